Context: an optimization exercise on an open-source flow, tuned for small area. The choices shown serve that exercise and are no tape-out recipe.
RTL that was checked went through simulation tests only; none was proved equivalent to the original.
Order is by start time. A run may have started before the one above it ended, and the first run may already hold edits.
Not every run is shown, and edits may drop behaviour that the tests do not exercise.
The RTL of runs 6, 7, 14, 17 and 23 was laid out without a check of its function.
No activity file was given, so power comes from the tool's default toggle rates.

### design/flow/run.sh
#!/bin/bash
# synth_recipe.tcl (not shown) runs the flow's synth.tcl, then flattens the netlist and writes it again
# the make line also repeats each setting of config.mk as NAME=value (left out here)
make -C /OpenROAD-flow-scripts/flow DESIGN_CONFIG=/design/flow/config.mk WORK_HOME=/design/flow/orfs CLKGATE_MAP_FILE= SYNTH_SCRIPT=/design/flow/synth_recipe.tcl finish
### design/flow/config.mk
export PLATFORM = sky130hd
export DESIGN_NAME = stackCalculator
export DESIGN_NICKNAME = stackCalculator
export VERILOG_FILES = /design/flow/design.v
export SDC_FILE = /design/flow/constraint.sdc
export NUM_CORES = 4
export LEC_CHECK = 0
export CAP_MARGIN = 20
export CORE_MARGIN = 2
export CORE_UTILIZATION = 40
export SLEW_MARGIN = 20
### design/flow/constraint.sdc
create_clock -name core_clock -period 6.0 [get_ports {CLK}]
set_input_delay 1.2000 -clock core_clock [delete_from_list [all_inputs] [get_ports {CLK}]]
set_output_delay 1.2000 -clock core_clock [all_outputs]
set_load 0.01 [all_outputs]
### design/flow/design.v
`default_nettype none
package stackPkg;
    localparam int DEFAULT_ADDR_WIDTH = 7;    
    localparam int DATA_WIDTH = 8;
    typedef logic [DATA_WIDTH-1:0] dataWord;
endpackage
`default_nettype wire
`default_nettype none
package commandPkg;
    typedef logic [3:0] buttonCode;
    typedef enum logic [2:0] {
        cmdNone,
        cmdPush,      
        cmdPop,       
        cmdAdd,       
        cmdSub,       
        cmdTop,       
        cmdIncAddr,   
        cmdDecAddr    
    } calcCommand;
    localparam buttonCode BTN_RELEASED = 4'b0000;   
    localparam buttonCode BTN_CLEAR    = 4'b1010;   
    localparam buttonCode BTN_PUSH     = 4'b0001;
    localparam buttonCode BTN_POP      = 4'b0010;
    localparam buttonCode BTN_ADD      = 4'b0101;
    localparam buttonCode BTN_SUB      = 4'b0110;
    localparam buttonCode BTN_TOP      = 4'b1001;
    localparam buttonCode BTN_DEC_ADDR = 4'b1110;
    localparam buttonCode BTN_INC_ADDR = 4'b1101;
    typedef enum logic [3:0] {
        stIdle,
        stPushWrite,       
        stReadFirst,       
        stCaptureFirst,    
        stClearFirst,      
        stReadSecond,      
        stCaptureSecond,   
        stWriteResult,     
        stPopWrite         
    } seqState;
endpackage
`default_nettype wire
`default_nettype none
import commandPkg::*;
module commandDecoder
(
    input  commandPkg::buttonCode       buttons,
    input  wire logic       CLK,
    input  wire logic       rst,
    output logic            cmdStrobe,
    output commandPkg::calcCommand      cmd,
    output logic            clearLevel
);
    commandPkg::buttonCode  buttonsReg;    
    commandPkg::calcCommand decoded;       
    logic       armed;         
    always_comb
    begin
        case (buttonsReg)
            BTN_PUSH:     decoded = cmdPush;
            BTN_POP:      decoded = cmdPop;
            BTN_ADD:      decoded = cmdAdd;
            BTN_SUB:      decoded = cmdSub;
            BTN_TOP:      decoded = cmdTop;
            BTN_INC_ADDR: decoded = cmdIncAddr;
            BTN_DEC_ADDR: decoded = cmdDecAddr;
            default:      decoded = cmdNone;    
        endcase
    end
    always_ff @(posedge CLK)
    begin
        if (rst)
        begin
            buttonsReg <= BTN_RELEASED;
            armed      <= 1'b1;
            cmdStrobe  <= 1'b0;
            cmd        <= cmdNone;
            clearLevel <= 1'b0;
        end
        else
        begin
            buttonsReg <= buttons;
            cmdStrobe  <= 1'b0;                          
            cmd        <= cmdNone;
            clearLevel <= (buttonsReg == BTN_CLEAR);     
            if (buttonsReg == BTN_RELEASED)
            begin
                armed <= 1'b1;                           
            end
            else if (armed && (decoded != cmdNone))
            begin
                cmdStrobe <= 1'b1;
                cmd       <= decoded;
                armed     <= 1'b0;                       
            end
        end
    end
endmodule
`default_nettype wire
`default_nettype none
import stackPkg::*;
module stackMemory
#(
    parameter int ADDR_WIDTH = DEFAULT_ADDR_WIDTH
) (
    input  wire logic                  CLK,
    input  wire logic                  cs,
    input  wire logic                  we,
    input  wire logic [ADDR_WIDTH-1:0] addr,
    input  stackPkg::dataWord                    wrData,
    output stackPkg::dataWord                    rdData,
    input  wire logic [ADDR_WIDTH-1:0] dispAddr,
    output stackPkg::dataWord                    dispRdData
);
    localparam int DEPTH = 2 ** ADDR_WIDTH;
    stackPkg::dataWord mem [DEPTH];
    always_ff @(posedge CLK)
    begin
        if (cs)
        begin
            if (we)
                mem[addr] <= wrData;
            rdData <= mem[addr];    
        end
    end
    always_ff @(posedge CLK)
    begin
        dispRdData <= mem[dispAddr];
    end
endmodule
`default_nettype wire
`default_nettype none
import stackPkg::*;
import commandPkg::*;
module stackSequencer
#(
    parameter int ADDR_WIDTH = DEFAULT_ADDR_WIDTH
) (
    input  wire logic                  CLK,
    input  wire logic                  rst,
    input  wire logic                  cmdStrobe,
    input  commandPkg::calcCommand                 cmd,
    input  wire logic                  clearLevel,
    input  stackPkg::dataWord                    switches,
    input  stackPkg::dataWord                    memRdData,
    output logic                       memCs,
    output logic                       memWe,
    output logic [ADDR_WIDTH-1:0]      memAddr,
    output stackPkg::dataWord                    memWrData,
    output logic [ADDR_WIDTH-1:0]      stackPtr,
    output logic                       refreshTop,
    output logic                       stackEmpty
);
    localparam logic [ADDR_WIDTH-1:0] EMPTY_ADDR    = '1;
    localparam logic [ADDR_WIDTH-1:0] ONE_LEFT_ADDR = EMPTY_ADDR - 1'b1;
    commandPkg::seqState               state;
    stackPkg::dataWord               operand;      
    logic                  opIsSub;      
    logic [ADDR_WIDTH-1:0] topAddr;      
    logic                  canCombine;   
    assign topAddr    = stackPtr + 1'b1;    
    assign stackEmpty = (stackPtr == EMPTY_ADDR);
    assign canCombine = (stackPtr != EMPTY_ADDR) && (stackPtr != ONE_LEFT_ADDR);
    always_ff @(posedge CLK)
    begin
        if (rst || clearLevel)
        begin
            state      <= stIdle;
            stackPtr   <= EMPTY_ADDR;
            memCs      <= 1'b0;
            memWe      <= 1'b0;
            refreshTop <= 1'b0;
        end
        else
        begin
            memCs      <= 1'b0;    
            memWe      <= 1'b0;
            refreshTop <= 1'b0;
            case (state)
                stIdle:
                begin
                    if (cmdStrobe)
                    begin
                        case (cmd)
                            cmdPush:
                            begin
                                memCs      <= 1'b1;
                                memWe      <= 1'b1;
                                memAddr    <= stackPtr;      
                                memWrData  <= switches;
                                stackPtr   <= stackPtr - 1'b1;
                                refreshTop <= 1'b1;          
                                state      <= stPushWrite;
                            end
                            cmdPop:
                            begin
                                if (!stackEmpty)             
                                begin
                                    memCs      <= 1'b1;
                                    memWe      <= 1'b1;
                                    memAddr    <= topAddr;
                                    memWrData  <= '0;        
                                    stackPtr   <= topAddr;
                                    refreshTop <= 1'b1;
                                    state      <= stPopWrite;
                                end
                            end
                            cmdAdd, cmdSub:
                            begin
                                if (canCombine)
                                begin
                                    memCs   <= 1'b1;         
                                    memAddr <= topAddr;
                                    opIsSub <= (cmd == cmdSub);
                                    state   <= stReadFirst;
                                end
                            end
                            default:
                            begin
                                state <= stIdle;             
                            end
                        endcase
                    end
                end
                stPushWrite, stPopWrite:
                begin
                    state <= stIdle;    
                end
                stReadFirst:
                begin
                    state <= stCaptureFirst;    
                end
                stCaptureFirst:
                begin
                    operand   <= memRdData;
                    memCs     <= 1'b1;
                    memWe     <= 1'b1;
                    memAddr   <= topAddr;       
                    memWrData <= '0;
                    stackPtr  <= topAddr;
                    state     <= stClearFirst;
                end
                stClearFirst:
                begin
                    memCs   <= 1'b1;
                    memAddr <= topAddr;         
                    state   <= stReadSecond;
                end
                stReadSecond:
                begin
                    state <= stCaptureSecond;
                end
                stCaptureSecond:
                begin
                    memCs <= 1'b1;
                    memWe <= 1'b1;              
                    if (opIsSub)
                        memWrData <= memRdData - operand;    
                    else
                        memWrData <= memRdData + operand;    
                    state <= stWriteResult;
                end
                stWriteResult:
                begin
                    refreshTop <= 1'b1;         
                    state      <= stIdle;
                end
                default:
                begin
                    state <= stIdle;
                end
            endcase
        end
    end
endmodule
`default_nettype wire
`default_nettype none
import stackPkg::*;
import commandPkg::*;
module displayTracker
#(
    parameter int ADDR_WIDTH = DEFAULT_ADDR_WIDTH
) (
    input  wire logic                  CLK,
    input  wire logic                  rst,
    input  wire logic                  cmdStrobe,
    input  commandPkg::calcCommand                 cmd,
    input  wire logic                  clearLevel,
    input  wire logic                  refreshTop,
    input  wire logic [ADDR_WIDTH-1:0] stackPtr,
    input  stackPkg::dataWord                    dispRdData,
    output logic [ADDR_WIDTH-1:0]      dispAddr,
    output stackPkg::dataWord                    displayValue
);
    logic [1:0] pending;       
    logic       loadTop;
    logic       stepUp;
    logic       stepDown;
    assign loadTop  = refreshTop || (cmdStrobe && (cmd == cmdTop));
    assign stepUp   = cmdStrobe && (cmd == cmdIncAddr);
    assign stepDown = cmdStrobe && (cmd == cmdDecAddr);
    always_ff @(posedge CLK)
    begin
        if (rst || clearLevel)
        begin
            dispAddr     <= '0;
            displayValue <= '0;
            pending      <= 2'd0;
        end
        else
        begin
            if (loadTop)
            begin
                dispAddr <= stackPtr + 1'b1;    
                pending  <= 2'd2;
            end
            else if (stepUp)
            begin
                dispAddr <= dispAddr + 1'b1;    
                pending  <= 2'd2;
            end
            else if (stepDown)
            begin
                dispAddr <= dispAddr - 1'b1;
                pending  <= 2'd2;
            end
            else if (pending != 2'd0)
            begin
                pending <= pending - 2'd1;
            end
            if (pending == 2'd1)
                displayValue <= dispRdData;
        end
    end
endmodule
`default_nettype wire
`default_nettype none
import stackPkg::*;
import commandPkg::*;
module stackCalculator
#(
    parameter int ADDR_WIDTH = DEFAULT_ADDR_WIDTH
) (
    input  wire logic      CLK,
    input  wire logic      rst,
    input  commandPkg::buttonCode      buttons,
    input  stackPkg::dataWord        switches,
    output logic [7:0]     leds,
    output stackPkg::dataWord        displayValue
);
    logic                  cmdStrobe;
    commandPkg::calcCommand            cmd;
    logic                  clearLevel;
    logic                  memCs;
    logic                  memWe;
    logic [ADDR_WIDTH-1:0] memAddr;
    stackPkg::dataWord               memWrData;
    stackPkg::dataWord               memRdData;
    logic [ADDR_WIDTH-1:0] stackPtr;
    logic                  refreshTop;
    logic                  stackEmpty;
    logic [ADDR_WIDTH-1:0] dispAddr;
    stackPkg::dataWord               dispRdData;
    assign leds = {stackEmpty, 7'(dispAddr)};
    commandDecoder i_commandDecoder (
        .CLK        (CLK),
        .rst        (rst),
        .buttons    (buttons),
        .cmdStrobe  (cmdStrobe),
        .cmd        (cmd),
        .clearLevel (clearLevel)
    );
    stackSequencer #(.ADDR_WIDTH(ADDR_WIDTH)) i_stackSequencer (
        .CLK        (CLK),
        .rst        (rst),
        .cmdStrobe  (cmdStrobe),
        .cmd        (cmd),
        .clearLevel (clearLevel),
        .switches   (switches),
        .memRdData  (memRdData),
        .memCs      (memCs),
        .memWe      (memWe),
        .memAddr    (memAddr),
        .memWrData  (memWrData),
        .stackPtr   (stackPtr),
        .refreshTop (refreshTop),
        .stackEmpty (stackEmpty)
    );
    stackMemory #(.ADDR_WIDTH(ADDR_WIDTH)) i_stackMemory (
        .CLK        (CLK),
        .cs         (memCs),
        .we         (memWe),
        .addr       (memAddr),
        .wrData     (memWrData),
        .rdData     (memRdData),
        .dispAddr   (dispAddr),       
        .dispRdData (dispRdData)
    );
    displayTracker #(.ADDR_WIDTH(ADDR_WIDTH)) i_displayTracker (
        .CLK          (CLK),
        .rst          (rst),
        .cmdStrobe    (cmdStrobe),
        .cmd          (cmd),
        .clearLevel   (clearLevel),
        .refreshTop   (refreshTop),
        .stackPtr     (stackPtr),
        .dispRdData   (dispRdData),
        .dispAddr     (dispAddr),
        .displayValue (displayValue)
    );
endmodule
`default_nettype wire
==> flow_summary.json, run 1 <==
{
  "outcome": "timing/DRC/antenna clean",
  "setup_ws_ns": 1.74,
  "period_share_pct": 71.0,
  "htreeDepth": 3,
  "numCtsBuffers": 114,
  "syn_to_final_growth_pct": 11.7,
  "drc": 0,
  "track_usage_pct": 27.7,
  "drtPass1Iterations": 6,
  "synth-seq-cells": 1105,
  "ys_types": 76,
  "yosysTopAreaCell": "edfxtp_1",
  "drv_cap": 0,
  "critical_path_class": "reg2reg",
  "ys_warn_count": 4,
  "ant_nets": 0,
  "ctsResizeCount": 0,
  "tightestPinTransition_ns": 1.32,
  "grt-ovfl-total": 0,
  "netlist_area_sq_um": 51900,
  "fin_util_pct": 44.9,
  "clock-sinks": 1105,
  "fin_crit_ns": 4.26,
  "rsz0062_at_grt": "false",
  "synth_area_leaders": "edfxtp_1 61%, mux4_2 16%, mux2i_1 2.3%",
  "gp_congestion": 0.995,
  "clk_pin_slew_ns": 0.07,
  "ctsHoldBuffers": 0,
  "portBuffers": 29,
  "dieArea_sq_um": 133000,
  "vias": 33800,
  "r2r_start": "i_stackSequencer.memAddr[3]",
  "drt_wl_total_mm": 184,
  "yosysMostFrequentCell": "edfxtp_1",
  "fill_cells": 11200,
  "min-delay-start": "i_displayTracker.pending[0]",
  "slew_headroom_pct": 12.0,
  "syn_area_per_cell_sq_um": 16.4,
  "skew_ns": 0.0477,
  "initial_utilization_pct": 40.2,
  "crit_arrival_ns": 4.74,
  "holdPathEnd": "i_displayTracker.pending[0]",
  "layout-drive-gt1-share_pct": 23.2,
  "hold_depth": 1,
  "layout.nets": 3185,
  "cts_buffer_depth": 3,
  "reg2reg_to": "i_stackMemory.rdData[2]",
  "hold_path_class": "reg2reg",
  "grt_max_degree": 96,
  "dp_hpwl_mm": 123,
  "rrSetupSlack_ns": 1.74,
  "cp_max_fo": 15,
  "final-hold-violation-count": 0,
  "grt_pass1_vias": 32700,
  "cp.required_ns": 6.48,
  "setup-tns-final_ns": 0,
  "clock_latency_ns": 0.76,
  "setup_viol": 0,
  "synth_cells": 3168,
  "clock.fmax_mhz": 235,
  "die_height_um": 364,
  "cts_tree": "built",
  "hold_slack_ns": 0.449,
  "dp_slack_ns": 2.04,
  "ios": 30,
  "synth_top_area_share_pct": 61.1,
  "fp-row-count": 132,
  "avgRoutedWirePerCell_um": 37.0,
  "core_sq_um": 129000,
  "cp-end-kind": "flop",
  "ys_seq_area_share_pct": 63.0,
  "grt_pass1_wl_mm": 257,
  "dieWidth_um": 364,
  "antenna_found_initial": 8,
  "viasPerCell": 6.78,
  "cp-start-kind": "flop",
  "drtIter0Drc": 5851,
  "final-max-slew-violation-count": 0,
  "cts_root_buffer": "clkbuf_16",
  "ys_async_sr_fraction_pct": 0,
  "synthTopCellsByCount": "1056 x edfxtp_1, 370 x mux4_2, 227 x nor2_1, 127 x clkbuf_1, 127 x nand2_1",
  "synth_edf_count": 1056,
  "rr_worst_depth": 6,
  "ys.flop_type": "edfxtp_1",
  "cts_setup_buffers": 0
}
## how the worst max path moves through the flow
stage                                      start                       end  slack [ns]  cells after the start
floorplan            i_stackSequencer.memAddr[0]  i_stackMemory.mem[81][0]        3.26                      9
global placement     i_stackSequencer.memAddr[0]  i_stackMemory.mem[85][6]        2.12                      4
detailed placement   i_stackSequencer.memAddr[0]  i_stackMemory.mem[85][6]        2.04                      4
CTS                 i_stackSequencer.stackPtr[1]                   leds[7]        1.93                      5
global route        i_stackSequencer.stackPtr[1]                   leds[7]        1.79                      5
finish               i_stackSequencer.memAddr[3]   i_stackMemory.rdData[2]        1.74                      6
## critical path, cell delays in order (launching register included)
cell       delay [ns]
edfxtp_1         0.88
nor2b_1          0.42
nand2_1          0.55
a21oi_1          0.22
a2111oi_0        1.00
nand4_1          0.30
or4_1            0.59
## metrics by stage
stage          cells  area [sq um]
6_report        4992         58000
5_1_grt         4989         57900
4_1_cts         4987         57900
3_5_place_dp    4777         54100
3_3_place_gp    4777         54100
2_1_floorplan   3168         51900
## cell families after synthesis
family                   Yosys count  synth area share (%)
adder cells (fa/ha/maj)           18                 0.463
buffers and inverters            279                  2.41
multiplexers                     565                  20.1
AO/OA/AOI/OAI                    614                  8.47
AND/OR/NAND/NOR                  551                  4.91
flip-flops                      1105                  63.0
XOR/XNOR                          36                 0.608
## flip-flops by register name (all words and copies together), names as in the netlist
name / flops
i_stackMemory.mem: 1024
i_displayTracker.displayValue: 8
i_stackMemory.dispRdData: 8
i_stackMemory.rdData: 8
i_stackSequencer.memWrData: 8
i_stackSequencer.operand: 8
i_displayTracker.dispAddr: 7
i_stackSequencer.memAddr: 7
i_stackSequencer.stackPtr: 7
i_commandDecoder.buttonsReg: 4
i_stackSequencer.state: 4
i_commandDecoder.cmd: 3
i_displayTracker.pending: 2
i_commandDecoder.armed: 1
i_commandDecoder.clearLevel: 1
i_commandDecoder.cmdStrobe: 1
i_stackSequencer.memCs: 1
i_stackSequencer.memWe: 1
i_stackSequencer.opIsSub: 1
i_stackSequencer.refreshTop: 1
## final cells by class
cell class                      count  area, sq um  area share, %
Antenna cell                        3         7.51         0.0130
Clock buffer                      135         3050           5.25
Sequential cell                  1105        32700           56.4
Multi-Input combinational cell   1784        18000           31.1
Tap cell                         1742         2180           3.76
Inverter                           20         75.1          0.130
Clock inverter                     75          727           1.25
Timing Repair Buffer              128         1200           2.08
## routing by layer
layer	vias to the layer above	track usage [%]	wire, um
met5	-	0	39
met4	6	13.2	10300
met3	541	9.65	26300
met2	2782	40.3	79600
li1	13200	-	-
met1	17300	37.2	68400
## cells in the final DEF (no fill, tap or decap), types with 23 or more instances in the layout
cell type	n
mux4_2	370
edfxtp_1	1056
a22oi_1	99
clkdlybuf4s50_1	29
nor2b_1	23
nand3_1	41
a22o_1	30
clkinv_1	24
a221oi_1	99
buf_4	86
xnor2_1	23
o22ai_1	56
nor2_1	222
nor3_1	24
nand2_1	124
dfxtp_1	46
mux2_2	71
mux2i_1	120
a21oi_1	102
clkbuf_16	117
o21ai_0	74
Power of run 1 is not shown: the default activity estimate is doubtful for this run.
==> run 2, diff against run 1 <==
==> design/flow/design.v (replaced) <==
`default_nettype none
package stackPkg;
    localparam int DEFAULT_ADDR_WIDTH = 7;    
    localparam int DATA_WIDTH = 8;
    typedef logic [DATA_WIDTH-1:0] dataWord;
endpackage
`default_nettype wire
`default_nettype none
package commandPkg;
    typedef logic [3:0] buttonCode;
    typedef enum logic [2:0] {
        cmdNone,
        cmdPush,      
        cmdPop,       
        cmdAdd,       
        cmdSub,       
        cmdTop,       
        cmdIncAddr,   
        cmdDecAddr    
    } calcCommand;
    localparam buttonCode BTN_RELEASED = 4'b0000;   
    localparam buttonCode BTN_CLEAR    = 4'b1010;   
    localparam buttonCode BTN_PUSH     = 4'b0001;
    localparam buttonCode BTN_POP      = 4'b0010;
    localparam buttonCode BTN_ADD      = 4'b0101;
    localparam buttonCode BTN_SUB      = 4'b0110;
    localparam buttonCode BTN_TOP      = 4'b1001;
    localparam buttonCode BTN_DEC_ADDR = 4'b1110;
    localparam buttonCode BTN_INC_ADDR = 4'b1101;
    typedef enum logic [3:0] {
        stIdle,
        stPushWrite,       
        stReadFirst,       
        stCaptureFirst,    
        stClearFirst,      
        stReadSecond,      
        stCaptureSecond,   
        stWriteResult,     
        stPopWrite         
    } seqState;
endpackage
`default_nettype wire
`default_nettype none
module stackMemory
(
    input  wire logic         CLK,
    input  wire logic [7:0]   tapWe,      
    input  wire logic [7:0]   wrData,     
    output logic [7:0][7:0]   tapRd       
);
    logic [127:0][7:0] ring;
    always_comb
    begin
        for (int j = 0; j < 8; j++)
            tapRd[j] = ring[(16 * j + 127) % 128];
    end
    logic [127:0][7:0] ringNext;
    always_comb
    begin
        for (int i = 0; i < 128; i++)
        begin
            if ((i % 16) == 0)
                ringNext[i] = tapWe[i / 16] ? wrData : ring[(i + 127) % 128];
            else
                ringNext[i] = ring[i - 1];
        end
    end
    always_ff @(posedge CLK)
    begin
        ring <= ringNext;
    end
endmodule
`default_nettype wire
`default_nettype none
import stackPkg::*;
import commandPkg::*;
module stackCalculator
(
    input  wire logic      CLK,
    input  wire logic      rst,
    input  commandPkg::buttonCode      buttons,
    input  stackPkg::dataWord        switches,
    output logic [7:0]     leds,
    output stackPkg::dataWord        displayValue
);
    localparam logic [6:0] EMPTY_ADDR = 7'h7F;
    localparam logic [1:0] K_PUSH = 2'd0;    
    localparam logic [1:0] K_SHOW = 2'd1;    
    localparam logic [1:0] K_ADD  = 2'd2;    
    localparam logic [1:0] K_SUB  = 2'd3;    
    logic [6:0] rot;           
    logic       armed;
    logic [6:0] sp;
    logic [6:0] da;
    stackPkg::dataWord dv;
    logic       pendZ;         
    logic       pendD;         
    logic       sFirst;        
    logic [1:0] kind;
    stackPkg::dataWord opnd;   
    logic isPush, isPop, isAdd, isSub, isTop, isInc, isDec, isClear, isCmd, fire;
    assign isPush  = (buttons == BTN_PUSH);
    assign isPop   = (buttons == BTN_POP);
    assign isAdd   = (buttons == BTN_ADD);
    assign isSub   = (buttons == BTN_SUB);
    assign isTop   = (buttons == BTN_TOP);
    assign isInc   = (buttons == BTN_INC_ADDR);
    assign isDec   = (buttons == BTN_DEC_ADDR);
    assign isClear = (buttons == BTN_CLEAR);
    assign isCmd   = isPush | isPop | isAdd | isSub | isTop | isInc | isDec;
    assign fire    = armed & isCmd;
    logic empty, canCombine;
    assign empty      = (sp == EMPTY_ADDR);
    assign canCombine = (sp != EMPTY_ADDR) && (sp != (EMPTY_ADDR - 7'd1));
    logic [6:0] spN, daN;
    logic       pendZN, pendDN, sFirstN, dvSet;
    logic [1:0] kindN;
    always_comb
    begin
        spN     = sp;
        daN     = da;
        pendZN  = pendZ;
        pendDN  = pendD;
        sFirstN = sFirst;
        kindN   = kind;
        dvSet   = 1'b0;
        if (fire)
        begin
            pendZN  = 1'b0;
            pendDN  = 1'b0;
            sFirstN = 1'b0;
            if (isPush)
            begin
                spN    = sp - 7'd1;
                daN    = sp;
                pendDN = 1'b1;
                kindN  = K_PUSH;
                dvSet  = 1'b1;
            end
            else if ((isPop && !empty) || ((isAdd || isSub) && canCombine))
            begin
                spN    = sp + 7'd1;
                daN    = sp + 7'd2;
                pendZN = 1'b1;
                pendDN = 1'b1;
                kindN  = isAdd ? K_ADD : (isSub ? K_SUB : K_SHOW);
            end
            else if (isTop || isInc || isDec)
            begin
                daN    = isTop ? (sp + 7'd1) : (isInc ? (da + 7'd1) : (da - 7'd1));
                pendDN = 1'b1;
                kindN  = K_SHOW;
            end
        end
    end
    logic hitZ, hitD;
    logic [2:0] tap;
    logic [7:0][7:0] tapRd;
    stackPkg::dataWord rd;
    assign hitZ = pendZN && (rot[3:0] == spN[3:0]);
    assign hitD = pendDN && (rot[3:0] == daN[3:0]);
    assign tap  = rot[6:4] - (hitZ ? spN[6:4] : daN[6:4]);
    assign rd   = tapRd[tap];
    logic isSubK;
    stackPkg::dataWord result;
    assign isSubK = (kindN == K_SUB);
    always_comb
    begin
        if (!isSubK)
            result = rd + opnd;
        else if (hitZ)
            result = ~(rd + opnd);       
        else
            result = rd - opnd;          
    end
    logic       we;
    stackPkg::dataWord wrData;
    always_comb
    begin
        we     = 1'b0;
        wrData = '0;
        if (hitZ)
        begin
            we = 1'b1;                   
        end
        else if (hitD)
        begin
            case (kindN)
                K_PUSH:
                begin
                    we     = 1'b1;
                    wrData = switches;
                end
                K_ADD, K_SUB:
                begin
                    if (!pendZN)
                    begin
                        we     = 1'b1;
                        wrData = sFirstN ? dv : result;
                    end
                end
                default: ;
            endcase
        end
    end
    logic [7:0] tapWe;
    always_comb
    begin
        tapWe = '0;
        tapWe[tap] = we;
    end
    stackMemory i_stackMemory (
        .CLK    (CLK),
        .tapWe  (tapWe),
        .wrData (wrData),
        .tapRd  (tapRd)
    );
    always_ff @(posedge CLK)
    begin
        rot <= rot + 7'd1;
    end
    always_ff @(posedge CLK)
    begin
        if (rst)
        begin
            armed  <= 1'b1;
            sp     <= EMPTY_ADDR;
            da     <= '0;
            dv     <= '0;
            pendZ  <= 1'b0;
            pendD  <= 1'b0;
        end
        else
        begin
            if (buttons == BTN_RELEASED)
                armed <= 1'b1;
            else if (isCmd)
                armed <= 1'b0;
            pendZ  <= pendZN;
            pendD  <= pendDN;
            sFirst <= sFirstN;
            kind   <= kindN;
            if (hitZ)
            begin
                pendZ <= 1'b0;
                if (kindN[1])
                begin
                    if (sFirstN)
                        dv <= result;    
                    else
                        opnd <= rd;      
                end
            end
            else if (hitD)
            begin
                if (kindN == K_PUSH || kindN == K_SHOW)
                begin
                    pendD <= 1'b0;
                    if (kindN == K_SHOW)
                        dv <= rd;
                end
                else if (pendZN)
                begin
                    sFirst <= 1'b1;      
                    opnd   <= isSubK ? ~rd : rd;
                end
                else
                begin
                    pendD <= 1'b0;
                    if (!sFirstN)
                        dv <= result;
                end
            end
            if (isClear)
            begin
                sp <= EMPTY_ADDR;
                da <= '0;
                dv <= '0;
            end
            else
            begin
                sp <= spN;
                da <= daN;
                if (dvSet)
                    dv <= switches;
            end
        end
    end
    assign leds         = {empty, da};
    assign displayValue = dv;
endmodule
`default_nettype wire
==> run 2 against run 1 <==
Compared with the run above: setup slack lost 3.1 ns; global-route usage down 13 points; clock skew shrank 0.0062 ns; hold slack got worse by 0.16 ns; critical path depth is 26 higher; design area down 42%; first-iteration DRC count is 88% lower; via count down 62%; the layout now fails its checks (setup timing); register-to-register slack lost 2.8 ns.
==> flow_summary.json, run 2 <==
{
  "synth_cells": 1697,
  "layout.nets": 2063,
  "period_share_pct": 122,
  "failed_checks": "setup timing",
  "antenna_found_initial": 4,
  "cts_tree": "built",
  "reg2reg_to": "i_stackMemory.ring[391]",
  "syn_to_final_growth_pct": 27.8,
  "clock-sinks": 1067,
  "ys_async_sr_fraction_pct": 0,
  "clk_pin_slew_ns": 0.06,
  "gp_congestion": 0.885,
  "synthTopCellsByCount": "1056 x dfxtp_1, 61 x mux2_2, 60 x nor2_1, 49 x nand2_1, 43 x a21oi_1",
  "clock.fmax_mhz": 136,
  "swShare_pct": 20.6,
  "dieArea_sq_um": 67600,
  "multiInputGateArea_sq_um": 5230,
  "min-delay-start": "i_stackMemory.ring[729]",
  "fill_cells": 5348,
  "track_usage_pct": 14.8,
  "final_design_area_no_fill_sq_um": 33500,
  "ant_nets": 0,
  "core_sq_um": 64700,
  "crit_end": "i_stackMemory.ring[391]",
  "ios": 30,
  "rr_worst_depth": 29,
  "crit_cells": 32,
  "dieWidth_um": 260,
  "internal_power_w": 0.0111,
  "die_height_um": 260,
  "fp-row-count": 93,
  "skew_ns": 0.0415,
  "critical_path_class": "in2reg",
  "htreeDepth": 3,
  "cp.required_ns": 6.56,
  "regMostFlops": "i_stackMemory.ring",
  "cpMaxStageDelayCell": "fa_1",
  "yosysMostFrequentCell": "dfxtp_1",
  "grt_pass1_wl_mm": 74.8,
  "tightestPinTransition_ns": 1.09,
  "clock_latency_ns": 0.66,
  "grt-ovfl-total": 0,
  "cp-start-kind": "input pin",
  "worst_path_largest_cell_delay_ns": 0.52,
  "r2r_start": "sp[1]",
  "fin_crit_ns": 7.33,
  "outcome": "failed layout checks",
  "path_common_cell": "buf_6",
  "grt_max_degree": 21,
  "synth-seq-cells": 1067,
  "ctsHoldBuffers": 0,
  "cp-end-kind": "flop",
  "numCtsBuffers": 94,
  "dpl-instance-area_sq_um": 29100,
  "critical-path-top-delay-family": "simple AND/OR/NAND/NOR gates",
  "reg_top3": "i_stackMemory.ring: 1024 flops, dv: 8 flops, opnd: 8 flops",
  "final-max-slew-violation-count": 0,
  "ys_warn_count": 2,
  "dp_slack_ns": -2.56,
  "cp_max_fo": 8,
  "ys_types": 90,
  "final-hold-violation-count": 0,
  "rsz0062_at_grt": "true",
  "regArea_sq_um": 21500,
  "vias": 12800,
  "startpoint": "buttons[1]",
  "layout-drive-gt1-share_pct": 28.4,
  "drt_wl_total_mm": 49.5,
  "clock_power_share_pct": 45.0,
  "p_switching_w": 0.00287,
  "p_leak_nw": 13.7,
  "cts_root_buffer": "clkbuf_16",
  "ys.flop_type": "dfxtp_1",
  "portBuffers": 29,
  "drc": 0,
  "slew_headroom_pct": 27.4,
  "netlist_area_sq_um": 26200,
  "syn_area_per_cell_sq_um": 15.5,
  "viasPerCell": 4.34,
  "cts_buffer_depth": 3,
  "drv_cap": 0,
  "power_density_nw_per_um2": 415,
  "initial_utilization_pct": 40.5,
  "dp_hpwl_mm": 33.1,
  "drtIter0Drc": 675,
  "crit_arrival_ns": 7.90,
  "hold_path_class": "reg2reg",
  "ys_seq_area_share_pct": 81.9,
  "synth_top_area_share_pct": 80.6,
  "setup_viol": 71,
  "yosysTopAreaCell": "dfxtp_1",
  "grt_pass1_vias": 13000,
  "peakVddDrop_v": 0.000262,
  "setup_ws_ns": -1.33,
  "final_cell_mix": "1056 x dfxtp_1, 205 x buf_4, 95 x clkbuf_16, 52 x nor2_1, 49 x mux2_4",
  "fin_util_pct": 51.8,
  "drtPass1Iterations": 5,
  "synth_edf_count": 11,
  "path_buf_inv": 8,
  "rrSetupSlack_ns": -1.10,
  "pwr-share-seq_pct": 51.1,
  "final_common_cell": "dfxtp_1",
  "synth_area_leaders": "dfxtp_1 81%, mux2_2 2.6%, ha_1 1.4%",
  "combPwrFrac_pct": 3.9,
  "avgRoutedWirePerCell_um": 16.7,
  "largest_register_ffs": 1024
}
-- run 2: cell types whose count changed in the layout (fill, tap and decap cells not counted), sizes merged, moves of 110 or more --
cell | previous run | this run
edfxtp | 1056 | 11
buf | 99 | 234
nor2 | 227 | 60
dfxtp | 49 | 1056
mux2i | 120 | 10
mux4 | 374 | 16
-- run 2: final cells by class --
type,count,area share [%]
Timing Repair Buffer,259,6.54
Clock inverter,45,1.92
Antenna cell,7,0.0522
Tap cell,855,3.19
Inverter,39,0.459
Sequential cell,1067,64.0
Clock buffer,131,8.21
Multi-Input combinational cell,554,15.6
-- run 2: power groups by stage --
stage | clock network (W) | registers (W) | logic, W
4_1_cts | 0.00643 | 0.00711 | 0.000528
5_1_grt | 0.00671 | 0.00711 | 0.000578
3_3_place_gp | 0 | 0.00727 | 0.000466
3_5_place_dp | 0 | 0.00727 | 0.000465
2_1_floorplan | 0 | 0.00727 | 0.000259
6_report | 0.00627 | 0.00711 | 0.000539
-- run 2: layer usage --
layer	vias to the layer above	global-route usage, %	routed length, um
li1	6321	-	-
met1	6158	20.3	24100
met2	262	22.7	21400
met3	95	3.17	2360
met4	0	6.22	1570
met5	-	0	0
-- run 2: worst reg2reg max path, delay by kind of cell, from the launching register on --
kind            cells  cell delay (ns)
compound gates     10             1.77
xor+xnor            1             0.25
fa+ha+maj           4             1.31
buf+inv             5             0.51
flops               1             0.39
mux                 4             1.19
simple gates        5             1.61
-- run 2: logic make-up after synthesis --
logic type / Yosys count / share of synthesized area (%)
flip-flops: 1067 / 81.9
AO/OA/AOI/OAI: 174 / 4.69
multiplexers: 94 / 4.77
adder cells (fa/ha/maj): 34 / 1.74
AND/OR/NAND/NOR: 210 / 4.21
buffers and inverters: 76 / 1.24
XOR/XNOR: 42 / 1.49
-- run 2: what timing repair did --
item,4_1_cts,5_1_grt
pin swaps,48,38
setup buffers,31,12
setup endpoints to repair,72,72
gates cloned,2,0
resized for setup,132,48
-- run 2: worst min path at each step --
| stage | to | slack, ns | cells after the start |
|---|---|---|---|
| after floorplan | i_stackMemory.ring[1000] | 0.31 | 0 |
| after global placement | i_stackMemory.ring[394] | 0.31 | 0 |
| after detailed placement | i_stackMemory.ring[781] | 0.31 | 0 |
| after CTS | i_stackMemory.ring[737] | 0.28 | 0 |
| after global routing | i_stackMemory.ring[473] | 0.30 | 0 |
| final | i_stackMemory.ring[737] | 0.29 | 0 |
-- run 2: metrics by stage --
stage	setup TNS, ns	hold slack (ns)	total power, W	instances
2_1_floorplan	-67.24	0.310	0.00753	1697
3_3_place_gp	-139.94	0.310	0.00774	2738
3_5_place_dp	-143.93	0.312	0.00774	2738
4_1_cts	-48.04	0.280	0.0141	2945
5_1_grt	-71.19	0.297	0.0144	2951
6_report	-53.52	0.292	0.0139	2957
==> run 3, diff against run 2 <==
--- a/design/flow/design.v
+++ b/design/flow/design.v
@@ -98,6 +98,9 @@
     logic       sFirst;        
     logic [1:0] kind;
     stackPkg::dataWord opnd;   
+    logic       planZ;         
+    logic       planD;         
+    logic [2:0] planTap;
     logic isPush, isPop, isAdd, isSub, isTop, isInc, isDec, isClear, isCmd, fire;
     assign isPush  = (buttons == BTN_PUSH);
     assign isPop   = (buttons == BTN_POP);
@@ -112,9 +115,27 @@
     logic empty, canCombine;
     assign empty      = (sp == EMPTY_ADDR);
     assign canCombine = (sp != EMPTY_ADDR) && (sp != (EMPTY_ADDR - 7'd1));
+    logic [6:0] rotNext;
+    assign rotNext = rot + 7'd1;
+    logic [7:0][7:0] tapRd;
+    stackPkg::dataWord rdPlan, rdFire;
+    assign rdPlan = tapRd[planTap];
+    logic isSubK;
+    stackPkg::dataWord sum, result;
+    assign isSubK = (kind == K_SUB);
+    assign sum    = rdPlan + opnd + {7'd0, isSubK && !sFirst};    
+    assign result = (isSubK && sFirst) ? ~sum : sum;              
     logic [6:0] spN, daN;
-    logic       pendZN, pendDN, sFirstN, dvSet;
+    logic       pendZN, pendDN, sFirstN, armedN;
     logic [1:0] kindN;
+    stackPkg::dataWord dvN, opndN;
+    logic       hitZ, hitD;
+    logic [2:0] tapFire, tap;
+    logic       we;
+    stackPkg::dataWord wrData;
+    logic       planZN, planDN;
+    logic [2:0] planTapN;
+    assign rdFire = tapRd[tapFire];
     always_comb
     begin
         spN     = sp;
@@ -123,7 +144,18 @@
         pendDN  = pendD;
         sFirstN = sFirst;
         kindN   = kind;
-        dvSet   = 1'b0;
+        dvN     = dv;
+        opndN   = opnd;
+        armedN  = armed;
+        we      = 1'b0;
+        wrData  = '0;
+        hitZ    = 1'b0;
+        hitD    = 1'b0;
+        tapFire = '0;
+        if (buttons == BTN_RELEASED)
+            armedN = 1'b1;
+        else if (isCmd)
+            armedN = 1'b0;
         if (fire)
         begin
             pendZN  = 1'b0;
@@ -135,7 +167,7 @@
                 daN    = sp;
                 pendDN = 1'b1;
                 kindN  = K_PUSH;
-                dvSet  = 1'b1;
+                dvN    = switches;
             end
             else if ((isPop && !empty) || ((isAdd || isSub) && canCombine))
             begin
@@ -151,57 +183,105 @@
                 pendDN = 1'b1;
                 kindN  = K_SHOW;
             end
+            hitZ    = pendZN && (rot[3:0] == spN[3:0]);
+            hitD    = pendDN && (rot[3:0] == daN[3:0]);
+            tapFire = rot[6:4] - (hitZ ? spN[6:4] : daN[6:4]);
+            tap     = tapFire;
+            if (hitZ)
+            begin
+                we     = 1'b1;                           
+                pendZN = 1'b0;
+                if (kindN[1])
+                    opndN = kindN[0] ? ~rdFire : rdFire;  
+            end
+            else if (hitD)
+            begin
+                case (kindN)
+                    K_PUSH:
+                    begin
+                        we     = 1'b1;
+                        wrData = switches;
+                        pendDN = 1'b0;
+                    end
+                    K_SHOW:
+                    begin
+                        dvN    = rdFire;
+                        pendDN = 1'b0;
+                    end
+                    default:
+                    begin
+                        opndN   = kindN[0] ? ~rdFire : rdFire;   
+                        sFirstN = 1'b1;
+                    end
+                endcase
+            end
         end
-    end
-    logic hitZ, hitD;
-    logic [2:0] tap;
-    logic [7:0][7:0] tapRd;
-    stackPkg::dataWord rd;
-    assign hitZ = pendZN && (rot[3:0] == spN[3:0]);
-    assign hitD = pendDN && (rot[3:0] == daN[3:0]);
-    assign tap  = rot[6:4] - (hitZ ? spN[6:4] : daN[6:4]);
-    assign rd   = tapRd[tap];
-    logic isSubK;
-    stackPkg::dataWord result;
-    assign isSubK = (kindN == K_SUB);
-    always_comb
-    begin
-        if (!isSubK)
-            result = rd + opnd;
-        else if (hitZ)
-            result = ~(rd + opnd);       
         else
-            result = rd - opnd;          
-    end
-    logic       we;
-    stackPkg::dataWord wrData;
-    always_comb
-    begin
-        we     = 1'b0;
-        wrData = '0;
-        if (hitZ)
         begin
-            we = 1'b1;                   
-        end
-        else if (hitD)
-        begin
-            case (kindN)
-                K_PUSH:
+            tap = planTap;
+            if (planZ)
+            begin
+                we     = 1'b1;
+                pendZN = 1'b0;
+                if (kind[1])
                 begin
-                    we     = 1'b1;
-                    wrData = switches;
+                    if (sFirst)
+                        dvN = result;                    
+                    else
+                        opndN = kind[0] ? ~rdPlan : rdPlan;
                 end
-                K_ADD, K_SUB:
-                begin
-                    if (!pendZN)
+            end
+            else if (planD)
+            begin
+                case (kind)
+                    K_PUSH:
                     begin
                         we     = 1'b1;
-                        wrData = sFirstN ? dv : result;
+                        wrData = switches;
+                        pendDN = 1'b0;
                     end
-                end
-                default: ;
-            endcase
+                    K_SHOW:
+                    begin
+                        dvN    = rdPlan;
+                        pendDN = 1'b0;
+                    end
+                    default:
+                    begin
+                        if (pendZ)
+                        begin
+                            opndN   = kind[0] ? ~rdPlan : rdPlan;
+                            sFirstN = 1'b1;
+                        end
+                        else
+                        begin
+                            we     = 1'b1;
+                            wrData = sFirst ? dv : result;
+                            pendDN = 1'b0;
+                            if (!sFirst)
+                                dvN = result;
+                        end
+                    end
+                endcase
+            end
+        end
+        if (isClear)
+        begin
+            spN = EMPTY_ADDR;
+            daN = '0;
+            dvN = '0;
+        end
+        if (rst)
+        begin
+            armedN = 1'b1;
+            spN    = EMPTY_ADDR;
+            daN    = '0;
+            dvN    = '0;
+            pendZN = 1'b0;
+            pendDN = 1'b0;
         end
+        planZN   = pendZN && (rotNext[3:0] == spN[3:0]);
+        planDN   = pendDN && (rotNext[3:0] == daN[3:0]);
+        planTapN = rotNext[6:4] - (planZN ? spN[6:4] : daN[6:4]);
     end
     logic [7:0] tapWe;
     always_comb
@@ -217,74 +297,19 @@
     );
     always_ff @(posedge CLK)
     begin
-        rot <= rot + 7'd1;
-    end
-    always_ff @(posedge CLK)
-    begin
-        if (rst)
-        begin
-            armed  <= 1'b1;
-            sp     <= EMPTY_ADDR;
-            da     <= '0;
-            dv     <= '0;
-            pendZ  <= 1'b0;
-            pendD  <= 1'b0;
-        end
-        else
-        begin
-            if (buttons == BTN_RELEASED)
-                armed <= 1'b1;
-            else if (isCmd)
-                armed <= 1'b0;
-            pendZ  <= pendZN;
-            pendD  <= pendDN;
-            sFirst <= sFirstN;
-            kind   <= kindN;
-            if (hitZ)
-            begin
-                pendZ <= 1'b0;
-                if (kindN[1])
-                begin
-                    if (sFirstN)
-                        dv <= result;    
-                    else
-                        opnd <= rd;      
-                end
-            end
-            else if (hitD)
-            begin
-                if (kindN == K_PUSH || kindN == K_SHOW)
-                begin
-                    pendD <= 1'b0;
-                    if (kindN == K_SHOW)
-                        dv <= rd;
-                end
-                else if (pendZN)
-                begin
-                    sFirst <= 1'b1;      
-                    opnd   <= isSubK ? ~rd : rd;
-                end
-                else
-                begin
-                    pendD <= 1'b0;
-                    if (!sFirstN)
-                        dv <= result;
-                end
-            end
-            if (isClear)
-            begin
-                sp <= EMPTY_ADDR;
-                da <= '0;
-                dv <= '0;
-            end
-            else
-            begin
-                sp <= spN;
-                da <= daN;
-                if (dvSet)
-                    dv <= switches;
-            end
-        end
+        rot     <= rotNext;
+        armed   <= armedN;
+        sp      <= spN;
+        da      <= daN;
+        dv      <= dvN;
+        pendZ   <= pendZN;
+        pendD   <= pendDN;
+        sFirst  <= sFirstN;
+        kind    <= kindN;
+        opnd    <= opndN;
+        planZ   <= planZN;
+        planD   <= planDN;
+        planTap <= planTapN;
     end
     assign leds         = {empty, da};
     assign displayValue = dv;
==> run 3 against run 2 <==
Compared with the run above: the run now finishes clean; die area grew 3.9%; core utilization fell by 3.7 points; clock power is 5.1% lower; combinational power grew about 10%; highest routed layer is now met5; via count increased by 5.1%; critical path depth fell by 11; final cell count grew 0.61%; register-to-register slack better by 1.8 ns; critical endpoint is now i_stackMemory.ring[518]; flip-flop and latch count rose by 5; largest cell class unchanged; design area fell by 3.5%; largest power group unchanged; synthesized cell count rose by 10%.
==> flow_summary.json, run 3 <==
{
  "outcome": "timing/DRC/antenna clean",
  "synth_edf_count": 11,
  "antenna_found_initial": 7,
  "dieArea_sq_um": 70200,
  "crit_chain": "clkdlybuf4s50_1 -> buf_4 -> xor2_1 -> nand2_1 -> or4_1 -> and4_1 -> a311oi_2 -> nand3_4 -> inv_2 -> mux2i_1 -> ha_1 -> fa_1 -> nor2_1 -> a21o_1 -> inv_1 -> ha_1 -> nor3_2 -> buf_4 -> nand3_2 -> buf_4 -> mux2_2",
  "skew_ns": 0.0316,
  "drv_cap": 0,
  "cp_max_fo": 8,
  "final_design_area_no_fill_sq_um": 32400,
  "grt_pass1_vias": 13500,
  "cpMaxStageDelayCell": "clkdlybuf4s50_1",
  "synthTopCellsByCount": "1061 x dfxtp_1, 92 x nand2_1, 78 x a21oi_1, 69 x mux2_2, 47 x o21ai_0",
  "fin_util_pct": 48.1,
  "cts_buffer_depth": 3,
  "setup_viol": 0,
  "synth_top_area_share_pct": 77.9,
  "avgRoutedWirePerCell_um": 17.2,
  "ios": 30,
  "portBuffers": 29,
  "cp-end-kind": "flop",
  "gp_congestion": 0.835,
  "ys_async_sr_fraction_pct": 0,
  "drt-met1-wl_mm": 24.8,
  "ys_types": 77,
  "setup-tns-final_ns": 0,
  "htreeDepth": 3,
  "hold_path_class": "reg2reg",
  "clock-sinks": 1072,
  "numCtsBuffers": 94,
  "worst_path_largest_cell_delay_ns": 0.62,
  "grt_max_degree": 41,
  "layout-drive-gt1-share_pct": 17.5,
  "initial_utilization_pct": 40.5,
  "final_cell_count_no_fill": 2975,
  "final-hold-violation-count": 0,
  "fp-row-count": 95,
  "cts_setup_buffers": 0,
  "final_cell_mix": "1061 x dfxtp_1, 95 x clkbuf_16, 92 x nand2_1, 92 x buf_4, 78 x a21oi_1",
  "dpl-instance-area_sq_um": 29200,
  "clock_latency_ns": 0.64,
  "critical_path_class": "in2reg",
  "period_share_pct": 94.9,
  "grt_pass1_wl_mm": 78.0,
  "largest_register_ffs": 1024,
  "power_density_nw_per_um2": 424,
  "fin_crit_ns": 5.69,
  "cp-start-kind": "input pin",
  "synth_area_leaders": "dfxtp_1 78%, mux2_2 2.9%, a21oi_1 1.4%",
  "dp_hpwl_mm": 33.9,
  "syn_area_per_cell_sq_um": 14.6,
  "yosysMostFrequentCell": "dfxtp_1",
  "tightestPinTransition_ns": 0.950,
  "yosysTopAreaCell": "dfxtp_1",
  "crit_arrival_ns": 6.20,
  "regMostFlops": "i_stackMemory.ring",
  "grt-ovfl-total": 0,
  "synth_cells": 1867,
  "clock.fmax_mhz": 176,
  "viasPerCell": 4.54,
  "p_leak_nw": 12.9,
  "path_common_cell": "buf_4",
  "clk_pin_slew_ns": 0.06,
  "core_sq_um": 67300,
  "routed-wl-met3_mm": 3.16,
  "final-max-slew-violation-count": 0,
  "netlist_area_sq_um": 27300,
  "synth-seq-cells": 1072,
  "ant_nets": 0,
  "die_height_um": 265,
  "layout.nets": 2070,
  "dp_cells": 2806,
  "top_layer_used": "met5",
  "track_usage_pct": 14.7,
  "drtPass1Iterations": 5,
  "reg_top3": "i_stackMemory.ring: 1024 flops, dv: 8 flops, opnd: 8 flops",
  "drc": 0,
  "slew_headroom_pct": 36.2,
  "dr_wl_met2_mm": 21.5,
  "cts_root_buffer": "clkbuf_16",
  "vias": 13500,
  "drtIter0Drc": 932,
  "ys.flop_type": "dfxtp_1",
  "rsz0062_at_grt": "false",
  "cts_tree": "built",
  "cp.required_ns": 6.51,
  "ys_warn_count": 2,
  "final_common_cell": "dfxtp_1",
  "drt_wl_total_mm": 51.2,
  "peakVddDrop_v": 0.000258,
  "syn_to_final_growth_pct": 18.7,
  "dieWidth_um": 265,
  "ys_seq_area_share_pct": 79.1
}
==> run 3: cell count changes in the layout (fill, tap and decap cells not counted), moves of 23 or more <==
| cell | before | now |
|---|---|---|
| nand2_1 | 46 | 92 |
| buf_4 | 205 | 92 |
| mux2_2 | 18 | 69 |
| mux2_4 | 49 | 10 |
| mux2i_1 | 5 | 28 |
| a21oi_1 | 31 | 78 |
==> run 3: worst paths after layout <==
check	startpoint	to	slack, ns	cells after the start
worst max-delay path	buttons[1]	i_stackMemory.ring[518]	0.31	21
worst min-delay path	i_stackMemory.ring[369]	i_stackMemory.ring[377]	0.31	0
worst max register to register	sp[0]	i_stackMemory.ring[518]	0.68	21
worst min register to register	i_stackMemory.ring[369]	i_stackMemory.ring[377]	0.31	0
==> run 3: logic make-up after synthesis <==
family,synth area share (%)
AO/OA/AOI/OAI,5.44
adder cells (fa/ha/maj),1.38
buffers and inverters,1.44
AND/OR/NAND/NOR,4.62
flip-flops,79.1
multiplexers,5.83
XOR/XNOR,2.15
==> run 3: layout make-up <==
cell class / instances / area, sq um
sequential: 1072 / 21600
multi-input combinational: 697 / 5330
tap: 873 / 1090
clock inverter: 33 / 423
fill: 5780 / 34900
antenna: 1 / 2.50
timing repair buffer: 126 / 1080
clock buffer: 135 / 2720
inverter: 38 / 143
==> run 3: what timing repair did <==
item | in CTS | in global routing
gates resized for setup | 0 | 2
endpoints found under the setup margin | 0 | 5
hold buffers | 0 | 0
==> run 3: per-stage QoR <==
stage	hold slack [ns]	total power, W	worst slack (ns)
2_1_floorplan	0.310	0.00768	0.0830
3_3_place_gp	0.310	0.00792	-0.116
3_5_place_dp	0.312	0.00792	-0.301
4_1_cts	0.308	0.0139	0.346
5_1_grt	0.314	0.0142	0.0465
6_report	0.306	0.0137	0.307
==> run 3: power breakdown <==
group          leakage (nW)  switching, W  internal [W]  total [W]
registers              8.64     0.0000294       0.00715    0.00717
logic                  2.74      0.000349      0.000246   0.000595
clock network          1.54       0.00248       0.00348    0.00595
total                  12.9       0.00286        0.0109     0.0137
==> run 3: worst max-delay path, delay by kind of cell <==
family          cells  cell delay [ns]
compound gates      2             0.55
xor+xnor            1             0.20
simple gates        7             1.50
buf+inv             6             1.32
fa+ha+maj           3             0.96
mux                 2             0.48
==> run 3: layer usage <==
| layer | vias to the layer above | GRT usage (%) |
|---|---|---|
| met3 | 118 | 3.39 |
| met5 | - | 0 |
| met2 | 372 | 21.6 |
| li1 | 6594 | - |
| met4 | 2 | 6.50 |
| met1 | 6410 | 20.8 |
==> run 4, diff against run 3 <==
--- a/design/flow/config.mk
+++ b/design/flow/config.mk
@@ -7,5 +7,6 @@
 export LEC_CHECK = 0
 export CAP_MARGIN = 20
 export CORE_MARGIN = 2
-export CORE_UTILIZATION = 40
+export CORE_UTILIZATION = 65
+export PLACE_DENSITY = 0.75
 export SLEW_MARGIN = 20
==> run 4 against run 3 <==
Compared with the run above: sequential share of layout area rose by 1.1 points; first-iteration DRC count grew 22%; critical endpoint is now opnd[3]; final cell count fell by 11%; synthesized cell count did not move; critical path type unchanged; clock skew down 0.0094 ns; largest power group unchanged; core utilization grew 28 points; setup slack got worse by 0.014 ns; flip-flop and latch count is the same; via count rose by 6.5%; count of clock-buffer cells in the layout decreased by 6.
==> flow_summary.json, run 4 <==
{
  "outcome": "timing/DRC/antenna clean",
  "htreeDepth": 3,
  "final-hold-violation-count": 0,
  "dieArea_sq_um": 43600,
  "period_share_pct": 95.1,
  "drtPass1Iterations": 6,
  "crit_arrival_ns": 6.06,
  "synthTopCellsByCount": "1061 x dfxtp_1, 92 x nand2_1, 78 x a21oi_1, 69 x mux2_2, 47 x o21ai_0",
  "internal_power_w": 0.0107,
  "synth_cells": 1867,
  "grt_max_degree": 41,
  "ctsHoldBuffers": 0,
  "cts_root_buffer": "clkbuf_16",
  "dieWidth_um": 209,
  "layout.nets": 2062,
  "cp_max_fo": 40,
  "busiest_layer": "met2",
  "vias": 14400,
  "power_density_nw_per_um2": 432,
  "ys_warn_count": 2,
  "synth_top_area_share_pct": 77.9,
  "syn_area_per_cell_sq_um": 14.6,
  "fp-row-count": 75,
  "die_height_um": 209,
  "power_w": 0.0138,
  "drt_wl_total_mm": 61.0,
  "ys_seq_area_share_pct": 79.1,
  "track_usage_pct": 28.6,
  "drtIter0Drc": 1136,
  "netlist_area_sq_um": 27300,
  "cp-start-kind": "input pin",
  "viasPerCell": 5.45,
  "yosysMostFrequentCell": "dfxtp_1",
  "slew_headroom_pct": 39.3,
  "p_leak_nw": 12.9,
  "portBuffers": 29,
  "cpMaxStageDelayCell": "or4b_4",
  "setup_viol": 0,
  "avgRoutedWirePerCell_um": 23.1,
  "combPwrFrac_pct": 4.4,
  "numCtsBuffers": 92,
  "core_sq_um": 41700,
  "ys_async_sr_fraction_pct": 0,
  "crit_chain": "clkdlybuf4s50_1 -> or4b_4 -> a311oi_1 -> a221oi_1 -> and4_1 -> a311oi_2 -> nand3_4 -> inv_2 -> mux2i_1 -> ha_1 -> fa_1 -> buf_6 -> nor2b_1 -> a2111oi_1 -> a21oi_1 -> mux2_2 -> xnor2_1 -> a21oi_1",
  "skew_ns": 0.0223,
  "dp_cells": 2466,
  "final_cell_mix": "1061 x dfxtp_1, 94 x clkbuf_16, 92 x nand2_1, 82 x buf_4, 78 x a21oi_1",
  "clock.fmax_mhz": 175,
  "ant_nets": 0,
  "yosysTopAreaCell": "dfxtp_1",
  "fin_util_pct": 76.5,
  "cts_tree": "built",
  "ys_types": 77,
  "regMostFlops": "i_stackMemory.ring",
  "final_design_area_no_fill_sq_um": 31900,
  "clock_power_share_pct": 43.4,
  "worst_path_largest_cell_delay_ns": 0.59,
  "path_common_cell": "a21oi_1",
  "final-max-slew-violation-count": 0,
  "path_buf_inv": 3,
  "clock-sinks": 1072,
  "pwr-share-seq_pct": 52.2,
  "grt_pass1_wl_mm": 92.4,
  "synth_area_leaders": "dfxtp_1 78%, mux2_2 2.9%, a21oi_1 1.4%",
  "syn_to_final_growth_pct": 16.9,
  "drv_cap": 0,
  "met2_usage_pct": 47.5,
  "initial_utilization_pct": 65.4,
  "dpl-instance-area_sq_um": 28800,
  "synth-seq-cells": 1072,
  "clk_pin_slew_ns": 0.07,
  "cp.required_ns": 6.36,
  "final_common_cell": "dfxtp_1",
  "ctsResizeCount": 0,
  "grt-ovfl-total": 0,
  "hold_path_class": "reg2reg",
  "dp_hpwl_mm": 34.9,
  "ys.flop_type": "dfxtp_1",
  "ios": 30,
  "drc": 0,
  "cp-end-kind": "flop",
  "p_switching_w": 0.00301,
  "critical-path-top-delay-family": "compound AO/OA/AOI/OAI gates",
  "met1_usage_pct": 36.4,
  "fin_crit_ns": 5.71,
  "final_cell_count_no_fill": 2636,
  "tightestPinTransition_ns": 0.910,
  "gp_congestion": 0.908,
  "reg_top3": "i_stackMemory.ring: 1024 flops, dv: 8 flops, opnd: 8 flops",
  "cts_buffer_depth": 3,
  "peakVddDrop_v": 0.000413,
  "grt_pass1_vias": 15100,
  "critical_path_class": "in2reg",
  "cts_setup_buffers": 0,
  "gr-usage-met3_pct": 6.22,
  "antenna_found_initial": 4,
  "layout-drive-gt1-share_pct": 17.3,
  "synth_edf_count": 11,
  "clock_latency_ns": 0.63,
  "largest_register_ffs": 1024,
  "swShare_pct": 21.9
}
run 4: cell counts after synthesis:
No cell type changed its count.
run 4: cell type report:
cell class / count / area (sq um)
inverter: 38 / 143
multi-input combinational: 697 / 5310
sequential: 1072 / 21600
clock inverter: 40 / 439
clock buffer: 129 / 2630
fill: 2276 / 9810
tap: 539 / 674
timing repair buffer: 120 / 1080
antenna: 1 / 2.50
run 4: path summary, 6_finish.rpt:
path | startpoint | end | slack [ns] | cells past startpoint
worst max-delay path | buttons[3] | opnd[3] | 0.29 | 18
worst min register to register | i_stackMemory.ring[112] | i_stackMemory.ring[120] | 0.32 | 0
worst min-delay path | i_stackMemory.ring[112] | i_stackMemory.ring[120] | 0.32 | 0
worst max register to register | sp[1] | opnd[3] | 0.59 | 19
run 4: through the flow:
stage	hold WS [ns]	setup slack (ns)	TNS [ns]
after floorplan	0.310	0.0830	0
after global placement	0.310	-0.133	-5.65
after detailed placement	0.312	-0.164	-7.82
after CTS	0.313	0.267	0
after global routing	0.316	-0.0192	-0.0192
final	0.316	0.294	0
run 4: metal layers:
metal  share of wire [%]  vias up
met5               0.021        -
met4                 4.3        2
met3                 6.6      189
met2                  48      598
met1                  41     7016
li1                    -     6574
run 4: logic make-up (layout without fill, tap and decap cells):
kind of cell    Yosys count  count (layout)  share of synthesized area, %
flops                  1072            1072                          79.1
compound gates          235             235                          5.44
fa+ha+maj                27              27                          1.38
mux                     124             124                          5.83
other cells               0               1                             0
simple gates            245             245                          4.62
xor+xnor                 66              66                          2.15
buf+inv                  98             327                          1.44
run 4: power groups by stage:
| stage | sequential, W | combinational [W] | clock [W] |
|---|---|---|---|
| global placement | 0.00734 | 0.000576 | 0 |
| global route | 0.00717 | 0.000633 | 0.00631 |
| finish | 0.00717 | 0.000602 | 0.00597 |
| floorplan | 0.00731 | 0.000364 | 0 |
| CTS | 0.00717 | 0.000588 | 0.00606 |
| detailed placement | 0.00734 | 0.000578 | 0 |
==> run 5, diff against run 4 <==
--- a/design/flow/config.mk
+++ b/design/flow/config.mk
@@ -7,6 +7,7 @@
 export LEC_CHECK = 0
 export CAP_MARGIN = 20
 export CORE_MARGIN = 2
-export CORE_UTILIZATION = 65
-export PLACE_DENSITY = 0.75
+export CORE_UTILIZATION = 40
+export CTS_BUF_LIST = sky130_fd_sc_hd__clkbuf_8
+export CTS_CLUSTER_SIZE = 30
 export SLEW_MARGIN = 20
==> run 5 against run 4 <==
Compared with the run above: synthesized area is the same; power shrank 1.8%; design area grew 1.8%; wire length shrank 15%; maximum frequency grew 2.4%; synthesized cell count is the same; hold slack lost 0.019 ns; count of clock-buffer cells in the layout grew 60; register-to-register slack gained 0.08 ns; combinational power shrank 1%.
==> flow_summary.json, run 5 <==
{
  "grt_max_degree": 41,
  "met2_usage_pct": 21.5,
  "dieArea_sq_um": 70200,
  "final-hold-violation-count": 0,
  "netlist_area_sq_um": 27300,
  "synthMuxAreaShare_pct": 5.83,
  "viasPerCell": 4.51,
  "busiest_layer": "met2",
  "synth_edf_count": 11,
  "peakVddDrop_v": 0.000296,
  "fin_crit_ns": 5.57,
  "critical_path_class": "in2reg",
  "synth_compound_area_share_pct": 5.44,
  "clk_pin_slew_ns": 0.06,
  "cts_tree": "built",
  "period_share_pct": 92.9,
  "skew_ns": 0.0352,
  "ios": 30,
  "fp-row-count": 95,
  "cp.required_ns": 6.49,
  "yosysTopAreaCell": "dfxtp_1",
  "met1_usage_pct": 20.4,
  "clock.fmax_mhz": 179,
  "cts_buffer_depth": 3,
  "synth_area_leaders": "dfxtp_1 78%, mux2_2 2.9%, a21oi_1 1.4%",
  "vias": 13900,
  "gp_congestion": 0.835,
  "ctsResizeCount": 0,
  "numCtsBuffers": 154,
  "outcome": "timing/DRC/antenna clean",
  "largest_register_ffs": 1024,
  "syn_to_final_growth_pct": 18.9,
  "ys_async_sr_fraction_pct": 0,
  "cp-end-kind": "flop",
  "ctsHoldBuffers": 0,
  "yosysMostFrequentCell": "dfxtp_1",
  "cp-start-kind": "input pin",
  "dp_hpwl_mm": 33.9,
  "dieWidth_um": 265,
  "syn_area_per_cell_sq_um": 14.6,
  "reg_top3": "i_stackMemory.ring: 1024 flops, dv: 8 flops, opnd: 8 flops",
  "synth_top_area_share_pct": 77.9,
  "antenna_found_initial": 7,
  "cts_root_buffer": "clkbuf_8",
  "synth-adder-area-share_pct": 1.38,
  "drtIter0Drc": 915,
  "ys_seq_area_share_pct": 79.1,
  "portBuffers": 29,
  "die_height_um": 265,
  "drtPass1Iterations": 5,
  "crit_arrival_ns": 6.06,
  "avgRoutedWirePerCell_um": 16.8,
  "layout-drive-gt1-share_pct": 20.2,
  "layout.nets": 2130,
  "drt_wl_total_mm": 51.7,
  "htreeDepth": 4,
  "ant_nets": 0,
  "clock_latency_ns": 0.79,
  "ys.flop_type": "dfxtp_1",
  "synth_comb_area_leader": "multiplexers",
  "grt_pass1_wl_mm": 78.8,
  "rsz0062_at_grt": "false",
  "rrSetupSlack_ns": 0.67,
  "hold_path_class": "reg2reg",
  "initial_utilization_pct": 40.5,
  "synth-xor-area-share_pct": 2.15,
  "final_common_cell": "dfxtp_1",
  "synth_cells": 1867,
  "power_density_nw_per_um2": 417,
  "drv_cap": 0,
  "drc": 0,
  "clock-sinks": 1072,
  "ys_warn_count": 2,
  "final-max-slew-violation-count": 0,
  "synthSimpleGateAreaFrac_pct": 4.62,
  "final_cell_mix": "1061 x dfxtp_1, 189 x clkbuf_8, 92 x nand2_1, 92 x buf_4, 82 x inv_1",
  "synth-seq-cells": 1072,
  "track_usage_pct": 15.0,
  "synthTopCellsByCount": "1061 x dfxtp_1, 92 x nand2_1, 78 x a21oi_1, 69 x mux2_2, 47 x o21ai_0",
  "grt-ovfl-total": 0,
  "ys_types": 77,
  "cts_setup_buffers": 0,
  "gr-usage-met3_pct": 4.39,
  "dp_cells": 2806,
  "tightestPinTransition_ns": 0.844,
  "final_cell_count_no_fill": 3080,
  "p_leak_nw": 13.2,
  "grt_pass1_vias": 14000,
  "setup_viol": 0,
  "regMostFlops": "i_stackMemory.ring",
  "setup-tns-final_ns": 0,
  "core_sq_um": 67300,
  "slew_headroom_pct": 43.7,
  "cp_max_fo": 8
}
-- run 5: cell counts after synthesis --
No cell type changed its count.
-- run 5: final timing paths --
kind / startpoint / to / cells past startpoint
setup / recovery: buttons[1] / opnd[3] / 20
hold / removal: i_stackMemory.ring[29] / i_stackMemory.ring[37] / 0
setup reg to reg: sp[0] / opnd[3] / 20
hold reg to reg: i_stackMemory.ring[29] / i_stackMemory.ring[37] / 0
-- run 5: stage by stage --
| step | util (%) | cell area (sq um) | setup slack (ns) | total power (W) | hold slack (ns) |
|---|---|---|---|---|---|
| detailed placement | 43.4 | 29200 | -0.301 | 0.00792 | 0.312 |
| global placement | 43.4 | 29200 | -0.116 | 0.00792 | 0.310 |
| CTS | 48.2 | 32400 | 0.547 | 0.0137 | 0.298 |
| global route | 48.2 | 32400 | 0.148 | 0.0141 | 0.301 |
| finish | 48.2 | 32400 | 0.428 | 0.0135 | 0.297 |
| floorplan | - | 27300 | 0.0830 | 0.00768 | 0.310 |
-- run 5: power by group --
| part | internal (W) | switching, W |
|---|---|---|
| sequential | 0.00715 | 0.0000293 |
| combinational | 0.000245 | 0.000351 |
| clock | 0.00314 | 0.00259 |
-- run 5: critical path, cell delays in order --
cell and delay [ns]:
clkdlybuf4s50_1 0.54, buf_4 0.21, nor4b_2 0.39, nor2_1 0.10, a221oi_1 0.35, a31oi_1 0.16
a311oi_2 0.43, nand3_4 0.13, inv_2 0.09, mux2i_1 0.08, ha_1 0.21, fa_1 0.38
xor2_1 0.29, buf_4 0.18, nand4_1 0.09, mux2_4 0.33, nand2_2 0.26, mux2_2 0.40
xnor2_1 0.14, a21oi_1 0.09
-- run 5: cell type report --
type	count	area [sq um]
sequential	1072	21600
timing repair buffer	126	1080
clock buffer	189	2600
antenna	1	2.50
inverter	38	143
fill	5776	34900
clock inverter	84	616
multi-input combinational	697	5310
tap	873	1090
-- run 5: cell families (layout without fill, tap and decap cells) --
group / count (synthesis) / in the layout
mux: 124 / 124
fa+ha+maj: 27 / 27
buf+inv: 98 / 437
flops: 1072 / 1072
compound gates: 235 / 235
simple gates: 245 / 245
xor+xnor: 66 / 66
other cells: 0 / 1
-- run 5: routing by layer --
| metal | wire length (um) | up-vias | share of wire, % |
|---|---|---|---|
| met4 | 2030 | 2 | 3.9 |
| met1 | 24900 | 6588 | 48 |
| met2 | 21800 | 409 | 42 |
| met5 | 10 | - | 0.019 |
| met3 | 2970 | 150 | 5.7 |
| li1 | - | 6737 | - |
==> run 6, diff against run 5 <==
==> design/flow/design.v (replaced) <==
`default_nettype none
package stackPkg;
    localparam int DEFAULT_ADDR_WIDTH = 7;    
    localparam int DATA_WIDTH = 8;
    typedef logic [DATA_WIDTH-1:0] dataWord;
endpackage
`default_nettype wire
`default_nettype none
package commandPkg;
    typedef logic [3:0] buttonCode;
    typedef enum logic [2:0] {
        cmdNone,
        cmdPush,      
        cmdPop,       
        cmdAdd,       
        cmdSub,       
        cmdTop,       
        cmdIncAddr,   
        cmdDecAddr    
    } calcCommand;
    localparam buttonCode BTN_RELEASED = 4'b0000;   
    localparam buttonCode BTN_CLEAR    = 4'b1010;   
    localparam buttonCode BTN_PUSH     = 4'b0001;
    localparam buttonCode BTN_POP      = 4'b0010;
    localparam buttonCode BTN_ADD      = 4'b0101;
    localparam buttonCode BTN_SUB      = 4'b0110;
    localparam buttonCode BTN_TOP      = 4'b1001;
    localparam buttonCode BTN_DEC_ADDR = 4'b1110;
    localparam buttonCode BTN_INC_ADDR = 4'b1101;
    typedef enum logic [3:0] {
        stIdle,
        stPushWrite,       
        stReadFirst,       
        stCaptureFirst,    
        stClearFirst,      
        stReadSecond,      
        stCaptureSecond,   
        stWriteResult,     
        stPopWrite         
    } seqState;
endpackage
`default_nettype wire
`default_nettype none
module stackMemory
(
    input  wire logic         CLK,
    input  wire logic [7:0]   tapWe,      
    input  wire logic [7:0]   wrData,     
    output logic [7:0][7:0]   tapRd       
);
    logic [127:0][7:0] ring;
    always_comb
    begin
        for (int j = 0; j < 8; j++)
            tapRd[j] = ring[(16 * j + 127) % 128];
    end
    logic [127:0][7:0] ringNext;
    always_comb
    begin
        for (int i = 0; i < 128; i++)
        begin
            if ((i % 16) == 0)
                ringNext[i] = tapWe[i / 16] ? wrData : ring[(i + 127) % 128];
            else
                ringNext[i] = ring[i - 1];
        end
    end
    always_ff @(posedge CLK)
    begin
        ring <= ringNext;
    end
endmodule
`default_nettype wire
`default_nettype none
import stackPkg::*;
import commandPkg::*;
module stackCalculator
(
    input  wire logic      CLK,
    input  wire logic      rst,
    input  commandPkg::buttonCode      buttons,
    input  stackPkg::dataWord        switches,
    output logic [7:0]     leds,
    output stackPkg::dataWord        displayValue
);
    localparam logic [1:0] K_PUSH = 2'd0;    
    localparam logic [1:0] K_SHOW = 2'd1;    
    localparam logic [1:0] K_ADD  = 2'd2;    
    localparam logic [1:0] K_SUB  = 2'd3;    
    logic [6:0] rot;           
    logic       armed;
    logic [6:0] top;           
    logic [6:0] da;
    stackPkg::dataWord dv;     
    logic       pendZ;         
    logic       pendD;         
    logic       sFirst;        
    logic [1:0] kind;
    logic isPush, isPop, isAdd, isSub, isTop, isInc, isDec, isClear, isCmd, fire;
    assign isPush  = (buttons == BTN_PUSH);
    assign isPop   = (buttons == BTN_POP);
    assign isAdd   = (buttons == BTN_ADD);
    assign isSub   = (buttons == BTN_SUB);
    assign isTop   = (buttons == BTN_TOP);
    assign isInc   = (buttons == BTN_INC_ADDR);
    assign isDec   = (buttons == BTN_DEC_ADDR);
    assign isClear = (buttons == BTN_CLEAR);
    assign isCmd   = isPush | isPop | isAdd | isSub | isTop | isInc | isDec;
    assign fire    = armed & isCmd;
    logic empty, canCombine;
    assign empty      = (top == 7'd0);
    assign canCombine = (top != 7'd0) && (top != 7'h7F);
    logic [6:0] rotNext, f, e;
    assign rotNext = rot + 7'd1;
    assign f       = rotNext - top;
    assign e       = rotNext - da;
    logic       useE;
    logic [2:0] tap;
    logic [7:0][7:0] tapRd;
    stackPkg::dataWord rd;
    assign tap = useE ? e[6:4] : f[6:4];
    assign rd  = tapRd[tap];
    logic isSubK;
    stackPkg::dataWord sum, result, capt;
    assign isSubK = (kind == K_SUB);
    assign sum    = rd + dv + {7'd0, isSubK && !sFirst};     
    assign result = (isSubK && sFirst) ? ~sum : sum;         
    logic [6:0] topN, daN, step;
    logic       pendZN, pendDN, sFirstN, armedN;
    logic [1:0] kindN;
    stackPkg::dataWord dvN;
    logic       we;
    stackPkg::dataWord wrData;
    logic       fHit0, fHit1, fHit2, eHit0, eHit1, eHit2;
    assign fHit0 = (f[3:0] == 4'd0);
    assign fHit1 = (f[3:0] == 4'd1);
    assign fHit2 = (f[3:0] == 4'd2);
    assign eHit0 = (e[3:0] == 4'd0);
    assign eHit1 = (e[3:0] == 4'd1);
    assign eHit2 = (e[3:0] == 4'd2);
    assign step = ((isInc || isDec) ? da : top) + ((isPush || isDec) ? 7'h7F : 7'd1);
    always_comb
    begin
        topN    = top;
        daN     = da;
        pendZN  = pendZ;
        pendDN  = pendD;
        sFirstN = sFirst;
        kindN   = kind;
        dvN     = dv;
        armedN  = armed;
        we      = 1'b0;
        wrData  = '0;
        useE    = 1'b0;
        if (buttons == BTN_RELEASED)
            armedN = 1'b1;
        else if (isCmd)
            armedN = 1'b0;
        if (fire)
        begin
            pendZN  = 1'b0;
            pendDN  = 1'b0;
            sFirstN = 1'b0;
            useE    = isInc || isDec;
            if (isPush)
            begin
                topN   = step;
                daN    = step;
                dvN    = switches;
                kindN  = K_PUSH;
                we     = fHit0;
                wrData = switches;
                pendDN = !fHit0;
            end
            else if ((isPop && !empty) || ((isAdd || isSub) && canCombine))
            begin
                topN   = step;
                daN    = step;
                kindN  = isAdd ? K_ADD : (isSub ? K_SUB : K_SHOW);
                we     = fHit1;
                pendZN = !fHit1;
                pendDN = !fHit2;
                if (fHit1 && !isPop)
                    dvN = isSub ? ~rd : rd;              
                if (fHit2)
                begin
                    if (isPop)
                        dvN = rd;
                    else
                    begin
                        dvN     = isSub ? ~rd : rd;      
                        sFirstN = 1'b1;
                        pendDN  = 1'b1;
                    end
                end
            end
            else if (isTop)
            begin
                daN    = top;
                kindN  = K_SHOW;
                pendDN = !fHit1;
                if (fHit1)
                    dvN = rd;
            end
            else if (isInc || isDec)
            begin
                daN    = step;
                kindN  = K_SHOW;
                pendDN = !(isInc ? eHit2 : eHit0);
                if (isInc ? eHit2 : eHit0)
                    dvN = rd;
            end
        end
        else if (pendZ && fHit0)
        begin
            we     = 1'b1;
            pendZN = 1'b0;
            if (kind[1])
                dvN = sFirst ? result : (isSubK ? ~rd : rd);
        end
        else if (pendD && eHit1)
        begin
            useE = 1'b1;
            case (kind)
                K_PUSH:
                begin
                    we     = 1'b1;
                    wrData = switches;
                    pendDN = 1'b0;
                end
                K_SHOW:
                begin
                    dvN    = rd;
                    pendDN = 1'b0;
                end
                default:
                begin
                    we     = 1'b1;
                    wrData = sFirst ? dv : result;
                    pendDN = 1'b0;
                    if (!sFirst)
                        dvN = result;
                end
            endcase
        end
        if (isClear)
        begin
            topN = '0;
            daN  = '0;
            dvN  = '0;
        end
        if (rst)
        begin
            armedN = 1'b1;
            topN   = '0;
            daN    = '0;
            dvN    = '0;
            pendZN = 1'b0;
            pendDN = 1'b0;
        end
    end
    logic [7:0] tapWe;
    always_comb
    begin
        tapWe = '0;
        tapWe[tap] = we;
    end
    stackMemory i_stackMemory (
        .CLK    (CLK),
        .tapWe  (tapWe),
        .wrData (wrData),
        .tapRd  (tapRd)
    );
    always_ff @(posedge CLK)
    begin
        rot    <= rotNext;
        armed  <= armedN;
        top    <= topN;
        da     <= daN;
        dv     <= dvN;
        pendZ  <= pendZN;
        pendD  <= pendDN;
        sFirst <= sFirstN;
        kind   <= kindN;
    end
    assign leds         = {empty, da};
    assign displayValue = dv;
endmodule
`default_nettype wire
--- a/design/flow/config.mk
+++ b/design/flow/config.mk
@@ -9,5 +9,6 @@
 export CORE_MARGIN = 2
 export CORE_UTILIZATION = 40
 export CTS_BUF_LIST = sky130_fd_sc_hd__clkbuf_8
-export CTS_CLUSTER_SIZE = 30
+export CTS_CLUSTER_DIAMETER = 50
+export CTS_CLUSTER_SIZE = 18
 export SLEW_MARGIN = 20
==> run 6 against run 5 <==
Compared with the run above: core utilization fell by 1.9 points; critical path depth rose by 6; largest cell class unchanged; synthesized area fell by 3.5%; hold slack improved by 0.0072 ns; first-iteration DRC count fell by 9.6%; setup slack got worse by 0.14 ns; via count fell by 7.2%; highest routed layer is now met4; wire length fell by 15%; power fell by 16%; still clean on timing, DRC and antenna; combinational power fell by about 40%; design area fell by 7.7%.
==> flow_summary.json, run 6 <==
{
  "core_sq_um": 64700,
  "grt_pass1_vias": 12400,
  "fp-row-count": 93,
  "dp_hpwl_mm": 30.4,
  "startpoint": "rot[0]",
  "power_density_nw_per_um2": 378,
  "final_common_cell": "dfxtp_1",
  "p_leak_nw": 11.8,
  "dieArea_sq_um": 67800,
  "rr_worst_depth": 26,
  "htreeDepth": 3,
  "final_cell_count_no_fill": 2911,
  "cp-start-kind": "flop",
  "cts_root_buffer": "clkbuf_8",
  "critical-path-top-delay-family": "compound AO/OA/AOI/OAI gates",
  "layout-drive-gt1-share_pct": 13.8,
  "fill_cells": 5742,
  "initial_utilization_pct": 40.6,
  "path_buf_inv": 3,
  "clock-sinks": 1059,
  "hold_slack_ns": 0.304,
  "ctsHoldBuffers": 0,
  "rrSetupSlack_ns": 0.28,
  "drc": 0,
  "track_usage_pct": 13.2,
  "dp_slack_ns": -0.260,
  "numCtsBuffers": 80,
  "ys.flop_type": "dfxtp_1",
  "ant_nets": 0,
  "dp_cells": 2775,
  "cpMaxStageDelayCell": "or3_4",
  "hold_path_class": "reg2reg",
  "layout.nets": 2052,
  "synth-seq-cells": 1059,
  "power_w": 0.0113,
  "drtPass1Iterations": 5,
  "antenna_found_initial": 2,
  "ys_warn_count": 2,
  "period_share_pct": 95.3,
  "ios": 30,
  "crit_arrival_ns": 6.31,
  "cts_tree": "built",
  "multiInputGateArea_sq_um": 4750,
  "critical_path_class": "reg2reg",
  "clock.fmax_mhz": 175,
  "crit_end": "i_stackMemory.ring[775]",
  "vias": 12900,
  "slew_headroom_pct": 27.8,
  "synth_cells": 1849,
  "final_cell_mix": "1053 x dfxtp_1, 112 x nand2_1, 91 x buf_4, 89 x nor2_1, 86 x clkbuf_8",
  "grt_max_degree": 24,
  "final-max-slew-violation-count": 0,
  "dieWidth_um": 260,
  "reg_top3": "i_stackMemory.ring: 1024 flops, dv: 8 flops",
  "synth_area_leaders": "dfxtp_1 80%, nand2_1 1.6%, nor2_1 1.3%",
  "crit_cells": 26,
  "clock_latency_ns": 0.71,
  "outcome": "timing/DRC/antenna clean",
  "tightestPinTransition_ns": 1.08,
  "fin_crit_ns": 5.72,
  "setup_ws_ns": 0.283,
  "final-hold-violation-count": 0,
  "ys_seq_area_share_pct": 80.8,
  "regArea_sq_um": 21200,
  "avgRoutedWirePerCell_um": 15.2,
  "die_height_um": 260,
  "regMostFlops": "i_stackMemory.ring",
  "r2r_start": "rot[0]",
  "worst_path_largest_cell_delay_ns": 0.40,
  "cp.required_ns": 6.60,
  "syn_to_final_growth_pct": 13.8,
  "largest_register_ffs": 1024,
  "synth_top_area_share_pct": 80.4,
  "cp_max_fo": 8,
  "syn_area_per_cell_sq_um": 14.2,
  "yosysMostFrequentCell": "dfxtp_1",
  "netlist_area_sq_um": 26300,
  "yosysTopAreaCell": "dfxtp_1",
  "setup_viol": 0,
  "ys_types": 89,
  "grt-ovfl-total": 0,
  "min-delay-start": "i_stackMemory.ring[911]",
  "cts_buffer_depth": 3,
  "path_common_cell": "a21boi_1",
  "portBuffers": 29,
  "grt_pass1_wl_mm": 68.3,
  "ys_async_sr_fraction_pct": 0,
  "setup-tns-final_ns": 0,
  "synthTopCellsByCount": "1056 x dfxtp_1, 112 x nand2_1, 89 x nor2_1, 65 x a21oi_1, 65 x o21ai_0",
  "cp-end-kind": "flop",
  "drv_cap": 0,
  "synth_edf_count": 3,
  "reg2reg_to": "i_stackMemory.ring[775]",
  "skew_ns": 0.0443,
  "drt_wl_total_mm": 44.2,
  "drtIter0Drc": 827,
  "viasPerCell": 4.43,
  "clk_pin_slew_ns": 0.10,
  "gp_congestion": 0.866,
  "peakVddDrop_v": 0.000168
}
==> run 6: changes by cell type after synthesis, moves of 19 or more <==
cell	delta
clkbuf_1	-19
nor2_1	+46
nand2_1	+20
mux2_2	-57
xnor2_1	-27
o211ai_1	-19
a211oi_1	+23
==> run 6: where the power goes <==
part	internal (W)	switching (W)	leakage, nW	total (W)
logic	0.000154	0.000200	2.40	0.000355
clock network	0.00155	0.00224	0.846	0.00379
registers	0.00713	0.0000509	8.54	0.00718
total	0.00883	0.00249	11.8	0.0113
==> run 6: area by class of cell <==
cell class	instances	area share, %
clock buffer	86	3.96
inverter	42	0.527
antenna	2	0.0167
clock inverter	42	1.51
sequential	1059	71.0
timing repair buffer	125	3.56
tap	855	3.58
multi-input combinational	700	15.9
==> run 6: cells by family after synthesis <==
kind of cell | Yosys count | share of synthesized area, %
flip-flops | 1059 | 80.8
AO/OA/AOI/OAI | 284 | 7.39
multiplexers | 46 | 1.86
AND/OR/NAND/NOR | 309 | 5.57
adder cells (fa/ha/maj) | 30 | 1.57
XOR/XNOR | 31 | 1.28
buffers and inverters | 90 | 1.58
==> run 6: timing repair <==
action / 4_1_cts / 5_1_grt
pin swaps: 0 / 4
setup buffers: 2 / 4
endpoints found under the setup margin: 9 / 30
resized for setup: 5 / 19
==> run 6: worst min-delay path by stage <==
stage / slack, ns / cells past startpoint / endpoint
after floorplan: 0.31 / 0 / i_stackMemory.ring[1000]
after global placement: 0.31 / 0 / i_stackMemory.ring[299]
after detailed placement: 0.31 / 0 / i_stackMemory.ring[1000]
after CTS: 0.30 / 0 / i_stackMemory.ring[446]
after global routing: 0.30 / 0 / i_stackMemory.ring[360]
final: 0.30 / 0 / i_stackMemory.ring[919]
==> run 6: metrics by stage <==
step / util (%) / instance area (sq um)
2_1_floorplan: - / 26300
3_3_place_gp: 43.5 / 28100
3_5_place_dp: 43.5 / 28100
4_1_cts: 46.1 / 29800
5_1_grt: 46.2 / 29900
6_report: 46.2 / 29900
==> run 6: metal layers <==
metal	vias up	share of wire, %	GRT usage [%]
met5	-	0	0
li1	6474	-	-
met4	0	2.1	4.79
met3	68	4.8	2.85
met1	6071	50	18.4
met2	269	43	20.1
==> run 7, diff against run 6 <==
--- a/design/flow/config.mk
+++ b/design/flow/config.mk
@@ -7,8 +7,9 @@
 export LEC_CHECK = 0
 export CAP_MARGIN = 20
 export CORE_MARGIN = 2
-export CORE_UTILIZATION = 40
+export CORE_UTILIZATION = 65
 export CTS_BUF_LIST = sky130_fd_sc_hd__clkbuf_8
-export CTS_CLUSTER_DIAMETER = 50
-export CTS_CLUSTER_SIZE = 18
+export CTS_CLUSTER_DIAMETER = 45
+export CTS_CLUSTER_SIZE = 22
+export PLACE_DENSITY = 0.75
 export SLEW_MARGIN = 20
==> run 7 against run 6 <==
Compared with the run above: synthesized cell count is the same; core utilization up 26 points; still clean on timing, DRC and antenna; combinational power shrank 1%; final cell count shrank 13%; sequential power about the same; maximum frequency is 1.1% lower; register-to-register slack got worse by 0.06 ns; die area is 38% lower; non-clock buffer count shrank 19; first-iteration DRC count down 16%; hold slack gained 0.011 ns; global-route usage rose by 9.6 points.
==> flow_summary.json, run 7 <==
{
  "outcome": "timing/DRC/antenna clean",
  "synthSimpleGateAreaFrac_pct": 5.57,
  "initial_utilization_pct": 66.0,
  "fp-row-count": 73,
  "internal_power_w": 0.00848,
  "power_density_nw_per_um2": 375,
  "crit_arrival_ns": 6.39,
  "netlist_area_sq_um": 26300,
  "fin_crit_ns": 5.78,
  "reg_top3": "i_stackMemory.ring: 1024 flops, dv: 8 flops",
  "syn_area_per_cell_sq_um": 14.2,
  "ant_nets": 0,
  "dieArea_sq_um": 42100,
  "grt-ovfl-total": 0,
  "antenna_found_initial": 1,
  "final-max-slew-violation-count": 0,
  "grt_pass1_wl_mm": 71.4,
  "ys_async_sr_fraction_pct": 0,
  "swShare_pct": 21.6,
  "synth_cells": 1849,
  "syn_to_final_growth_pct": 9.92,
  "vias": 13000,
  "cp_max_fo": 9,
  "setup-tns-final_ns": 0,
  "cp.required_ns": 6.61,
  "final_common_cell": "dfxtp_1",
  "synth-seq-cells": 1059,
  "drtIter0Drc": 697,
  "die_height_um": 205,
  "ios": 30,
  "synthTopCellsByCount": "1056 x dfxtp_1, 112 x nand2_1, 89 x nor2_1, 65 x a21oi_1, 65 x o21ai_0",
  "regMostFlops": "i_stackMemory.ring",
  "layout.nets": 2020,
  "drtPass1Iterations": 5,
  "peakVddDrop_v": 0.000323,
  "dp_hpwl_mm": 31.9,
  "ys_seq_area_share_pct": 80.8,
  "ys_types": 89,
  "critical_path_class": "reg2reg",
  "synthMuxAreaShare_pct": 1.86,
  "portBuffers": 29,
  "grt_max_degree": 24,
  "synth_comb_area_leader": "compound AO/OA/AOI/OAI gates",
  "viasPerCell": 5.13,
  "drc": 0,
  "power_w": 0.0108,
  "cp-start-kind": "flop",
  "p_leak_nw": 11.5,
  "clock_power_share_pct": 30.3,
  "final_cell_count_no_fill": 2526,
  "setup_ws_ns": 0.221,
  "clock.fmax_mhz": 173,
  "synth-adder-area-share_pct": 1.57,
  "htreeDepth": 3,
  "synth-xor-area-share_pct": 1.28,
  "largest_register_ffs": 1024,
  "cp-end-kind": "flop",
  "synth_top_area_share_pct": 80.4,
  "yosysMostFrequentCell": "dfxtp_1",
  "setup_viol": 0,
  "synth_edf_count": 3,
  "grt_pass1_vias": 12900,
  "dp_slack_ns": -0.318,
  "clock_latency_ns": 0.66,
  "skew_ns": 0.0516,
  "rrSetupSlack_ns": 0.22,
  "clock-sinks": 1059,
  "final_cell_mix": "1056 x dfxtp_1, 112 x nand2_1, 88 x nor2_1, 75 x buf_4, 68 x clkbuf_8",
  "core_sq_um": 39800,
  "clk_pin_slew_ns": 0.12,
  "p_switching_w": 0.00234,
  "tightestPinTransition_ns": 1.06,
  "fill_cells": 2586,
  "pwr-share-seq_pct": 66.4,
  "synth_area_leaders": "dfxtp_1 80%, nand2_1 1.6%, nor2_1 1.3%",
  "dp_cells": 2431,
  "drt_wl_total_mm": 46.7,
  "dieWidth_um": 205,
  "fin_util_pct": 72.6,
  "cts_tree": "built",
  "cts_root_buffer": "clkbuf_8",
  "layout-drive-gt1-share_pct": 11.7,
  "hold_path_class": "reg2reg",
  "final-hold-violation-count": 0,
  "period_share_pct": 96.3,
  "cts_buffer_depth": 3,
  "numCtsBuffers": 67,
  "combPwrFrac_pct": 3.2,
  "yosysTopAreaCell": "dfxtp_1",
  "ys.flop_type": "dfxtp_1",
  "avgRoutedWirePerCell_um": 18.5,
  "drv_cap": 0,
  "slew_headroom_pct": 28.9,
  "gp_congestion": 0.883,
  "synth_compound_area_share_pct": 7.39,
  "ys_warn_count": 2,
  "diodes": 0,
  "track_usage_pct": 22.8
}
[run 7: cell counts after synthesis]
No cell type changed its count.
[run 7: area by class of cell]
class                      instances  area, sq um  share of cell area [%]
inverter                          42          158                   0.546
timing repair buffer             106          893                    3.09
clock inverter                    26          282                   0.974
clock buffer                      68          936                    3.24
tap                              525          657                    2.27
sequential                      1059        21200                    73.5
multi-input combinational        700         4740                    16.4
[run 7: worst max-delay path, stage by stage, from the launching register on]
cell and delay (ns):
dfxtp_1 0.36, ha_2 0.23, xor2_2 0.21, ha_4 0.25, and3b_4 0.21, or3_4 0.37, a211o_4 0.39, nor2_8 0.11
a22o_4 0.16, mux2i_4 0.26, buf_12 0.17, mux2i_1 0.22, mux2i_1 0.10, mux2_2 0.30, ha_1 0.26, nor2b_1 0.12
o21ai_1 0.15, a21boi_1 0.11, o21ai_1 0.16, a21boi_0 0.13, o21a_2 0.24, or2_2 0.29, mux2_2 0.28, a21boi_2 0.17
o211ai_4 0.28, mux2_2 0.22
[run 7: what timing repair did]
action	in CTS	in global routing
setup buffers	0	1
pin swaps	1	3
resized for setup	2	20
endpoints found under the setup margin	8	26
hold buffers	0	0
[run 7: logic make-up after synthesis]
group           count (synthesis)
compound gates                284
xor+xnor                       31
fa+ha+maj                      30
buf+inv                        90
flops                        1059
mux                            46
simple gates                  309
[run 7: worst paths after layout]
check,start,endpoint,cells past startpoint
max,rot[1],i_stackMemory.ring[647],25
min,i_stackMemory.ring[559],i_stackMemory.ring[567],0
max reg2reg,rot[1],i_stackMemory.ring[647],25
min reg2reg,i_stackMemory.ring[559],i_stackMemory.ring[567],0
[run 7: power by group through the flow]
stage	combinational [W]	sequential [W]	clock (W)
finish	0.000350	0.00719	0.00328
global route	0.000380	0.00720	0.00361
CTS	0.000343	0.00719	0.00338
detailed placement	0.000340	0.00735	0
global placement	0.000334	0.00734	0
floorplan	0.000213	0.00732	0
[run 7: stage by stage]
step	area [sq um]	hold slack (ns)
2_1_floorplan	26300	0.310
3_3_place_gp	27600	0.310
3_5_place_dp	27600	0.312
4_1_cts	28800	0.315
5_1_grt	28900	0.310
6_report	28900	0.315
[run 7: metal layers]
| layer | GRT usage (%) | routed length, um | share of wire [%] |
|---|---|---|---|
| met4 | 8.32 | 1360 | 2.9 |
| met5 | 0 | 0 | 0 |
| met3 | 3.75 | 2130 | 4.6 |
| met2 | 38.5 | 22100 | 47 |
| met1 | 29.8 | 21000 | 45 |
==> run 8, diff against run 7 <==
--- a/design/flow/design.v
+++ b/design/flow/design.v
@@ -48,21 +48,16 @@
     input  wire logic [7:0]   wrData,     
     output logic [7:0][7:0]   tapRd       
 );
-    logic [127:0][7:0] ring;
+    logic [7:0][15:0][7:0] ring;
+    logic [7:0][15:0][7:0] ringNext;
     always_comb
     begin
-        for (int j = 0; j < 8; j++)
-            tapRd[j] = ring[(16 * j + 127) % 128];
-    end
-    logic [127:0][7:0] ringNext;
-    always_comb
-    begin
-        for (int i = 0; i < 128; i++)
-        begin
-            if ((i % 16) == 0)
-                ringNext[i] = tapWe[i / 16] ? wrData : ring[(i + 127) % 128];
-            else
-                ringNext[i] = ring[i - 1];
+        for (int r = 0; r < 8; r++)
+        begin
+            tapRd[r]       = ring[r][15];
+            ringNext[r][0] = tapWe[r] ? wrData : ring[r][15];
+            for (int s = 1; s < 16; s++)
+                ringNext[r][s] = ring[r][s - 1];
         end
     end
     always_ff @(posedge CLK)
@@ -87,7 +82,7 @@
     localparam logic [1:0] K_SHOW = 2'd1;    
     localparam logic [1:0] K_ADD  = 2'd2;    
     localparam logic [1:0] K_SUB  = 2'd3;    
-    logic [6:0] rot;           
+    logic [3:0] phase;         
     logic       armed;
     logic [6:0] top;           
     logic [6:0] da;
@@ -110,35 +105,41 @@
     logic empty, canCombine;
     assign empty      = (top == 7'd0);
     assign canCombine = (top != 7'd0) && (top != 7'h7F);
-    logic [6:0] rotNext, f, e;
-    assign rotNext = rot + 7'd1;
-    assign f       = rotNext - top;
-    assign e       = rotNext - da;
+    logic [6:0] topM1, topP1, daM1, daP1;
+    assign topM1 = top - 7'd1;
+    assign topP1 = top + 7'd1;
+    assign daM1  = da - 7'd1;
+    assign daP1  = da + 7'd1;
+    logic [3:0] g, h;
+    assign g = phase - top[3:0];
+    assign h = phase - da[3:0];
+    logic gM1, g0, gP1, hM1, h0, hP1;
+    assign gM1 = (g == 4'hF);
+    assign g0  = (g == 4'h0);
+    assign gP1 = (g == 4'h1);
+    assign hM1 = (h == 4'hF);
+    assign h0  = (h == 4'h0);
+    assign hP1 = (h == 4'h1);
+    logic [2:0] tapF, tapE;
+    assign tapF = gM1 ? topM1[6:4] : (gP1 ? topP1[6:4] : top[6:4]);
+    assign tapE = hM1 ? daM1[6:4] : (hP1 ? daP1[6:4] : da[6:4]);
     logic       useE;
     logic [2:0] tap;
     logic [7:0][7:0] tapRd;
     stackPkg::dataWord rd;
-    assign tap = useE ? e[6:4] : f[6:4];
+    assign tap = useE ? tapE : tapF;
     assign rd  = tapRd[tap];
     logic isSubK;
     stackPkg::dataWord sum, result, capt;
     assign isSubK = (kind == K_SUB);
     assign sum    = rd + dv + {7'd0, isSubK && !sFirst};     
     assign result = (isSubK && sFirst) ? ~sum : sum;         
-    logic [6:0] topN, daN, step;
+    logic [6:0] topN, daN;
     logic       pendZN, pendDN, sFirstN, armedN;
     logic [1:0] kindN;
     stackPkg::dataWord dvN;
     logic       we;
     stackPkg::dataWord wrData;
-    logic       fHit0, fHit1, fHit2, eHit0, eHit1, eHit2;
-    assign fHit0 = (f[3:0] == 4'd0);
-    assign fHit1 = (f[3:0] == 4'd1);
-    assign fHit2 = (f[3:0] == 4'd2);
-    assign eHit0 = (e[3:0] == 4'd0);
-    assign eHit1 = (e[3:0] == 4'd1);
-    assign eHit2 = (e[3:0] == 4'd2);
-    assign step = ((isInc || isDec) ? da : top) + ((isPush || isDec) ? 7'h7F : 7'd1);
     always_comb
     begin
         topN    = top;
@@ -164,25 +165,25 @@
             useE    = isInc || isDec;
             if (isPush)
             begin
-                topN   = step;
-                daN    = step;
+                topN   = topM1;
+                daN    = topM1;
                 dvN    = switches;
                 kindN  = K_PUSH;
-                we     = fHit0;
+                we     = gM1;
                 wrData = switches;
-                pendDN = !fHit0;
+                pendDN = !gM1;
             end
             else if ((isPop && !empty) || ((isAdd || isSub) && canCombine))
             begin
-                topN   = step;
-                daN    = step;
+                topN   = topP1;
+                daN    = topP1;
                 kindN  = isAdd ? K_ADD : (isSub ? K_SUB : K_SHOW);
-                we     = fHit1;
-                pendZN = !fHit1;
-                pendDN = !fHit2;
-                if (fHit1 && !isPop)
+                we     = g0;
+                pendZN = !g0;
+                pendDN = !gP1;
+                if (g0 && !isPop)
                     dvN = isSub ? ~rd : rd;              
-                if (fHit2)
+                if (gP1)
                 begin
                     if (isPop)
                         dvN = rd;
@@ -198,27 +199,27 @@
             begin
                 daN    = top;
                 kindN  = K_SHOW;
-                pendDN = !fHit1;
-                if (fHit1)
+                pendDN = !g0;
+                if (g0)
                     dvN = rd;
             end
             else if (isInc || isDec)
             begin
-                daN    = step;
+                daN    = isInc ? daP1 : daM1;
                 kindN  = K_SHOW;
-                pendDN = !(isInc ? eHit2 : eHit0);
-                if (isInc ? eHit2 : eHit0)
+                pendDN = !(isInc ? hP1 : hM1);
+                if (isInc ? hP1 : hM1)
                     dvN = rd;
             end
         end
-        else if (pendZ && fHit0)
+        else if (pendZ && gM1)
         begin
             we     = 1'b1;
             pendZN = 1'b0;
             if (kind[1])
                 dvN = sFirst ? result : (isSubK ? ~rd : rd);
         end
-        else if (pendD && eHit1)
+        else if (pendD && h0)
         begin
             useE = 1'b1;
             case (kind)
@@ -273,7 +274,7 @@
     );
     always_ff @(posedge CLK)
     begin
-        rot    <= rotNext;
+        phase  <= phase + 4'd1;
         armed  <= armedN;
         top    <= topN;
         da     <= daN;
--- a/design/flow/config.mk
+++ b/design/flow/config.mk
@@ -10,6 +10,6 @@
 export CORE_UTILIZATION = 65
 export CTS_BUF_LIST = sky130_fd_sc_hd__clkbuf_8
 export CTS_CLUSTER_DIAMETER = 45
-export CTS_CLUSTER_SIZE = 22
+export CTS_CLUSTER_SIZE = 18
 export PLACE_DENSITY = 0.75
 export SLEW_MARGIN = 20
==> run 8 against run 7 <==
Compared with the run above: combinational power decreased by 33%; critical path depth unchanged; flip-flop and latch count decreased by 3; synthesized cell count decreased by 3.6%; design area down 2.1%; hold slack lost 0.0030 ns; first-iteration DRC count grew 0.57%; setup slack better by 0.17 ns; critical path type unchanged; non-clock buffer count shrank 11; core utilization up 0.29 points; die area fell by 2.5%; global-route usage grew 0.57 points.
==> flow_summary.json, run 8 <==
{
  "final_cell_count_no_fill": 2457,
  "grt_pass1_vias": 13000,
  "cp.required_ns": 6.62,
  "core_sq_um": 38800,
  "internal_power_w": 0.00843,
  "period_share_pct": 93.5,
  "antenna_found_initial": 0,
  "synth_top_area_share_pct": 82.2,
  "ys_seq_area_share_pct": 82.6,
  "final_design_area_no_fill_sq_um": 28300,
  "crit_arrival_ns": 6.23,
  "ys_warn_count": 2,
  "final_cell_mix": "1051 x dfxtp_1, 114 x nand2_1, 83 x o21ai_0, 82 x clkbuf_8, 71 x nor2_1",
  "fp-row-count": 72,
  "fin_crit_ns": 5.61,
  "synth-seq-cells": 1056,
  "regMostFlops": "i_stackMemory.ring",
  "synthTopCellsByCount": "1053 x dfxtp_1, 115 x nand2_1, 84 x o21ai_0, 72 x nor2_1, 70 x a21oi_1",
  "netlist_area_sq_um": 25600,
  "fin_util_pct": 72.9,
  "cp-end-kind": "flop",
  "final_common_cell": "dfxtp_1",
  "track_usage_pct": 23.4,
  "clock-sinks": 1056,
  "dieWidth_um": 203,
  "ys_async_sr_fraction_pct": 0,
  "portBuffers": 29,
  "dp_hpwl_mm": 29.8,
  "yosysTopAreaCell": "dfxtp_1",
  "drc": 0,
  "drtIter0Drc": 701,
  "dp_cells": 2351,
  "final-max-slew-violation-count": 0,
  "rrSetupSlack_ns": 0.39,
  "htreeDepth": 3,
  "final-hold-violation-count": 0,
  "viasPerCell": 5.05,
  "p_leak_nw": 11.4,
  "tightestPinTransition_ns": 0.826,
  "swShare_pct": 21.5,
  "rsz0062_at_grt": "false",
  "diodes": 0,
  "clk_pin_slew_ns": 0.11,
  "syn_area_per_cell_sq_um": 14.4,
  "clock_power_share_pct": 32.2,
  "initial_utilization_pct": 66.0,
  "outcome": "timing/DRC/antenna clean",
  "cts_buffer_depth": 3,
  "p_switching_w": 0.00230,
  "combPwrFrac_pct": 2.2,
  "ys.flop_type": "dfxtp_1",
  "grt_pass1_wl_mm": 72.1,
  "syn_to_final_growth_pct": 10.4,
  "pwr-share-seq_pct": 65.6,
  "slew_headroom_pct": 44.9,
  "hold_slack_ns": 0.312,
  "dpl-instance-area_sq_um": 26900,
  "synth_area_leaders": "dfxtp_1 82%, mux2i_1 2.3%, nand2_1 1.7%",
  "die_height_um": 203,
  "setup_viol": 0,
  "numCtsBuffers": 76,
  "grt-ovfl-total": 0,
  "reg_top3": "i_stackMemory.ring: 1024 flops, dv: 8 flops",
  "avgRoutedWirePerCell_um": 19.0,
  "grt_max_degree": 30,
  "layout-drive-gt1-share_pct": 10.4,
  "ys_types": 68,
  "synth_cells": 1783,
  "cts_tree": "built",
  "drv_cap": 0,
  "layout.nets": 1952,
  "cp-start-kind": "flop",
  "peakVddDrop_v": 0.000342,
  "yosysMostFrequentCell": "dfxtp_1",
  "drtPass1Iterations": 8,
  "skew_ns": 0.0363,
  "synth_edf_count": 3,
  "cts_root_buffer": "clkbuf_8",
  "cp_max_fo": 10,
  "dieArea_sq_um": 41000,
  "gp_congestion": 0.899,
  "ios": 30,
  "drt_wl_total_mm": 46.6,
  "critical_path_class": "reg2reg",
  "power_density_nw_per_um2": 380,
  "clock.fmax_mhz": 178,
  "largest_register_ffs": 1024,
  "vias": 12400,
  "hold_path_class": "reg2reg",
  "clock_latency_ns": 0.67,
  "ant_nets": 0
}
-- run 8: changes by cell type after synthesis, sizes merged, moves of 5 or more --
cell	change
a211oi	-21
a21boi	-7
a21o	-12
a311o	-9
buf	-10
ha	-6
inv	-20
mux2i	+27
nor2	-17
o211a	-5
o21ai	+11
or3	+6
xnor2	+9
-- run 8: what timing repair did --
action / 4_1_cts / 5_1_grt
hold buffers: 0 / 0
setup buffers: 0 / 3
hold endpoints to repair: 0 / 0
resized for setup: 0 / 6
setup endpoints to repair: 0 / 33
-- run 8: power by group through the flow --
stage | combinational (W) | clock (W) | sequential, W
after global placement | 0.000227 | 0 | 0.00721
after floorplan | 0.000149 | 0 | 0.00720
after CTS | 0.000232 | 0.00355 | 0.00704
after detailed placement | 0.000230 | 0 | 0.00721
final | 0.000236 | 0.00346 | 0.00704
after global routing | 0.000256 | 0.00378 | 0.00705
-- run 8: cells by family after synthesis --
group	count (synthesis)	share of synthesized area, %
XOR/XNOR	40	1.37
adder cells (fa/ha/maj)	23	1.24
multiplexers	73	2.92
flip-flops	1056	82.6
AND/OR/NAND/NOR	297	5.36
AO/OA/AOI/OAI	230	5.44
buffers and inverters	64	1.08
-- run 8: worst paths after layout --
check                                from                      end  cells past startpoint
setup / recovery                 phase[0]  i_stackMemory.ring[263]                     25
hold / removal    i_stackMemory.ring[929]  i_stackMemory.ring[937]                      0
setup reg to reg                 phase[0]  i_stackMemory.ring[263]                     25
hold reg to reg   i_stackMemory.ring[929]  i_stackMemory.ring[937]                      0
-- run 8: routing by layer --
| layer | track usage, % | up-vias | part of all wire, % | wire length [um] |
|---|---|---|---|---|
| li1 | - | 6108 | - | - |
| met5 | 0 | - | 0 | 0 |
| met3 | 4.08 | 108 | 3.4 | 1580 |
| met4 | 11.1 | 0 | 4.1 | 1930 |
| met1 | 29.3 | 5942 | 44 | 20600 |
| met2 | 39.7 | 255 | 48 | 22500 |
-- run 8: area by class of cell --
| class | instances | area (sq um) |
|---|---|---|
| Clock inverter | 20 | 209 |
| Multi-Input combinational cell | 663 | 4200 |
| Fill cell | 2340 | 10500 |
| Sequential cell | 1056 | 21200 |
| Timing Repair Buffer | 95 | 841 |
| Inverter | 23 | 87.6 |
| Tap cell | 518 | 648 |
| Clock buffer | 82 | 1130 |
-- run 8: through the flow --
stage	power [W]	setup TNS [ns]	setup slack [ns]
2_1_floorplan	0.00735	0	0.000607
3_3_place_gp	0.00743	0	0.0172
3_5_place_dp	0.00744	-1.23	-0.145
4_1_cts	0.0108	0	0.106
5_1_grt	0.0111	0	0.0317
6_report	0.0107	0	0.388
-- run 8: critical path, cell delays in order, from the launching register on --
cell,delay (ns)
dfxtp_1,0.36
inv_1,0.11
ha_1,0.22
fa_1,0.41
xor2_1,0.19
or3_1,0.37
nor3_1,0.24
buf_4,0.18
a311o_1,0.11
nand3_1,0.26
mux2i_1,0.37
inv_2,0.13
buf_12,0.17
mux2i_1,0.11
mux2_2,0.29
ha_1,0.33
o21ai_0,0.12
a21boi_0,0.20
o21ai_1,0.11
a21oi_1,0.24
buf_4,0.19
and3_1,0.21
nor3_4,0.06
buf_12,0.18
or3_1,0.34
nand3_1,0.08
==> run 9, diff against run 8 <==
--- a/design/flow/config.mk
+++ b/design/flow/config.mk
@@ -7,9 +7,8 @@
 export LEC_CHECK = 0
 export CAP_MARGIN = 20
 export CORE_MARGIN = 2
-export CORE_UTILIZATION = 65
+export CORE_UTILIZATION = 40
 export CTS_BUF_LIST = sky130_fd_sc_hd__clkbuf_8
-export CTS_CLUSTER_DIAMETER = 45
+export CTS_CLUSTER_DIAMETER = 50
 export CTS_CLUSTER_SIZE = 18
-export PLACE_DENSITY = 0.75
 export SLEW_MARGIN = 20
==> run 9 against run 8 <==
Compared with the run above: power is 0.36% higher; sequential power about the same; global-route usage shrank 11 points; synthesized area unchanged; largest cell class unchanged; still clean; flip-flop and latch count did not move; setup slack got worse by 0.026 ns; final cell count is 14% higher; first-iteration DRC count shrank 2.4%; maximum frequency is 0.46% lower; die area increased by 61%.
==> flow_summary.json, run 9 <==
{
  "synth-adder-area-share_pct": 1.24,
  "synth_area_leaders": "dfxtp_1 82%, mux2i_1 2.3%, nand2_1 1.7%",
  "dieWidth_um": 257,
  "critical_path_class": "reg2reg",
  "synth_cells": 1783,
  "syn_to_final_growth_pct": 12.2,
  "ios": 30,
  "outcome": "timing/DRC/antenna clean",
  "p_leak_nw": 11.4,
  "core_sq_um": 63200,
  "antenna_found_initial": 1,
  "ys.flop_type": "dfxtp_1",
  "synth_edf_count": 3,
  "combPwrFrac_pct": 2.2,
  "yosysTopAreaCell": "dfxtp_1",
  "crit_arrival_ns": 6.17,
  "portBuffers": 29,
  "synthMuxAreaShare_pct": 2.92,
  "synth_compound_area_share_pct": 5.44,
  "setup_ws_ns": 0.362,
  "synth_comb_area_leader": "compound AO/OA/AOI/OAI gates",
  "reg_top3": "i_stackMemory.ring: 1024 flops, dv: 8 flops",
  "cp_max_fo": 35,
  "track_usage_pct": 12.7,
  "layout.nets": 1955,
  "peakVddDrop_v": 0.000227,
  "drtPass1Iterations": 5,
  "dieArea_sq_um": 66100,
  "dp_hpwl_mm": 26.7,
  "drc": 0,
  "p_switching_w": 0.00228,
  "ant_nets": 0,
  "internal_power_w": 0.00850,
  "syn_area_per_cell_sq_um": 14.4,
  "cp-start-kind": "flop",
  "netlist_area_sq_um": 25600,
  "final-hold-violation-count": 0,
  "viasPerCell": 4.39,
  "layout-drive-gt1-share_pct": 10.6,
  "clock_power_share_pct": 32.4,
  "power_density_nw_per_um2": 375,
  "synthTopCellsByCount": "1053 x dfxtp_1, 115 x nand2_1, 84 x o21ai_0, 72 x nor2_1, 70 x a21oi_1",
  "min-delay-start": "i_stackMemory.ring[309]",
  "slew_headroom_pct": 40.1,
  "fp-row-count": 92,
  "cts_buffer_depth": 3,
  "setup-tns-final_ns": 0,
  "ys_async_sr_fraction_pct": 0,
  "final_design_area_no_fill_sq_um": 28800,
  "synth_top_area_share_pct": 82.2,
  "tightestPinTransition_ns": 0.891,
  "reg2reg_to": "i_stackMemory.ring[132]",
  "clock.fmax_mhz": 177,
  "swShare_pct": 21.1,
  "grt_max_degree": 36,
  "clk_pin_slew_ns": 0.10,
  "ctsHoldBuffers": 0,
  "initial_utilization_pct": 40.6,
  "yosysMostFrequentCell": "dfxtp_1",
  "dpl-instance-area_sq_um": 27300,
  "ys_seq_area_share_pct": 82.6,
  "cp.required_ns": 6.53,
  "cts_setup_buffers": 0,
  "clock-sinks": 1056,
  "ys_types": 68,
  "ctsResizeCount": 0,
  "rr_worst_depth": 25,
  "die_height_um": 257,
  "numCtsBuffers": 76,
  "gp_congestion": 0.852,
  "regMostFlops": "i_stackMemory.ring",
  "drv_cap": 0,
  "ys_warn_count": 2,
  "grt_pass1_wl_mm": 65.5,
  "power_w": 0.0108,
  "rrSetupSlack_ns": 0.36,
  "largest_register_ffs": 1024,
  "vias": 12300,
  "holdPathEnd": "i_stackMemory.ring[317]",
  "hold_path_class": "reg2reg",
  "drtIter0Drc": 684,
  "fin_util_pct": 45.5,
  "r2r_start": "phase[0]",
  "grt-ovfl-total": 0,
  "fin_crit_ns": 5.64,
  "synthSimpleGateAreaFrac_pct": 5.36,
  "skew_ns": 0.0412,
  "synth-xor-area-share_pct": 1.37,
  "cp-end-kind": "flop",
  "period_share_pct": 94.0,
  "drt_wl_total_mm": 41.5,
  "final_cell_mix": "1052 x dfxtp_1, 114 x nand2_1, 84 x o21ai_0, 81 x clkbuf_8, 72 x nor2_1",
  "grt_pass1_vias": 11900,
  "synth-seq-cells": 1056,
  "setup_viol": 0,
  "final_common_cell": "dfxtp_1",
  "final-max-slew-violation-count": 0,
  "htreeDepth": 3,
  "dp_slack_ns": -0.110,
  "avgRoutedWirePerCell_um": 14.9,
  "cts_tree": "built",
  "clock_latency_ns": 0.69,
  "pwr-share-seq_pct": 65.4,
  "cts_root_buffer": "clkbuf_8",
  "hold_depth": 0
}
==> run 9: final cells by class <==
class | count | area (sq um)
inverter | 23 | 87.6
clock inverter | 23 | 277
timing repair buffer | 98 | 833
fill | 5539 | 34400
clock buffer | 81 | 1110
tap | 846 | 1060
multi-input combinational | 663 | 4220
sequential | 1056 | 21200
antenna | 3 | 7.51
==> run 9: through the flow <==
stage / std cells / hold WS [ns]
floorplan: 1783 / 0.310
global placement: 2686 / 0.310
detailed placement: 2686 / 0.312
CTS: 2790 / 0.314
global route: 2792 / 0.315
finish: 2793 / 0.312
==> run 9: how the worst max path moves through the flow <==
stage                          start                       to  slack (ns)  cells past startpoint
after global routing        phase[0]  i_stackMemory.ring[262]       -0.04                     27
final                       phase[0]  i_stackMemory.ring[132]        0.36                     25
after floorplan           buttons[2]  i_stackMemory.ring[391]      0.0006                     21
after detailed placement  buttons[0]  i_stackMemory.ring[262]       -0.11                     25
after global placement    buttons[3]  i_stackMemory.ring[134]       -0.07                     25
after CTS                   phase[0]  i_stackMemory.ring[262]        0.16                     27
==> run 9: layer usage <==
metal	up-vias	GRT usage, %	routed length, um
li1	6139	-	-
met1	5816	18.1	21100
met2	216	18.5	17400
met3	88	2.96	1710
met4	0	5.17	1320
met5	-	0	0
==> run 9: worst max-delay path, cell delays in order, from the launching register on <==
cell and delay [ns]:
dfxtp_1 0.37, inv_1 0.10, ha_1 0.22, fa_1 0.42, xor2_1 0.19, and4_1 0.24, o21ai_1 0.19, o32a_1 0.33
o31ai_4 0.14, a22oi_4 0.27, buf_12 0.29, mux2i_1 0.24, mux2i_1 0.11, mux2i_2 0.27, fa_1 0.25, inv_1 0.06
fa_1 0.40, nand2_1 0.08, nand2_1 0.05, a21oi_1 0.23, xnor2_1 0.19, mux2i_1 0.13, nor2_1 0.13, a21oi_1 0.09
buf_12 0.17, o21ai_0 0.34
==> run 9: logic make-up after synthesis <==
kind of cell / Yosys count
AO/OA/AOI/OAI: 230
XOR/XNOR: 40
adder cells (fa/ha/maj): 23
buffers and inverters: 64
flip-flops: 1056
multiplexers: 73
AND/OR/NAND/NOR: 297
==> run 9: power groups by stage <==
stage / Sequential [W] / Combinational [W] / Clock [W]
2_1_floorplan: 0.00720 / 0.000149 / 0
3_3_place_gp: 0.00721 / 0.000231 / 0
3_5_place_dp: 0.00721 / 0.000233 / 0
4_1_cts: 0.00704 / 0.000234 / 0.00364
5_1_grt: 0.00705 / 0.000259 / 0.00390
6_report: 0.00704 / 0.000237 / 0.00350
==> run 10, diff against run 9 <==
--- a/design/flow/config.mk
+++ b/design/flow/config.mk
@@ -11,4 +11,5 @@
 export CTS_BUF_LIST = sky130_fd_sc_hd__clkbuf_8
 export CTS_CLUSTER_DIAMETER = 50
 export CTS_CLUSTER_SIZE = 18
+export GPL_TIMING_DRIVEN = 0
 export SLEW_MARGIN = 20
==> run 10 against run 9 <==
Compared with the run above: wire length is 0.99% higher; still clean; synthesized cell count unchanged; largest power group unchanged; core utilization is essentially flat; hold slack got worse by 0.0021 ns; largest cell class unchanged.
==> flow_summary.json, run 10 <==
{
  "outcome": "timing/DRC/antenna clean",
  "slew_headroom_pct": 29.6,
  "synth_edf_count": 3,
  "setup_viol": 0,
  "rsz0062_at_grt": "false",
  "netlist_area_sq_um": 25600,
  "combPwrFrac_pct": 2.3,
  "regMostFlops": "i_stackMemory.ring",
  "final_cell_mix": "1048 x dfxtp_1, 114 x nand2_1, 81 x clkbuf_8, 72 x nor2_1, 70 x o21ai_0",
  "avgRoutedWirePerCell_um": 15.1,
  "drc": 0,
  "cpMaxStageDelayCell": "or3_1",
  "ios": 30,
  "reg_top3": "i_stackMemory.ring: 1024 flops, dv: 8 flops",
  "ys_warn_count": 2,
  "p_leak_nw": 11.3,
  "yosysTopAreaCell": "dfxtp_1",
  "cts_root_buffer": "clkbuf_8",
  "busiest_layer": "met1",
  "initial_utilization_pct": 40.6,
  "p_switching_w": 0.00225,
  "dieWidth_um": 257,
  "core_sq_um": 63200,
  "clock.fmax_mhz": 174,
  "crit_cells": 28,
  "internal_power_w": 0.00849,
  "drv_cap": 0,
  "grt_pass1_wl_mm": 65.4,
  "worst_path_largest_cell_delay_ns": 0.43,
  "critical_path_class": "reg2reg",
  "final_common_cell": "dfxtp_1",
  "layout.nets": 1943,
  "pwr-share-seq_pct": 65.6,
  "antenna_found_initial": 1,
  "drtPass1Iterations": 5,
  "setup-tns-final_ns": 0,
  "syn_to_final_growth_pct": 12.3,
  "ctsHoldBuffers": 0,
  "die_height_um": 257,
  "drt_wl_total_mm": 41.9,
  "fp-row-count": 92,
  "cp.required_ns": 6.55,
  "path_common_cell": "mux2i_2",
  "grt_pass1_vias": 11900,
  "final-hold-violation-count": 0,
  "grt_max_degree": 19,
  "rr_worst_depth": 28,
  "gp_congestion": 0.841,
  "cts_buffer_depth": 3,
  "cp-start-kind": "flop",
  "dp_cells": 2658,
  "multiInputGateArea_sq_um": 4410,
  "hold_depth": 0,
  "drtIter0Drc": 709,
  "grt-ovfl-total": 0,
  "yosysMostFrequentCell": "dfxtp_1",
  "track_usage_pct": 12.8,
  "cts_tree": "built",
  "ys.flop_type": "dfxtp_1",
  "synth_top_area_share_pct": 82.2,
  "fill_cells": 5570,
  "synth_cells": 1783,
  "peakVddDrop_v": 0.000292,
  "skew_ns": 0.0285,
  "numCtsBuffers": 75,
  "ys_seq_area_share_pct": 82.6,
  "viasPerCell": 4.41,
  "final-max-slew-violation-count": 0,
  "gr-usage-met3_pct": 3.07,
  "ys_types": 68,
  "hold_path_class": "reg2reg",
  "met2_usage_pct": 18.0,
  "final_cell_count_no_fill": 2779,
  "cp_max_fo": 10,
  "power_density_nw_per_um2": 373,
  "met1_usage_pct": 18.5,
  "clock-sinks": 1056,
  "regArea_sq_um": 21200,
  "period_share_pct": 95.8,
  "htreeDepth": 3,
  "clock_power_share_pct": 32.2,
  "path_buf_inv": 8,
  "syn_area_per_cell_sq_um": 14.4,
  "portBuffers": 28,
  "critical-path-top-delay-family": "compound AO/OA/AOI/OAI gates",
  "dieArea_sq_um": 66100,
  "synthTopCellsByCount": "1053 x dfxtp_1, 115 x nand2_1, 84 x o21ai_0, 72 x nor2_1, 70 x a21oi_1",
  "vias": 12300,
  "ant_nets": 0,
  "crit_arrival_ns": 6.30,
  "clk_pin_slew_ns": 0.10,
  "layout-drive-gt1-share_pct": 10.6,
  "swShare_pct": 20.9,
  "ys_async_sr_fraction_pct": 0,
  "clock_latency_ns": 0.68,
  "dp_hpwl_mm": 27.2,
  "largest_register_ffs": 1024,
  "fin_crit_ns": 5.75,
  "synth_area_leaders": "dfxtp_1 82%, mux2i_1 2.3%, nand2_1 1.7%",
  "synth-seq-cells": 1056,
  "tightestPinTransition_ns": 1.05,
  "cp-end-kind": "flop"
}
run 10: cell counts after synthesis:
Identical to the previous run, type by type.
run 10: worst paths after layout:
check | start | endpoint | slack, ns
max reg2reg | top[2] | i_stackMemory.ring[262] | 0.25
min | i_stackMemory.ring[106] | i_stackMemory.ring[114] | 0.31
min reg2reg | i_stackMemory.ring[106] | i_stackMemory.ring[114] | 0.31
max | top[2] | i_stackMemory.ring[262] | 0.25
run 10: metal layers:
| layer | wire, um | vias up |
|---|---|---|
| li1 | - | 6118 |
| met1 | 21500 | 5809 |
| met2 | 17000 | 240 |
| met3 | 1910 | 92 |
| met4 | 1530 | 0 |
| met5 | 0 | - |
run 10: power groups by stage:
stage | sequential, W | clock [W] | combinational (W)
final | 0.00704 | 0.00345 | 0.000242
after global routing | 0.00705 | 0.00385 | 0.000264
after CTS | 0.00704 | 0.00361 | 0.000233
after detailed placement | 0.00720 | 0 | 0.000226
after global placement | 0.00720 | 0 | 0.000224
after floorplan | 0.00720 | 0 | 0.000149
run 10: area by class of cell:
cell class | count | area share, %
diodes | 2 | 0.0174
plain buffers | 40 | 0.778
clock buffers | 81 | 3.87
clock inverters | 21 | 0.857
inverters | 23 | 0.317
multi-input cells | 663 | 15.3
flip-flops and latches | 1056 | 73.6
well taps | 846 | 3.68
repair buffers | 47 | 1.56
run 10: cells by family after synthesis:
kind of cell,synth area share (%)
flip-flops,82.6
adder cells (fa/ha/maj),1.24
AND/OR/NAND/NOR,5.36
buffers and inverters,1.08
multiplexers,2.92
AO/OA/AOI/OAI,5.44
XOR/XNOR,1.37
run 10: through the flow:
| stage | util, % | hold WS, ns | power [W] | worst slack (ns) | area (sq um) |
|---|---|---|---|---|---|
| floorplan | - | 0.310 | 0.00735 | 0.000607 | 25600 |
| global placement | 42.7 | 0.310 | 0.00742 | -1.88 | 27000 |
| detailed placement | 42.7 | 0.312 | 0.00743 | -1.94 | 27000 |
| CTS | 45.2 | 0.316 | 0.0109 | 0.0189 | 28600 |
| global route | 45.5 | 0.316 | 0.0112 | 0.0229 | 28800 |
| finish | 45.5 | 0.310 | 0.0107 | 0.255 | 28800 |
run 10: timing repair:
| action | 4_1_cts | 5_1_grt |
|---|---|---|
| endpoints found under the setup margin | 70 | 54 |
| pin swaps | 10 | 7 |
| hold endpoints to repair | 0 | 0 |
| resized for setup | 40 | 43 |
| setup buffers | 13 | 5 |
run 10: worst reg2reg max path, delay by kind of cell, from the launching register on:
| kind | cells | cell delay (ns) |
|---|---|---|
| buffers and inverters | 8 | 1.22 |
| DFF | 1 | 0.36 |
| and+or+nand+nor | 4 | 0.79 |
| xor gates and xnor gates | 1 | 0.11 |
| AOI/OAI and AO/OA | 9 | 1.74 |
| adders and majority gates | 3 | 0.87 |
| muxes | 3 | 0.52 |
==> run 11, diff against run 10 <==
--- a/design/flow/design.v
+++ b/design/flow/design.v
@@ -105,11 +105,8 @@
     logic empty, canCombine;
     assign empty      = (top == 7'd0);
     assign canCombine = (top != 7'd0) && (top != 7'h7F);
-    logic [6:0] topM1, topP1, daM1, daP1;
-    assign topM1 = top - 7'd1;
-    assign topP1 = top + 7'd1;
-    assign daM1  = da - 7'd1;
-    assign daP1  = da + 7'd1;
+    logic [6:0] step;
+    assign step = ((isInc || isDec) ? da : top) + ((isPush || isDec) ? 7'h7F : 7'd1);
     logic [3:0] g, h;
     assign g = phase - top[3:0];
     assign h = phase - da[3:0];
@@ -121,8 +118,8 @@
     assign h0  = (h == 4'h0);
     assign hP1 = (h == 4'h1);
     logic [2:0] tapF, tapE;
-    assign tapF = gM1 ? topM1[6:4] : (gP1 ? topP1[6:4] : top[6:4]);
-    assign tapE = hM1 ? daM1[6:4] : (hP1 ? daP1[6:4] : da[6:4]);
+    assign tapF = top[6:4] + ((gM1 && top[3:0] == 4'h0) ? 3'h7 : {2'd0, gP1 && top[3:0] == 4'hF});
+    assign tapE = da[6:4] + ((hM1 && da[3:0] == 4'h0) ? 3'h7 : {2'd0, hP1 && da[3:0] == 4'hF});
     logic       useE;
     logic [2:0] tap;
     logic [7:0][7:0] tapRd;
@@ -130,7 +127,7 @@
     assign tap = useE ? tapE : tapF;
     assign rd  = tapRd[tap];
     logic isSubK;
-    stackPkg::dataWord sum, result, capt;
+    stackPkg::dataWord sum, result;
     assign isSubK = (kind == K_SUB);
     assign sum    = rd + dv + {7'd0, isSubK && !sFirst};     
     assign result = (isSubK && sFirst) ? ~sum : sum;         
@@ -165,8 +162,8 @@
             useE    = isInc || isDec;
             if (isPush)
             begin
-                topN   = topM1;
-                daN    = topM1;
+                topN   = step;
+                daN    = step;
                 dvN    = switches;
                 kindN  = K_PUSH;
                 we     = gM1;
@@ -175,8 +172,8 @@
             end
             else if ((isPop && !empty) || ((isAdd || isSub) && canCombine))
             begin
-                topN   = topP1;
-                daN    = topP1;
+                topN   = step;
+                daN    = step;
                 kindN  = isAdd ? K_ADD : (isSub ? K_SUB : K_SHOW);
                 we     = g0;
                 pendZN = !g0;
@@ -205,7 +202,7 @@
             end
             else if (isInc || isDec)
             begin
-                daN    = isInc ? daP1 : daM1;
+                daN    = step;
                 kindN  = K_SHOW;
                 pendDN = !(isInc ? hP1 : hM1);
                 if (isInc ? hP1 : hM1)
--- a/design/flow/config.mk
+++ b/design/flow/config.mk
@@ -11,5 +11,4 @@
 export CTS_BUF_LIST = sky130_fd_sc_hd__clkbuf_8
 export CTS_CLUSTER_DIAMETER = 50
 export CTS_CLUSTER_SIZE = 18
-export GPL_TIMING_DRIVEN = 0
 export SLEW_MARGIN = 20
==> run 11 against run 10 <==
Compared with the run above: synthesized cell count decreased by 5.4%; clock power increased by 5%; still clean on timing, DRC and antenna; largest cell class unchanged; non-clock buffer count increased by 32; wire length decreased by 5.0%; via count decreased by 4.5%; power increased by 4.8%; core utilization increased by 1.0 points; highest routed layer unchanged; setup slack got worse by 0.15 ns; design area increased by 0.25%; final cell count decreased by 1.7%; maximum frequency decreased by 2.6%.
==> flow_summary.json, run 11 <==
{
  "hold_path_class": "reg2reg",
  "met2_usage_pct": 18.2,
  "grt_pass1_wl_mm": 60.6,
  "clock.fmax_mhz": 170,
  "peakVddDrop_v": 0.000174,
  "r2r_start": "phase[0]",
  "outcome": "timing/DRC/antenna clean",
  "pwr-share-seq_pct": 64.6,
  "combPwrFrac_pct": 3.2,
  "ys_warn_count": 2,
  "synth_edf_count": 3,
  "reg_top3": "i_stackMemory.ring: 1024 flops, dv: 8 flops",
  "drc": 0,
  "ys_async_sr_fraction_pct": 0,
  "gp_congestion": 0.842,
  "yosysTopAreaCell": "dfxtp_1",
  "cts_root_buffer": "clkbuf_8",
  "ant_nets": 0,
  "synth-seq-cells": 1056,
  "internal_power_w": 0.00885,
  "critical-path-top-delay-family": "adder cells",
  "clock_power_share_pct": 32.2,
  "layout-drive-gt1-share_pct": 14.4,
  "final_design_area_no_fill_sq_um": 28800,
  "startpoint": "phase[0]",
  "netlist_area_sq_um": 25200,
  "dp_hpwl_mm": 26.1,
  "clock_latency_ns": 0.69,
  "avgRoutedWirePerCell_um": 14.6,
  "hold_depth": 0,
  "syn_to_final_growth_pct": 14.6,
  "initial_utilization_pct": 40.6,
  "holdPathEnd": "i_stackMemory.ring[359]",
  "busiest_layer": "met2",
  "rr_worst_depth": 27,
  "ys_types": 64,
  "clock-sinks": 1056,
  "p_leak_nw": 11.6,
  "largest_register_ffs": 1024,
  "grt-ovfl-total": 0,
  "regMostFlops": "i_stackMemory.ring",
  "cp-end-kind": "flop",
  "rsz0062_at_grt": "true",
  "fin_util_pct": 46.6,
  "critical_path_class": "reg2reg",
  "layout.nets": 1898,
  "power_density_nw_per_um2": 390,
  "die_height_um": 255,
  "ctsHoldBuffers": 0,
  "tightestPinTransition_ns": 0.971,
  "path_buf_inv": 6,
  "final_cell_mix": "1050 x dfxtp_1, 96 x nand2_1, 86 x clkbuf_8, 83 x buf_4, 59 x nor2_1",
  "cts_tree": "built",
  "htreeDepth": 3,
  "cpMaxStageDelayCell": "fa_2",
  "period_share_pct": 98.3,
  "clk_pin_slew_ns": 0.10,
  "worst_path_largest_cell_delay_ns": 0.54,
  "synth_area_leaders": "dfxtp_1 84%, mux2i_1 2.1%, o21ai_0 1.5%",
  "drtPass1Iterations": 5,
  "final_common_cell": "dfxtp_1",
  "drv_cap": 0,
  "track_usage_pct": 12.3,
  "grt_max_degree": 22,
  "synthTopCellsByCount": "1053 x dfxtp_1, 96 x nand2_1, 77 x o21ai_0, 59 x nor2_1, 56 x a21oi_1",
  "slew_headroom_pct": 35.2,
  "cp-start-kind": "flop",
  "met1_usage_pct": 17.4,
  "setup_viol": 0,
  "yosysMostFrequentCell": "dfxtp_1",
  "final-max-slew-violation-count": 0,
  "vias": 11700,
  "core_sq_um": 61900,
  "fin_crit_ns": 5.90,
  "gr-usage-met3_pct": 2.81,
  "crit_cells": 27,
  "synth_top_area_share_pct": 83.8,
  "dieArea_sq_um": 64900,
  "min-delay-start": "i_stackMemory.ring[351]",
  "ios": 30,
  "numCtsBuffers": 78,
  "ys_seq_area_share_pct": 84.1,
  "rrSetupSlack_ns": 0.10,
  "p_switching_w": 0.00240,
  "dpl-instance-area_sq_um": 27000,
  "drt_wl_total_mm": 39.8,
  "drtIter0Drc": 591,
  "path_common_cell": "inv_2",
  "swShare_pct": 21.3,
  "cp.required_ns": 6.55,
  "fp-row-count": 91,
  "portBuffers": 29,
  "final-hold-violation-count": 0,
  "ys.flop_type": "dfxtp_1",
  "cp_max_fo": 8,
  "reg2reg_to": "i_stackMemory.ring[7]",
  "crit_arrival_ns": 6.45,
  "skew_ns": 0.0448,
  "syn_area_per_cell_sq_um": 14.9,
  "grt_pass1_vias": 11000,
  "dieWidth_um": 255,
  "cts_buffer_depth": 3,
  "viasPerCell": 4.29,
  "antenna_found_initial": 2,
  "synth_cells": 1686
}
-- run 11: changes by cell type in the layout (fill, tap and decap cells not counted), moves of 7 or more --
cell | before | now
o211ai_1 | 10 | 2
a22oi_1 | 3 | 14
nor3_1 | 11 | 4
nand2_1 | 114 | 96
o21ai_0 | 70 | 58
mux2_2 | 13 | 6
xnor2_1 | 26 | 17
inv_1 | 22 | 31
a21oi_1 | 62 | 51
nor2_1 | 72 | 59
or3_1 | 12 | 3
nand3_1 | 27 | 13
clkbuf_1 | 26 | 0
buf_4 | 16 | 83
-- run 11: logic make-up after synthesis --
family          Yosys count  synth area share [%]
simple gates            240                  4.53
compound gates          204                  4.97
fa+ha+maj                28                  1.60
xor+xnor                 32                  1.11
mux                      64                  2.60
buf+inv                  62                  1.07
flops                  1056                  84.1
-- run 11: area by class of cell --
cell class	count	area, sq um
diodes	1	2.50
clock buffers	86	1180
clock inverters	31	330
fillers	5452	33100
inverters	33	124
multi-input cells	568	3960
flip-flops and latches	1056	21200
well taps	837	1050
repair buffers	119	1030
-- run 11: timing repair --
item | CTS | global route
gates resized for setup | 4 | 71
setup buffers | 1 | 9
pin swaps | 2 | 33
gates cloned | 0 | 1
setup endpoints to repair | 19 | 57
-- run 11: power by group through the flow --
stage                     combinational [W]  clock, W  sequential, W
after CTS                          0.000331   0.00378        0.00727
final                              0.000359   0.00363        0.00726
after floorplan                    0.000190         0        0.00740
after global placement             0.000326         0        0.00742
after global routing               0.000390   0.00405        0.00729
after detailed placement           0.000327         0        0.00743
-- run 11: metrics by stage --
step / std cells / power, W / hold WS (ns) / setup TNS, ns / setup slack [ns]
2_1_floorplan: 1686 / 0.00759 / 0.310 / 0 / 0.0264
3_3_place_gp: 2602 / 0.00775 / 0.310 / 0 / 0.0184
3_5_place_dp: 2602 / 0.00776 / 0.312 / -0.325 / -0.0724
4_1_cts: 2720 / 0.0114 / 0.306 / 0 / 0.00367
5_1_grt: 2730 / 0.0117 / 0.314 / -2.05 / -0.150
6_report: 2731 / 0.0113 / 0.312 / 0 / 0.103
-- run 11: how the worst max path moves through the flow --
stage                              endpoint  slack, ns
finish                i_stackMemory.ring[7]       0.10
global route        i_stackMemory.ring[902]      -0.15
CTS                                   dv[7]      0.004
detailed placement    i_stackMemory.ring[7]      -0.07
global placement      i_stackMemory.ring[7]       0.02
floorplan                             dv[7]       0.03
-- run 11: routing by layer --
| layer | routed length [um] | vias to the layer above |
|---|---|---|
| met5 | 0 | - |
| met4 | 1200 | 0 |
| met3 | 2180 | 86 |
| met2 | 16700 | 256 |
| met1 | 19800 | 5522 |
| li1 | - | 5848 |
-- run 11: worst register-to-register path, cell delays in order (launching register included) --
cell,delay (ns)
dfxtp_2,0.33
inv_2,0.09
ha_4,0.15
inv_2,0.04
fa_2,0.54
and3b_1,0.18
or4b_4,0.47
o21ai_2,0.07
ha_2,0.18
inv_2,0.04
fa_2,0.37
xnor2_2,0.23
xnor2_2,0.11
mux2i_4,0.31
buf_8,0.21
buf_12,0.12
clkbuf_16,0.16
mux2i_1,0.22
a22oi_1,0.10
and3_2,0.24
ha_4,0.29
a21boi_2,0.16
o21ai_2,0.09
a21o_1,0.21
nor3_1,0.29
nor4_2,0.12
o21ai_4,0.31
a31oi_1,0.14
==> run 12, diff against run 11 <==
==> design/flow/flow/run.sh (new file) <==
#!/bin/bash
# The standard layout (standard.sh, unchanged synthesis), with two changes:
# clock tree synthesis without dummy loads, and power recovery (downsizing of
# gates off the critical paths) after global routing.
set -euo pipefail
export CTS_ARGS="-sink_clustering_enable -repair_clock_nets -dont_use_dummy_load -sink_clustering_size 18 -sink_clustering_max_diameter 50 -buf_list sky130_fd_sc_hd__clkbuf_8"
export RECOVER_POWER=100
bash standard.sh > standard.log 2>&1
==> design/flow/standard.sh (new file) <==
#!/bin/bash
# synth_recipe.tcl (not shown) runs the flow's synth.tcl, then flattens the netlist and writes it again
# the make line also repeats each setting of config.mk as NAME=value (left out here)
make -C /OpenROAD-flow-scripts/flow DESIGN_CONFIG=/design/flow/config.mk WORK_HOME=/design/flow/orfs CLKGATE_MAP_FILE= SYNTH_SCRIPT=/design/flow/synth_recipe.tcl "${@:-finish}"
removed: design/flow/run.sh
==> run 12 against run 11 <==
Compared with the run above: flip-flop and latch count stayed put; critical path depth is 2 higher; wire length is 1.1% lower; register-to-register slack better by 0.03 ns; setup slack better by 0.028 ns; largest cell class unchanged; largest power group unchanged.
==> flow_summary.json, run 12 <==
{
  "outcome": "timing/DRC/antenna clean",
  "syn_to_final_growth_pct": 12.7,
  "numCtsBuffers": 78,
  "ys_seq_area_share_pct": 84.1,
  "clk_pin_slew_ns": 0.09,
  "ant_nets": 0,
  "portBuffers": 29,
  "yosysMostFrequentCell": "dfxtp_1",
  "regMostFlops": "i_stackMemory.ring",
  "core_sq_um": 61900,
  "antenna_found_initial": 2,
  "cp-end-kind": "flop",
  "drt_wl_total_mm": 39.4,
  "drc": 0,
  "viasPerCell": 4.28,
  "peakVddDrop_v": 0.000162,
  "cts_tree": "built",
  "gp_congestion": 0.842,
  "ys_types": 64,
  "die_height_um": 255,
  "dieArea_sq_um": 64900,
  "ys_async_sr_fraction_pct": 0,
  "power_w": 0.0107,
  "fill_cells": 5465,
  "synth_edf_count": 3,
  "final-hold-violation-count": 0,
  "grt_pass1_wl_mm": 60.2,
  "final-max-slew-violation-count": 0,
  "worst_path_largest_cell_delay_ns": 0.54,
  "power_density_nw_per_um2": 377,
  "rr_worst_depth": 29,
  "rsz0062_at_grt": "true",
  "cp-start-kind": "flop",
  "path_common_cell": "o21ai_2",
  "reg_top3": "i_stackMemory.ring: 1024 flops, dv: 8 flops",
  "synthMuxAreaShare_pct": 2.60,
  "cts_root_buffer": "clkbuf_8",
  "ys.flop_type": "dfxtp_1",
  "drv_cap": 0,
  "cp.required_ns": 6.46,
  "grt-ovfl-total": 0,
  "ctsHoldBuffers": 0,
  "critical_path_class": "reg2reg",
  "grt_max_degree": 22,
  "fin_crit_ns": 5.87,
  "cts_buffer_depth": 3,
  "clock_latency_ns": 0.68,
  "synth_area_leaders": "dfxtp_1 84%, mux2i_1 2.1%, o21ai_0 1.5%",
  "synth-adder-area-share_pct": 1.60,
  "initial_utilization_pct": 40.6,
  "dp_hpwl_mm": 26.1,
  "setup-tns-final_ns": 0,
  "fp-row-count": 91,
  "htreeDepth": 3,
  "synthTopCellsByCount": "1053 x dfxtp_1, 96 x nand2_1, 77 x o21ai_0, 59 x nor2_1, 56 x a21oi_1",
  "crit_cells": 29,
  "synth-seq-cells": 1056,
  "clock.fmax_mhz": 170,
  "synth_cells": 1686,
  "dieWidth_um": 255,
  "ios": 30,
  "hold_path_class": "reg2reg",
  "grt_pass1_vias": 10900,
  "cpMaxStageDelayCell": "fa_2",
  "drtPass1Iterations": 5,
  "synth-xor-area-share_pct": 1.11,
  "netlist_area_sq_um": 25200,
  "crit_arrival_ns": 6.33,
  "cp_max_fo": 4,
  "synthSimpleGateAreaFrac_pct": 4.53,
  "period_share_pct": 97.8,
  "yosysTopAreaCell": "dfxtp_1",
  "synth_top_area_share_pct": 83.8,
  "hold_depth": 0,
  "synth_comb_area_leader": "compound AO/OA/AOI/OAI gates",
  "skew_ns": 0.111,
  "avgRoutedWirePerCell_um": 14.6,
  "synth_compound_area_share_pct": 4.97,
  "drtIter0Drc": 682,
  "tightestPinTransition_ns": 0.948,
  "setup_viol": 0,
  "ys_warn_count": 2,
  "layout.nets": 1896,
  "slew_headroom_pct": 36.8,
  "path_buf_inv": 4,
  "clock-sinks": 1056,
  "track_usage_pct": 12.3,
  "vias": 11500,
  "p_leak_nw": 11.3,
  "final_common_cell": "dfxtp_1",
  "critical-path-top-delay-family": "adder cells",
  "syn_area_per_cell_sq_um": 14.9,
  "layout-drive-gt1-share_pct": 12.6,
  "largest_register_ffs": 1024,
  "final_cell_mix": "1050 x dfxtp_1, 96 x nand2_1, 83 x buf_4, 78 x clkbuf_8, 62 x o21ai_0"
}
-- run 12: through the flow --
stage / worst slack (ns) / utilization, % / area, sq um / hold WS [ns] / std cells
floorplan: 0.0264 / - / 25200 / 0.310 / 1686
global placement: 0.0184 / 43.6 / 27000 / 0.310 / 2602
detailed placement: -0.0724 / 43.6 / 27000 / 0.312 / 2602
CTS: 0.00136 / 45.3 / 28100 / 0.281 / 2681
global route: -0.126 / 45.8 / 28400 / 0.272 / 2689
finish: 0.131 / 45.8 / 28400 / 0.283 / 2690
-- run 12: logic make-up (layout without fill, tap and decap cells) --
group,Yosys count,count (layout)
flip-flops,1056,1056
AND/OR/NAND/NOR,240,240
AO/OA/AOI/OAI,204,204
multiplexers,64,64
buffers and inverters,62,228
XOR/XNOR,32,32
adder cells (fa/ha/maj),28,28
other,0,1
-- run 12: final timing paths --
check | start | endpoint | slack (ns)
setup reg to reg | phase[0] | dv[7] | 0.13
hold / removal | i_stackMemory.ring[951] | i_stackMemory.ring[959] | 0.28
setup / recovery | phase[0] | dv[7] | 0.13
hold reg to reg | i_stackMemory.ring[951] | i_stackMemory.ring[959] | 0.28
-- run 12: area by class of cell --
cell class              instances  area (sq um)  share of cell area (%)
well taps                     837          1050                    3.69
diodes                          1          2.50                 0.00882
flip-flops and latches       1056         21200                    74.6
multi-input cells             568          3950                    13.9
repair buffers                117           996                    3.51
clock buffers                  78          1070                    3.78
inverters                      33           124                   0.437
-- run 12: where the power goes --
group,switching (W),total (W),internal [W]
clock,0.00191,0.00307,0.00117
sequential,0.0000586,0.00726,0.00721
combinational,0.000182,0.000357,0.000175
-- run 12: routing by layer --
layer  part of all wire (%)  up-vias  wire, um  global-route usage (%)
met4                    2.8        0      1090                    5.26
met3                    5.0       80      1960                    2.75
met1                     50     5434     19700                    17.3
li1                       -     5792         -                       -
met2                     42      212     16600                    18.1
met5                      0        -         0                       0
-- run 12: timing repair --
| item | 4_1_cts | 5_1_grt |
|---|---|---|
| gates cloned | 0 | 1 |
| setup endpoints to repair | 10 | 52 |
| pin swaps | 2 | 32 |
| setup buffers | 1 | 7 |
| resized for setup | 4 | 66 |
-- run 12: worst register-to-register path: cells and delay by family (launching register included) --
| kind | cells | cell delay (ns) |
|---|---|---|
| compound gates | 10 | 1.29 |
| mux | 3 | 0.88 |
| buf+inv | 4 | 0.31 |
| xor+xnor | 3 | 0.50 |
| fa+ha+maj | 5 | 1.54 |
| flops | 1 | 0.32 |
| simple gates | 4 | 0.87 |
==> run 13, diff against run 12 <==
--- a/design/flow/design.v
+++ b/design/flow/design.v
@@ -107,19 +107,31 @@
     assign canCombine = (top != 7'd0) && (top != 7'h7F);
     logic [6:0] step;
     assign step = ((isInc || isDec) ? da : top) + ((isPush || isDec) ? 7'h7F : 7'd1);
-    logic [3:0] g, h;
-    assign g = phase - top[3:0];
-    assign h = phase - da[3:0];
+    logic [3:0] phaseNext, topLoP1, daLoP1;
+    assign phaseNext = phase + 4'd1;
+    assign topLoP1   = top[3:0] + 4'd1;
+    assign daLoP1    = da[3:0] + 4'd1;
     logic gM1, g0, gP1, hM1, h0, hP1;
-    assign gM1 = (g == 4'hF);
-    assign g0  = (g == 4'h0);
-    assign gP1 = (g == 4'h1);
-    assign hM1 = (h == 4'hF);
-    assign h0  = (h == 4'h0);
-    assign hP1 = (h == 4'h1);
+    assign gM1 = (phaseNext == top[3:0]);      
+    assign g0  = (phase == top[3:0]);          
+    assign gP1 = (phase == topLoP1);           
+    assign hM1 = (phaseNext == da[3:0]);       
+    assign h0  = (phase == da[3:0]);           
+    assign hP1 = (phase == daLoP1);            
     logic [2:0] tapF, tapE;
-    assign tapF = top[6:4] + ((gM1 && top[3:0] == 4'h0) ? 3'h7 : {2'd0, gP1 && top[3:0] == 4'hF});
-    assign tapE = da[6:4] + ((hM1 && da[3:0] == 4'h0) ? 3'h7 : {2'd0, hP1 && da[3:0] == 4'hF});
+    always_comb
+    begin
+        tapF = top[6:4];
+        if (gM1 && top[3:0] == 4'h0)
+            tapF = top[6:4] - 3'd1;
+        else if (gP1 && top[3:0] == 4'hF)
+            tapF = top[6:4] + 3'd1;
+        tapE = da[6:4];
+        if (hM1 && da[3:0] == 4'h0)
+            tapE = da[6:4] - 3'd1;
+        else if (hP1 && da[3:0] == 4'hF)
+            tapE = da[6:4] + 3'd1;
+    end
     logic       useE;
     logic [2:0] tap;
     logic [7:0][7:0] tapRd;
@@ -209,8 +221,9 @@
                     dvN = rd;
             end
         end
-        else if (pendZ && gM1)
-        begin
+        else if (pendZ && hM1)
+        begin
+            useE   = 1'b1;
             we     = 1'b1;
             pendZN = 1'b0;
             if (kind[1])
@@ -271,7 +284,7 @@
     );
     always_ff @(posedge CLK)
     begin
-        phase  <= phase + 4'd1;
+        phase  <= phaseNext;
         armed  <= armedN;
         top    <= topN;
         da     <= daN;
==> run 13 against run 12 <==
Compared with the run above: combinational power decreased by 23%; clock skew decreased by 0.0094 ns; setup slack improved by 0.27 ns; final cell count up 3.2%; critical path type is now in2reg.
==> flow_summary.json, run 13 <==
{
  "final-max-slew-violation-count": 0,
  "die_height_um": 257,
  "drt_wl_total_mm": 43.8,
  "period_share_pct": 93.2,
  "gp_congestion": 0.850,
  "synth_edf_count": 3,
  "avgRoutedWirePerCell_um": 15.8,
  "dieWidth_um": 257,
  "cp.required_ns": 6.53,
  "antenna_found_initial": 3,
  "numCtsBuffers": 79,
  "grt_max_degree": 19,
  "layout-drive-gt1-share_pct": 8.29,
  "cp_max_fo": 8,
  "synth_cells": 1795,
  "final_common_cell": "dfxtp_1",
  "slew_headroom_pct": 12.5,
  "syn_to_final_growth_pct": 10.7,
  "drv_cap": 0,
  "synthTopCellsByCount": "1053 x dfxtp_1, 144 x nand2_1, 101 x o21ai_0, 63 x nor2_1, 41 x a21oi_1",
  "syn_area_per_cell_sq_um": 14.3,
  "largest_register_ffs": 1024,
  "clock_power_share_pct": 29.5,
  "clock_latency_ns": 0.69,
  "initial_utilization_pct": 40.6,
  "cp-end-kind": "flop",
  "ctsHoldBuffers": 0,
  "netlist_area_sq_um": 25600,
  "grt_pass1_wl_mm": 67.5,
  "combPwrFrac_pct": 2.6,
  "setup-tns-final_ns": 0,
  "cts_root_buffer": "clkbuf_8",
  "tightestPinTransition_ns": 1.30,
  "regMostFlops": "i_stackMemory.ring",
  "cp-start-kind": "input pin",
  "clock-sinks": 1056,
  "yosysTopAreaCell": "dfxtp_1",
  "ys_warn_count": 2,
  "drc": 0,
  "clk_pin_slew_ns": 0.10,
  "core_sq_um": 63200,
  "peakVddDrop_v": 0.000233,
  "grt-ovfl-total": 0,
  "drtIter0Drc": 737,
  "hold_path_class": "reg2reg",
  "pwr-share-seq_pct": 67.8,
  "rsz0062_at_grt": "false",
  "skew_ns": 0.102,
  "synth_area_leaders": "dfxtp_1 82%, nand2_1 2.1%, o21ai_0 2.0%",
  "ant_nets": 0,
  "ys_types": 75,
  "track_usage_pct": 13.4,
  "ys_async_sr_fraction_pct": 0,
  "dieArea_sq_um": 66200,
  "layout.nets": 1971,
  "synth-seq-cells": 1056,
  "setup_viol": 0,
  "grt_pass1_vias": 12000,
  "internal_power_w": 0.00835,
  "ys.flop_type": "dfxtp_1",
  "vias": 12300,
  "swShare_pct": 20.0,
  "drtPass1Iterations": 5,
  "fp-row-count": 92,
  "fin_crit_ns": 5.59,
  "fin_util_pct": 44.9,
  "reg_top3": "i_stackMemory.ring: 1024 flops, dv: 8 flops",
  "dp_hpwl_mm": 29.7,
  "final_cell_mix": "1053 x dfxtp_1, 144 x nand2_1, 101 x o21ai_0, 79 x clkbuf_8, 63 x nor2_1",
  "cts_tree": "built",
  "power_density_nw_per_um2": 368,
  "critical_path_class": "in2reg",
  "viasPerCell": 4.44,
  "portBuffers": 29,
  "final-hold-violation-count": 0,
  "p_switching_w": 0.00209,
  "p_leak_nw": 11.0,
  "ios": 30,
  "htreeDepth": 3,
  "crit_arrival_ns": 6.13,
  "yosysMostFrequentCell": "dfxtp_1",
  "clock.fmax_mhz": 179,
  "synth_top_area_share_pct": 82.2,
  "ys_seq_area_share_pct": 82.5,
  "outcome": "timing/DRC/antenna clean",
  "cts_buffer_depth": 3
}
[run 13: final cells by class]
| type | count | area [sq um] |
|---|---|---|
| Tap cell | 846 | 1060 |
| Antenna cell | 2 | 5.00 |
| Inverter | 36 | 135 |
| Sequential cell | 1056 | 21200 |
| Fill cell | 5608 | 34800 |
| Timing Repair Buffer | 99 | 788 |
| Multi-Input combinational cell | 659 | 4160 |
| Clock buffer | 79 | 1090 |
[run 13: power by group through the flow]
stage	Combinational, W	Clock, W	Sequential (W)
after global placement	0.000274	0	0.00724
after floorplan	0.000175	0	0.00723
after CTS	0.000278	0.00324	0.00708
final	0.000276	0.00308	0.00708
after global routing	0.000301	0.00350	0.00709
after detailed placement	0.000275	0	0.00724
[run 13: routing by layer]
| metal | global-route usage (%) | part of all wire, % | vias to the layer above |
|---|---|---|---|
| met5 | 0 | 0.030 | - |
| met4 | 5.78 | 3.2 | 2 |
| met3 | 3.30 | 5.7 | 102 |
| met2 | 19.2 | 41 | 316 |
| met1 | 19.1 | 51 | 5793 |
| li1 | - | - | 6121 |
[run 13: critical path, cell delays in order]
cell and delay, ns:
dlygate4sd3_1 0.56, nor2b_1 0.17, o21ai_1 0.17, a22oi_1 0.35
a21boi_2 0.14, o32ai_4 0.40, buf_12 0.18, mux2i_1 0.21
a32oi_1 0.06, and3_1 0.21, ha_1 0.27, nor2b_1 0.13
o21ai_0 0.22, a21oi_1 0.12, o21ai_0 0.22, a21oi_1 0.14
or2_2 0.31, or4_1 0.43, and3_1 0.23, o21ai_4 0.26
a31oi_2 0.13
[run 13: path summary, 6_finish.rpt]
check	start	to	slack, ns	cells after the start
max	buttons[2]	i_stackMemory.ring[7]	0.41	21
min	i_stackMemory.ring[786]	i_stackMemory.ring[794]	0.25	0
max reg2reg	top[0]	i_stackMemory.ring[7]	0.46	21
min reg2reg	i_stackMemory.ring[786]	i_stackMemory.ring[794]	0.25	0
[run 13: what timing repair did]
action | in CTS | in global routing
setup endpoints to repair | 0 | 10
setup buffers | 0 | 0
gates resized for setup | 0 | 2
[run 13: logic make-up after synthesis]
family / after synthesis / share of synthesized area, %
AOI/OAI and AO/OA: 246 / 6.09
xor gates and xnor gates: 45 / 1.65
adders and majority gates: 26 / 1.36
buffers and inverters: 80 / 1.29
DFF: 1056 / 82.5
muxes: 44 / 1.75
and+or+nand+nor: 298 / 5.32
[run 13: stage by stage]
stage / cell area (sq um) / instances / total power (W) / setup WS [ns] / hold slack, ns
floorplan: 25600 / 1795 / 0.00741 / 0.269 / 0.310
global placement: 27400 / 2696 / 0.00752 / -0.0206 / 0.309
detailed placement: 27400 / 2696 / 0.00752 / -0.175 / 0.312
CTS: 28500 / 2775 / 0.0106 / 0.327 / 0.249
global route: 28400 / 2777 / 0.0109 / 0.0123 / 0.246
finish: 28400 / 2777 / 0.0104 / 0.406 / 0.249
==> run 14, diff against run 13 <==
--- a/design/flow/design.v
+++ b/design/flow/design.v
@@ -105,38 +105,17 @@
     logic empty, canCombine;
     assign empty      = (top == 7'd0);
     assign canCombine = (top != 7'd0) && (top != 7'h7F);
+    logic [3:0] phaseNext;
+    assign phaseNext = phase + 4'd1;
     logic [6:0] step;
     assign step = ((isInc || isDec) ? da : top) + ((isPush || isDec) ? 7'h7F : 7'd1);
-    logic [3:0] phaseNext, topLoP1, daLoP1;
-    assign phaseNext = phase + 4'd1;
-    assign topLoP1   = top[3:0] + 4'd1;
-    assign daLoP1    = da[3:0] + 4'd1;
-    logic gM1, g0, gP1, hM1, h0, hP1;
-    assign gM1 = (phaseNext == top[3:0]);      
-    assign g0  = (phase == top[3:0]);          
-    assign gP1 = (phase == topLoP1);           
-    assign hM1 = (phaseNext == da[3:0]);       
-    assign h0  = (phase == da[3:0]);           
-    assign hP1 = (phase == daLoP1);            
-    logic [2:0] tapF, tapE;
-    always_comb
-    begin
-        tapF = top[6:4];
-        if (gM1 && top[3:0] == 4'h0)
-            tapF = top[6:4] - 3'd1;
-        else if (gP1 && top[3:0] == 4'hF)
-            tapF = top[6:4] + 3'd1;
-        tapE = da[6:4];
-        if (hM1 && da[3:0] == 4'h0)
-            tapE = da[6:4] - 3'd1;
-        else if (hP1 && da[3:0] == 4'hF)
-            tapE = da[6:4] + 3'd1;
-    end
-    logic       useE;
+    logic       hitZ, hitD;
+    assign hitZ = pendZ && (phaseNext == top[3:0]);     
+    assign hitD = pendD && (phase == da[3:0]);
     logic [2:0] tap;
     logic [7:0][7:0] tapRd;
     stackPkg::dataWord rd;
-    assign tap = useE ? tapE : tapF;
+    assign tap = hitZ ? (top[6:4] - {2'd0, top[3:0] == 4'h0}) : da[6:4];
     assign rd  = tapRd[tap];
     logic isSubK;
     stackPkg::dataWord sum, result;
@@ -161,7 +140,6 @@
         armedN  = armed;
         we      = 1'b0;
         wrData  = '0;
-        useE    = 1'b0;
         if (buttons == BTN_RELEASED)
             armedN = 1'b1;
         else if (isCmd)
@@ -171,67 +149,44 @@
             pendZN  = 1'b0;
             pendDN  = 1'b0;
             sFirstN = 1'b0;
-            useE    = isInc || isDec;
             if (isPush)
             begin
                 topN   = step;
                 daN    = step;
                 dvN    = switches;
                 kindN  = K_PUSH;
-                we     = gM1;
-                wrData = switches;
-                pendDN = !gM1;
+                pendDN = 1'b1;
             end
             else if ((isPop && !empty) || ((isAdd || isSub) && canCombine))
             begin
                 topN   = step;
                 daN    = step;
                 kindN  = isAdd ? K_ADD : (isSub ? K_SUB : K_SHOW);
-                we     = g0;
-                pendZN = !g0;
-                pendDN = !gP1;
-                if (g0 && !isPop)
-                    dvN = isSub ? ~rd : rd;              
-                if (gP1)
-                begin
-                    if (isPop)
-                        dvN = rd;
-                    else
-                    begin
-                        dvN     = isSub ? ~rd : rd;      
-                        sFirstN = 1'b1;
-                        pendDN  = 1'b1;
-                    end
-                end
+                pendZN = 1'b1;
+                pendDN = 1'b1;
             end
             else if (isTop)
             begin
                 daN    = top;
                 kindN  = K_SHOW;
-                pendDN = !g0;
-                if (g0)
-                    dvN = rd;
+                pendDN = 1'b1;
             end
             else if (isInc || isDec)
             begin
                 daN    = step;
                 kindN  = K_SHOW;
-                pendDN = !(isInc ? hP1 : hM1);
-                if (isInc ? hP1 : hM1)
-                    dvN = rd;
-            end
-        end
-        else if (pendZ && hM1)
-        begin
-            useE   = 1'b1;
+                pendDN = 1'b1;
+            end
+        end
+        else if (hitZ)
+        begin
             we     = 1'b1;
             pendZN = 1'b0;
             if (kind[1])
                 dvN = sFirst ? result : (isSubK ? ~rd : rd);
         end
-        else if (pendD && h0)
-        begin
-            useE = 1'b1;
+        else if (hitD)
+        begin
             case (kind)
                 K_PUSH:
                 begin
@@ -246,11 +201,19 @@
                 end
                 default:
                 begin
-                    we     = 1'b1;
-                    wrData = sFirst ? dv : result;
-                    pendDN = 1'b0;
-                    if (!sFirst)
-                        dvN = result;
+                    if (pendZ)
+                    begin
+                        dvN     = isSubK ? ~rd : rd;     
+                        sFirstN = 1'b1;
+                    end
+                    else
+                    begin
+                        we     = 1'b1;
+                        wrData = sFirst ? dv : result;
+                        pendDN = 1'b0;
+                        if (!sFirst)
+                            dvN = result;
+                    end
                 end
             endcase
         end
@@ -295,6 +258,6 @@
         kind   <= kindN;
     end
     assign leds         = {empty, da};
-    assign displayValue = dv;
+    assign displayValue = dvN;
 endmodule
 `default_nettype wire
==> run 14 against run 13 <==
Compared with the run above: now fails the layout checks on capacitance limit, slew limit, setup timing; clock power shrank 2%; non-clock buffer count up 46; register-to-register slack better by 0.62 ns; die area decreased by 0.64%; via count fell by 1.3%; maximum frequency down 14%; synthesized area shrank 0.65%; largest power group unchanged.
==> flow_summary.json, run 14 <==
{
  "critical_path_class": "reg2out",
  "vias": 12200,
  "rrSetupSlack_ns": 1.08,
  "worst_path_largest_cell_delay_ns": 0.37,
  "initial_utilization_pct": 40.4,
  "peakVddDrop_v": 0.000213,
  "multiInputGateArea_sq_um": 4480,
  "numCtsBuffers": 75,
  "final-hold-violation-count": 0,
  "cp.required_ns": 4.80,
  "final_cell_mix": "1049 x dfxtp_1, 106 x buf_4, 88 x nand2_1, 75 x clkbuf_8, 69 x o21ai_0",
  "die_height_um": 256,
  "cts_tree": "built",
  "ant_nets": 0,
  "ys_seq_area_share_pct": 83.0,
  "skew_ns": 0.0652,
  "dieWidth_um": 256,
  "power_w": 0.0104,
  "crit_chain": "nor4_4 -> ha_2 -> ha_4 -> buf_6 -> xor2_2 -> nand2_1 -> a2111oi_4 -> a311oi_2 -> a32oi_1 -> buf_4 -> o221ai_4 -> fa_2 -> inv_2 -> fa_2 -> a21o_1 -> a21oi_2 -> o21bai_1 -> a2111oi_2 -> a221oi_2 -> o21ai_2 -> mux2_2 -> o21ai_0 -> a221oi_2 -> buf_2",
  "synth_area_leaders": "dfxtp_1 83%, mux2i_1 1.5%, o21ai_0 1.5%",
  "regMostFlops": "i_stackMemory.ring",
  "final_common_cell": "dfxtp_1",
  "clock_latency_ns": 0.67,
  "cp-end-kind": "output pin",
  "cts_root_buffer": "clkbuf_8",
  "synth_edf_count": 2,
  "yosysTopAreaCell": "dfxtp_1",
  "viasPerCell": 4.45,
  "clk_pin_slew_ns": 0.10,
  "clock.fmax_mhz": 154,
  "cpMaxStageDelayCell": "fa_2",
  "power_density_nw_per_um2": 358,
  "gp_congestion": 0.874,
  "layout.nets": 1925,
  "fill_cells": 5664,
  "synth_cells": 1716,
  "portBuffers": 29,
  "reg_top3": "i_stackMemory.ring: 1024 flops, dv: 8 flops",
  "grt_pass1_vias": 11900,
  "core_sq_um": 63100,
  "cp-start-kind": "flop",
  "synth-seq-cells": 1056,
  "dieArea_sq_um": 65700,
  "antenna_found_initial": 0,
  "dp_slack_ns": -0.550,
  "synthTopCellsByCount": "1054 x dfxtp_1, 93 x nand2_1, 74 x o21ai_0, 67 x nor2_1",
  "final-max-slew-violation-count": 17,
  "crit_arrival_ns": 5.27,
  "period_share_pct": 108,
  "cts_buffer_depth": 3,
  "syn_area_per_cell_sq_um": 14.9,
  "p_leak_nw": 11.3,
  "regArea_sq_um": 21200,
  "drt_wl_total_mm": 44.2,
  "grt-ovfl-total": 0,
  "drtIter0Drc": 516,
  "clock-sinks": 1056,
  "track_usage_pct": 13.4,
  "ys_types": 80,
  "hold_path_class": "reg2reg",
  "tightestPinTransition_ns": 1.82,
  "outcome": "failed layout checks",
  "critical-path-top-delay-family": "compound AO/OA/AOI/OAI gates",
  "dp_hpwl_mm": 29.2,
  "failed_checks": "capacitance limit, slew limit, setup timing",
  "ys.flop_type": "dfxtp_1",
  "setup_viol": 7,
  "yosysMostFrequentCell": "dfxtp_1",
  "fin_crit_ns": 6.47,
  "netlist_area_sq_um": 25500,
  "setup_ws_ns": -0.473,
  "cp_max_fo": 3,
  "syn_to_final_growth_pct": 14.1,
  "ys_warn_count": 2,
  "drtPass1Iterations": 4,
  "drc": 0,
  "drv_cap": 1,
  "avgRoutedWirePerCell_um": 16.1,
  "layout-drive-gt1-share_pct": 16.8,
  "ys_async_sr_fraction_pct": 0,
  "synth_top_area_share_pct": 82.8,
  "grt_max_degree": 28,
  "path_buf_inv": 4,
  "largest_register_ffs": 1024,
  "rsz0062_at_grt": "true",
  "slew_headroom_pct": -21.8,
  "htreeDepth": 3,
  "grt_pass1_wl_mm": 66.9,
  "ios": 30,
  "fp-row-count": 92
}
-- run 14: logic make-up after synthesis --
family | Yosys count | share of synthesized area (%)
mux | 55 | 2.58
flops | 1056 | 83.0
buf+inv | 85 | 1.41
fa+ha+maj | 18 | 0.972
simple gates | 239 | 4.33
compound gates | 229 | 6.31
xor+xnor | 34 | 1.36
-- run 14: routing by layer --
metal  up-vias  GRT usage (%)  part of all wire [%]
li1       5976              -                     -
met1      5824           19.1                    50
met2       259           19.1                    41
met3       112           3.78                   5.7
met4         0           5.30                   3.6
met5         -              0                     0
-- run 14: what timing repair did --
item | CTS | global route
endpoints found under the setup margin | 8 | 8
resized for setup | 96 | 60
hold buffers | 0 | 0
setup buffers | 4 | 6
pin swaps | 38 | 34
-- run 14: path summary, 6_finish.rpt --
path | startpoint | end | cells after the start
worst max register to register | top[2] | i_stackMemory.ring[646] | 24
worst max-delay path | top[2] | displayValue[6] | 24
worst min register to register | i_stackMemory.ring[265] | i_stackMemory.ring[273] | 0
worst min-delay path | i_stackMemory.ring[265] | i_stackMemory.ring[273] | 0
-- run 14: final cells by class --
| type | instances | area share, % |
|---|---|---|
| multi-input cells | 575 | 15.4 |
| well taps | 846 | 3.64 |
| flip-flops and latches | 1056 | 72.8 |
| repair buffers | 145 | 4.09 |
| diodes | 1 | 0.00860 |
| inverters | 40 | 0.516 |
| clock buffers | 75 | 3.55 |
-- run 14: power by group --
group | total, W | switching [W] | internal [W]
registers | 0.00703 | 0.0000180 | 0.00702
clock network | 0.00303 | 0.00191 | 0.00113
logic | 0.000344 | 0.000184 | 0.000160
total | 0.0104 | 0.00211 | 0.00830
-- run 14: through the flow --
stage               TNS, ns  hold WS, ns  instances  cell area, sq um  utilization [%]
floorplan                 0        0.310       1716             25500                -
detailed placement    -2.61        0.312       2653             27500             43.5
global placement      -2.33        0.310       2653             27500             43.5
finish                -2.19        0.283       2738             29100             46.1
global route          -4.04        0.272       2737             29100             46.1
CTS                   -2.84        0.281       2731             28800             45.6
==> run 15, diff against run 14 <==
--- a/design/flow/design.v
+++ b/design/flow/design.v
@@ -105,17 +105,38 @@
     logic empty, canCombine;
     assign empty      = (top == 7'd0);
     assign canCombine = (top != 7'd0) && (top != 7'h7F);
-    logic [3:0] phaseNext;
-    assign phaseNext = phase + 4'd1;
     logic [6:0] step;
     assign step = ((isInc || isDec) ? da : top) + ((isPush || isDec) ? 7'h7F : 7'd1);
-    logic       hitZ, hitD;
-    assign hitZ = pendZ && (phaseNext == top[3:0]);     
-    assign hitD = pendD && (phase == da[3:0]);
+    logic [3:0] phaseNext, topLoP1, daLoP1;
+    assign phaseNext = phase + 4'd1;
+    assign topLoP1   = top[3:0] + 4'd1;
+    assign daLoP1    = da[3:0] + 4'd1;
+    logic gM1, g0, gP1, hM1, h0, hP1;
+    assign gM1 = (phaseNext == top[3:0]);      
+    assign g0  = (phase == top[3:0]);          
+    assign gP1 = (phase == topLoP1);           
+    assign hM1 = (phaseNext == da[3:0]);       
+    assign h0  = (phase == da[3:0]);           
+    assign hP1 = (phase == daLoP1);            
+    logic [2:0] tapF, tapE;
+    always_comb
+    begin
+        tapF = top[6:4];
+        if (gM1 && top[3:0] == 4'h0)
+            tapF = top[6:4] - 3'd1;
+        else if (gP1 && top[3:0] == 4'hF)
+            tapF = top[6:4] + 3'd1;
+        tapE = da[6:4];
+        if (hM1 && da[3:0] == 4'h0)
+            tapE = da[6:4] - 3'd1;
+        else if (hP1 && da[3:0] == 4'hF)
+            tapE = da[6:4] + 3'd1;
+    end
+    logic       useE;
     logic [2:0] tap;
     logic [7:0][7:0] tapRd;
     stackPkg::dataWord rd;
-    assign tap = hitZ ? (top[6:4] - {2'd0, top[3:0] == 4'h0}) : da[6:4];
+    assign tap = useE ? tapE : tapF;
     assign rd  = tapRd[tap];
     logic isSubK;
     stackPkg::dataWord sum, result;
@@ -127,6 +148,7 @@
     logic [1:0] kindN;
     stackPkg::dataWord dvN;
     logic       we;
+    logic       wrZero;
     stackPkg::dataWord wrData;
     always_comb
     begin
@@ -139,7 +161,8 @@
         dvN     = dv;
         armedN  = armed;
         we      = 1'b0;
-        wrData  = '0;
+        wrZero  = 1'b0;
+        useE    = 1'b0;
         if (buttons == BTN_RELEASED)
             armedN = 1'b1;
         else if (isCmd)
@@ -149,50 +172,73 @@
             pendZN  = 1'b0;
             pendDN  = 1'b0;
             sFirstN = 1'b0;
+            useE    = isInc || isDec;
             if (isPush)
             begin
                 topN   = step;
                 daN    = step;
                 dvN    = switches;
                 kindN  = K_PUSH;
-                pendDN = 1'b1;
+                we     = gM1;
+                pendDN = !gM1;
             end
             else if ((isPop && !empty) || ((isAdd || isSub) && canCombine))
             begin
                 topN   = step;
                 daN    = step;
                 kindN  = isAdd ? K_ADD : (isSub ? K_SUB : K_SHOW);
-                pendZN = 1'b1;
-                pendDN = 1'b1;
+                we     = g0;
+                wrZero = 1'b1;
+                pendZN = !g0;
+                pendDN = !gP1;
+                if (g0 && !isPop)
+                    dvN = isSub ? ~rd : rd;              
+                if (gP1)
+                begin
+                    if (isPop)
+                        dvN = rd;
+                    else
+                    begin
+                        dvN     = isSub ? ~rd : rd;      
+                        sFirstN = 1'b1;
+                        pendDN  = 1'b1;
+                    end
+                end
             end
             else if (isTop)
             begin
                 daN    = top;
                 kindN  = K_SHOW;
-                pendDN = 1'b1;
+                pendDN = !g0;
+                if (g0)
+                    dvN = rd;
             end
             else if (isInc || isDec)
             begin
                 daN    = step;
                 kindN  = K_SHOW;
-                pendDN = 1'b1;
+                pendDN = !(isInc ? hP1 : hM1);
+                if (isInc ? hP1 : hM1)
+                    dvN = rd;
             end
         end
-        else if (hitZ)
-        begin
+        else if (pendZ && hM1)
+        begin
+            useE   = 1'b1;
             we     = 1'b1;
+            wrZero = 1'b1;
             pendZN = 1'b0;
             if (kind[1])
                 dvN = sFirst ? result : (isSubK ? ~rd : rd);
         end
-        else if (hitD)
-        begin
+        else if (pendD && h0)
+        begin
+            useE = 1'b1;
             case (kind)
                 K_PUSH:
                 begin
                     we     = 1'b1;
-                    wrData = switches;
-                    pendDN = 1'b0;
+                        pendDN = 1'b0;
                 end
                 K_SHOW:
                 begin
@@ -201,19 +247,10 @@
                 end
                 default:
                 begin
-                    if (pendZ)
-                    begin
-                        dvN     = isSubK ? ~rd : rd;     
-                        sFirstN = 1'b1;
-                    end
-                    else
-                    begin
-                        we     = 1'b1;
-                        wrData = sFirst ? dv : result;
-                        pendDN = 1'b0;
-                        if (!sFirst)
-                            dvN = result;
-                    end
+                    we     = 1'b1;
+                    pendDN = 1'b0;
+                    if (!sFirst)
+                        dvN = result;
                 end
             endcase
         end
@@ -233,6 +270,7 @@
             pendDN = 1'b0;
         end
     end
+    assign wrData = wrZero ? '0 : dvN;
     logic [7:0] tapWe;
     always_comb
     begin
@@ -258,6 +296,6 @@
         kind   <= kindN;
     end
     assign leds         = {empty, da};
-    assign displayValue = dvN;
+    assign displayValue = dv;
 endmodule
 `default_nettype wire
==> design/flow/flow/run.sh (replaced) <==
#!/bin/bash
# The standard layout (standard.sh, unchanged synthesis), with these changes:
# the port buffers are the smallest buffer cell, clock tree synthesis uses no
# dummy loads, and power recovery (downsizing of gates off the critical paths)
# runs after global routing.
set -euo pipefail
export BUFFER_PORTS_ARGS="-buffer_cell sky130_fd_sc_hd__buf_1"
export CTS_ARGS="-sink_clustering_enable -repair_clock_nets -dont_use_dummy_load -sink_clustering_size 18 -sink_clustering_max_diameter 50 -buf_list sky130_fd_sc_hd__clkbuf_8"
export RECOVER_POWER=100
bash standard.sh > standard.log 2>&1
==> run 15 against run 14 <==
Compared with the run above: register-to-register slack got worse by 0.71 ns; largest power group unchanged; non-clock buffer count decreased by 62; highest routed layer unchanged; global-route usage decreased by 0.69 points; count of clock-buffer cells in the layout increased by 5; critical endpoint is now i_stackMemory.ring[899]; critical path depth increased by 1; setup slack improved by 0.84 ns; via count decreased by 4.3%; synthesized area increased by 0.69%; flip-flop and latch count unchanged; synthesized cell count decreased by 2.0%; combinational power decreased by 18%; the run now finishes clean; hold slack got worse by 0.0045 ns.
==> flow_summary.json, run 15 <==
{
  "fill_cells": 5572,
  "viasPerCell": 4.37,
  "syn_to_final_growth_pct": 9.81,
  "ios": 30,
  "cpMaxStageDelayCell": "a221oi_1",
  "reg_top3": "i_stackMemory.ring: 1024 flops, dv: 8 flops",
  "drtPass1Iterations": 5,
  "avgRoutedWirePerCell_um": 15.5,
  "dieWidth_um": 257,
  "final-max-slew-violation-count": 0,
  "cts_root_buffer": "clkbuf_8",
  "grt-ovfl-total": 0,
  "tightestPinTransition_ns": 1.13,
  "grt_pass1_vias": 11500,
  "internal_power_w": 0.00840,
  "core_sq_um": 63200,
  "cp-start-kind": "flop",
  "synthMuxAreaShare_pct": 5.10,
  "yosysTopAreaCell": "dfxtp_1",
  "numCtsBuffers": 80,
  "ys_warn_count": 2,
  "synth_area_leaders": "dfxtp_1 82%, mux2_2 2.8%, mux2i_1 1.8%",
  "period_share_pct": 93.8,
  "ys_types": 84,
  "ant_nets": 0,
  "final_cell_mix": "1053 x dfxtp_1, 80 x clkbuf_8, 63 x nand2_1, 62 x nor2_1, 56 x mux2_2",
  "cp_max_fo": 8,
  "clock_latency_ns": 0.68,
  "clock.fmax_mhz": 178,
  "synthSimpleGateAreaFrac_pct": 4.14,
  "portBuffers": 29,
  "crit_arrival_ns": 6.21,
  "synthTopCellsByCount": "1053 x dfxtp_1, 64 x mux2_2, 63 x nand2_1, 62 x nor2_1, 46 x mux2i_1",
  "drtIter0Drc": 629,
  "dieArea_sq_um": 66200,
  "p_switching_w": 0.00212,
  "die_height_um": 257,
  "ys_seq_area_share_pct": 82.5,
  "power_w": 0.0105,
  "fin_crit_ns": 5.63,
  "gp_congestion": 0.900,
  "slew_headroom_pct": 24.2,
  "critical_path_class": "reg2reg",
  "clock_power_share_pct": 29.5,
  "final-hold-violation-count": 0,
  "layout-drive-gt1-share_pct": 11.5,
  "dpl-instance-area_sq_um": 27100,
  "antenna_found_initial": 1,
  "ys.flop_type": "dfxtp_1",
  "vias": 11600,
  "yosysMostFrequentCell": "dfxtp_1",
  "power_density_nw_per_um2": 373,
  "regMostFlops": "i_stackMemory.ring",
  "cp-end-kind": "flop",
  "drt_wl_total_mm": 41.4,
  "syn_area_per_cell_sq_um": 15.3,
  "combPwrFrac_pct": 2.7,
  "cts_buffer_depth": 3,
  "worst_path_largest_cell_delay_ns": 0.47,
  "swShare_pct": 20.1,
  "cts_tree": "built",
  "clock-sinks": 1056,
  "layout.nets": 1854,
  "synth_cells": 1681,
  "largest_register_ffs": 1024,
  "grt_max_degree": 23,
  "synth-xor-area-share_pct": 1.66,
  "pwr-share-seq_pct": 67.8,
  "synth-seq-cells": 1056,
  "grt_pass1_wl_mm": 64.3,
  "skew_ns": 0.0765,
  "dp_hpwl_mm": 27.6,
  "htreeDepth": 3,
  "hold_path_class": "reg2reg",
  "clk_pin_slew_ns": 0.10,
  "synth-adder-area-share_pct": 1.36,
  "ys_async_sr_fraction_pct": 0,
  "drv_cap": 0,
  "fp-row-count": 92,
  "rsz0062_at_grt": "false",
  "synth_edf_count": 3,
  "track_usage_pct": 12.7,
  "setup_viol": 0,
  "synth_compound_area_share_pct": 4.17,
  "final_common_cell": "dfxtp_1",
  "drc": 0,
  "peakVddDrop_v": 0.000142,
  "p_leak_nw": 11.1,
  "synth_top_area_share_pct": 82.2,
  "cp.required_ns": 6.58,
  "final_design_area_no_fill_sq_um": 28200,
  "outcome": "timing/DRC/antenna clean",
  "netlist_area_sq_um": 25700,
  "synth_comb_area_leader": "multiplexers",
  "initial_utilization_pct": 40.6
}
-- run 15: changes by cell type after synthesis, sizes merged, moves of 8 or more --
cell,delta
o21ai,-33
a32oi,-15
xor2,+12
nand3,-11
clkbuf,-10
mux2i,+11
a31oi,-9
nand2,-29
ha,+8
mux2,+56
nand2b,+10
o31a,-9
inv,-10
-- run 15: power groups by stage --
stage               combinational [W]  sequential, W  clock [W]
global placement             0.000284        0.00729          0
CTS                          0.000287        0.00713    0.00328
finish                       0.000282        0.00713    0.00311
detailed placement           0.000286        0.00729          0
global route                 0.000310        0.00714    0.00352
floorplan                    0.000188        0.00728          0
-- run 15: kinds of logic (layout without fill, tap and decap cells) --
family / count (synthesis) / in the layout
DFF: 1056 / 1056
and+or+nand+nor: 215 / 215
buffers and inverters: 63 / 194
muxes: 117 / 117
xor gates and xnor gates: 47 / 47
adders and majority gates: 26 / 26
AOI/OAI and AO/OA: 157 / 157
other: 0 / 4
-- run 15: area by class of cell --
cell class,count,area (sq um),area share [%]
Inverter,31,116,0.413
Clock buffer,80,1100,3.91
Multi-Input combinational cell,562,4210,14.9
Antenna cell,4,10.0,0.0355
Tap cell,846,1060,3.76
Sequential cell,1056,21200,75.1
Timing Repair Buffer,83,512,1.82
-- run 15: critical path: cells and delay by family (launching register included) --
| kind | cells | cell delay [ns] |
|---|---|---|
| simple gates | 8 | 1.57 |
| compound gates | 6 | 1.22 |
| buf+inv | 5 | 0.81 |
| fa+ha+maj | 2 | 0.66 |
| mux | 3 | 0.59 |
| xor+xnor | 1 | 0.35 |
| flops | 1 | 0.32 |
-- run 15: through the flow --
step                      setup TNS, ns  utilization [%]  cells  setup WS [ns]  hold WS (ns)
after floorplan                       0                -   1681          0.188         0.310
after global placement            -1.23             42.9   2577         -0.125         0.310
after detailed placement          -2.17             42.9   2577         -0.148         0.312
after CTS                             0             44.6   2657          0.200         0.283
after global routing                  0             44.6   2659        0.00659         0.281
final                                 0             44.6   2662          0.369         0.278
-- run 15: path summary, 6_finish.rpt --
| kind | start | to | slack, ns | cells past startpoint |
|---|---|---|---|---|
| worst max register to register | phase[0] | i_stackMemory.ring[899] | 0.37 | 25 |
| worst min register to register | i_stackMemory.ring[692] | i_stackMemory.ring[700] | 0.28 | 0 |
| worst min-delay path | i_stackMemory.ring[692] | i_stackMemory.ring[700] | 0.28 | 0 |
| worst max-delay path | phase[0] | i_stackMemory.ring[899] | 0.37 | 25 |
-- run 15: repair_timing --
item,4_1_cts,5_1_grt
hold buffers,0,0
setup buffers,0,1
gates resized for setup,0,4
setup endpoints to repair,0,34
-- run 15: metal layers --
layer | vias to the layer above | global-route usage [%] | share of wire (%)
li1 | 5762 | - | -
met1 | 5537 | 18.1 | 50
met2 | 256 | 18.3 | 41
met3 | 90 | 3.30 | 6.0
met4 | 0 | 4.94 | 2.6
met5 | - | 0 | 0
==> run 16, diff against run 15 <==
==> design/flow/flow/run.sh (replaced) <==
#!/bin/bash
# The standard layout (standard.sh, unchanged synthesis), with these changes:
# the port buffers are the smallest buffer cell, clock tree synthesis uses no
# dummy loads, and power recovery (downsizing of gates off the critical paths)
# runs after global routing.
set -euo pipefail
export BUFFER_PORTS_ARGS="-buffer_cell sky130_fd_sc_hd__buf_1"
export CTS_ARGS="-sink_clustering_enable -repair_clock_nets -dont_use_dummy_load -sink_clustering_size 10 -sink_clustering_max_diameter 35 -buf_list sky130_fd_sc_hd__clkbuf_4"
export RECOVER_POWER=100
bash standard.sh > standard.log 2>&1
--- a/design/flow/config.mk
+++ b/design/flow/config.mk
@@ -8,7 +8,5 @@
 export CAP_MARGIN = 20
 export CORE_MARGIN = 2
 export CORE_UTILIZATION = 40
-export CTS_BUF_LIST = sky130_fd_sc_hd__clkbuf_8
-export CTS_CLUSTER_DIAMETER = 50
-export CTS_CLUSTER_SIZE = 18
+export GPL_TIMING_DRIVEN = 0
 export SLEW_MARGIN = 20
==> run 16 against run 15 <==
Compared with the run above: still clean; synthesized area unchanged; final cell count rose by 2.1%; clock power fell by 2%; first-iteration DRC count shrank 10%; critical path type unchanged; highest routed layer unchanged.
==> flow_summary.json, run 16 <==
{
  "outcome": "timing/DRC/antenna clean",
  "drc": 0,
  "setup_viol": 0,
  "r2r_start": "phase[0]",
  "rr_worst_depth": 24,
  "vias": 12000,
  "synth-seq-cells": 1056,
  "cp-end-kind": "flop",
  "final-hold-violation-count": 0,
  "ctsHoldBuffers": 0,
  "drv_cap": 0,
  "final_common_cell": "dfxtp_1",
  "crit_arrival_ns": 6.54,
  "reg_top3": "i_stackMemory.ring: 1024 flops, dv: 8 flops",
  "grt_max_degree": 17,
  "skew_ns": 0.103,
  "final-max-slew-violation-count": 0,
  "final_cell_mix": "1052 x dfxtp_1, 141 x clkbuf_4, 63 x nand2_1, 62 x mux2_2, 61 x nor2_1",
  "clk_pin_slew_ns": 0.09,
  "dieWidth_um": 257,
  "ys_warn_count": 2,
  "grt-ovfl-total": 0,
  "met1_usage_pct": 18.3,
  "synth_cells": 1681,
  "syn_area_per_cell_sq_um": 15.3,
  "layout.nets": 1914,
  "core_sq_um": 63200,
  "numCtsBuffers": 141,
  "busiest_layer": "met1",
  "netlist_area_sq_um": 25700,
  "cts_root_buffer": "clkbuf_4",
  "power_density_nw_per_um2": 370,
  "ys_async_sr_fraction_pct": 0,
  "clock-sinks": 1056,
  "hold_path_class": "reg2reg",
  "tightestPinTransition_ns": 1.12,
  "clock_latency_ns": 0.97,
  "gr-usage-met3_pct": 4.28,
  "cts_buffer_depth": 3,
  "peakVddDrop_v": 0.000125,
  "drtPass1Iterations": 5,
  "dp_hpwl_mm": 26.9,
  "grt_pass1_vias": 11900,
  "layout-drive-gt1-share_pct": 16.2,
  "fin_crit_ns": 5.76,
  "ys_seq_area_share_pct": 82.5,
  "dp_cells": 2556,
  "grt_pass1_wl_mm": 65.2,
  "met2_usage_pct": 17.9,
  "initial_utilization_pct": 40.6,
  "min-delay-start": "i_stackMemory.ring[175]",
  "fp-row-count": 92,
  "p_leak_nw": 11.2,
  "gp_congestion": 0.872,
  "synth_area_leaders": "dfxtp_1 82%, mux2_2 2.8%, mux2i_1 1.8%",
  "period_share_pct": 95.9,
  "avgRoutedWirePerCell_um": 15.5,
  "track_usage_pct": 13.1,
  "clock.fmax_mhz": 174,
  "largest_register_ffs": 1024,
  "die_height_um": 257,
  "rsz0062_at_grt": "true",
  "portBuffers": 29,
  "syn_to_final_growth_pct": 10.3,
  "fill_cells": 5622,
  "yosysMostFrequentCell": "dfxtp_1",
  "regMostFlops": "i_stackMemory.ring",
  "ios": 30,
  "critical_path_class": "reg2reg",
  "drt_wl_total_mm": 42.1,
  "drtIter0Drc": 564,
  "ys.flop_type": "dfxtp_1",
  "antenna_found_initial": 1,
  "slew_headroom_pct": 24.3,
  "cp-start-kind": "flop",
  "cp.required_ns": 6.79,
  "synth_top_area_share_pct": 82.2,
  "viasPerCell": 4.42,
  "setup-tns-final_ns": 0,
  "startpoint": "phase[0]",
  "dieArea_sq_um": 66200,
  "synthTopCellsByCount": "1053 x dfxtp_1, 64 x mux2_2, 63 x nand2_1, 62 x nor2_1, 46 x mux2i_1",
  "hold_depth": 0,
  "htreeDepth": 4,
  "cts_tree": "built",
  "synth_edf_count": 3,
  "cp_max_fo": 6,
  "ant_nets": 0,
  "final_cell_count_no_fill": 2719,
  "ys_types": 84,
  "yosysTopAreaCell": "dfxtp_1"
}
## run 16: logic make-up after synthesis
group	synth area share, %
AO/OA/AOI/OAI	4.17
XOR/XNOR	1.66
adder cells (fa/ha/maj)	1.36
buffers and inverters	1.07
flip-flops	82.5
multiplexers	5.10
AND/OR/NAND/NOR	4.14
## run 16: area by class of cell
type | count | area, sq um | share of cell area, %
timing repair buffer | 52 | 297 | 1.05
tap | 846 | 1060 | 3.74
inverter | 31 | 119 | 0.420
buffer | 30 | 171 | 0.605
multi-input combinational | 562 | 4430 | 15.7
clock buffer | 141 | 1060 | 3.74
sequential | 1056 | 21200 | 74.8
antenna | 1 | 2.50 | 0.00884
## run 16: metal layers
metal | part of all wire (%) | wire length [um] | up-vias
met4 | 4.2 | 1780 | 0
met1 | 50 | 21000 | 5687
met5 | 0 | 0 | -
met2 | 40 | 16900 | 297
met3 | 5.7 | 2400 | 113
li1 | - | - | 5911
## run 16: metrics by stage
step	power [W]	worst slack [ns]	hold WS [ns]	util (%)	area [sq um]
after floorplan	0.00747	0.188	0.310	-	25700
after global placement	0.00756	-1.63	0.310	42.5	26800
after detailed placement	0.00756	-1.67	0.312	42.5	26800
after CTS	0.0107	0.00287	0.223	44.5	28100
after global routing	0.0110	-0.0136	0.232	44.8	28300
final	0.0105	0.244	0.232	44.8	28300
## run 16: repair_timing
| action | in CTS | in global routing |
|---|---|---|
| pin swaps | 3 | 9 |
| setup endpoints to repair | 61 | 43 |
| gates cloned | 0 | 0 |
| setup buffers | 12 | 11 |
| gates resized for setup | 29 | 30 |
## run 16: critical path: stages, from the launching register on
cell	delay (ns)
dfxtp_1	0.34
ha_4	0.18
xor3_1	0.34
or3_4	0.35
or3b_1	0.34
buf_2	0.18
o211ai_4	0.27
mux2i_4	0.40
buf_4	0.18
buf_8	0.09
buf_6	0.15
mux2i_1	0.20
mux2i_1	0.09
mux2_4	0.31
ha_1	0.33
a21boi_1	0.16
o21ai_1	0.14
nand2b_1	0.12
a21o_1	0.22
a21oi_2	0.17
xnor2_2	0.11
o2111a_1	0.28
mux2i_4	0.21
nor2_2	0.10
mux2_2	0.31
## run 16: worst paths after layout
path                        endpoint  slack [ns]
min          i_stackMemory.ring[183]        0.23
min reg2reg  i_stackMemory.ring[183]        0.23
max          i_stackMemory.ring[263]        0.24
max reg2reg  i_stackMemory.ring[263]        0.24
## run 16: where the power goes
| part | internal [W] | switching (W) | leakage (nW) |
|---|---|---|---|
| Combinational | 0.000118 | 0.000189 | 1.99 |
| Sequential | 0.00709 | 0.0000340 | 8.52 |
| Clock | 0.00108 | 0.00197 | 0.649 |
==> run 17, diff against run 16 <==
--- a/design/flow/design.v
+++ b/design/flow/design.v
@@ -138,11 +138,24 @@
     stackPkg::dataWord rd;
     assign tap = useE ? tapE : tapF;
     assign rd  = tapRd[tap];
-    logic isSubK;
+    logic       popAdd, kPush, kShow, kArith, kSub, pZ, pD, sF;
+    assign popAdd = (isPop && !empty) || ((isAdd || isSub) && canCombine);
+    assign kPush  = fire ? isPush : (kind == K_PUSH);
+    assign kShow  = fire ? (isPop || isTop || isInc || isDec) : (kind == K_SHOW);
+    assign kArith = fire ? (isAdd || isSub) : kind[1];
+    assign kSub   = fire ? isSub : (kind == K_SUB);
+    assign pZ     = fire ? popAdd : pendZ;
+    assign pD     = fire ? (isPush || popAdd || isTop || isInc || isDec) : pendD;
+    assign sF     = !fire && sFirst;
+    logic hitZ, hitD;
+    assign hitZ = pZ && (fire ? g0 : hM1);
+    assign hitD = pD && (fire ? ((isPush && gM1) || (popAdd && gP1) || (isTop && g0) ||
+                                 (isInc && hP1) || (isDec && hM1))
+                              : h0);
+    assign useE = !fire || isInc || isDec;
     stackPkg::dataWord sum, result;
-    assign isSubK = (kind == K_SUB);
-    assign sum    = rd + dv + {7'd0, isSubK && !sFirst};     
-    assign result = (isSubK && sFirst) ? ~sum : sum;         
+    assign sum    = rd + dv + {7'd0, kSub && !sF};      
+    assign result = (kSub && sF) ? ~sum : sum;          
     logic [6:0] topN, daN;
     logic       pendZN, pendDN, sFirstN, armedN;
     logic [1:0] kindN;
@@ -154,105 +167,65 @@
     begin
         topN    = top;
         daN     = da;
-        pendZN  = pendZ;
-        pendDN  = pendD;
-        sFirstN = sFirst;
+        pendZN  = pZ;
+        pendDN  = pD;
+        sFirstN = sF;
         kindN   = kind;
         dvN     = dv;
         armedN  = armed;
         we      = 1'b0;
         wrZero  = 1'b0;
-        useE    = 1'b0;
         if (buttons == BTN_RELEASED)
             armedN = 1'b1;
         else if (isCmd)
             armedN = 1'b0;
         if (fire)
         begin
-            pendZN  = 1'b0;
-            pendDN  = 1'b0;
-            sFirstN = 1'b0;
-            useE    = isInc || isDec;
+            kindN = isPush ? K_PUSH : (isAdd ? K_ADD : (isSub ? K_SUB : K_SHOW));
+            if (isPush || popAdd)
+            begin
+                topN = step;
+                daN  = step;
+            end
+            else if (isTop)
+                daN = top;
+            else if (isInc || isDec)
+                daN = step;
             if (isPush)
-            begin
-                topN   = step;
-                daN    = step;
-                dvN    = switches;
-                kindN  = K_PUSH;
-                we     = gM1;
-                pendDN = !gM1;
-            end
-            else if ((isPop && !empty) || ((isAdd || isSub) && canCombine))
-            begin
-                topN   = step;
-                daN    = step;
-                kindN  = isAdd ? K_ADD : (isSub ? K_SUB : K_SHOW);
-                we     = g0;
-                wrZero = 1'b1;
-                pendZN = !g0;
-                pendDN = !gP1;
-                if (g0 && !isPop)
-                    dvN = isSub ? ~rd : rd;              
-                if (gP1)
-                begin
-                    if (isPop)
-                        dvN = rd;
-                    else
-                    begin
-                        dvN     = isSub ? ~rd : rd;      
-                        sFirstN = 1'b1;
-                        pendDN  = 1'b1;
-                    end
-                end
-            end
-            else if (isTop)
-            begin
-                daN    = top;
-                kindN  = K_SHOW;
-                pendDN = !g0;
-                if (g0)
-                    dvN = rd;
-            end
-            else if (isInc || isDec)
-            begin
-                daN    = step;
-                kindN  = K_SHOW;
-                pendDN = !(isInc ? hP1 : hM1);
-                if (isInc ? hP1 : hM1)
-                    dvN = rd;
-            end
-        end
-        else if (pendZ && hM1)
-        begin
-            useE   = 1'b1;
+                dvN = switches;                  
+        end
+        if (hitZ)
+        begin
             we     = 1'b1;
             wrZero = 1'b1;
             pendZN = 1'b0;
-            if (kind[1])
-                dvN = sFirst ? result : (isSubK ? ~rd : rd);
-        end
-        else if (pendD && h0)
-        begin
-            useE = 1'b1;
-            case (kind)
-                K_PUSH:
-                begin
-                    we     = 1'b1;
-                        pendDN = 1'b0;
-                end
-                K_SHOW:
-                begin
-                    dvN    = rd;
-                    pendDN = 1'b0;
-                end
-                default:
-                begin
-                    we     = 1'b1;
-                    pendDN = 1'b0;
-                    if (!sFirst)
-                        dvN = result;
-                end
-            endcase
+            if (kArith)
+                dvN = sF ? result : (kSub ? ~rd : rd);
+        end
+        else if (hitD)
+        begin
+            if (kPush)
+            begin
+                we     = 1'b1;                   
+                pendDN = 1'b0;
+            end
+            else if (kShow)
+            begin
+                dvN    = rd;
+                pendDN = 1'b0;
+            end
+            else if (pZ)
+            begin
+                dvN     = kSub ? ~rd : rd;       
+                sFirstN = 1'b1;
+            end
+            else
+            begin
+                we     = 1'b1;
+                pendDN = 1'b0;
+                if (!sF)
+                    dvN = result;
+            end
         end
         if (isClear)
         begin
--- a/design/flow/config.mk
+++ b/design/flow/config.mk
@@ -8,5 +8,7 @@
 export CAP_MARGIN = 20
 export CORE_MARGIN = 2
 export CORE_UTILIZATION = 40
-export GPL_TIMING_DRIVEN = 0
+export CTS_BUF_LIST = sky130_fd_sc_hd__clkbuf_8
+export CTS_CLUSTER_DIAMETER = 50
+export CTS_CLUSTER_SIZE = 18
 export SLEW_MARGIN = 20
==> run 17 against run 16 <==
Compared with the run above: now fails the layout checks on capacitance limit, slew limit; via count increased by 5.7%; clock skew up 0.0061 ns; clock power down 3%; die area is 1.9% higher; maximum frequency grew 3.6%; flip-flop and latch count did not move; critical path depth is 1 lower; design area is 0.40% higher.
==> flow_summary.json, run 17 <==
{
  "outcome": "failed layout checks",
  "failed_checks": "capacitance limit, slew limit",
  "ys_types": 78,
  "ctsHoldBuffers": 0,
  "tightestPinTransition_ns": 1.75,
  "yosysTopAreaCell": "dfxtp_1",
  "grt_max_degree": 31,
  "gp_congestion": 0.875,
  "cp_max_fo": 30,
  "peakVddDrop_v": 0.000161,
  "regMostFlops": "i_stackMemory.ring",
  "fp-row-count": 93,
  "crit_arrival_ns": 6.32,
  "clk_pin_slew_ns": 0.09,
  "final_cell_mix": "1054 x dfxtp_1, 133 x clkbuf_4, 102 x nand2_1, 67 x nor2_1, 40 x nand4_1",
  "initial_utilization_pct": 40.5,
  "reg_top3": "i_stackMemory.ring: 1024 flops, dv: 8 flops",
  "path_buf_inv": 3,
  "drv_cap": 1,
  "p_leak_nw": 11.2,
  "cp.required_ns": 6.77,
  "hold_path_class": "reg2reg",
  "drtPass1Iterations": 5,
  "htreeDepth": 4,
  "setup_viol": 0,
  "slew_headroom_pct": -17.8,
  "netlist_area_sq_um": 26100,
  "ys_seq_area_share_pct": 80.9,
  "syn_to_final_growth_pct": 8.71,
  "rrSetupSlack_ns": 0.44,
  "power_density_nw_per_um2": 360,
  "grt_pass1_wl_mm": 68.2,
  "grt-ovfl-total": 0,
  "rr_worst_depth": 23,
  "ys_async_sr_fraction_pct": 0,
  "cp-end-kind": "flop",
  "dp_cells": 2650,
  "synth_area_leaders": "dfxtp_1 81%, mux2_2 2.8%, nand2_1 1.5%",
  "track_usage_pct": 13.3,
  "synth_cells": 1779,
  "layout.nets": 1975,
  "antenna_found_initial": 3,
  "fin_crit_ns": 5.56,
  "core_sq_um": 64600,
  "critical-path-top-delay-family": "simple AND/OR/NAND/NOR gates",
  "final-max-slew-violation-count": 11,
  "ys_warn_count": 2,
  "drc": 0,
  "vias": 12700,
  "crit_end": "i_stackMemory.ring[647]",
  "numCtsBuffers": 133,
  "layout-drive-gt1-share_pct": 12.0,
  "final_common_cell": "dfxtp_1",
  "largest_register_ffs": 1024,
  "crit_chain": "inv_1 -> ha_1 -> or3b_1 -> or2_4 -> or4_1 -> o311ai_0 -> o22a_2 -> buf_6 -> nand2_1 -> nand4_1 -> nand4_1 -> inv_1 -> ha_1 -> nor2b_1 -> o21ai_0 -> a21oi_1 -> o41ai_1 -> xnor2_1 -> nor3_1 -> a22o_1 -> nor2_1 -> a31oi_4 -> mux2_2",
  "viasPerCell": 4.54,
  "drtIter0Drc": 669,
  "yosysMostFrequentCell": "dfxtp_1",
  "cts_root_buffer": "clkbuf_4",
  "portBuffers": 29,
  "ios": 30,
  "clock-sinks": 1056,
  "skew_ns": 0.110,
  "reg2reg_to": "i_stackMemory.ring[647]",
  "grt_pass1_vias": 12400,
  "synth_edf_count": 2,
  "worst_path_largest_cell_delay_ns": 0.51,
  "syn_area_per_cell_sq_um": 14.7,
  "cts_buffer_depth": 3,
  "dp_hpwl_mm": 28.8,
  "power_w": 0.0102,
  "critical_path_class": "reg2reg",
  "dieWidth_um": 260,
  "clock.fmax_mhz": 180,
  "startpoint": "top[1]",
  "avgRoutedWirePerCell_um": 15.6,
  "dieArea_sq_um": 67400,
  "fin_util_pct": 44.0,
  "ys.flop_type": "dfxtp_1",
  "dpl-instance-area_sq_um": 27400,
  "crit_cells": 23,
  "synthTopCellsByCount": "1054 x dfxtp_1, 102 x nand2_1, 65 x mux2_2, 63 x nor2_1, 40 x nand4_1",
  "drt_wl_total_mm": 43.6,
  "final-hold-violation-count": 0,
  "final_cell_count_no_fill": 2795,
  "r2r_start": "top[1]",
  "synth-seq-cells": 1056,
  "synth_top_area_share_pct": 80.7,
  "cpMaxStageDelayCell": "or4_1",
  "cp-start-kind": "flop",
  "clock_latency_ns": 0.98,
  "ant_nets": 0,
  "cts_tree": "built",
  "final_design_area_no_fill_sq_um": 28400,
  "period_share_pct": 92.6,
  "die_height_um": 260
}
## run 17: changes by cell type in the layout (fill, tap and decap cells not counted), moves of 15 or more
cell and delta:
buf_4 +15, mux2_1 +31, mux2_2 -26, nand2_1 +39, nand4_1 +38, o2111ai_1 +23
or4_1 +23
## run 17: what timing repair did
action                                  CTS  global route
endpoints found under the setup margin    0            17
setup buffers                             0             4
gates resized for setup                   0             5
## run 17: worst min-delay path by stage
stage                                        from                        to  cells after the start
after floorplan           i_stackMemory.ring[992]  i_stackMemory.ring[1000]                      0
after global placement     i_stackMemory.ring[81]    i_stackMemory.ring[89]                      0
after detailed placement  i_stackMemory.ring[392]   i_stackMemory.ring[400]                      0
after CTS                  i_stackMemory.ring[27]    i_stackMemory.ring[35]                      0
after global routing       i_stackMemory.ring[27]    i_stackMemory.ring[35]                      0
final                      i_stackMemory.ring[27]    i_stackMemory.ring[35]                      0
## run 17: where the power goes
part           switching (W)  internal [W]  total, W
combinational       0.000158     0.0000807  0.000238
sequential         0.0000131       0.00702   0.00703
clock                0.00194       0.00102   0.00296
## run 17: logic make-up (layout without fill, tap and decap cells)
kind of cell,Yosys count,in the layout,synth area share (%)
AO/OA/AOI/OAI,147,148,4.11
adder cells (fa/ha/maj),26,26,1.33
AND/OR/NAND/NOR,316,316,6.21
multiplexers,109,109,4.63
other,0,7,0
XOR/XNOR,46,46,1.54
flip-flops,1056,1056,80.9
buffers and inverters,79,232,1.26
## run 17: final cells by class
cell class	instances	area, sq um
antenna	7	17.5
multi-input combinational	645	4670
inverter	27	101
fill	5819	36200
clock buffer	133	998
timing repair buffer	72	413
tap	855	1070
sequential	1056	21200
## run 17: per-layer routing
layer | routed length [um] | global-route usage [%] | share of wire (%)
met4 | 1390 | 6.70 | 3.2
met3 | 2550 | 3.93 | 5.9
met1 | 21100 | 18.3 | 49
met5 | 0 | 0 | 0
met2 | 18500 | 19.0 | 42
## run 17: per-stage QoR
stage | hold WS, ns | setup TNS [ns] | setup WS (ns)
finish | 0.236 | 0 | 0.445
global route | 0.216 | -0.0120 | -0.00841
CTS | 0.212 | 0 | 0.271
detailed placement | 0.312 | 0 | 0.163
global placement | 0.310 | 0 | 0.247
floorplan | 0.310 | 0 | 0.483
==> run 18, diff against run 17 <==
==> design/flow/design.v: back to that of run 15 <==
==> run 18 against run 17 <==
Compared with the run above: now clean on timing, DRC and antenna; power up 2.3%; critical path type unchanged; hold slack worse by 0.014 ns; setup slack worse by 0.078 ns; via count down 5.8%; largest cell class unchanged.
==> flow_summary.json, run 18 <==
{
  "outcome": "timing/DRC/antenna clean",
  "cp-start-kind": "flop",
  "viasPerCell": 4.39,
  "rr_worst_depth": 25,
  "drtPass1Iterations": 5,
  "syn_to_final_growth_pct": 9.63,
  "numCtsBuffers": 142,
  "dpl-instance-area_sq_um": 27100,
  "rrSetupSlack_ns": 0.37,
  "synth_edf_count": 3,
  "clk_pin_slew_ns": 0.09,
  "initial_utilization_pct": 40.6,
  "largest_register_ffs": 1024,
  "ys.flop_type": "dfxtp_1",
  "cp_max_fo": 8,
  "combPwrFrac_pct": 2.7,
  "clock_latency_ns": 0.96,
  "ios": 30,
  "skew_ns": 0.113,
  "gr-usage-met3_pct": 4.52,
  "pwr-share-seq_pct": 68.2,
  "min-delay-start": "i_stackMemory.ring[974]",
  "fill_cells": 5618,
  "grt_pass1_wl_mm": 65.6,
  "antenna_found_initial": 2,
  "syn_area_per_cell_sq_um": 15.3,
  "hold_path_class": "reg2reg",
  "grt-ovfl-total": 0,
  "hold_slack_ns": 0.222,
  "drtIter0Drc": 602,
  "synth-seq-cells": 1056,
  "yosysTopAreaCell": "dfxtp_1",
  "cp.required_ns": 6.74,
  "synthTopCellsByCount": "1053 x dfxtp_1, 64 x mux2_2, 63 x nand2_1, 62 x nor2_1, 46 x mux2i_1",
  "peakVddDrop_v": 0.000124,
  "period_share_pct": 93.9,
  "swShare_pct": 20.7,
  "p_leak_nw": 11.2,
  "portBuffers": 29,
  "p_switching_w": 0.00217,
  "grt_max_degree": 23,
  "dieArea_sq_um": 66200,
  "dp_hpwl_mm": 27.6,
  "synth_area_leaders": "dfxtp_1 82%, mux2_2 2.8%, mux2i_1 1.8%",
  "ys_seq_area_share_pct": 82.5,
  "final_common_cell": "dfxtp_1",
  "power_w": 0.0105,
  "htreeDepth": 4,
  "final_design_area_no_fill_sq_um": 28100,
  "regMostFlops": "i_stackMemory.ring",
  "holdPathEnd": "i_stackMemory.ring[982]",
  "power_density_nw_per_um2": 372,
  "synth_top_area_share_pct": 82.2,
  "yosysMostFrequentCell": "dfxtp_1",
  "hold_depth": 0,
  "reg_top3": "i_stackMemory.ring: 1024 flops, dv: 8 flops",
  "clock_power_share_pct": 29.1,
  "critical_path_class": "reg2reg",
  "r2r_start": "phase[0]",
  "met1_usage_pct": 17.8,
  "cts_buffer_depth": 3,
  "cp-end-kind": "flop",
  "grt_pass1_vias": 12100,
  "core_sq_um": 63200,
  "avgRoutedWirePerCell_um": 15.4,
  "netlist_area_sq_um": 25700,
  "die_height_um": 257,
  "final-max-slew-violation-count": 0,
  "rsz0062_at_grt": "false",
  "drv_cap": 0,
  "tightestPinTransition_ns": 1.08,
  "fin_crit_ns": 5.63,
  "internal_power_w": 0.00829,
  "reg2reg_to": "i_stackMemory.ring[260]",
  "cts_root_buffer": "clkbuf_4",
  "track_usage_pct": 13.1,
  "setup_viol": 0,
  "dieWidth_um": 257,
  "fp-row-count": 92,
  "synth_cells": 1681,
  "vias": 11900,
  "ant_nets": 0,
  "slew_headroom_pct": 27.7,
  "ys_types": 84,
  "ys_warn_count": 2,
  "clock-sinks": 1056,
  "layout.nets": 1916,
  "crit_arrival_ns": 6.38,
  "cts_tree": "built",
  "drt_wl_total_mm": 42.0,
  "busiest_layer": "met2",
  "met2_usage_pct": 18.7,
  "drc": 0,
  "layout-drive-gt1-share_pct": 14.4,
  "ys_async_sr_fraction_pct": 0,
  "gp_congestion": 0.900,
  "clock.fmax_mhz": 178,
  "final_cell_mix": "1053 x dfxtp_1, 145 x clkbuf_4, 63 x nor2_1, 63 x nand2_1, 56 x mux2_2",
  "final-hold-violation-count": 0
}
[run 18: worst max-delay path by stage]
stage          slack, ns                 endpoint  cells past startpoint  startpoint
5_1_grt            0.002  i_stackMemory.ring[261]                     28      top[1]
3_5_place_dp       -0.15  i_stackMemory.ring[519]                     24  buttons[1]
3_3_place_gp       -0.13                    dv[7]                     25  buttons[1]
6_report            0.37  i_stackMemory.ring[260]                     25    phase[0]
4_1_cts             0.16  i_stackMemory.ring[259]                     27      top[1]
2_1_floorplan       0.19  i_stackMemory.ring[391]                     23  buttons[0]
[run 18: cell families (layout without fill, tap and decap cells)]
kind of cell,count (synthesis),count (layout),share of synthesized area [%]
multiplexers,117,117,5.10
adder cells (fa/ha/maj),26,26,1.36
buffers and inverters,63,256,1.07
flip-flops,1056,1056,82.5
AO/OA/AOI/OAI,157,157,4.17
AND/OR/NAND/NOR,215,215,4.14
XOR/XNOR,47,47,1.66
other,0,2,0
[run 18: metrics by stage]
step                cells  TNS (ns)  util [%]  setup slack (ns)
floorplan            1681         0         -             0.188
global placement     2577     -1.23      42.9            -0.125
detailed placement   2577     -2.17      42.9            -0.148
CTS                  2719         0      44.6             0.157
global route         2721         0      44.5           0.00150
finish               2722         0      44.5             0.366
[run 18: what timing repair did]
action,CTS,global route
setup buffers,0,1
hold buffers,0,0
gates resized for setup,0,4
setup endpoints to repair,0,31
[run 18: final cells by class]
| type | instances | area [sq um] | area share (%) |
|---|---|---|---|
| multi-input combinational | 562 | 4200 | 14.9 |
| antenna | 2 | 5.00 | 0.0178 |
| clock buffer | 142 | 1070 | 3.79 |
| tap | 846 | 1060 | 3.76 |
| timing repair buffer | 83 | 514 | 1.83 |
| sequential | 1056 | 21200 | 75.3 |
| inverter | 31 | 116 | 0.414 |
[run 18: worst max-delay path, stage by stage (launching register included)]
cell      delay [ns]
dfxtp_1         0.32
ha_1            0.23
xor3_1          0.35
or3_1           0.35
or3b_4          0.45
o211ai_4        0.31
mux2i_4         0.30
buf_12          0.15
mux2i_1         0.20
mux2i_1         0.13
mux2i_4         0.18
fa_1            0.23
inv_1           0.06
fa_1            0.39
nand2_1         0.10
nand2_1         0.06
a21oi_1         0.18
clkbuf_4        0.16
xnor2_1         0.13
nor2_1          0.06
a21oi_1         0.13
a22oi_1         0.08
o221a_2         0.26
o211ai_1        0.12
or2_0           0.36
o21ai_0         0.17
[run 18: power groups by stage]
| stage | clock (W) | sequential (W) | combinational [W] |
|---|---|---|---|
| floorplan | 0 | 0.00728 | 0.000188 |
| global placement | 0 | 0.00729 | 0.000284 |
| detailed placement | 0 | 0.00729 | 0.000286 |
| CTS | 0.00324 | 0.00713 | 0.000287 |
| global route | 0.00351 | 0.00714 | 0.000309 |
| finish | 0.00305 | 0.00713 | 0.000282 |
[run 18: per-layer routing]
metal	wire, um	share of wire, %	vias up
met1	21100	50	5664
met5	0	0	-
li1	-	-	5930
met2	17500	42	263
met3	2310	5.5	92
met4	1060	2.5	0
==> run 19, diff against run 18 <==
==> design/flow/config.mk (replaced) <==
export PLATFORM = sky130hd
export DESIGN_NAME = stackCalculator
export DESIGN_NICKNAME = stackCalculator
export VERILOG_FILES = /design/flow/design.v
export SDC_FILE = /design/flow/constraint.sdc
export NUM_CORES = 4
export LEC_CHECK = 0
export CAP_MARGIN = 20
export CORE_MARGIN = 2
export CORE_UTILIZATION = 60
export PLACE_DENSITY = 0.7
export SLEW_MARGIN = 20
==> run 19 against run 18 <==
Compared with the run above: still clean; first-iteration DRC count up 19%; critical path depth down 1; count of clock-buffer cells in the layout fell by 11; wire length shrank 4.4%; maximum frequency is 0.35% higher; register-to-register slack gained 0.02 ns; critical path type unchanged; largest cell class unchanged.
==> flow_summary.json, run 19 <==
{
  "rr_worst_depth": 24,
  "netlist_area_sq_um": 25700,
  "portBuffers": 29,
  "final-max-slew-violation-count": 0,
  "syn_area_per_cell_sq_um": 15.3,
  "min-delay-start": "i_stackMemory.ring[29]",
  "fp-row-count": 75,
  "syn_to_final_growth_pct": 7.87,
  "swShare_pct": 20.5,
  "pwr-share-seq_pct": 69.0,
  "path_buf_inv": 1,
  "ctsResizeCount": 0,
  "gp_congestion": 0.878,
  "drt_wl_total_mm": 40.2,
  "cts_tree": "built",
  "regMostFlops": "i_stackMemory.ring",
  "synthSimpleGateAreaFrac_pct": 4.14,
  "yosysMostFrequentCell": "dfxtp_1",
  "synth_comb_area_leader": "multiplexers",
  "antenna_found_initial": 2,
  "cp-end-kind": "flop",
  "ios": 30,
  "clock_latency_ns": 0.93,
  "slew_headroom_pct": 33.8,
  "final-hold-violation-count": 0,
  "dp_slack_ns": -0.172,
  "initial_utilization_pct": 61.0,
  "avgRoutedWirePerCell_um": 16.7,
  "dieArea_sq_um": 44400,
  "clk_pin_slew_ns": 0.10,
  "cts_root_buffer": "clkbuf_4",
  "p_leak_nw": 11.1,
  "ant_nets": 0,
  "cp.required_ns": 6.80,
  "layout-drive-gt1-share_pct": 13.9,
  "cpMaxStageDelayCell": "or3b_4",
  "peakVddDrop_v": 0.000261,
  "power_density_nw_per_um2": 373,
  "setup_viol": 0,
  "numCtsBuffers": 131,
  "grt_pass1_wl_mm": 62.4,
  "hold_path_class": "reg2reg",
  "rsz0062_at_grt": "false",
  "cp-start-kind": "flop",
  "outcome": "timing/DRC/antenna clean",
  "synth_compound_area_share_pct": 4.17,
  "clock-sinks": 1056,
  "ys_async_sr_fraction_pct": 0,
  "core_sq_um": 42000,
  "viasPerCell": 4.90,
  "cp_max_fo": 9,
  "cts_setup_buffers": 0,
  "drv_cap": 0,
  "dp_hpwl_mm": 27.1,
  "combPwrFrac_pct": 2.7,
  "yosysTopAreaCell": "dfxtp_1",
  "ys_warn_count": 2,
  "critical_path_class": "reg2reg",
  "setup_ws_ns": 0.386,
  "r2r_start": "phase[0]",
  "grt_pass1_vias": 11800,
  "hold_depth": 0,
  "synth-xor-area-share_pct": 1.66,
  "internal_power_w": 0.00821,
  "ys.flop_type": "dfxtp_1",
  "rrSetupSlack_ns": 0.39,
  "cts_buffer_depth": 3,
  "drc": 0,
  "ys_seq_area_share_pct": 82.5,
  "grt_max_degree": 23,
  "fin_crit_ns": 5.61,
  "path_common_cell": "mux2i_1",
  "htreeDepth": 4,
  "holdPathEnd": "i_stackMemory.ring[37]",
  "skew_ns": 0.0868,
  "synth-adder-area-share_pct": 1.36,
  "period_share_pct": 93.6,
  "layout.nets": 1904,
  "synthMuxAreaShare_pct": 5.10,
  "synth_top_area_share_pct": 82.2,
  "clock_power_share_pct": 28.3,
  "vias": 11800,
  "synthTopCellsByCount": "1053 x dfxtp_1, 64 x mux2_2, 63 x nand2_1, 62 x nor2_1, 46 x mux2i_1",
  "grt-ovfl-total": 0,
  "die_height_um": 211,
  "synth_cells": 1681,
  "final_common_cell": "dfxtp_1",
  "critical-path-top-delay-family": "compound AO/OA/AOI/OAI gates",
  "crit_chain": "ha_1 -> xor2_1 -> or3_1 -> or3b_4 -> o211ai_4 -> a211oi_1 -> a31oi_2 -> buf_4 -> mux2i_1 -> mux2i_1 -> mux2_2 -> ha_1 -> nor2b_1 -> o21ai_1 -> a21boi_0 -> o21ai_0 -> nand2b_1 -> a21o_1 -> a21oi_1 -> xnor2_1 -> o2111a_1 -> mux2i_1 -> nor2_2 -> mux2_2",
  "track_usage_pct": 19.0,
  "final_cell_mix": "1053 x dfxtp_1, 135 x clkbuf_4, 63 x nand2_1, 62 x nor2_1, 53 x mux2_2",
  "drtIter0Drc": 718,
  "synth_area_leaders": "dfxtp_1 82%, mux2_2 2.8%, mux2i_1 1.8%",
  "clock.fmax_mhz": 178,
  "largest_register_ffs": 1024,
  "ctsHoldBuffers": 0,
  "reg2reg_to": "i_stackMemory.ring[7]",
  "dieWidth_um": 211,
  "p_switching_w": 0.00212,
  "synth_edf_count": 3,
  "crit_arrival_ns": 6.41,
  "fill_cells": 3027,
  "reg_top3": "i_stackMemory.ring: 1024 flops, dv: 8 flops",
  "fin_util_pct": 65.8,
  "tightestPinTransition_ns": 0.986,
  "synth-seq-cells": 1056,
  "drtPass1Iterations": 5,
  "ys_types": 84,
  "worst_path_largest_cell_delay_ns": 0.45
}
-- run 19: cell count changes in the layout (fill, tap and decap cells not counted), sizes merged --
cell	previous run	this run
diode	2	5
buf	64	71
clkbuf	161	142
-- run 19: layout make-up --
cell class | count | area, sq um | share of cell area [%]
Antenna cell | 5 | 12.5 | 0.0452
Tap cell | 539 | 674 | 2.44
Sequential cell | 1056 | 21200 | 76.5
Multi-Input combinational cell | 562 | 4220 | 15.2
Clock buffer | 131 | 983 | 3.55
Timing Repair Buffer | 82 | 505 | 1.83
Inverter | 31 | 116 | 0.420
-- run 19: logic make-up (layout without fill, tap and decap cells) --
family                     after synthesis  after routing
DFF                                   1056           1056
and+or+nand+nor                        215            215
AOI/OAI and AO/OA                      157            157
muxes                                  117            117
buffers and inverters                   63            244
xor gates and xnor gates                47             47
adders and majority gates               26             26
other                                    0              5
-- run 19: how the worst max path moves through the flow --
stage / startpoint / end / depth (start not counted)
floorplan: buttons[0] / i_stackMemory.ring[391] / 23
global placement: buttons[1] / i_stackMemory.ring[391] / 24
detailed placement: buttons[1] / i_stackMemory.ring[391] / 24
CTS: phase[0] / i_stackMemory.ring[7] / 24
global route: top[1] / i_stackMemory.ring[132] / 28
finish: phase[0] / i_stackMemory.ring[7] / 24
-- run 19: power groups by stage --
| stage | Clock [W] | Combinational (W) | Sequential (W) |
|---|---|---|---|
| after detailed placement | 0 | 0.000281 | 0.00730 |
| after global routing | 0.00335 | 0.000305 | 0.00714 |
| after floorplan | 0 | 0.000188 | 0.00728 |
| after CTS | 0.00307 | 0.000282 | 0.00713 |
| final | 0.00292 | 0.000279 | 0.00713 |
| after global placement | 0 | 0.000277 | 0.00729 |
-- run 19: metal layers --
metal / GRT usage, % / wire length [um]
met1: 26.1 / 20000
met2: 27.9 / 17100
met3: 5.10 / 1940
met4: 9.81 / 1100
met5: 0 / 0
-- run 19: per-stage QoR --
step           cell area [sq um]  hold slack (ns)  setup TNS [ns]  cells  total power, W
6_report                   27700            0.281               0   2406          0.0103
2_1_floorplan              25700            0.310               0   1681         0.00747
3_5_place_dp               26700            0.312           -1.73   2270         0.00758
3_3_place_gp               26700            0.310               0   2270         0.00757
4_1_cts                    27700            0.275               0   2401          0.0105
5_1_grt                    27700            0.277               0   2406          0.0108
==> run 20, diff against run 19 <==
==> design/flow/flow/run.sh (replaced) <==
#!/bin/bash
# The standard layout (standard.sh, unchanged synthesis), with these changes:
# the port buffers are the smallest buffer cell, clock tree synthesis uses no
# dummy loads, and power recovery (downsizing of gates off the critical paths)
# runs after global routing.
set -euo pipefail
export BUFFER_PORTS_ARGS="-buffer_cell sky130_fd_sc_hd__buf_1"
export CTS_ARGS="-sink_clustering_enable -repair_clock_nets -dont_use_dummy_load -sink_clustering_size 12 -sink_clustering_max_diameter 40 -buf_list sky130_fd_sc_hd__clkbuf_4"
export RECOVER_POWER=100
bash standard.sh > standard.log 2>&1
--- a/design/flow/config.mk
+++ b/design/flow/config.mk
@@ -7,6 +7,8 @@
 export LEC_CHECK = 0
 export CAP_MARGIN = 20
 export CORE_MARGIN = 2
-export CORE_UTILIZATION = 60
-export PLACE_DENSITY = 0.7
+export CORE_UTILIZATION = 40
+export CTS_BUF_LIST = sky130_fd_sc_hd__clkbuf_8
+export CTS_CLUSTER_DIAMETER = 50
+export CTS_CLUSTER_SIZE = 18
 export SLEW_MARGIN = 20
==> run 20 against run 19 <==
Compared with the run above: wire length is 3.2% higher; critical endpoint unchanged; non-clock buffer count rose by 1; largest cell class unchanged; clock skew rose by 0.063 ns; power decreased by 1.8%; first-iteration DRC count decreased by 17%; synthesized cell count did not move.
==> flow_summary.json, run 20 <==
{
  "final-hold-violation-count": 0,
  "synth-seq-cells": 1056,
  "setup_ws_ns": 0.399,
  "clock_power_share_pct": 27.0,
  "cp_max_fo": 8,
  "peakVddDrop_v": 0.000130,
  "synth_edf_count": 3,
  "fin_crit_ns": 5.60,
  "drt_wl_total_mm": 41.5,
  "combPwrFrac_pct": 2.8,
  "fp-row-count": 92,
  "ys_warn_count": 2,
  "p_switching_w": 0.00209,
  "ys_seq_area_share_pct": 82.5,
  "portBuffers": 29,
  "initial_utilization_pct": 40.6,
  "outcome": "timing/DRC/antenna clean",
  "track_usage_pct": 12.8,
  "viasPerCell": 4.40,
  "die_height_um": 257,
  "synth_cells": 1681,
  "swShare_pct": 20.6,
  "cts_root_buffer": "clkbuf_4",
  "hold_depth": 0,
  "layout-drive-gt1-share_pct": 12.8,
  "htreeDepth": 3,
  "reg_top3": "i_stackMemory.ring: 1024 flops, dv: 8 flops",
  "power_density_nw_per_um2": 364,
  "syn_area_per_cell_sq_um": 15.3,
  "final-max-slew-violation-count": 0,
  "p_leak_nw": 11.0,
  "dpl-instance-area_sq_um": 27100,
  "tightestPinTransition_ns": 1.11,
  "ios": 30,
  "period_share_pct": 93.4,
  "multiInputGateArea_sq_um": 4190,
  "regArea_sq_um": 21200,
  "clk_pin_slew_ns": 0.09,
  "power_w": 0.0101,
  "grt_max_degree": 23,
  "syn_to_final_growth_pct": 8.65,
  "rr_worst_depth": 24,
  "clock_latency_ns": 0.90,
  "largest_register_ffs": 1024,
  "clock.fmax_mhz": 179,
  "grt_pass1_vias": 11800,
  "grt_pass1_wl_mm": 64.8,
  "rsz0062_at_grt": "false",
  "internal_power_w": 0.00805,
  "cp-start-kind": "flop",
  "drv_cap": 0,
  "grt-ovfl-total": 0,
  "cp.required_ns": 6.68,
  "synthTopCellsByCount": "1053 x dfxtp_1, 64 x mux2_2, 63 x nand2_1, 62 x nor2_1, 46 x mux2i_1",
  "ys_types": 84,
  "slew_headroom_pct": 25.3,
  "synth_top_area_share_pct": 82.2,
  "netlist_area_sq_um": 25700,
  "cp-end-kind": "flop",
  "critical_path_class": "reg2reg",
  "synth_area_leaders": "dfxtp_1 82%, mux2_2 2.8%, mux2i_1 1.8%",
  "crit_arrival_ns": 6.28,
  "dieWidth_um": 257,
  "drc": 0,
  "drtIter0Drc": 596,
  "yosysTopAreaCell": "dfxtp_1",
  "skew_ns": 0.150,
  "layout.nets": 1885,
  "fill_cells": 5633,
  "hold_path_class": "reg2reg",
  "antenna_found_initial": 3,
  "drtPass1Iterations": 5,
  "core_sq_um": 63200,
  "vias": 11800,
  "cts_buffer_depth": 3,
  "dieArea_sq_um": 66200,
  "pwr-share-seq_pct": 70.3,
  "regMostFlops": "i_stackMemory.ring",
  "numCtsBuffers": 111,
  "yosysMostFrequentCell": "dfxtp_1",
  "final_common_cell": "dfxtp_1",
  "avgRoutedWirePerCell_um": 15.4,
  "cts_tree": "built",
  "dp_hpwl_mm": 27.6,
  "final_design_area_no_fill_sq_um": 27900,
  "final_cell_mix": "1053 x dfxtp_1, 114 x clkbuf_4, 63 x nor2_1, 63 x nand2_1, 56 x mux2_2",
  "gp_congestion": 0.900,
  "ant_nets": 0,
  "dp_slack_ns": -0.148,
  "setup_viol": 0,
  "ys_async_sr_fraction_pct": 0,
  "clock-sinks": 1056,
  "ys.flop_type": "dfxtp_1"
}
run 20: cell types whose count changed in the layout (fill, tap and decap cells not counted), moves of 2 or more:
cell / before / now
clkbuf_4: 135 / 114
clkbuf_1: 7 / 17
diode_2: 5 / 2
buf_1: 29 / 23
mux2_1: 13 / 10
buf_4: 40 / 36
mux2_2: 53 / 56
nor4_2: 0 / 2
run 20: kinds of logic after synthesis:
logic type      share of synthesized area (%)
mux                                      5.10
buf+inv                                  1.07
compound gates                           4.17
flops                                    82.5
xor+xnor                                 1.66
fa+ha+maj                                1.36
simple gates                             4.14
run 20: cell type report:
| cell class | count | share of cell area [%] |
|---|---|---|
| Timing Repair Buffer | 83 | 1.82 |
| Clock buffer | 111 | 2.99 |
| Sequential cell | 1056 | 75.9 |
| Antenna cell | 2 | 0.0180 |
| Tap cell | 846 | 3.80 |
| Multi-Input combinational cell | 562 | 15.0 |
| Inverter | 31 | 0.417 |
run 20: layer usage:
layer  global-route usage, %  wire length (um)  part of all wire [%]  up-vias
met5                       0                 0                     0        -
met4                    6.20              1230                   3.0        0
met3                    3.22              2390                   5.8       86
met2                    18.4             17200                    42      282
met1                    17.9             20600                    50     5598
li1                        -                 -                     -     5864
run 20: worst paths after layout:
path                      startpoint                      end  slack (ns)
max                         phase[0]    i_stackMemory.ring[7]        0.40
min          i_stackMemory.ring[962]  i_stackMemory.ring[970]        0.23
max reg2reg                 phase[0]    i_stackMemory.ring[7]        0.40
min reg2reg  i_stackMemory.ring[962]  i_stackMemory.ring[970]        0.23
run 20: power groups by stage:
stage	Combinational (W)	Sequential [W]	Clock, W
final	0.000279	0.00713	0.00273
after global routing	0.000307	0.00714	0.00318
after CTS	0.000287	0.00713	0.00292
after detailed placement	0.000286	0.00729	0
after global placement	0.000284	0.00729	0
after floorplan	0.000188	0.00728	0
run 20: what timing repair did:
action | CTS | global route
hold endpoints to repair | 0 | 0
hold buffers | 0 | 0
setup buffers | 0 | 1
setup endpoints to repair | 0 | 22
gates resized for setup | 0 | 4
run 20: critical path, stage by stage, from the launching register on:
cell      delay [ns]
dfxtp_1         0.31
ha_1            0.23
xor3_1          0.35
or3_1           0.35
or3b_4          0.45
o211ai_4        0.27
mux2i_1         0.32
buf_12          0.17
mux2_2          0.33
nand2_1         0.06
o21ai_0         0.09
a21oi_2         0.16
inv_1           0.06
ha_1            0.31
o21ai_1         0.13
a21boi_0        0.15
o21ai_0         0.17
nand2b_1        0.09
a21o_1          0.18
a21oi_1         0.24
xnor2_1         0.14
o2111a_1        0.25
mux2i_1         0.19
nor2_1          0.14
mux2_2          0.28
run 20: metrics by stage:
stage / hold WS [ns] / util [%] / setup TNS, ns / std cells
2_1_floorplan: 0.310 / - / 0 / 1681
3_3_place_gp: 0.310 / 42.9 / -1.23 / 2577
3_5_place_dp: 0.312 / 42.9 / -2.17 / 2577
4_1_cts: 0.200 / 44.2 / 0 / 2688
5_1_grt: 0.190 / 44.1 / 0 / 2690
6_report: 0.228 / 44.1 / 0 / 2691
==> run 21, diff against run 20 <==
==> design/flow/config.mk (replaced) <==
export PLATFORM = sky130hd
export DESIGN_NAME = stackCalculator
export DESIGN_NICKNAME = stackCalculator
export VERILOG_FILES = /design/flow/design.v
export SDC_FILE = /design/flow/constraint.sdc
export NUM_CORES = 4
export LEC_CHECK = 0
export CAP_MARGIN = 20
export CORE_MARGIN = 2
export CORE_UTILIZATION = 60
export PLACE_DENSITY = 0.7
export SLEW_MARGIN = 20
==> run 21 against run 20 <==
Compared with the run above: critical path depth rose by 1; hold slack improved by 0.0074 ns; clock skew fell by 0.045 ns; non-clock buffer count fell by 1; synthesized area did not move; clock power fell by 2%; critical path type unchanged.
==> flow_summary.json, run 21 <==
{
  "clock_power_share_pct": 26.5,
  "dieArea_sq_um": 44400,
  "grt_pass1_wl_mm": 61.8,
  "drtPass1Iterations": 5,
  "critical-path-top-delay-family": "simple AND/OR/NAND/NOR gates",
  "combPwrFrac_pct": 2.8,
  "dp_slack_ns": -0.172,
  "final_cell_count_no_fill": 2382,
  "htreeDepth": 3,
  "synth_area_leaders": "dfxtp_1 82%, mux2_2 2.8%, mux2i_1 1.8%",
  "syn_area_per_cell_sq_um": 15.3,
  "yosysTopAreaCell": "dfxtp_1",
  "layout-drive-gt1-share_pct": 13.3,
  "final_cell_mix": "1053 x dfxtp_1, 107 x clkbuf_4, 63 x nand2_1, 62 x nor2_1, 60 x mux2_2",
  "ctsHoldBuffers": 0,
  "cpMaxStageDelayCell": "or3b_4",
  "power_density_nw_per_um2": 367,
  "cp_max_fo": 8,
  "worst_path_largest_cell_delay_ns": 0.45,
  "antenna_found_initial": 4,
  "clock.fmax_mhz": 177,
  "power_w": 0.0101,
  "dp_hpwl_mm": 27.1,
  "die_height_um": 211,
  "synthTopCellsByCount": "1053 x dfxtp_1, 64 x mux2_2, 63 x nand2_1, 62 x nor2_1, 46 x mux2i_1",
  "final-max-slew-violation-count": 0,
  "dpl-instance-area_sq_um": 26700,
  "cp-start-kind": "flop",
  "cts_buffer_depth": 3,
  "gp_congestion": 0.878,
  "rr_worst_depth": 25,
  "critical_path_class": "reg2reg",
  "ctsResizeCount": 0,
  "slew_headroom_pct": 31.3,
  "reg_top3": "i_stackMemory.ring: 1024 flops, dv: 8 flops",
  "ys.flop_type": "dfxtp_1",
  "peakVddDrop_v": 0.000281,
  "layout.nets": 1880,
  "avgRoutedWirePerCell_um": 16.7,
  "final_common_cell": "dfxtp_1",
  "crit_arrival_ns": 6.31,
  "min-delay-start": "i_stackMemory.ring[4]",
  "pwr-share-seq_pct": 70.7,
  "grt-ovfl-total": 0,
  "hold_depth": 0,
  "outcome": "timing/DRC/antenna clean",
  "ios": 30,
  "ant_nets": 0,
  "p_leak_nw": 11.0,
  "holdPathEnd": "i_stackMemory.ring[12]",
  "fp-row-count": 75,
  "viasPerCell": 4.90,
  "synth_edf_count": 3,
  "portBuffers": 29,
  "clk_pin_slew_ns": 0.11,
  "drt_wl_total_mm": 39.7,
  "ys_async_sr_fraction_pct": 0,
  "cts_setup_buffers": 0,
  "largest_register_ffs": 1024,
  "cp-end-kind": "flop",
  "setup_ws_ns": 0.339,
  "drtIter0Drc": 724,
  "cp.required_ns": 6.65,
  "ys_warn_count": 2,
  "tightestPinTransition_ns": 1.02,
  "grt_max_degree": 23,
  "dieWidth_um": 211,
  "vias": 11700,
  "synth-seq-cells": 1056,
  "clock_latency_ns": 0.86,
  "netlist_area_sq_um": 25700,
  "p_switching_w": 0.00206,
  "cts_root_buffer": "clkbuf_4",
  "fin_crit_ns": 5.66,
  "drc": 0,
  "cts_tree": "built",
  "period_share_pct": 94.3,
  "numCtsBuffers": 107,
  "synth_cells": 1681,
  "reg2reg_to": "i_stackMemory.ring[4]",
  "synth_top_area_share_pct": 82.2,
  "initial_utilization_pct": 61.0,
  "core_sq_um": 42000,
  "setup-tns-final_ns": 0,
  "ys_types": 84,
  "internal_power_w": 0.00803,
  "rrSetupSlack_ns": 0.34,
  "track_usage_pct": 18.6,
  "hold_path_class": "reg2reg",
  "regMostFlops": "i_stackMemory.ring",
  "final-hold-violation-count": 0,
  "swShare_pct": 20.4,
  "skew_ns": 0.105,
  "grt_pass1_vias": 11600,
  "syn_to_final_growth_pct": 7.22,
  "clock-sinks": 1056,
  "drv_cap": 0,
  "ys_seq_area_share_pct": 82.5,
  "dp_cells": 2270,
  "setup_viol": 0,
  "final_design_area_no_fill_sq_um": 27500,
  "yosysMostFrequentCell": "dfxtp_1",
  "r2r_start": "phase[0]",
  "path_buf_inv": 3
}
==> run 21: cell types whose count changed in the layout (fill, tap and decap cells not counted), sizes merged <==
cell / before / now
clkbuf: 132 / 114
diode: 2 / 5
buf: 62 / 75
==> run 21: final cells by class <==
cell class	instances	area, sq um
sequential	1056	21200
fill	3030	14500
multi-input combinational	562	4230
clock buffer	107	803
tap	539	674
timing repair buffer	82	505
inverter	31	116
antenna	5	12.5
==> run 21: power groups by stage <==
stage          combinational (W)  clock [W]  sequential (W)
2_1_floorplan           0.000188          0         0.00728
3_3_place_gp            0.000277          0         0.00729
3_5_place_dp            0.000281          0         0.00730
4_1_cts                 0.000282    0.00281         0.00714
5_1_grt                 0.000308    0.00308         0.00715
6_report                0.000282    0.00267         0.00713
==> run 21: metal layers <==
metal  share of wire (%)  vias up  track usage [%]
met5                   0        -                0
met4                 1.9        0             7.41
met3                 4.8       62             4.36
met2                  43      244             27.9
met1                  50     5519             26.3
li1                    -     5845                -
==> run 21: kinds of logic (layout without fill, tap and decap cells) <==
logic type / count (synthesis) / count (layout) / synth area share (%)
other cells: 0 / 5 / 0
fa+ha+maj: 26 / 26 / 1.36
buf+inv: 63 / 220 / 1.07
compound gates: 157 / 157 / 4.17
simple gates: 215 / 215 / 4.14
mux: 117 / 117 / 5.10
flops: 1056 / 1056 / 82.5
xor+xnor: 47 / 47 / 1.66
==> run 21: worst max-delay path by stage <==
stage	startpoint	to	cells after the start	slack, ns
floorplan	buttons[0]	i_stackMemory.ring[391]	23	0.19
global placement	buttons[1]	i_stackMemory.ring[391]	24	0.04
detailed placement	buttons[1]	i_stackMemory.ring[391]	24	-0.17
CTS	phase[0]	i_stackMemory.ring[7]	24	0.15
global route	phase[0]	i_stackMemory.ring[774]	24	-0.009
finish	phase[0]	i_stackMemory.ring[4]	25	0.34
==> run 21: through the flow <==
| step | util (%) | hold slack, ns |
|---|---|---|
| 6_report | 65.4 | 0.236 |
| 5_1_grt | 65.4 | 0.215 |
| 4_1_cts | 65.4 | 0.216 |
| 3_5_place_dp | 63.5 | 0.312 |
| 3_3_place_gp | 63.5 | 0.310 |
| 2_1_floorplan | - | 0.310 |
==> run 22, diff against run 21 <==
--- a/design/flow/flow/run.sh
+++ b/design/flow/flow/run.sh
@@ -7,4 +7,6 @@
 export BUFFER_PORTS_ARGS="-buffer_cell sky130_fd_sc_hd__buf_1"
 export CTS_ARGS="-sink_clustering_enable -repair_clock_nets -dont_use_dummy_load -sink_clustering_size 12 -sink_clustering_max_diameter 40 -buf_list sky130_fd_sc_hd__clkbuf_4"
 export RECOVER_POWER=100
+export GPL_KEEP_OVERFLOW=0
+export REMOVE_ABC_BUFFERS=1
 bash standard.sh > standard.log 2>&1
==> run 22 against run 21 <==
Compared with the run above: now fails the layout checks on capacitance limit, slew limit; core utilization down 0.16 points; sequential share of layout area grew 0.20 points; sequential power is essentially flat; count of clock-buffer cells in the layout is 1 lower; first-iteration DRC count is 1.8% lower; design area shrank 0.24%; synthesized area unchanged; power is 0.15% higher; die area did not move; setup slack improved by 0.0013 ns.
==> flow_summary.json, run 22 <==
{
  "cts_root_buffer": "clkbuf_4",
  "rr_worst_depth": 25,
  "die_height_um": 211,
  "final-hold-violation-count": 0,
  "synth_top_area_share_pct": 82.2,
  "cts_buffer_depth": 3,
  "ys_seq_area_share_pct": 82.5,
  "hold_path_class": "reg2reg",
  "grt_max_degree": 24,
  "ys.flop_type": "dfxtp_1",
  "synth_cells": 1681,
  "ys_async_sr_fraction_pct": 0,
  "critical_path_class": "reg2reg",
  "track_usage_pct": 19.5,
  "regArea_sq_um": 21200,
  "r2r_start": "phase[0]",
  "ctsHoldBuffers": 0,
  "drv_cap": 1,
  "slew_headroom_pct": -1.68,
  "fin_crit_ns": 5.66,
  "grt-ovfl-total": 0,
  "numCtsBuffers": 106,
  "gp_congestion": 0.903,
  "crit_end": "i_stackMemory.ring[647]",
  "reg_top3": "i_stackMemory.ring: 1024 flops, dv: 8 flops",
  "fill_cells": 3054,
  "layout.nets": 1846,
  "dieArea_sq_um": 44400,
  "synthTopCellsByCount": "1053 x dfxtp_1, 64 x mux2_2, 63 x nand2_1, 62 x nor2_1, 46 x mux2i_1",
  "dp_cells": 2219,
  "ys_warn_count": 2,
  "skew_ns": 0.114,
  "final-max-slew-violation-count": 15,
  "regMostFlops": "i_stackMemory.ring",
  "grt_pass1_vias": 11600,
  "final_design_area_no_fill_sq_um": 27400,
  "drtIter0Drc": 711,
  "power_w": 0.0101,
  "avgRoutedWirePerCell_um": 17.8,
  "cp-start-kind": "flop",
  "failed_checks": "capacitance limit, slew limit",
  "clock_latency_ns": 0.88,
  "dp_hpwl_mm": 27.1,
  "syn_to_final_growth_pct": 6.96,
  "vias": 11600,
  "outcome": "failed layout checks",
  "dpl-instance-area_sq_um": 26300,
  "viasPerCell": 4.96,
  "initial_utilization_pct": 61.0,
  "htreeDepth": 3,
  "cts_tree": "built",
  "ant_nets": 0,
  "fin_util_pct": 65.3,
  "cp_max_fo": 6,
  "drtPass1Iterations": 4,
  "rrSetupSlack_ns": 0.34,
  "yosysMostFrequentCell": "dfxtp_1",
  "startpoint": "phase[0]",
  "final_cell_count_no_fill": 2348,
  "fp-row-count": 75,
  "clock-sinks": 1056,
  "yosysTopAreaCell": "dfxtp_1",
  "peakVddDrop_v": 0.000231,
  "drc": 0,
  "layout-drive-gt1-share_pct": 12.6,
  "tightestPinTransition_ns": 1.52,
  "synth-seq-cells": 1056,
  "drt_wl_total_mm": 41.8,
  "ios": 30,
  "final_common_cell": "dfxtp_1",
  "power_density_nw_per_um2": 368,
  "final_cell_mix": "1049 x dfxtp_1, 106 x clkbuf_4, 63 x nand2_1, 61 x nor2_1, 51 x mux2_2",
  "clk_pin_slew_ns": 0.11,
  "p_leak_nw": 10.9,
  "core_sq_um": 42000,
  "setup_viol": 0,
  "multiInputGateArea_sq_um": 4370,
  "crit_arrival_ns": 6.41,
  "dieWidth_um": 211,
  "reg2reg_to": "i_stackMemory.ring[647]",
  "synth_area_leaders": "dfxtp_1 82%, mux2_2 2.8%, mux2i_1 1.8%",
  "netlist_area_sq_um": 25700,
  "grt_pass1_wl_mm": 64.5,
  "syn_area_per_cell_sq_um": 15.3,
  "synth_edf_count": 3,
  "cp.required_ns": 6.75,
  "portBuffers": 29,
  "cp-end-kind": "flop",
  "antenna_found_initial": 2,
  "largest_register_ffs": 1024,
  "period_share_pct": 94.3,
  "ys_types": 84,
  "clock.fmax_mhz": 177
}
[run 22: cell counts after synthesis]
No cell type changed its count.
[run 22: power by group]
part / total [W] / switching, W / internal, W / leakage (nW)
sequential: 0.00714 / 0.0000448 / 0.00709 / 8.52
combinational: 0.000282 / 0.000173 / 0.000109 / 1.89
clock: 0.00268 / 0.00187 / 0.000812 / 0.488
total: 0.0101 / 0.00209 / 0.00801 / 10.9
[run 22: worst min path at each step]
stage,from,end,slack (ns),cells after the start
finish,i_stackMemory.ring[903],i_stackMemory.ring[911],0.28,0
global route,i_stackMemory.ring[517],i_stackMemory.ring[525],0.26,0
CTS,i_stackMemory.ring[903],i_stackMemory.ring[911],0.26,0
detailed placement,i_stackMemory.ring[994],i_stackMemory.ring[1002],0.31,0
global placement,i_stackMemory.ring[355],i_stackMemory.ring[363],0.31,0
floorplan,i_stackMemory.ring[992],i_stackMemory.ring[1000],0.31,0
[run 22: logic make-up (layout without fill, tap and decap cells)]
group	after synthesis	count (layout)	synth area share (%)
AO/OA/AOI/OAI	157	157	4.17
XOR/XNOR	47	47	1.66
adder cells (fa/ha/maj)	26	26	1.36
buffers and inverters	63	185	1.07
flip-flops	1056	1056	82.5
multiplexers	117	118	5.10
other	0	5	0
AND/OR/NAND/NOR	215	215	4.14
[run 22: routing by layer]
layer	track usage, %	share of wire, %
met2	28.5	43
met5	0	0
met1	27.2	48
met4	9.71	4.1
met3	5.08	5.3
[run 22: area by class of cell]
class	count	area share, %
Tap cell	539	2.46
Clock buffer	106	2.90
Timing Repair Buffer	48	1.08
Multi-Input combinational cell	563	15.9
Sequential cell	1056	77.2
Inverter	31	0.438
Antenna cell	5	0.0456
[run 22: timing repair]
| action | 4_1_cts | 5_1_grt |
|---|---|---|
| endpoints found under the setup margin | 61 | 46 |
| cloned | 1 | 0 |
| gates resized for setup | 12 | 18 |
| pin swaps | 1 | 3 |
| setup buffers | 7 | 10 |
[run 22: critical path, stage by stage (launching register included)]
cell	delay [ns]
dfxtp_2	0.37
ha_1	0.24
xor2_1	0.21
or4b_1	0.59
nor4_4	0.30
a22oi_1	0.19
xor2_2	0.25
mux2i_4	0.30
buf_4	0.17
mux2_2	0.32
nand2_1	0.06
o21ai_0	0.09
a21oi_2	0.22
inv_1	0.07
ha_1	0.32
o21ai_1	0.13
a21boi_0	0.14
o21ai_0	0.17
nand2b_1	0.11
a21o_1	0.20
a21oi_2	0.20
xnor2_2	0.10
o2111a_1	0.27
mux2i_4	0.21
nor2_2	0.10
mux2_2	0.30
[run 22: metrics by stage]
| stage | setup WS (ns) | TNS [ns] | hold slack, ns |
|---|---|---|---|
| global route | -0.00256 | -0.00256 | 0.265 |
| CTS | 0.0259 | 0 | 0.263 |
| detailed placement | -1.37 | -68.61 | 0.312 |
| global placement | -1.35 | -70.47 | 0.310 |
| finish | 0.340 | 0 | 0.281 |
| floorplan | -0.0954 | -0.561 | 0.310 |
==> run 23, diff against run 22 <==
--- a/design/flow/design.v
+++ b/design/flow/design.v
@@ -141,8 +141,8 @@
     logic isSubK;
     stackPkg::dataWord sum, result;
     assign isSubK = (kind == K_SUB);
-    assign sum    = rd + dv + {7'd0, isSubK && !sFirst};     
-    assign result = (isSubK && sFirst) ? ~sum : sum;         
+    assign sum    = rd + (dv ^ {8{isSubK}}) + {7'd0, isSubK && !sFirst};  
+    assign result = (isSubK && sFirst) ? ~sum : sum;                    
     logic [6:0] topN, daN;
     logic       pendZN, pendDN, sFirstN, armedN;
     logic [1:0] kindN;
@@ -192,14 +192,14 @@
                 pendZN = !g0;
                 pendDN = !gP1;
                 if (g0 && !isPop)
-                    dvN = isSub ? ~rd : rd;              
+                    dvN = rd;                            
                 if (gP1)
                 begin
                     if (isPop)
                         dvN = rd;
                     else
                     begin
-                        dvN     = isSub ? ~rd : rd;      
+                        dvN     = rd;                    
                         sFirstN = 1'b1;
                         pendDN  = 1'b1;
                     end
@@ -229,7 +229,7 @@
             wrZero = 1'b1;
             pendZN = 1'b0;
             if (kind[1])
-                dvN = sFirst ? result : (isSubK ? ~rd : rd);
+                dvN = sFirst ? result : rd;
         end
         else if (pendD && h0)
         begin
@@ -238,7 +238,7 @@
                 K_PUSH:
                 begin
                     we     = 1'b1;
-                        pendDN = 1'b0;
+                    pendDN = 1'b0;
                 end
                 K_SHOW:
                 begin
--- a/design/flow/flow/run.sh
+++ b/design/flow/flow/run.sh
@@ -8,5 +8,4 @@
 export CTS_ARGS="-sink_clustering_enable -repair_clock_nets -dont_use_dummy_load -sink_clustering_size 12 -sink_clustering_max_diameter 40 -buf_list sky130_fd_sc_hd__clkbuf_4"
 export RECOVER_POWER=100
 export GPL_KEEP_OVERFLOW=0
-export REMOVE_ABC_BUFFERS=1
 bash standard.sh > standard.log 2>&1
==> run 23 against run 22 <==
Compared with the run above: now clean on timing, DRC and antenna; critical endpoint is now i_stackMemory.ring[262]; die area up 0.76%; largest power group unchanged; register-to-register slack about the same; count of clock-buffer cells in the layout up 2; wire length up 5.7%.
==> flow_summary.json, run 23 <==
{
  "outcome": "timing/DRC/antenna clean",
  "final_cell_count_no_fill": 2447,
  "synth_area_leaders": "dfxtp_1 82%, nand2_1 1.9%, nand3_1 1.2%",
  "cp.required_ns": 6.75,
  "synth_edf_count": 3,
  "yosysMostFrequentCell": "dfxtp_1",
  "gp_congestion": 0.913,
  "final_common_cell": "dfxtp_1",
  "setup_viol": 0,
  "final-hold-violation-count": 0,
  "dp_hpwl_mm": 29.6,
  "htreeDepth": 3,
  "synthTopCellsByCount": "1053 x dfxtp_1, 129 x nand2_1, 62 x nand3_1, 49 x o21ai_0, 49 x o21ai_1",
  "cts_buffer_depth": 3,
  "ios": 30,
  "fin_util_pct": 64.5,
  "clock.fmax_mhz": 176,
  "ys_async_sr_fraction_pct": 0,
  "cts_tree": "built",
  "final-max-slew-violation-count": 0,
  "vias": 12300,
  "syn_to_final_growth_pct": 6.72,
  "power_density_nw_per_um2": 373,
  "reg_top3": "i_stackMemory.ring: 1024 flops, dv: 8 flops",
  "ant_nets": 0,
  "setup_ws_ns": 0.310,
  "tightestPinTransition_ns": 1.29,
  "numCtsBuffers": 108,
  "synth-seq-cells": 1056,
  "antenna_found_initial": 6,
  "layout.nets": 1939,
  "regMostFlops": "i_stackMemory.ring",
  "power_w": 0.0103,
  "dp_slack_ns": -1.96,
  "drtPass1Iterations": 7,
  "largest_register_ffs": 1024,
  "p_leak_nw": 10.7,
  "drc": 0,
  "netlist_area_sq_um": 25900,
  "fill_cells": 3186,
  "final_design_area_no_fill_sq_um": 27600,
  "initial_utilization_pct": 60.4,
  "drv_cap": 0,
  "dp_cells": 2320,
  "fp-row-count": 76,
  "dpl-instance-area_sq_um": 26500,
  "regArea_sq_um": 21200,
  "ys_types": 88,
  "syn_area_per_cell_sq_um": 14.5,
  "fin_crit_ns": 5.69,
  "cts_root_buffer": "clkbuf_4",
  "skew_ns": 0.0949,
  "drtIter0Drc": 694,
  "grt_pass1_wl_mm": 67.2,
  "avgRoutedWirePerCell_um": 18.0,
  "hold_path_class": "reg2reg",
  "ctsHoldBuffers": 0,
  "yosysTopAreaCell": "dfxtp_1",
  "ys.flop_type": "dfxtp_1",
  "cp-end-kind": "flop",
  "layout-drive-gt1-share_pct": 10.0,
  "crit_arrival_ns": 6.44,
  "track_usage_pct": 20.3,
  "drt_wl_total_mm": 44.1,
  "synth_cells": 1786,
  "critical_path_class": "in2reg",
  "synth_top_area_share_pct": 81.5,
  "clk_pin_slew_ns": 0.11,
  "dieArea_sq_um": 44800,
  "portBuffers": 29,
  "ys_warn_count": 2,
  "core_sq_um": 42800,
  "dieWidth_um": 212,
  "multiInputGateArea_sq_um": 4500,
  "ys_seq_area_share_pct": 81.9,
  "grt_max_degree": 31,
  "peakVddDrop_v": 0.000267,
  "grt-ovfl-total": 0,
  "clock-sinks": 1056,
  "cp-start-kind": "input pin",
  "grt_pass1_vias": 12100,
  "die_height_um": 212,
  "final_cell_mix": "1050 x dfxtp_1, 127 x nand2_1, 108 x clkbuf_4, 67 x o21ai_0, 62 x nand3_1",
  "viasPerCell": 5.04,
  "clock_latency_ns": 0.87,
  "slew_headroom_pct": 13.8,
  "period_share_pct": 94.8,
  "cp_max_fo": 12,
  "rsz0062_at_grt": "false"
}
==> run 23: what timing repair did <==
| action | CTS | global route |
|---|---|---|
| pin swaps | 1 | 7 |
| hold endpoints to repair | 0 | 0 |
| resized for setup | 7 | 22 |
| setup endpoints to repair | 71 | 45 |
| cloned | 1 | 0 |
| setup buffers | 7 | 7 |
==> run 23: cell type report <==
| cell class | count | area share (%) |
|---|---|---|
| antenna | 4 | 0.0363 |
| clock buffer | 108 | 2.94 |
| inverter | 28 | 0.394 |
| multi-input combinational | 658 | 16.3 |
| tap | 546 | 2.48 |
| timing repair buffer | 47 | 1.11 |
| sequential | 1056 | 76.7 |
==> run 23: power breakdown <==
part	switching, W	internal (W)
combinational	0.000268	0.000149
clock	0.00187	0.000826
sequential	0.0000541	0.00712
==> run 23: final timing paths <==
check	from	end	slack, ns	cells past startpoint
hold reg to reg	i_stackMemory.ring[19]	i_stackMemory.ring[27]	0.23	0
setup / recovery	buttons[3]	i_stackMemory.ring[262]	0.31	25
hold / removal	i_stackMemory.ring[19]	i_stackMemory.ring[27]	0.23	0
setup reg to reg	top[0]	i_stackMemory.ring[7]	0.35	23
==> run 23: per-stage QoR <==
step	hold slack (ns)	TNS, ns
floorplan	0.310	0
global placement	0.309	-101.41
detailed placement	0.312	-107.84
CTS	0.205	0
global route	0.200	0
finish	0.233	0
==> run 23: cells by family (layout without fill, tap and decap cells) <==
| group | after synthesis | after routing | synth area share [%] |
|---|---|---|---|
| other | 0 | 4 | 0 |
| multiplexers | 41 | 41 | 1.70 |
| AO/OA/AOI/OAI | 227 | 228 | 6.19 |
| flip-flops | 1056 | 1056 | 81.9 |
| AND/OR/NAND/NOR | 308 | 308 | 5.63 |
| XOR/XNOR | 55 | 55 | 2.03 |
| adder cells (fa/ha/maj) | 26 | 26 | 1.35 |
| buffers and inverters | 73 | 183 | 1.23 |
==> run 23: metal layers <==
metal / global-route usage [%] / up-vias / wire [um]
li1: - / 6107 / -
met1: 28.2 / 5810 / 21400
met2: 30.3 / 316 / 18900
met3: 5.21 / 88 / 2380
met4: 8.50 / 2 / 1390
met5: 0 / - / 16
==> run 23: critical path, cell delays in order <==
cell        delay (ns)
clkbuf_1          0.34
and2b_1           0.30
o21bai_1          0.16
nand2_2           0.28
clkinvlp_4        0.22
o22ai_4           0.31
buf_4             0.22
and2_1            0.15
a32o_2            0.26
nand3_1           0.10
nand4_1           0.25
fa_1              0.26
inv_1             0.06
fa_1              0.40
nand2_1           0.08
nand2_1           0.05
a21oi_1           0.22
o21ai_0           0.12
a21oi_1           0.20
xnor2_1           0.19
o21ai_0           0.15
a31oi_2           0.26
nand2_2           0.14
and3_1            0.21
mux2_1            0.29
==> run 24, diff against run 23 <==
--- a/design/flow/design.v
+++ b/design/flow/design.v
@@ -141,8 +141,8 @@
     logic isSubK;
     stackPkg::dataWord sum, result;
     assign isSubK = (kind == K_SUB);
-    assign sum    = rd + (dv ^ {8{isSubK}}) + {7'd0, isSubK && !sFirst};  
-    assign result = (isSubK && sFirst) ? ~sum : sum;                    
+    assign sum    = rd + dv + {7'd0, isSubK && !sFirst};     
+    assign result = (isSubK && sFirst) ? ~sum : sum;         
     logic [6:0] topN, daN;
     logic       pendZN, pendDN, sFirstN, armedN;
     logic [1:0] kindN;
@@ -192,14 +192,14 @@
                 pendZN = !g0;
                 pendDN = !gP1;
                 if (g0 && !isPop)
-                    dvN = rd;                            
+                    dvN = isSub ? ~rd : rd;              
                 if (gP1)
                 begin
                     if (isPop)
                         dvN = rd;
                     else
                     begin
-                        dvN     = rd;                    
+                        dvN     = isSub ? ~rd : rd;      
                         sFirstN = 1'b1;
                         pendDN  = 1'b1;
                     end
@@ -229,7 +229,7 @@
             wrZero = 1'b1;
             pendZN = 1'b0;
             if (kind[1])
-                dvN = sFirst ? result : rd;
+                dvN = sFirst ? result : (isSubK ? ~rd : rd);
         end
         else if (pendD && h0)
         begin
@@ -238,7 +238,7 @@
                 K_PUSH:
                 begin
                     we     = 1'b1;
-                    pendDN = 1'b0;
+                        pendDN = 1'b0;
                 end
                 K_SHOW:
                 begin
==> run 24 against run 23 <==
Compared with the run above: via count down 5.0%; final cell count down 4.1%; synthesized cell count down 5.9%; critical path type unchanged; power down 2.1%; highest routed layer is now met4; register-to-register slack about the same; largest power group unchanged; design area down 0.73%; synthesized area down 0.76%; critical endpoint is now i_stackMemory.ring[387]; clock power down 1%; still clean.
==> flow_summary.json, run 24 <==
{
  "slew_headroom_pct": 26.8,
  "final_common_cell": "dfxtp_1",
  "synth_cells": 1681,
  "yosysMostFrequentCell": "dfxtp_1",
  "crit_end": "i_stackMemory.ring[387]",
  "synthTopCellsByCount": "1053 x dfxtp_1, 64 x mux2_2, 63 x nand2_1, 62 x nor2_1, 46 x mux2i_1",
  "p_leak_nw": 10.9,
  "power_w": 0.0101,
  "synthMuxAreaShare_pct": 5.10,
  "avgRoutedWirePerCell_um": 17.6,
  "ios": 30,
  "grt_pass1_wl_mm": 64.0,
  "r2r_start": "phase[0]",
  "regMostFlops": "i_stackMemory.ring",
  "core_sq_um": 42000,
  "crit_cells": 21,
  "synth_edf_count": 3,
  "antenna_found_initial": 2,
  "fp-row-count": 75,
  "top_layer_used": "met4",
  "synth_compound_area_share_pct": 4.17,
  "drv_cap": 0,
  "power_density_nw_per_um2": 368,
  "dp_hpwl_mm": 26.7,
  "cp_max_fo": 23,
  "path_buf_inv": 3,
  "drtPass1Iterations": 5,
  "dr_wl_met2_mm": 17.7,
  "clock-sinks": 1056,
  "fin_crit_ns": 5.65,
  "final-max-slew-violation-count": 0,
  "startpoint": "buttons[1]",
  "synth_top_area_share_pct": 82.2,
  "yosysTopAreaCell": "dfxtp_1",
  "rr_worst_depth": 22,
  "clock.fmax_mhz": 177,
  "viasPerCell": 4.99,
  "synth-xor-area-share_pct": 1.66,
  "syn_area_per_cell_sq_um": 15.3,
  "crit_chain": "buf_1 -> nor2b_1 -> a21oi_1 -> nand2b_2 -> clkinvlp_4 -> o211ai_4 -> buf_4 -> or3b_2 -> nand2_8 -> mux2_2 -> ha_1 -> nor2b_1 -> o21ai_1 -> a21boi_0 -> nor2_1 -> nor3_1 -> o21ai_0 -> o21ai_0 -> a221oi_2 -> nor3b_2 -> mux2_2",
  "synthSimpleGateAreaFrac_pct": 4.14,
  "htreeDepth": 3,
  "grt_max_degree": 24,
  "ys_seq_area_share_pct": 82.5,
  "synth_comb_area_leader": "multiplexers",
  "crit_arrival_ns": 6.43,
  "dpl-instance-area_sq_um": 26300,
  "vias": 11700,
  "cp-start-kind": "input pin",
  "cts_tree": "built",
  "period_share_pct": 94.2,
  "ys_async_sr_fraction_pct": 0,
  "drt-met1-wl_mm": 19.9,
  "skew_ns": 0.0980,
  "cts_buffer_depth": 3,
  "drtIter0Drc": 718,
  "track_usage_pct": 19.3,
  "ant_nets": 0,
  "ys_types": 84,
  "drt_wl_total_mm": 41.3,
  "grt_pass1_vias": 11800,
  "synth_area_leaders": "dfxtp_1 82%, mux2_2 2.8%, mux2i_1 1.8%",
  "grt-ovfl-total": 0,
  "critical-path-top-delay-family": "simple AND/OR/NAND/NOR gates",
  "clk_pin_slew_ns": 0.11,
  "ctsHoldBuffers": 0,
  "routed-wl-met3_mm": 2.26,
  "rsz0062_at_grt": "false",
  "portBuffers": 29,
  "hold_path_class": "reg2reg",
  "cpMaxStageDelayCell": "or3b_2",
  "worst_path_largest_cell_delay_ns": 0.51,
  "layout-drive-gt1-share_pct": 12.6,
  "clock_latency_ns": 0.86,
  "peakVddDrop_v": 0.000245,
  "gp_congestion": 0.879,
  "synth-adder-area-share_pct": 1.36,
  "setup_viol": 0,
  "synth-seq-cells": 1056,
  "syn_to_final_growth_pct": 6.75,
  "largest_register_ffs": 1024,
  "numCtsBuffers": 104,
  "fin_util_pct": 65.2,
  "reg_top3": "i_stackMemory.ring: 1024 flops, dv: 8 flops",
  "dieWidth_um": 211,
  "final_cell_mix": "1050 x dfxtp_1, 104 x clkbuf_4, 63 x nand2_1, 61 x nor2_1, 58 x mux2_2",
  "drc": 0,
  "critical_path_class": "in2reg",
  "reg2reg_to": "i_stackMemory.ring[387]",
  "ys.flop_type": "dfxtp_1",
  "cts_root_buffer": "clkbuf_4",
  "initial_utilization_pct": 61.0,
  "netlist_area_sq_um": 25700,
  "outcome": "timing/DRC/antenna clean",
  "cp.required_ns": 6.78,
  "die_height_um": 211,
  "tightestPinTransition_ns": 1.09,
  "final_design_area_no_fill_sq_um": 27400,
  "layout.nets": 1846,
  "final-hold-violation-count": 0,
  "ys_warn_count": 2,
  "cp-end-kind": "flop",
  "dieArea_sq_um": 44400,
  "rrSetupSlack_ns": 0.36
}
run 24: changes by cell type in the layout (fill, tap and decap cells not counted), moves of 7 or more:
cell	change
nand2_1	-64
mux2_2	+55
nand3_1	-48
o21ai_0	-29
o21ai_1	-23
mux2i_1	+20
nor2_1	+15
o22ai_1	-7
o31ai_2	-7
run 24: through the flow:
stage               hold slack, ns  setup TNS [ns]  worst slack (ns)  cells
CTS                          0.285               0           0.00419   2331
global placement             0.309          -68.06             -1.28   2217
floorplan                    0.310               0             0.188   1681
global route                 0.279               0            0.0332   2345
finish                       0.280               0             0.348   2346
detailed placement           0.312          -74.16             -1.39   2218
run 24: cell families after synthesis:
kind of cell	Yosys count
simple gates	215
buf+inv	63
xor+xnor	47
flops	1056
fa+ha+maj	26
mux	117
compound gates	157
run 24: how the worst min path moves through the flow:
stage                                     to  depth (start not counted)  slack [ns]                     from
floorplan           i_stackMemory.ring[1000]                          0        0.31  i_stackMemory.ring[992]
global placement     i_stackMemory.ring[938]                          0        0.31  i_stackMemory.ring[930]
detailed placement   i_stackMemory.ring[165]                          0        0.31  i_stackMemory.ring[157]
CTS                  i_stackMemory.ring[754]                          0        0.29  i_stackMemory.ring[746]
global route         i_stackMemory.ring[291]                          0        0.28  i_stackMemory.ring[283]
finish               i_stackMemory.ring[754]                          0        0.28  i_stackMemory.ring[746]
run 24: layout make-up:
class	count	area [sq um]
diodes	3	7.51
clock buffers	104	781
fillers	3039	14600
inverters	31	120
multi-input cells	563	4350
flip-flops and latches	1056	21200
well taps	539	674
repair buffers	50	284
run 24: what timing repair did:
item / 4_1_cts / 5_1_grt
endpoints found under the setup margin: 61 / 43
endpoints found under the hold margin: 0 / 0
setup buffers: 8 / 12
cloned: 1 / 0
resized for setup: 10 / 18
pin swaps: 1 / 6
run 24: report_power, final:
part | switching [W] | leakage, nW | total [W] | internal [W]
sequential | 0.0000452 | 8.52 | 0.00714 | 0.00709
clock | 0.00186 | 0.478 | 0.00266 | 0.000798
combinational | 0.000168 | 1.88 | 0.000272 | 0.000105
run 24: metal layers:
metal  global-route usage [%]  vias up
li1                         -     5778
met1                     26.6     5566
met2                     28.9      272
met3                     4.79       94
met4                     8.98        0
met5                        0        -
run 24: worst register-to-register path, cell delays in order (launching register included):
cell and delay (ns):
dfxtp_2 0.37, ha_1 0.25, xor2_1 0.22, or4b_1 0.59, nor4_4 0.22, buf_4 0.18
a22oi_1 0.12, xor2_2 0.23, mux2i_4 0.24, buf_12 0.18, buf_4 0.16, mux2i_1 0.20
mux2i_1 0.09, mux2_2 0.33, ha_1 0.33, a21boi_0 0.16, nor2_1 0.20, nor3_1 0.07
o21ai_0 0.16, o21ai_0 0.15, a221oi_2 0.44, nor3b_2 0.50, mux2_2 0.26
==> run 25, diff against run 24 <==
==> design/flow/flow/run.sh (replaced) <==
#!/bin/bash
# The standard layout (standard.sh, with its synthesis unchanged) plus a
# few settings, passed to ORFS through the environment:
#  - port buffers use the smallest buffer cell (every port still gets one);
#  - clock tree synthesis builds sink clusters of at most 12 flip-flops,
#    40 um across, driven by clkbuf_4, and adds no dummy loads;
#  - timing-driven global placement does not keep the buffers it tries out;
#  - power recovery (downsizing gates off the critical paths) runs after
#    global routing.
# All tool output goes to standard.log here and to ORFS's logs under orfs/.
set -euo pipefail
export BUFFER_PORTS_ARGS="-buffer_cell sky130_fd_sc_hd__buf_1"
export CTS_ARGS="-sink_clustering_enable -repair_clock_nets -dont_use_dummy_load -sink_clustering_size 12 -sink_clustering_max_diameter 40 -buf_list sky130_fd_sc_hd__clkbuf_4"
export GPL_KEEP_OVERFLOW=0
export RECOVER_POWER=100
bash standard.sh > standard.log 2>&1
==> run 25 against run 24 <==
Compared with the run above: non-clock buffer count unchanged; flip-flop and latch count unchanged; clock power about the same; hold slack unchanged.
==> flow_summary.json, run 25 <==
{
  "outcome": "timing/DRC/antenna clean",
  "drc": 0,
  "dieWidth_um": 211,
  "yosysMostFrequentCell": "dfxtp_1",
  "vias": 11700,
  "met1_usage_pct": 26.6,
  "clk_pin_slew_ns": 0.11,
  "fin_crit_ns": 5.65,
  "htreeDepth": 3,
  "cts_root_buffer": "clkbuf_4",
  "period_share_pct": 94.2,
  "critical_path_class": "in2reg",
  "synth_top_area_share_pct": 82.2,
  "track_usage_pct": 19.3,
  "multiInputGateArea_sq_um": 4350,
  "drtIter0Drc": 718,
  "met2_usage_pct": 28.9,
  "r2r_start": "phase[0]",
  "fill_cells": 3039,
  "synthTopCellsByCount": "1053 x dfxtp_1, 64 x mux2_2, 63 x nand2_1, 62 x nor2_1, 46 x mux2i_1",
  "cts_tree": "built",
  "numCtsBuffers": 104,
  "antenna_found_initial": 2,
  "grt_max_degree": 24,
  "ios": 30,
  "setup_viol": 0,
  "syn_to_final_growth_pct": 6.75,
  "portBuffers": 29,
  "cp-end-kind": "flop",
  "layout.nets": 1846,
  "cp-start-kind": "input pin",
  "rrSetupSlack_ns": 0.36,
  "reg_top3": "i_stackMemory.ring: 1024 flops, dv: 8 flops",
  "dieArea_sq_um": 44400,
  "core_sq_um": 42000,
  "hold_path_class": "reg2reg",
  "regArea_sq_um": 21200,
  "skew_ns": 0.0980,
  "clock.fmax_mhz": 177,
  "ant_nets": 0,
  "grt_pass1_wl_mm": 64.0,
  "cp_max_fo": 23,
  "final_design_area_no_fill_sq_um": 27400,
  "min-delay-start": "i_stackMemory.ring[746]",
  "avgRoutedWirePerCell_um": 17.6,
  "crit_arrival_ns": 6.43,
  "final_cell_mix": "1050 x dfxtp_1, 104 x clkbuf_4, 63 x nand2_1, 61 x nor2_1, 58 x mux2_2",
  "netlist_area_sq_um": 25700,
  "dp_hpwl_mm": 26.7,
  "synth_area_leaders": "dfxtp_1 82%, mux2_2 2.8%, mux2i_1 1.8%",
  "gp_congestion": 0.879,
  "p_leak_nw": 10.9,
  "layout-drive-gt1-share_pct": 12.6,
  "ys_seq_area_share_pct": 82.5,
  "rsz0062_at_grt": "false",
  "crit_chain": "buf_1 -> nor2b_1 -> a21oi_1 -> nand2b_2 -> clkinvlp_4 -> o211ai_4 -> buf_4 -> or3b_2 -> nand2_8 -> mux2_2 -> ha_1 -> nor2b_1 -> o21ai_1 -> a21boi_0 -> nor2_1 -> nor3_1 -> o21ai_0 -> o21ai_0 -> a221oi_2 -> nor3b_2 -> mux2_2",
  "synth_cells": 1681,
  "drv_cap": 0,
  "slew_headroom_pct": 26.8,
  "power_density_nw_per_um2": 368,
  "grt-ovfl-total": 0,
  "tightestPinTransition_ns": 1.09,
  "reg2reg_to": "i_stackMemory.ring[387]",
  "viasPerCell": 4.99,
  "holdPathEnd": "i_stackMemory.ring[754]",
  "fp-row-count": 75,
  "cp.required_ns": 6.78,
  "rr_worst_depth": 22,
  "clock_latency_ns": 0.86,
  "initial_utilization_pct": 61.0,
  "largest_register_ffs": 1024,
  "ys.flop_type": "dfxtp_1",
  "drtPass1Iterations": 5,
  "busiest_layer": "met2",
  "synth-seq-cells": 1056,
  "cpMaxStageDelayCell": "or3b_2",
  "regMostFlops": "i_stackMemory.ring",
  "syn_area_per_cell_sq_um": 15.3,
  "synth_edf_count": 3,
  "cts_buffer_depth": 3,
  "dpl-instance-area_sq_um": 26300,
  "grt_pass1_vias": 11800,
  "clock-sinks": 1056,
  "fin_util_pct": 65.2,
  "ys_warn_count": 2,
  "ys_async_sr_fraction_pct": 0,
  "ys_types": 84,
  "die_height_um": 211,
  "gr-usage-met3_pct": 4.79,
  "peakVddDrop_v": 0.000245,
  "yosysTopAreaCell": "dfxtp_1",
  "final-hold-violation-count": 0,
  "hold_slack_ns": 0.280,
  "worst_path_largest_cell_delay_ns": 0.51,
  "final-max-slew-violation-count": 0,
  "final_common_cell": "dfxtp_1",
  "drt_wl_total_mm": 41.3,
  "hold_depth": 0
}
-- run 25: cell counts after synthesis --
Identical to the previous run, type by type.
-- run 25: final cells by class --
class / instances / share of cell area, %
Timing Repair Buffer: 50 / 1.04
Sequential cell: 1056 / 77.3
Multi-Input combinational cell: 563 / 15.9
Inverter: 31 / 0.438
Clock buffer: 104 / 2.85
Tap cell: 539 / 2.46
Antenna cell: 3 / 0.0274
-- run 25: layer usage --
metal | vias to the layer above | wire length [um]
met1 | 5566 | 19900
met4 | 0 | 1420
met2 | 272 | 17700
met5 | - | 0
met3 | 94 | 2260
li1 | 5778 | -
-- run 25: worst max-delay path by stage --
stage / end / slack (ns) / from
finish: i_stackMemory.ring[387] / 0.35 / buttons[1]
global route: dv[6] / 0.03 / phase[0]
CTS: dv[6] / 0.004 / phase[0]
detailed placement: i_stackMemory.ring[643] / -1.39 / buttons[3]
global placement: i_stackMemory.ring[647] / -1.28 / buttons[3]
floorplan: i_stackMemory.ring[391] / 0.19 / buttons[0]
-- run 25: logic make-up after synthesis --
kind of cell | Yosys count | share of synthesized area (%)
compound gates | 157 | 4.17
xor+xnor | 47 | 1.66
fa+ha+maj | 26 | 1.36
buf+inv | 63 | 1.07
flops | 1056 | 82.5
mux | 117 | 5.10
simple gates | 215 | 4.14
-- run 25: timing repair --
action / in CTS / in global routing
setup endpoints to repair: 61 / 43
pin swaps: 1 / 6
gates resized for setup: 10 / 18
setup buffers: 8 / 12
cloned: 1 / 0
hold buffers: 0 / 0
-- run 25: power breakdown --
part	switching, W	internal, W
registers	0.0000452	0.00709
clock network	0.00186	0.000798
logic	0.000168	0.000105
total	0.00207	0.00800
-- run 25: critical path, delay by kind of cell --
kind | cells | cell delay [ns]
AOI/OAI and AO/OA | 7 | 1.36
adders and majority gates | 1 | 0.28
buffers and inverters | 3 | 0.59
muxes | 2 | 0.69
and+or+nand+nor | 8 | 2.30
-- run 25: metrics by stage --
stage | setup WS (ns) | instances | setup TNS [ns] | power [W]
detailed placement | -1.39 | 2218 | -74.16 | 0.00755
global placement | -1.28 | 2217 | -68.06 | 0.00755
CTS | 0.00419 | 2331 | 0 | 0.0102
finish | 0.348 | 2346 | 0 | 0.0101
global route | 0.0332 | 2345 | 0 | 0.0105
floorplan | 0.188 | 1681 | 0 | 0.00747

-- static timing again, ports no longer ideal --
Ports are ideal in the flow. The routed layouts listed here were re-timed in OpenROAD.
Step 1 sets driving cells, clkbuf_16 on the clock port and buf_2 on the other inputs (assumed; they add their load-dependent delay and slew).
Step 2 moves the port delays by t, midway between the first and last clock arrival at a register: inputs arrive t later, outputs are due t later. That takes back most of the time a late clock gives input paths.
Slacks: ideal ports / drivers / drivers and shift; pairs: ideal ports / drivers.
run | shift t [ns] | setup slack, ns | worst hold slack (ns) | worst slew at a driven data input, ns | cell pins on the clock port's net
run 1 | 0.814 | 1.742 / 1.742 / 1.742 | 0.449 / 0.449 / 0.449 | 0.05 | 1
run 2 | 0.694 | -1.332 / -1.308 / -2.001 | 0.292 / 0.292 / 0.292 | 0.04 | 1
run 3 | 0.686 | 0.307 / 0.338 / -0.349 | 0.306 / 0.306 / 0.306 | 0.11 | 1
run 4 | 0.678 | 0.294 / 0.327 / -0.352 | 0.316 / 0.316 / 0.316 | 0.06 | 1
run 5 | 0.817 | 0.428 / 0.458 / -0.358 | 0.297 / 0.297 / 0.297 | 0.11 | 1
run 6 | 0.734 | 0.283 / 0.283 / -0.033 | 0.304 / 0.304 / 0.304 | 0.04 | 1
run 7 | 0.687 | 0.221 / 0.221 / -0.137 | 0.315 / 0.315 / 0.315 | 0.05 | 1
run 8 | 0.709 | 0.388 / 0.388 / -0.033 | 0.312 / 0.312 / 0.312 | 0.04 | 1
run 9 | 0.722 | 0.362 / 0.362 / -0.028 | 0.312 / 0.312 / 0.312 | 0.04 | 1
run 10 | 0.718 | 0.255 / 0.255 / -0.367 | 0.310 / 0.310 / 0.310 | 0.04 | 1
run 11 | 0.724 | 0.103 / 0.103 / 0.103 | 0.312 / 0.312 / 0.312 | 0.04 | 1
run 12 | 0.675 | 0.131 / 0.131 / 0.085 | 0.283 / 0.283 / 0.283 | 0.04 | 1
run 13 | 0.696 | 0.406 / 0.439 / -0.257 | 0.249 / 0.249 / 0.249 | 0.09 | 1
run 14 | 0.689 | -0.473 / -0.526 / 0.163 | 0.283 / 0.283 / 0.283 | 0.04 | 1
run 15 | 0.697 | 0.369 / 0.369 / -0.161 | 0.278 / 0.278 / 0.278 | 0.04 | 1
run 16 | 0.969 | 0.244 / 0.244 / -0.591 | 0.232 / 0.232 / 0.232 | 0.06 | 1
run 17 | 0.968 | 0.445 / 0.445 / 0.197 | 0.236 / 0.236 / 0.236 | 0.04 | 1
run 18 | 0.954 | 0.366 / 0.366 / -0.202 | 0.222 / 0.222 / 0.222 | 0.04 | 1
run 19 | 0.942 | 0.386 / 0.386 / -0.140 | 0.281 / 0.281 / 0.281 | 0.03 | 1
run 20 | 0.885 | 0.399 / 0.399 / -0.181 | 0.228 / 0.228 / 0.228 | 0.05 | 1
run 21 | 0.858 | 0.339 / 0.339 / -0.108 | 0.236 / 0.236 / 0.236 | 0.03 | 1
run 22 | 0.873 | 0.340 / 0.340 / -0.477 | 0.281 / 0.281 / 0.281 | 0.03 | 1
run 23 | 0.873 | 0.310 / 0.314 / -0.560 | 0.233 / 0.233 / 0.233 | 0.05 | 1
run 24 | 0.858 | 0.348 / 0.355 / -0.490 | 0.280 / 0.280 / 0.280 | 0.04 | 1
run 25 | 0.858 | 0.348 / 0.355 / -0.490 | 0.280 / 0.280 / 0.280 | 0.04 | 1
For run 23, which loses most, drivers alone change the setup slack by +0.004 ns; drivers and shift together by -0.870 ns.
